This is an optimization exercise on Yosys and OpenROAD, whose aim is small area and a short achievable clock period, not a production implementation. The RTL was checked by simulation tests, not by an equivalence proof against the original design. Order is by start time. A run may have started before the one above it ended, and the first run may already hold edits. Not every run is shown, and edits may drop behaviour that the tests do not exercise. No activity file was given, so power comes from the tool's default toggle rates.

**flow/run.sh**
```bash
#!/bin/bash
# synth_recipe.tcl (not shown) runs the flow's synth.tcl, then flattens the netlist and writes it again
# the make line also repeats each setting of config.mk as NAME=value (left out here)
make -C /OpenROAD-flow-scripts/flow DESIGN_CONFIG=/design/flow/config.mk WORK_HOME=/design/flow/orfs CLKGATE_MAP_FILE= SYNTH_SCRIPT=/design/flow/synth_recipe.tcl finish
```
**flow/config.mk**
```make
export PLATFORM = sky130hd
export DESIGN_NAME = float_accum_multi
export DESIGN_NICKNAME = float_accum_multi
export VERILOG_FILES = /design/flow/design.v
export SDC_FILE = /design/flow/constraint.sdc
export NUM_CORES = 4
export LEC_CHECK = 0
export CAP_MARGIN = 20
export CORE_MARGIN = 2
export CORE_UTILIZATION = 25
export PLACE_DENSITY = 0.45
export SLEW_MARGIN = 20
```
**flow/constraint.sdc**
```tcl
create_clock -name core_clock -period 10.0 [get_ports {clk}]
set_input_delay 2.0000 -clock core_clock [delete_from_list [all_inputs] [get_ports {clk}]]
set_output_delay 2.0000 -clock core_clock [all_outputs]
set_load 0.01 [all_outputs]
```
**flow/design.v**
```verilog
package float_accum_pkg;
  localparam logic [1:0] MODE_SUM = 2'd0;
  localparam logic [1:0] MODE_MAX = 2'd1;
  localparam logic [1:0] MODE_MIN = 2'd2;
  typedef struct packed {
    logic nan;
    logic pinf;
    logic ninf;
  } flags_t;
  function automatic int unsigned acc_width(int unsigned exp_w, int unsigned man_w,
                                            int unsigned guard_w);
    acc_width = (32'd1 << exp_w) + man_w + guard_w;
  endfunction
  function automatic int unsigned exp_bias(int unsigned exp_w);
    exp_bias = (32'd1 << (exp_w - 1)) - 32'd1;
  endfunction
  function automatic int unsigned exp_max(int unsigned exp_w);
    exp_max = (32'd1 << exp_w) - 32'd1;
  endfunction
  function automatic logic [127:0] nan_const(int unsigned exp_w, int unsigned man_w);
    logic [127:0] v;
    v = (128'(exp_max(exp_w)) << man_w) | (128'd1 << (man_w - 1));
    nan_const = v;
  endfunction
  function automatic logic [127:0] inf_const(logic sign, int unsigned exp_w,
                                             int unsigned man_w);
    logic [127:0] v;
    v = (128'(sign) << (exp_w + man_w)) | (128'(exp_max(exp_w)) << man_w);
    inf_const = v;
  endfunction
endpackage
module clz #(
  parameter int unsigned DATA_W = 32,
  localparam int unsigned CNT_W = $clog2(DATA_W + 1)
) (
  input  logic [DATA_W-1:0] data,
  output logic [CNT_W-1:0]  count
);
  always_comb begin
    count = CNT_W'(DATA_W);
    for (int unsigned i = 0; i < DATA_W; i++) begin
      if (data[i]) count = CNT_W'(DATA_W - 1 - i);
    end
  end
endmodule
module float_fixed_decode #(
  parameter int unsigned EXP_W = 8,
  parameter int unsigned MAN_W = 23,
  parameter int unsigned ACC_W = 287,
  localparam int unsigned DATA_W = 1 + EXP_W + MAN_W
) (
  input  logic [DATA_W-1:0]       data,
  output logic signed [ACC_W-1:0] value,
  output float_accum_pkg::flags_t flags
);
  logic             sign;
  logic [EXP_W-1:0] exp_f;
  logic [MAN_W-1:0] man;
  logic [EXP_W-1:0] shift;
  logic [ACC_W-1:0] mag;
  assign {sign, exp_f, man} = data;
  always_comb begin
    flags = '0;
    value = '0;
    shift = (exp_f == '0) ? '0 : exp_f - EXP_W'(1);
    mag   = ACC_W'({exp_f != '0, man}) << shift;
    if (exp_f == '1) begin
      flags.nan  = (man != '0);
      flags.pinf = (man == '0) && !sign;
      flags.ninf = (man == '0) && sign;
    end else begin
      value = sign ? -mag : mag;
    end
  end
endmodule
module float_accum_multi #(
  parameter int unsigned EXP_W    = 8,
  parameter int unsigned MAN_W    = 23,
  parameter int unsigned GUARD_W  = 8,
  parameter int unsigned STRIDE_W = 16,
  parameter int unsigned DELAY_W  = 7,
  localparam int unsigned DATA_W  = 1 + EXP_W + MAN_W
) (
  input  logic                clk,
  input  logic                rst_n,
  input  logic                run,
  input  logic                running,
  input  logic [STRIDE_W-1:0] strideMinusOne,
  input  logic [DELAY_W-1:0]  delay0,
  input  logic [1:0]          mode,
  input  logic [DATA_W-1:0]   in0,
  output logic [DATA_W-1:0]   out0,
  output logic                done
);
  localparam int unsigned ACC_W   = float_accum_pkg::acc_width(EXP_W, MAN_W, GUARD_W);
  localparam int unsigned CNT_W   = (STRIDE_W > DELAY_W) ? STRIDE_W : DELAY_W;
  localparam int unsigned P_W     = $clog2(ACC_W + 1);
  localparam int unsigned EXP_LIM = float_accum_pkg::exp_max(EXP_W);
  localparam logic [DATA_W-1:0] NAN  = DATA_W'(float_accum_pkg::nan_const(EXP_W, MAN_W));
  localparam logic [DATA_W-1:0] PINF = DATA_W'(float_accum_pkg::inf_const(1'b0, EXP_W, MAN_W));
  localparam logic [DATA_W-1:0] NINF = DATA_W'(float_accum_pkg::inf_const(1'b1, EXP_W, MAN_W));
  logic [CNT_W-1:0] cnt_q, cnt_d;
  logic             start;
  assign start = (cnt_q == '0);
  always_comb begin
    cnt_d = cnt_q;
    if (run) begin
      cnt_d = CNT_W'(delay0);
    end else if (running) begin
      cnt_d = start ? CNT_W'(strideMinusOne) : cnt_q - CNT_W'(1);
    end
  end
  always_ff @(posedge clk or negedge rst_n) begin
    if (!rst_n) cnt_q <= '0;
    else        cnt_q <= cnt_d;
  end
  logic signed [ACC_W-1:0] val_dec;
  float_accum_pkg::flags_t                  flg_dec;
  float_fixed_decode #(
    .EXP_W(EXP_W),
    .MAN_W(MAN_W),
    .ACC_W(ACC_W)
  ) u_decode (
    .data (in0),
    .value(val_dec),
    .flags(flg_dec)
  );
  logic signed [ACC_W-1:0] val1_q;
  float_accum_pkg::flags_t                  flg1_q;
  logic                    start1_q;
  logic [1:0]              mode1_q;
  logic signed [ACC_W-1:0] acc2_q, acc2_d;
  float_accum_pkg::flags_t                  flg2_q, flg2_d;
  logic [1:0]              mode2_q, mode2_d;
  always_comb begin
    acc2_d  = acc2_q;
    flg2_d  = flg2_q;
    mode2_d = mode2_q;
    if (start1_q) begin
      acc2_d  = val1_q;
      flg2_d  = flg1_q;
      mode2_d = mode1_q;
    end else begin
      flg2_d = flg2_q | flg1_q;
      case (mode2_q)
        float_accum_pkg::MODE_MAX: if (val1_q > acc2_q) acc2_d = val1_q;
        float_accum_pkg::MODE_MIN: if (val1_q < acc2_q) acc2_d = val1_q;
        default:  acc2_d = acc2_q + val1_q;
      endcase
    end
  end
  logic [ACC_W-1:0] mag_d;
  logic [P_W-1:0]   lz;
  assign mag_d = acc2_q[ACC_W-1] ? -acc2_q : acc2_q;
  clz #(
    .DATA_W(ACC_W)
  ) u_clz (
    .data (mag_d),
    .count(lz)
  );
  logic [ACC_W-1:0] mag3_q;
  logic [P_W-1:0]   p3_q;
  logic             sign3_q;
  logic             zero3_q;
  float_accum_pkg::flags_t           flg3_q;
  logic             last3_q;
  logic [P_W-1:0]    sh;
  logic              guard, sticky;
  logic [MAN_W:0]    mant;
  logic [MAN_W+1:0]  rnd;
  int unsigned       e_full;
  logic [DATA_W-1:0] res;
  always_comb begin
    sh     = '0;
    guard  = 1'b0;
    sticky = 1'b0;
    mant   = '0;
    rnd    = '0;
    e_full = 0;
    res    = '0;
    if (zero3_q) begin
      res = '0;
    end else if (p3_q < P_W'(MAN_W)) begin
      res = {sign3_q, {EXP_W{1'b0}}, mag3_q[MAN_W-1:0]};
    end else begin
      sh   = p3_q - P_W'(MAN_W);
      mant = (MAN_W+1)'(mag3_q >> sh);
      if (sh != '0) begin
        guard  = mag3_q[sh - P_W'(1)];
        sticky = (mag3_q & ~({ACC_W{1'b1}} << (sh - P_W'(1)))) != '0;
      end
      rnd    = {1'b0, mant} + (MAN_W+2)'(guard & (sticky | mant[0]));
      e_full = 32'(sh) + 32'd1 + 32'(rnd[MAN_W+1]);
      if (e_full >= EXP_LIM) res = sign3_q ? NINF : PINF;
      else                   res = {sign3_q, EXP_W'(e_full), rnd[MAN_W-1:0]};
    end
    if (flg3_q.nan || (flg3_q.pinf && flg3_q.ninf)) res = NAN;
    else if (flg3_q.pinf)                           res = PINF;
    else if (flg3_q.ninf)                           res = NINF;
  end
  always_ff @(posedge clk or negedge rst_n) begin
    if (!rst_n) begin
      val1_q   <= '0;
      flg1_q   <= '0;
      start1_q <= 1'b0;
      mode1_q  <= '0;
      acc2_q   <= '0;
      flg2_q   <= '0;
      mode2_q  <= '0;
      mag3_q   <= '0;
      p3_q     <= '0;
      sign3_q  <= 1'b0;
      zero3_q  <= 1'b0;
      flg3_q   <= '0;
      last3_q  <= 1'b0;
      out0     <= '0;
      done     <= 1'b0;
    end else if (running) begin
      val1_q   <= val_dec;
      flg1_q   <= flg_dec;
      start1_q <= start;
      mode1_q  <= mode;
      acc2_q   <= acc2_d;
      flg2_q   <= flg2_d;
      mode2_q  <= mode2_d;
      mag3_q   <= mag_d;
      p3_q     <= P_W'(ACC_W - 1) - lz;
      sign3_q  <= acc2_q[ACC_W-1];
      zero3_q  <= (mag_d == '0);
      flg3_q   <= flg2_q;
      last3_q  <= start1_q;
      out0     <= res;
      done     <= last3_q;
    end
  end
endmodule
```
==> flow_summary.json, run 1 <==
{
  "post-route-min-period_ns": 9.22,
  "cts.clk_slew.worst_paths_ns": 0.07,
  "critical_path_class": "flip-flop to flip-flop",
  "crit_end": "out0[22]",
  "grt_pass1_vias": 117000,
  "synth_area_per_cell_sq_um": 7.40,
  "synth-seq-cells": 936,
  "cts_buffers": 138,
  "worstSetupStartpoint": "p3_q[0]",
  "reg2reg_to": "out0[22]",
  "synth_enable_flop_cells": 0,
  "run_status": "complete, no violations",
  "setup_tns_ns": 0,
  "grt_pass1_wl_mm": 974,
  "cts_buffer_depth": 4,
  "vias": 125000,
  "drt_iter0_drc": 15700,
  "routed_via_density": 5.99,
  "post_drt_wl_per_cell_um": 34.1,
  "design_area_sq_um": 126000,
  "clock_latency_ns": 0.92,
  "final.setup_skew_ns": 0.0702,
  "pin_count": 94,
  "grt-ovfl-total": 0,
  "rsz0062_at_grt": "no",
  "finalWirelength_mm": 710,
  "cp-start-kind": "flip-flop",
  "ys_top_cells_by_count": "nand2_1 (1745), nor2_1 (1683), o21ai_0 (1292)",
  "hold_buffers": 0,
  "max_freq_mhz": 109,
  "min_path_type": "flip-flop to flip-flop",
  "fin_crit_sh": 0.922,
  "htree_levels": 4,
  "synth_area_sq_um": 111000,
  "synthCells": 15000,
  "cp-end-kind": "flip-flop",
  "ant_nets": 0,
  "syn-num-nets": 15700,
  "dieArea_sq_um": 450000,
  "dr.pass1.iters": 7,
  "netlist.area_leader.share": 0.211,
  "syn2layout_area_growth_pct": 13.0,
  "n_fill_cell": 49200,
  "cts.repair.resized": 0,
  "setup_viol": 0,
  "critPathMaxFanout": 59,
  "synth-async-reset-ratio": 1.00,
  "cp.arrival_ns": 9.96,
  "r2r-start": "p3_q[0]",
  "antenna_found_initial": 42,
  "synth_area_leaders": "dfrtp_1 (21%), ha_1 (6.7%), mux4_2 (6.4%)",
  "dieHeight_um": 671,
  "root_buffer": "clkbuf_16",
  "die_w_um": 671,
  "yosys.cell_count.top_type": "nand2_1",
  "clock_sinks": 936,
  "grt_usage": 0.303,
  "cp_slowest_cell": "dfrtp_4",
  "max-slew-margin-rel": 0.0685,
  "cts_setup_buffers": 0,
  "maxSlewViolCount": 0,
  "yosys_warnings": 3,
  "port_buffers": 93,
  "placed_cell_area_sq_um": 121000,
  "gp_congestion": 1.06,
  "crit_top_cell": "and3_1",
  "cts_tree": "done",
  "drive_above_1_share": 0.100,
  "rrSetupSlack_ns": 0.78,
  "drc": 0,
  "drv_cap": 0,
  "cp.required_ns": 10.74,
  "yosysUniqueCellTypes": 106,
  "start_util": 0.251,
  "r2r_cells": 26,
  "place_hpwl_mm": 570,
  "synth_ff_type": "dfrtp_1",
  "finalHoldViolations": 0,
  "slowest_delay_ns": 0.86,
  "worst_pin_slew_ns": 1.39,
  "grt_max_degree": 173,
  "final_nets": 15500,
  "yosys.area.top_type": "dfrtp_1",
  "coreArea_sq_um": 442000,
  "fp-row-count": 244,
  "seq_area_frac_synth": 0.211
}
-- final cells by class --
type / instances / area, sq um / area share
diodes: 34 / 85.1 / 0.000678
clock buffers: 168 / 3740 / 0.0298
clock inverters: 77 / 838 / 0.00668
inverters: 677 / 2560 / 0.0204
multi-input cells: 12400 / 81800 / 0.652
flip-flops and latches: 936 / 23400 / 0.187
well taps: 5904 / 7390 / 0.0588
repair buffers: 667 / 5710 / 0.0455
-- critical path: cells and delay by family (launching register included) --
| kind | cells | cell delay (ns) |
|---|---|---|
| and+or+nand+nor | 10 | 2.29 |
| DFF | 1 | 0.86 |
| adders and majority gates | 3 | 1.28 |
| buffers and inverters | 4 | 0.89 |
| muxes | 2 | 0.93 |
| AOI/OAI and AO/OA | 7 | 2.64 |
-- layer usage --
metal  GRT usage  part of all wire
met1       0.408              0.43
met2       0.445              0.42
met3      0.0632             0.085
met4       0.177             0.071
met5           0           0.00054
-- cells in the final DEF, fill, tap and decap left out, types with 174 or more instances in the layout --
cell type | synthesis | layout
nand3_1 | 418 | 418
dfrtp_1 | 936 | 934
mux4_2 | 314 | 314
o21ai_0 | 1292 | 1289
o31ai_1 | 208 | 205
a21oi_1 | 1290 | 1286
nor3_1 | 378 | 371
nor4_1 | 266 | 261
o211ai_1 | 378 | 378
mux2i_1 | 291 | 287
inv_1 | 666 | 663
nand4_1 | 237 | 237
xnor2_1 | 689 | 665
a211oi_1 | 175 | 174
nand2_1 | 1745 | 1743
ha_1 | 591 | 589
buf_4 | 7 | 536
nor2_1 | 1683 | 1676
-- state kept, by name, summed over array words and instances (netlist names) --
| signal | flops |
|---|---|
| p3_q | 9 |
| flg1_q | 3 |
| last3_q | 1 |
| cnt_q | 16 |
| start1_q | 1 |
| mode1_q | 2 |
| done | 1 |
| flg2_q | 3 |
| mode2_q | 2 |
| flg3_q | 3 |
| zero3_q | 1 |
| out0 | 32 |
| sign3_q | 1 |
| acc2_q | 287 |
| mag3_q | 287 |
| val1_q | 287 |
-- metrics by stage --
stage                     utilization  instances  hold WS [ns]  setup slack [ns]
after floorplan                     -      15000         0.444              1.64
after global placement          0.273      20600         0.479             0.503
after detailed placement        0.273      20600         0.481             0.490
after CTS                       0.284      20800         0.495             0.885
after global routing            0.284      20800         0.516             0.179
final                           0.284      20800         0.497             0.784
-- how the worst min path moves through the flow --
stage / start / to / slack [ns] / cells after the start
floorplan: flg2_q[2] / flg2_q[2] / 0.44 / 2
global placement: out0[4] / out0[4] / 0.48 / 1
detailed placement: out0[4] / out0[4] / 0.48 / 1
CTS: out0[4] / out0[4] / 0.50 / 1
global route: out0[3] / out0[3] / 0.52 / 1
finish: out0[4] / out0[4] / 0.50 / 1
-- cell families (layout without fill, tap and decap cells) --
kind of cell	count (synthesis)	count (layout)	share of synthesized area
xor gates and xnor gates	814	814	0.0642
muxes	721	721	0.102
other	0	34	0
buffers and inverters	1707	1589	0.0583
and+or+nand+nor	5538	5538	0.230
DFF	936	936	0.211
AOI/OAI and AO/OA	4715	4715	0.269
adders and majority gates	592	592	0.0667
Power of run 1 is not shown: the default activity estimate is doubtful for this run.
==> run 2: changes to the inputs <==
==> flow/design.v (replaced) <==
package float_accum_pkg;
  localparam logic [1:0] MODE_SUM = 2'd0;
  localparam logic [1:0] MODE_MAX = 2'd1;
  localparam logic [1:0] MODE_MIN = 2'd2;
  typedef struct packed {
    logic nan;
    logic pinf;
    logic ninf;
  } flags_t;
  function automatic int unsigned acc_width(int unsigned exp_w, int unsigned man_w,
                                            int unsigned guard_w);
    acc_width = (32'd1 << exp_w) + man_w + guard_w;
  endfunction
  function automatic int unsigned exp_bias(int unsigned exp_w);
    exp_bias = (32'd1 << (exp_w - 1)) - 32'd1;
  endfunction
  function automatic int unsigned exp_max(int unsigned exp_w);
    exp_max = (32'd1 << exp_w) - 32'd1;
  endfunction
  function automatic logic [127:0] nan_const(int unsigned exp_w, int unsigned man_w);
    logic [127:0] v;
    v = (128'(exp_max(exp_w)) << man_w) | (128'd1 << (man_w - 1));
    nan_const = v;
  endfunction
  function automatic logic [127:0] inf_const(logic sign, int unsigned exp_w,
                                             int unsigned man_w);
    logic [127:0] v;
    v = (128'(sign) << (exp_w + man_w)) | (128'(exp_max(exp_w)) << man_w);
    inf_const = v;
  endfunction
endpackage
module clz #(
  parameter int unsigned DATA_W = 32,
  localparam int unsigned CNT_W = $clog2(DATA_W + 1)
) (
  input  logic [DATA_W-1:0] data,
  output logic [CNT_W-1:0]  count
);
  always_comb begin
    count = CNT_W'(DATA_W);
    for (int unsigned i = 0; i < DATA_W; i++) begin
      if (data[i]) count = CNT_W'(DATA_W - 1 - i);
    end
  end
endmodule
module float_fixed_decode #(
  parameter int unsigned EXP_W = 8,
  parameter int unsigned MAN_W = 23,
  parameter int unsigned ACC_W = 287,
  localparam int unsigned DATA_W = 1 + EXP_W + MAN_W
) (
  input  logic [DATA_W-1:0]       data,
  output logic signed [ACC_W-1:0] value,
  output float_accum_pkg::flags_t flags
);
  logic             sign;
  logic [EXP_W-1:0] exp_f;
  logic [MAN_W-1:0] man;
  logic [EXP_W-1:0] shift;
  logic [ACC_W-1:0] mag;
  assign {sign, exp_f, man} = data;
  always_comb begin
    flags = '0;
    value = '0;
    shift = (exp_f == '0) ? '0 : exp_f - EXP_W'(1);
    mag   = ACC_W'({exp_f != '0, man}) << shift;
    if (exp_f == '1) begin
      flags.nan  = (man != '0);
      flags.pinf = (man == '0) && !sign;
      flags.ninf = (man == '0) && sign;
    end else begin
      value = sign ? -mag : mag;
    end
  end
endmodule
module float_accum_multi #(
  parameter int unsigned EXP_W    = 8,
  parameter int unsigned MAN_W    = 23,
  parameter int unsigned GUARD_W  = 8,
  parameter int unsigned STRIDE_W = 16,
  parameter int unsigned DELAY_W  = 7,
  localparam int unsigned DATA_W  = 1 + EXP_W + MAN_W
) (
  input  logic                clk,
  input  logic                rst_n,
  input  logic                run,
  input  logic                running,
  input  logic [STRIDE_W-1:0] strideMinusOne,
  input  logic [DELAY_W-1:0]  delay0,
  input  logic [1:0]          mode,
  input  logic [DATA_W-1:0]   in0,
  output logic [DATA_W-1:0]   out0,
  output logic                done
);
  localparam int unsigned ACC_W = 287;
  localparam int unsigned NBLK  = 9;     
  logic [15:0] cnt_q;
  logic        start;
  assign start = (cnt_q == '0);
  always_ff @(posedge clk or negedge rst_n) begin
    if (!rst_n)       cnt_q <= '0;
    else if (run)     cnt_q <= 16'(delay0);
    else if (running) cnt_q <= start ? strideMinusOne : cnt_q - 16'd1;
  end
  logic [31:0] x1;
  logic [1:0]  mode1;
  logic        start1, v1;
  always_ff @(posedge clk or negedge rst_n) begin
    if (!rst_n) begin
      start1 <= 1'b0;
      v1     <= 1'b0;
    end else if (running) begin
      start1 <= start;
      v1     <= 1'b1;
    end
  end
  always_ff @(posedge clk) begin
    if (running) begin
      x1    <= in0;
      mode1 <= mode;
    end
  end
  logic        step2;
  logic        xs, h, emax;
  logic [7:0]  xe, sh;
  logic [22:0] xf;
  logic [2:0]  fl1;
  assign step2 = running & v1;
  assign {xs, xe, xf} = x1;
  assign emax = &xe;
  assign h    = |xe;
  assign sh   = xe - 8'(h);
  assign fl1  = {emax & |xf, emax & ~|xf & ~xs, emax & ~|xf & xs};   
  logic [23:0] sig;
  logic [24:0] nsig;
  logic [63:0] chunk;
  logic [2:0]  q;
  logic [NBLK*32-1:0] addend;
  assign sig   = (step2 & ~emax) ? {h, xf} : 24'd0;
  assign nsig  = xs ? -{1'b0, sig} : {1'b0, sig};
  assign chunk = {{39{nsig[24]}}, nsig} << sh[4:0];
  assign q     = sh[7:5];
  always_comb begin
    for (int k = 0; k < NBLK; k++) begin
      if (int'(q) == k)              addend[32*k +: 32] = chunk[31:0];
      else if (int'(q) == k - 1)     addend[32*k +: 32] = chunk[63:32];
      else if (k > 1 && int'(q) < k - 1) addend[32*k +: 32] = {32{nsig[24]}};
      else                           addend[32*k +: 32] = '0;
    end
  end
  logic [ACC_W-1:0] acc;
  logic             clr;
  logic [2:0]       flg;       
  logic             wmm, wmin;
  logic             ldz, cur_mm, cur_min, lt, repl;
  logic [ACC_W-1:0] acc_in, sum;
  logic [31:0]      m, kx, km;
  assign ldz     = step2 & (start1 | clr);
  assign acc_in  = ldz ? '0 : acc;
  assign sum     = acc_in + addend[ACC_W-1:0];
  assign cur_mm  = start1 ? (mode1 == 2'd1 || mode1 == 2'd2) : wmm;
  assign cur_min = start1 ? (mode1 == 2'd2) : wmin;
  assign m       = acc[31:0];
  assign kx      = x1[31] ? ~x1 : {1'b1, x1[30:0]};
  assign km      = m[31] ? ~m : {1'b1, m[30:0]};
  assign lt      = kx < km;
  assign repl    = step2 & (start1 | (cur_min ? lt : ~lt));
  always_ff @(posedge clk) begin
    acc[ACC_W-1:32] <= sum[ACC_W-1:32];
    acc[31:0]       <= cur_mm ? (repl ? x1 : m) : sum[31:0];
  end
  always_ff @(posedge clk or negedge rst_n) begin
    if (!rst_n) begin
      clr  <= 1'b1;
      flg  <= '0;
      wmm  <= 1'b0;
      wmin <= 1'b0;
    end else if (step2) begin
      clr <= 1'b0;
      if (start1) begin
        flg  <= fl1;
        wmm  <= (mode1 == 2'd1 || mode1 == 2'd2);
        wmin <= (mode1 == 2'd2);
      end else begin
        flg <= flg | fl1;
      end
    end
  end
  logic            sg;
  logic [287:0]    s288;
  logic [NBLK-1:0] bor, nz, oh;
  logic [63:0]     win;
  logic [31:0]     top;
  logic [4:0]      fine;
  logic [3:0]      bidx;
  logic            los;
  logic [55:0]     w8;
  logic [24:0]     fld_s;
  logic            wst;
  assign sg   = acc[ACC_W-1];
  assign s288 = {sg, acc};
  always_comb begin
    for (int k = 0; k < NBLK; k++) begin
      bor[k] = |s288[32*k +: 32];
      nz[k]  = sg ? ~&s288[32*k +: 32] : bor[k];
    end
    nz[0] = 1'b1;
    for (int k = 0; k < NBLK; k++) begin
      oh[k] = nz[k];
      for (int j = k + 1; j < NBLK; j++) if (nz[j]) oh[k] = 1'b0;
    end
    win  = '0;
    bidx = '0;
    los  = 1'b0;
    for (int k = 0; k < NBLK; k++) begin
      if (oh[k]) begin
        win[63:32] = s288[32*k +: 32];
        if (k > 0) win[31:0] = s288[32*(k-1) +: 32];
        bidx = 4'(k);
        for (int j = 0; j + 1 < k; j++) if (bor[j]) los = 1'b1;
      end
    end
    top = win[63:32] ^ {32{sg}};
    if (oh[0]) top[23] = 1'b1;
    fine = '0;
    for (int i = 0; i < 32; i++) if (top[i]) fine = 5'(i);
  end
  assign w8    = win[63:8];
  assign fld_s = 25'(w8 >> fine);
  always_comb begin
    wst = |win[7:0];
    for (int i = 0; i < 31; i++) if (i < int'(fine) && w8[i]) wst = 1'b1;
  end
  logic        nanr, spec_d, sgm;
  assign nanr   = flg[2] | (flg[1] & flg[0]);
  assign spec_d = clr | |flg;
  assign sgm    = m[31] & |m[30:0];
  logic        sgn3, st3, spec3, spec_s3, spec_e3, spec_n3, last3;
  logic [8:0]  q3;
  logic [24:0] f3;
  always_ff @(posedge clk) begin
    if (running) begin
      if (wmm) begin
        sgn3 <= sgm;
        q3   <= {1'b0, m[30:23]};
        f3   <= {1'b0, m[22:0], 1'b0};
        st3  <= 1'b1;    
      end else begin
        sgn3 <= sg;
        q3   <= {bidx, fine} - 9'd23;
        f3   <= fld_s ^ {25{sg}};
        st3  <= los | wst;
      end
      spec3   <= spec_d;
      spec_e3 <= ~clr;
      spec_n3 <= ~clr & nanr;
      spec_s3 <= ~clr & ~nanr & flg[0];
    end
  end
  always_ff @(posedge clk or negedge rst_n) begin
    if (!rst_n)       last3 <= 1'b0;
    else if (running) last3 <= start1;
  end
  logic        c1, tie, ovf;
  logic [25:0] hh;
  logic [24:0] rnd;
  logic [9:0]  ph;
  logic [31:0] res;
  assign c1  = sgn3 & ~st3;
  assign hh  = {1'b0, f3} + (c1 ? 26'd2 : 26'd1);
  assign tie = (f3[0] ^ c1) & ~st3;
  assign rnd = {hh[25:2], hh[1] & ~tie};
  assign ph  = {1'b0, q3} + {8'd0, rnd[24:23]};
  assign ovf = ph >= 10'd255;
  assign res = spec3 ? {spec_s3, {8{spec_e3}}, spec_n3, 22'd0}
             : ovf   ? {sgn3, 8'hFF, 23'd0}
             :         {sgn3, ph[7:0], rnd[22:0]};
  always_ff @(posedge clk) begin
    if (running) out0 <= res;
  end
  always_ff @(posedge clk or negedge rst_n) begin
    if (!rst_n)       done <= 1'b0;
    else if (running) done <= last3;
  end
endmodule
==> run 2 against run 1 <==
  * Now fails the layout checks on negative setup slack
  * Area after synthesis decreased by 57%
  * Maximum frequency decreased by 9.8%
  * First-iteration DRC count fell by 58%
  * Clock-buffer cell count shrank 87
  * Largest cell class unchanged
  * Sequential cell count down 517
  * Worst hold slack gained 0.018 ns
  * Register-to-register slack got worse by 1.0 ns
  * Core utilization rose by 7.6 points
  * Critical endpoint is now acc[251]
  * Synthesized cell count shrank 55%
  * Final area shrank 45%
==> flow_summary.json, run 2 <==
{
  "htree_levels": 2,
  "clock_sinks": 419,
  "rsz0062_at_grt": "yes",
  "layout_commonest_cell": "buf_4",
  "final_util": 0.360,
  "slowest_delay_ns": 0.47,
  "dr.pass1.iters": 9,
  "drv_cap": 0,
  "seqCellArea_sq_um": 9900,
  "grt_pass1_vias": 58000,
  "vias": 60600,
  "grt_pass1_wl_mm": 427,
  "crit_top_cell": "buf_4",
  "cp-start-kind": "flip-flop",
  "dieHeight_um": 444,
  "largest_reg_flops": 287,
  "setup_viol": 15,
  "most-common-layout-cells": "buf_4 (1736), nand2_1 (721), a21oi_1 (627), nor2_1 (580), o21ai_0 (459)",
  "post-route-min-period_ns": 10.22,
  "seq_area_frac_synth": 0.205,
  "cts_buffer_depth": 3,
  "run_status": "complete, but fails checks",
  "synth-async-reset-ratio": 0.0621,
  "pin_count": 94,
  "syn2layout_area_growth_pct": 43.1,
  "maxSlewViolCount": 0,
  "yosysUniqueCellTypes": 118,
  "gp_congestion": 1.04,
  "finalHoldViolations": 0,
  "cp_slowest_cell": "or4_4",
  "p_total_mw": 24.8,
  "synth_enable_flop_cells": 138,
  "cts.clk_slew.worst_paths_ns": 0.06,
  "drive_above_1_share": 0.291,
  "synthMuxAreaShare": 0.0306,
  "synth_area_per_cell_sq_um": 7.22,
  "so_faults": "negative setup slack",
  "cts_buffers": 61,
  "ys_top_cells_by_count": "nand2_1 (735), a21oi_1 (685), nor2_1 (613)",
  "syn-num-nets": 7091,
  "setup_ws_ns": -0.217,
  "synth_ff_type": "dfxtp_1",
  "cts_tree": "done",
  "post_drt_wl_per_cell_um": 28.1,
  "cp.required_ns": 10.60,
  "synth_area_sq_um": 48300,
  "netlist.area_leader.share": 0.106,
  "top_register": "acc",
  "max_freq_mhz": 97.9,
  "start_util": 0.251,
  "cp-end-kind": "flip-flop",
  "coreArea_sq_um": 192000,
  "synth-seq-cells": 419,
  "final.setup_skew_ns": 0.0684,
  "synth_compound_area_frac": 0.298,
  "ir_drop_mv": 0.214,
  "hold_buffers": 0,
  "yosys.area_share.adder": 0.0864,
  "power.density_nw_per_um2": 358,
  "antenna_found_initial": 21,
  "clock_latency_ns": 0.76,
  "drc": 0,
  "holdWs_ns": 0.515,
  "grt_usage": 0.296,
  "worst_pin_slew_ns": 1.15,
  "min_path_type": "flip-flop to flip-flop",
  "n_fill_cell": 20500,
  "synth_comb_area_leader": "compound AO/OA/AOI/OAI gates",
  "dieArea_sq_um": 197000,
  "max-slew-margin-rel": 0.233,
  "place_hpwl_mm": 246,
  "yosys.cell_count.top_type": "nand2_1",
  "multi_input_area_sq_um": 38400,
  "synth-simple-area-share": 0.250,
  "fp-row-count": 161,
  "synth_area_leaders": "dfxtp_1 (11%), edfxtp_1 (8.6%), ha_1 (8.5%)",
  "drt_iter0_drc": 6560,
  "critPathMaxFanout": 5,
  "yosys_warnings": 1,
  "grt-ovfl-total": 0,
  "finalWirelength_mm": 304,
  "synthCells": 6698,
  "port_buffers": 93,
  "root_buffer": "clkbuf_16",
  "synth_xor_area_frac": 0.0783,
  "cp.arrival_ns": 10.82,
  "yosys.area.top_type": "dfxtp_1",
  "die_w_um": 444,
  "final_nets": 8606,
  "critical_path_class": "flip-flop to flip-flop",
  "ant_nets": 0,
  "grt_max_degree": 82,
  "power_leakage_nw": 29.3,
  "fin_crit_sh": 1.02,
  "routed_via_density": 5.61
}
## run 2: path summary, 6_finish.rpt
| path | cells past startpoint | slack (ns) | start | end |
|---|---|---|---|---|
| min in group asynchronous | 2 | 1.62 | rst_n | v1 |
| max | 53 | -0.22 | x1[1] | acc[251] |
| max in group asynchronous | 2 | 8.07 | rst_n | clr |
| min | 1 | 0.51 | done | done |
| max reg2reg | 53 | -0.22 | x1[1] | acc[251] |
| min reg2reg | 1 | 0.51 | done | done |
## run 2: kinds of logic (layout without fill, tap and decap cells)
logic type                 count (synthesis)  after routing
and+or+nand+nor                         2480           2480
AOI/OAI and AO/OA                       2271           2271
buffers and inverters                    623           2189
xor gates and xnor gates                 432            432
DFF                                      419            419
adders and majority gates                332            332
muxes                                    141            141
other                                      0             11
## run 2: critical path: cells and delay by family, from the launching register on
family                   cells  cell delay (ns)
AO/OA/AOI/OAI               16             2.84
XOR/XNOR                     2             0.24
adder cells (fa/ha/maj)      1             0.23
buffers and inverters       22             2.98
flip-flops                   1             0.41
multiplexers                 2             0.31
AND/OR/NAND/NOR             10             3.02
## run 2: cell type report
type	instances	share of cell area
Multi-Input combinational cell	5656	0.555
Timing Repair Buffer	1897	0.216
Sequential cell	419	0.143
Tap cell	2526	0.0457
Clock buffer	81	0.0246
Inverter	178	0.00966
Clock inverter	33	0.00575
Antenna cell	11	0.000398
## run 2: stage by stage
step	instances	setup slack [ns]	instance area (sq um)	setup TNS (ns)
2_1_floorplan	6698	0.00274	48400	0
3_3_place_gp	10500	-2.25	63200	-119.68
3_5_place_dp	10500	-2.39	63200	-118.44
4_1_cts	10700	-0.323	67800	-3.08
5_1_grt	10800	-0.518	69200	-7.58
6_report	10800	-0.217	69200	-1.35
## run 2: timing repair
action,4_1_cts,5_1_grt
setup endpoints to repair,94,57
pin swaps,138,122
resized for setup,319,222
setup buffers,143,67
## run 2: layer usage
metal	track usage	wire length [um]	vias up
li1	-	-	27800
met1	0.392	131000	29400
met2	0.452	129000	2755
met3	0.0589	24200	662
met4	0.156	19400	14
met5	0	96	-
## run 2: power breakdown
group          internal [mW]  switching, mW  leakage, nW  total (mW)
clock                   1.35          0.995         1.02        2.35
combinational           7.93           9.82         24.5        17.7
sequential              2.71           1.96         3.86        4.67
==> run 3: changes to the inputs <==
--- a/flow/design.v
+++ b/flow/design.v
@@ -93,5 +93,5 @@
   output logic                done
 );
-  localparam int unsigned ACC_W = 287;
+  localparam int unsigned ACC_W = 288;
   localparam int unsigned NBLK  = 9;     
   logic [15:0] cnt_q;
@@ -103,90 +103,112 @@
     else if (running) cnt_q <= start ? strideMinusOne : cnt_q - 16'd1;
   end
-  logic [31:0] x1;
-  logic [1:0]  mode1;
-  logic        start1, v1;
+  logic        is_mm, is_min;      
+  logic        wmm0, wmin0;        
+  logic        s0, h0, emax0;
+  logic [7:0]  e0, eff0;
+  logic [22:0] f0;
+  logic [23:0] y0;
+  logic [85:0] sh0;
+  logic [54:0] chunk0;
+  assign is_mm  = start ? (mode == 2'd1 || mode == 2'd2) : wmm0;
+  assign is_min = start ? (mode == 2'd2) : wmin0;
+  assign {s0, e0, f0} = in0;
+  assign emax0 = &e0;
+  assign h0    = |e0;
+  assign eff0  = {e0[7:1], e0[0] | ~h0};
+  assign y0    = emax0 ? 24'd0 : ({h0, f0} ^ {24{s0}});
+  assign sh0   = {{31{s0 & ~emax0}}, y0, {31{s0 & ~emax0}}} << eff0[4:0];
+  assign chunk0 = is_mm ? {23'd0, in0} : sh0[85:31];
   always_ff @(posedge clk or negedge rst_n) begin
     if (!rst_n) begin
-      start1 <= 1'b0;
-      v1     <= 1'b0;
+      wmm0  <= 1'b0;
+      wmin0 <= 1'b0;
     end else if (running) begin
-      start1 <= start;
-      v1     <= 1'b1;
-    end
-  end
+      wmm0  <= is_mm;
+      wmin0 <= is_min;
+    end
+  end
+  logic [54:0] x1;        
+  logic        xs1;       
+  logic [2:0]  q1;        
+  logic [2:0]  fl1;       
+  logic        mm1, min1, start1, v1, pst1;
   always_ff @(posedge clk) begin
-    if (running) begin
-      x1    <= in0;
-      mode1 <= mode;
-    end
-  end
-  logic        step2;
-  logic        xs, h, emax;
-  logic [7:0]  xe, sh;
-  logic [22:0] xf;
-  logic [2:0]  fl1;
-  assign step2 = running & v1;
-  assign {xs, xe, xf} = x1;
-  assign emax = &xe;
-  assign h    = |xe;
-  assign sh   = xe - 8'(h);
-  assign fl1  = {emax & |xf, emax & ~|xf & ~xs, emax & ~|xf & xs};   
-  logic [23:0] sig;
-  logic [24:0] nsig;
-  logic [63:0] chunk;
-  logic [2:0]  q;
-  logic [NBLK*32-1:0] addend;
-  assign sig   = (step2 & ~emax) ? {h, xf} : 24'd0;
-  assign nsig  = xs ? -{1'b0, sig} : {1'b0, sig};
-  assign chunk = {{39{nsig[24]}}, nsig} << sh[4:0];
-  assign q     = sh[7:5];
-  always_comb begin
-    for (int k = 0; k < NBLK; k++) begin
-      if (int'(q) == k)              addend[32*k +: 32] = chunk[31:0];
-      else if (int'(q) == k - 1)     addend[32*k +: 32] = chunk[63:32];
-      else if (k > 1 && int'(q) < k - 1) addend[32*k +: 32] = {32{nsig[24]}};
-      else                           addend[32*k +: 32] = '0;
+    x1     <= running ? chunk0 : 55'd0;
+    xs1    <= running & s0 & ~emax0 & ~is_mm;
+    q1     <= eff0[7:5];
+    fl1    <= {emax0 & |f0, emax0 & ~|f0 & ~s0, emax0 & ~|f0 & s0};
+    mm1    <= is_mm;
+    min1   <= is_min;
+    start1 <= start;
+  end
+  always_ff @(posedge clk or negedge rst_n) begin
+    if (!rst_n) begin
+      v1   <= 1'b0;
+      pst1 <= 1'b0;
+    end else begin
+      v1 <= running;
+      if (running) pst1 <= start;
     end
   end
   logic [ACC_W-1:0] acc;
   logic             clr;
-  logic [2:0]       flg;       
-  logic             wmm, wmin;
-  logic             ldz, cur_mm, cur_min, lt, repl;
-  logic [ACC_W-1:0] acc_in, sum;
+  logic [2:0]       flg;
+  logic             wmm;
+  logic             ldz, lt, repl;
+  logic [ACC_W-1:0] acc_in, addend, sum;
+  logic [63:0]      chunk;
   logic [31:0]      m, kx, km;
-  assign ldz     = step2 & (start1 | clr);
-  assign acc_in  = ldz ? '0 : acc;
-  assign sum     = acc_in + addend[ACC_W-1:0];
-  assign cur_mm  = start1 ? (mode1 == 2'd1 || mode1 == 2'd2) : wmm;
-  assign cur_min = start1 ? (mode1 == 2'd2) : wmin;
-  assign m       = acc[31:0];
-  assign kx      = x1[31] ? ~x1 : {1'b1, x1[30:0]};
-  assign km      = m[31] ? ~m : {1'b1, m[30:0]};
-  assign lt      = kx < km;
-  assign repl    = step2 & (start1 | (cur_min ? lt : ~lt));
+  logic             cin;
+  assign ldz   = v1 & (start1 | clr);
+  assign cin   = xs1;
+  assign chunk = {{9{cin}}, x1};
+  always_comb begin
+    for (int k = 0; k < NBLK; k++) begin
+      if (int'(q1) == k)          addend[32*k +: 32] = chunk[31:0];
+      else if (int'(q1) == k - 1) addend[32*k +: 32] = chunk[63:32];
+      else                        addend[32*k +: 32] = {32{cin}};
+    end
+  end
+  assign acc_in = ldz ? '0 : acc;
+  always_comb begin
+    logic [ACC_W-1:0] g, p, c;
+    g = acc_in & addend;
+    p = acc_in ^ addend;
+    g[0] = g[0] | (p[0] & cin);
+    for (int l = 0; l < 9; l++)
+      for (int i = (2 << l) - 1; i < ACC_W; i += (2 << l)) begin
+        g[i] = g[i] | (p[i] & g[i - (1 << l)]);
+        p[i] = p[i] & p[i - (1 << l)];
+      end
+    for (int l = 8; l >= 0; l--)
+      for (int i = (3 << l) - 1; i < ACC_W; i += (2 << l)) begin
+        g[i] = g[i] | (p[i] & g[i - (1 << l)]);
+        p[i] = p[i] & p[i - (1 << l)];
+      end
+    sum[0] = acc_in[0] ^ addend[0] ^ cin;
+    for (int i = 1; i < ACC_W; i++) sum[i] = acc_in[i] ^ addend[i] ^ g[i-1];
+  end
+  assign m    = acc[31:0];
+  assign kx   = x1[31] ? ~x1[31:0] : {1'b1, x1[30:0]};
+  assign km   = m[31] ? ~m : {1'b1, m[30:0]};
+  assign lt   = kx < km;
+  assign repl = v1 & (start1 | (min1 ? lt : ~lt));
   always_ff @(posedge clk) begin
     acc[ACC_W-1:32] <= sum[ACC_W-1:32];
-    acc[31:0]       <= cur_mm ? (repl ? x1 : m) : sum[31:0];
+    acc[31:0]       <= mm1 ? (repl ? x1[31:0] : m) : sum[31:0];
   end
   always_ff @(posedge clk or negedge rst_n) begin
     if (!rst_n) begin
-      clr  <= 1'b1;
-      flg  <= '0;
-      wmm  <= 1'b0;
-      wmin <= 1'b0;
-    end else if (step2) begin
+      clr <= 1'b1;
+      flg <= '0;
+      wmm <= 1'b0;
+    end else if (v1) begin
       clr <= 1'b0;
-      if (start1) begin
-        flg  <= fl1;
-        wmm  <= (mode1 == 2'd1 || mode1 == 2'd2);
-        wmin <= (mode1 == 2'd2);
-      end else begin
-        flg <= flg | fl1;
-      end
+      wmm <= mm1;
+      flg <= start1 ? fl1 : (flg | fl1);
     end
   end
   logic            sg;
-  logic [287:0]    s288;
   logic [NBLK-1:0] bor, nz, oh;
   logic [63:0]     win;
@@ -198,10 +220,9 @@
   logic [24:0]     fld_s;
   logic            wst;
-  assign sg   = acc[ACC_W-1];
-  assign s288 = {sg, acc};
+  assign sg = acc[ACC_W-1];
   always_comb begin
     for (int k = 0; k < NBLK; k++) begin
-      bor[k] = |s288[32*k +: 32];
-      nz[k]  = sg ? ~&s288[32*k +: 32] : bor[k];
+      bor[k] = |acc[32*k +: 32];
+      nz[k]  = sg ? ~&acc[32*k +: 32] : bor[k];
     end
     nz[0] = 1'b1;
@@ -215,6 +236,6 @@
     for (int k = 0; k < NBLK; k++) begin
       if (oh[k]) begin
-        win[63:32] = s288[32*k +: 32];
-        if (k > 0) win[31:0] = s288[32*(k-1) +: 32];
+        win[63:32] = acc[32*k +: 32];
+        if (k > 0) win[31:0] = acc[32*(k-1) +: 32];
         bidx = 4'(k);
         for (int j = 0; j + 1 < k; j++) if (bor[j]) los = 1'b1;
@@ -222,5 +243,5 @@
     end
     top = win[63:32] ^ {32{sg}};
-    if (oh[0]) top[23] = 1'b1;
+    if (oh[0]) top[24] = 1'b1;
     fine = '0;
     for (int i = 0; i < 32; i++) if (top[i]) fine = 5'(i);
@@ -236,29 +257,35 @@
   assign spec_d = clr | |flg;
   assign sgm    = m[31] & |m[30:0];
-  logic        sgn3, st3, spec3, spec_s3, spec_e3, spec_n3, last3;
-  logic [8:0]  q3;
-  logic [24:0] f3;
+  logic        sgn_d, st_d;
+  logic [8:0]  q_d;
+  logic [24:0] f_d;
+  always_comb begin
+    if (wmm) begin
+      sgn_d = sgm;
+      q_d   = {1'b0, m[30:23]};
+      f_d   = {1'b0, m[22:0], 1'b0};
+      st_d  = 1'b1;    
+    end else begin
+      sgn_d = sg;
+      q_d   = {bidx, fine} - 9'd24;
+      f_d   = fld_s ^ {25{sg}};
+      st_d  = los | wst;
+    end
+  end
+  localparam int unsigned R_W = 1 + 9 + 25 + 1 + 4;
+  logic [R_W-1:0] r_q, r_d;
+  logic           sgn3, st3, spec3, spec_s3, spec_e3, spec_n3, last3;
+  logic [8:0]     q3;
+  logic [24:0]    f3;
+  assign r_d = (v1 & start1)
+             ? {sgn_d, q_d, f_d, st_d, spec_d, ~clr, ~clr & nanr, ~clr & ~nanr & flg[0]}
+             : r_q;
   always_ff @(posedge clk) begin
-    if (running) begin
-      if (wmm) begin
-        sgn3 <= sgm;
-        q3   <= {1'b0, m[30:23]};
-        f3   <= {1'b0, m[22:0], 1'b0};
-        st3  <= 1'b1;    
-      end else begin
-        sgn3 <= sg;
-        q3   <= {bidx, fine} - 9'd23;
-        f3   <= fld_s ^ {25{sg}};
-        st3  <= los | wst;
-      end
-      spec3   <= spec_d;
-      spec_e3 <= ~clr;
-      spec_n3 <= ~clr & nanr;
-      spec_s3 <= ~clr & ~nanr & flg[0];
-    end
+    r_q <= r_d;
+    if (running) {sgn3, q3, f3, st3, spec3, spec_e3, spec_n3, spec_s3} <= r_d;
   end
   always_ff @(posedge clk or negedge rst_n) begin
     if (!rst_n)       last3 <= 1'b0;
-    else if (running) last3 <= start1;
+    else if (running) last3 <= pst1;
   end
   logic        c1, tie, ovf;
==> run 3 against run 2 <==
  * Now clean on timing, DRC and antenna
  * Cell count decreased by 25%
  * Largest cell class unchanged
  * Sequential cell count increased by 73
  * Critical path depth fell by 33
  * Worst hold slack lost 0.065 ns
  * Critical endpoint is now st3
  * Die area shrank 5.1%
  * Maximum frequency is 17% higher
  * Non-clock buffer count is 1656 lower
  * Sequential power is 2% higher
==> flow_summary.json, run 3 <==
{
  "coreArea_sq_um": 183000,
  "run_status": "complete, no violations",
  "dieArea_sq_um": 187000,
  "clock_latency_ns": 0.71,
  "maxSlewViolCount": 0,
  "yosys_warnings": 1,
  "ys_top_cells_by_count": "nand2_1 (603), a21oi_1 (522), inv_1 (467)",
  "start_util": 0.251,
  "seq_area_frac_synth": 0.240,
  "grt_max_degree": 157,
  "synth_area_sq_um": 45900,
  "synthCells": 5799,
  "grt_pass1_wl_mm": 312,
  "drt_iter0_drc": 4742,
  "most-common-layout-cells": "nand2_1 (602), a21oi_1 (521), inv_1 (467), o21ai_0 (368), dfxtp_1 (353)",
  "wl_met3_mm": 15.8,
  "worst_pin_slew_ns": 1.15,
  "cts_buffers": 67,
  "wl_met2_mm": 97.4,
  "ant_nets": 0,
  "final_nets": 6245,
  "synth_area_per_cell_sq_um": 7.91,
  "cp.arrival_ns": 9.11,
  "clock_sinks": 492,
  "rrSetupSlack_ns": 1.28,
  "synth_enable_flop_cells": 104,
  "max_freq_mhz": 115,
  "cts.repair.resized": 0,
  "cts_tree": "done",
  "critical_path_class": "flip-flop to flip-flop",
  "die_w_um": 432,
  "cts.clk_slew.worst_paths_ns": 0.06,
  "dr.pass1.iters": 9,
  "fin_crit_sh": 0.872,
  "cp-start-kind": "flip-flop",
  "dieHeight_um": 432,
  "pin_count": 94,
  "synth-seq-cells": 492,
  "fp-row-count": 157,
  "setup_viol": 0,
  "setup_tns_ns": 0,
  "gp_congestion": 0.995,
  "min_path_type": "flip-flop to flip-flop",
  "grt-ovfl-total": 0,
  "design_area_sq_um": 51700,
  "routed_via_density": 5.48,
  "place_hpwl_mm": 166,
  "cts_setup_buffers": 0,
  "layout_commonest_cell": "nand2_1",
  "hold_buffers": 0,
  "cts_buffer_depth": 3,
  "syn-num-nets": 6334,
  "drv_cap": 0,
  "wl_met1_mm": 96.7,
  "power_leakage_nw": 22.7,
  "antenna_found_initial": 17,
  "port_buffers": 93,
  "yosysUniqueCellTypes": 107,
  "syn2layout_area_growth_pct": 12.7,
  "synth_area_leaders": "dfxtp_1 (16%), ha_1 (8.9%), edfxtp_1 (6.8%)",
  "top_layer": "met5",
  "largest_reg_flops": 288,
  "yosys.cell_count.top_type": "nand2_1",
  "synth_ff_type": "dfxtp_1",
  "grt_pass1_vias": 42300,
  "finalHoldViolations": 0,
  "htree_levels": 3,
  "top_register": "acc",
  "root_buffer": "clkbuf_16",
  "cp.required_ns": 10.39,
  "final.setup_skew_ns": 0.0393,
  "netlist.area_leader.share": 0.158,
  "ir_drop_mv": 0.127,
  "max-slew-margin-rel": 0.235,
  "yosys.area.top_type": "dfxtp_1",
  "synth-async-reset-ratio": 0.0549,
  "critPathMaxFanout": 18,
  "power.density_nw_per_um2": 320,
  "post_drt_wl_per_cell_um": 27.0,
  "finalWirelength_mm": 220,
  "drive_above_1_share": 0.0722,
  "placed_cell_area_sq_um": 49400,
  "vias": 44600,
  "rsz0062_at_grt": "no",
  "drc": 0,
  "p_total_mw": 16.5,
  "grt_usage": 0.229,
  "post-route-min-period_ns": 8.72,
  "cp-end-kind": "flip-flop"
}
-- run 3: changes by cell type after synthesis, sizes merged, moves of 90 or more --
cell / previous run / this run
a21o: 185 / 293
a21oi: 692 / 525
and2: 310 / 183
dfxtp: 255 / 361
fa: 3 / 147
inv: 176 / 470
nand2: 737 / 603
nor2: 616 / 303
o21ai: 569 / 385
xor2: 173 / 83
-- run 3: power breakdown --
part	total (mW)	internal [mW]	switching, mW	leakage [nW]
logic	9.20	3.61	5.59	17.1
registers	4.76	2.97	1.79	4.45
clock network	2.59	1.49	1.10	1.12
total	16.5	8.07	8.48	22.7
-- run 3: worst paths after layout --
check	startpoint	to	cells past startpoint
min in group asynchronous	rst_n	last3	2
setup / recovery	acc[156]	st3	20
setup reg to reg	acc[156]	st3	20
hold / removal	r_q[18]	r_q[18]	2
max in group asynchronous	rst_n	clr	2
hold reg to reg	r_q[18]	r_q[18]	2
-- run 3: layout make-up --
class,instances,area (sq um)
flip-flops and latches,492,11000
repair buffers,241,2070
clock buffers,83,1850
fillers,19700,131000
inverters,473,1780
multi-input cells,4435,31500
well taps,2385,2980
diodes,4,10.0
clock inverters,38,439
-- run 3: cells by family (layout without fill, tap and decap cells) --
family,Yosys count,count (layout),synth area share
AO/OA/AOI/OAI,1725,1725,0.241
XOR/XNOR,264,264,0.0504
adder cells (fa/ha/maj),475,475,0.154
buffers and inverters,872,835,0.0753
flip-flops,492,492,0.240
multiplexers,239,239,0.0542
other,0,4,0
AND/OR/NAND/NOR,1732,1732,0.185
-- run 3: through the flow --
step	hold WS, ns	setup slack, ns	utilization	cells
floorplan	0.413	3.05	-	5799
detailed placement	0.437	1.51	0.270	8026
CTS	0.455	1.49	0.283	8147
finish	0.450	1.28	0.283	8151
global placement	0.433	1.54	0.270	8026
global route	0.474	0.826	0.283	8148
-- run 3: metal layers --
layer	track usage	up-vias
met5	0	-
met4	0.0943	10
met3	0.0419	388
met2	0.359	1720
met1	0.308	22000
li1	-	20500
-- run 3: critical path, stage by stage (launching register included) --
cell and delay, ns:
dfxtp_1 0.36, nor4_1 0.72, nand4_1 0.29, or4_1 0.70, a22oi_2 0.77, and4_1 0.89
a221oi_1 0.22, o21ai_1 0.47, nor2b_1 0.30, nand4_1 0.16, nand2_1 0.38, nand2_1 0.44
or2_1 0.60, inv_2 0.29, ha_1 0.29, nor2_1 0.07, or4_1 0.39, a2111oi_0 0.42
a21oi_1 0.14, nor4_1 0.33, a31oi_1 0.20
==> run 4: changes to the inputs <==
--- a/flow/config.mk
+++ b/flow/config.mk
@@ -8,5 +8,5 @@
 export CAP_MARGIN = 20
 export CORE_MARGIN = 2
-export CORE_UTILIZATION = 25
-export PLACE_DENSITY = 0.45
+export CORE_UTILIZATION = 55
+export PLACE_DENSITY = 0.65
 export SLEW_MARGIN = 20
==> run 4 against run 3 <==
  * Largest power group unchanged
  * Setup slack better by 0.11 ns
  * Global-route usage is 22 points higher
  * Area after synthesis did not move
  * Sequential cell count did not move
  * Total power down 2.0%
  * Sequential power grew 3%
  * Highest routed layer unchanged
  * Via count is 3.8% higher
  * Non-clock buffer count shrank 28
  * Wire length shrank 10%
  * Critical endpoint unchanged
  * Still clean on timing, DRC and antenna
  * Sequential share of layout area is 0.93 points higher
  * Die area decreased by 54%
==> flow_summary.json, run 4 <==
{
  "run_status": "complete, no violations",
  "power_leakage_nw": 22.4,
  "synth_ff_type": "dfxtp_1",
  "synth_area_sq_um": 45900,
  "routed_via_density": 6.81,
  "syn-num-nets": 6334,
  "dieHeight_um": 293,
  "synth_area_leaders": "dfxtp_1 (16%), ha_1 (8.9%), edfxtp_1 (6.8%)",
  "clock_sinks": 492,
  "most-common-layout-cells": "nand2_1 (602), a21oi_1 (521), inv_1 (467), o21ai_0 (369), dfxtp_1 (354)",
  "cts_buffers": 56,
  "cts_buffer_depth": 3,
  "cts.clk_slew.worst_paths_ns": 0.07,
  "top_register": "acc",
  "drt_iter0_drc": 6534,
  "cp-start-kind": "flip-flop",
  "rsz0062_at_grt": "no",
  "seq_area_frac_synth": 0.240,
  "grt_pass1_wl_mm": 285,
  "critPathMaxFanout": 20,
  "slowest_delay_ns": 0.89,
  "max-slew-margin-rel": 0.160,
  "drive_above_1_share": 0.0644,
  "cp.arrival_ns": 9.00,
  "synth_enable_flop_cells": 104,
  "ant_nets": 0,
  "start_util": 0.557,
  "grt_usage": 0.448,
  "power.density_nw_per_um2": 327,
  "grt_max_degree": 168,
  "finalHoldViolations": 0,
  "multi_input_area_sq_um": 31500,
  "dr.pass1.iters": 7,
  "finalWirelength_mm": 197,
  "max_freq_mhz": 116,
  "syn2layout_area_growth_pct": 8.01,
  "synth-async-reset-ratio": 0.0549,
  "yosys.area.top_type": "dfxtp_1",
  "cp_slowest_cell": "a41oi_1",
  "dieArea_sq_um": 85700,
  "fp-row-count": 105,
  "cp.required_ns": 10.39,
  "coreArea_sq_um": 82400,
  "htree_levels": 2,
  "root_buffer": "clkbuf_16",
  "cts.repair.resized": 0,
  "critPathTopFamily": "simple AND/OR/NAND/NOR gates",
  "final_util": 0.601,
  "pre_cts_ws_ns": 1.82,
  "synthCells": 5799,
  "layout_commonest_cell": "nand2_1",
  "largest_reg_flops": 288,
  "clock_latency_ns": 0.67,
  "crit_buf_inv": 2,
  "antenna_found_initial": 10,
  "setup_ws_ns": 1.39,
  "die_w_um": 293,
  "port_buffers": 93,
  "synth-seq-cells": 492,
  "setup_tns_ns": 0,
  "final_nets": 6206,
  "drv_cap": 0,
  "cts_tree": "done",
  "cp_cell_sequence": "nand4_1, or4_1, o22a_1, a21o_1, buf_4, nor2_1, a22oi_1, a41oi_1, nand4_1, o22a_1, nor2_1, or2_2, nand2_1, clkinv_1, ha_1, nand2b_1, o22ai_1, a2111oi_0, o211ai_1, nor4_1, a31oi_1",
  "holdWs_ns": 0.459,
  "p_total_mw": 16.2,
  "cp-end-kind": "flip-flop",
  "cts_setup_buffers": 0,
  "setup_viol": 0,
  "yosysUniqueCellTypes": 107,
  "post-route-min-period_ns": 8.61,
  "maxSlewViolCount": 0,
  "yosys_warnings": 1,
  "grt_pass1_vias": 42400,
  "final.setup_skew_ns": 0.0350,
  "critical_path_class": "flip-flop to flip-flop",
  "synth_area_per_cell_sq_um": 7.91,
  "vias": 46300,
  "min_path_type": "flip-flop to flip-flop",
  "worst_pin_slew_ns": 1.26,
  "drc": 0,
  "post_drt_wl_per_cell_um": 29.0,
  "ir_drop_mv": 0.245,
  "fin_crit_sh": 0.861,
  "hold_buffers": 0,
  "netlist.area_leader.share": 0.158,
  "seqCellArea_sq_um": 11000,
  "gp_congestion": 1.11,
  "n_fill_cell": 7525,
  "place_hpwl_mm": 148,
  "yosys.cell_count.top_type": "nand2_1",
  "pin_count": 94,
  "grt-ovfl-total": 0,
  "ys_top_cells_by_count": "nand2_1 (603), a21oi_1 (522), inv_1 (467)"
}
==> run 4: worst paths after layout <==
path,cells past startpoint,to,from,slack (ns)
worst min-delay path,2,r_q[10],r_q[10],0.46
worst min register to register,2,r_q[10],r_q[10],0.46
max in group asynchronous,2,clr,rst_n,7.94
min in group asynchronous,2,last3,rst_n,1.75
worst max-delay path,21,st3,acc[287],1.39
worst max register to register,21,st3,acc[287],1.39
==> run 4: final cells by class <==
cell class / instances / share of cell area
tap: 1070 / 0.0270
multi-input combinational: 4435 / 0.636
timing repair buffer: 213 / 0.0372
clock buffer: 75 / 0.0332
inverter: 473 / 0.0358
antenna: 21 / 0.00106
sequential: 492 / 0.223
clock inverter: 26 / 0.00669
==> run 4: power by group <==
group	leakage, nW	switching [mW]	total, mW	internal, mW
combinational	17.0	5.45	9.01	3.57
sequential	4.45	1.94	4.91	2.97
clock	0.990	0.948	2.28	1.33
total	22.4	8.33	16.2	7.87
==> run 4: logic make-up after synthesis <==
| kind of cell | after synthesis | share of synthesized area |
|---|---|---|
| muxes | 239 | 0.0542 |
| DFF | 492 | 0.240 |
| adders and majority gates | 475 | 0.154 |
| AOI/OAI and AO/OA | 1725 | 0.241 |
| and+or+nand+nor | 1732 | 0.185 |
| buffers and inverters | 872 | 0.0753 |
| xor gates and xnor gates | 264 | 0.0504 |
==> run 4: worst register-to-register path: cells and delay by family, from the launching register on <==
family,cells,cell delay [ns]
fa+ha+maj,1,0.25
compound gates,9,3.16
simple gates,9,3.44
flops,1,0.68
buf+inv,2,0.80
==> run 4: per-layer routing <==
layer  share of wire  vias to the layer above  global-route usage
li1                -                    20400                   -
met1            0.39                    22000               0.603
met2            0.40                     3222               0.624
met3            0.14                      705               0.157
met4           0.063                        4               0.242
met5         0.00013                        -                   0
==> run 4: per-stage QoR <==
stage	area [sq um]	instances
after floorplan	45900	5799
after global placement	47500	6683
after detailed placement	47500	6683
after CTS	49500	6784
after global routing	49500	6784
final	49500	6805
==> run 5: changes to the inputs <==
--- a/flow/design.v
+++ b/flow/design.v
@@ -108,6 +108,5 @@
   logic [7:0]  e0, eff0;
   logic [22:0] f0;
-  logic [23:0] y0;
-  logic [85:0] sh0;
+  logic [85:0] sh0, sh1;
   logic [54:0] chunk0;
   assign is_mm  = start ? (mode == 2'd1 || mode == 2'd2) : wmm0;
@@ -117,7 +116,11 @@
   assign h0    = |e0;
   assign eff0  = {e0[7:1], e0[0] | ~h0};
-  assign y0    = emax0 ? 24'd0 : ({h0, f0} ^ {24{s0}});
-  assign sh0   = {{31{s0 & ~emax0}}, y0, {31{s0 & ~emax0}}} << eff0[4:0];
-  assign chunk0 = is_mm ? {23'd0, in0} : sh0[85:31];
+  assign sh0   = {{31{s0}}, {1'b1, f0} ^ {24{s0}}, {31{s0}}} << {e0[4:1], 1'b0};
+  assign sh1   = eff0[0] ? {sh0[84:0], s0} : sh0;
+  always_comb begin
+    chunk0     = sh1[85:31];
+    chunk0[24] = h0 ? sh1[55] : s0;
+    if (is_mm) chunk0 = {23'd0, in0};
+  end
   always_ff @(posedge clk or negedge rst_n) begin
     if (!rst_n) begin
@@ -131,11 +134,21 @@
   logic [54:0] x1;        
   logic        xs1;       
-  logic [2:0]  q1;        
+  logic [NBLK-1:0] lo1;   
+  logic [NBLK-1:0] hi1;   
+  logic [NBLK-1:0] fa1;   
+  logic [NBLK-1:0] fb1;   
   logic [2:0]  fl1;       
   logic        mm1, min1, start1, v1, pst1;
+  logic        ld1;       
+  logic        clr;       
   always_ff @(posedge clk) begin
-    x1     <= running ? chunk0 : 55'd0;
+    x1     <= (running & ~emax0) ? chunk0 : 55'd0;    
     xs1    <= running & s0 & ~emax0 & ~is_mm;
-    q1     <= eff0[7:5];
+    for (int k = 0; k < NBLK; k++) begin
+      lo1[k] <= (int'(eff0[7:5]) == k);
+      hi1[k] <= (int'(eff0[7:5]) == k - 1);
+      fa1[k] <= running & s0 & ~emax0 & ~is_mm & (int'(eff0[7:5]) != k) & (int'(eff0[7:5]) != k - 1);
+      fb1[k] <= running & s0 & ~emax0 & ~is_mm & (int'(eff0[7:5]) != k);
+    end
     fl1    <= {emax0 & |f0, emax0 & ~|f0 & ~s0, emax0 & ~|f0 & s0};
     mm1    <= is_mm;
@@ -147,26 +160,26 @@
       v1   <= 1'b0;
       pst1 <= 1'b0;
+      ld1  <= 1'b0;
     end else begin
-      v1 <= running;
+      v1  <= running;
+      ld1 <= running & (start | (clr & ~v1));
       if (running) pst1 <= start;
     end
   end
   logic [ACC_W-1:0] acc;
-  logic             clr;
   logic [2:0]       flg;
   logic             wmm;
   logic             ldz, lt, repl;
   logic [ACC_W-1:0] acc_in, addend, sum;
-  logic [63:0]      chunk;
   logic [31:0]      m, kx, km;
   logic             cin;
-  assign ldz   = v1 & (start1 | clr);
+  assign ldz   = ld1;
   assign cin   = xs1;
-  assign chunk = {{9{cin}}, x1};
   always_comb begin
     for (int k = 0; k < NBLK; k++) begin
-      if (int'(q1) == k)          addend[32*k +: 32] = chunk[31:0];
-      else if (int'(q1) == k - 1) addend[32*k +: 32] = chunk[63:32];
-      else                        addend[32*k +: 32] = {32{cin}};
+      for (int i = 0; i < 23; i++)
+        addend[32*k + i] = (lo1[k] & x1[i]) | (hi1[k] & x1[32 + i]) | fa1[k];
+      for (int i = 23; i < 32; i++)
+        addend[32*k + i] = (lo1[k] & x1[i]) | fb1[k];
     end
   end
@@ -213,11 +226,9 @@
   logic [NBLK-1:0] bor, nz, oh;
   logic [63:0]     win;
-  logic [31:0]     top;
+  logic [31:0]     top, above;
   logic [4:0]      fine;
   logic [3:0]      bidx;
-  logic            los;
+  logic            los, wst;
   logic [55:0]     w8;
-  logic [24:0]     fld_s;
-  logic            wst;
   assign sg = acc[ACC_W-1];
   always_comb begin
@@ -246,11 +257,10 @@
     fine = '0;
     for (int i = 0; i < 32; i++) if (top[i]) fine = 5'(i);
-  end
-  assign w8    = win[63:8];
-  assign fld_s = 25'(w8 >> fine);
-  always_comb begin
+    above[31] = 1'b0;
+    for (int i = 30; i >= 0; i--) above[i] = above[i+1] | top[i+1];
     wst = |win[7:0];
-    for (int i = 0; i < 31; i++) if (i < int'(fine) && w8[i]) wst = 1'b1;
+    for (int j = 0; j < 31; j++) if (above[j] && win[j+8]) wst = 1'b1;
   end
+  assign w8 = win[63:8];
   logic        nanr, spec_d, sgm;
   assign nanr   = flg[2] | (flg[1] & flg[0]);
@@ -259,29 +269,29 @@
   logic        sgn_d, st_d;
   logic [8:0]  q_d;
-  logic [24:0] f_d;
+  logic [55:0] w_d;
   always_comb begin
     if (wmm) begin
       sgn_d = sgm;
-      q_d   = {1'b0, m[30:23]};
-      f_d   = {1'b0, m[22:0], 1'b0};
-      st_d  = 1'b1;    
+      q_d   = {1'b0, m[30:23]} + 9'd24;
+      w_d   = {31'd0, 1'b0, m[22:0], 1'b0};
+      st_d  = 1'b1;
     end else begin
       sgn_d = sg;
-      q_d   = {bidx, fine} - 9'd24;
-      f_d   = fld_s ^ {25{sg}};
+      q_d   = {bidx, fine};
+      w_d   = w8;
       st_d  = los | wst;
     end
   end
-  localparam int unsigned R_W = 1 + 9 + 25 + 1 + 4;
+  localparam int unsigned R_W = 1 + 9 + 56 + 1 + 1 + 4;
   logic [R_W-1:0] r_q, r_d;
-  logic           sgn3, st3, spec3, spec_s3, spec_e3, spec_n3, last3;
+  logic           sgn3, st3, mm3, spec3, spec_s3, spec_e3, spec_n3, last3;
   logic [8:0]     q3;
-  logic [24:0]    f3;
+  logic [55:0]    w3;
   assign r_d = (v1 & start1)
-             ? {sgn_d, q_d, f_d, st_d, spec_d, ~clr, ~clr & nanr, ~clr & ~nanr & flg[0]}
+             ? {sgn_d, q_d, w_d, st_d, wmm, spec_d, ~clr, ~clr & nanr, ~clr & ~nanr & flg[0]}
              : r_q;
   always_ff @(posedge clk) begin
     r_q <= r_d;
-    if (running) {sgn3, q3, f3, st3, spec3, spec_e3, spec_n3, spec_s3} <= r_d;
+    if (running) {sgn3, q3, w3, st3, mm3, spec3, spec_e3, spec_n3, spec_s3} <= r_d;
   end
   always_ff @(posedge clk or negedge rst_n) begin
@@ -289,18 +299,42 @@
     else if (running) last3 <= pst1;
   end
-  logic        c1, tie, ovf;
-  logic [25:0] hh;
-  logic [24:0] rnd;
-  logic [9:0]  ph;
+  logic [4:0]  sh;
+  logic [55:0] ws;
+  logic [24:0] fld;
+  logic        c1, ci, tie, cout, hid;
+  logic [23:0] tt, pre;
+  logic [22:0] man;
+  logic [9:0]  e0v, e1v, e2v;
+  logic [7:0]  ex;
+  logic        ovf;
   logic [31:0] res;
+  assign sh  = mm3 ? 5'd0 : q3[4:0];
+  assign ws  = w3 >> sh;
+  assign fld = ws[24:0] ^ {25{sgn3 & ~mm3}};
   assign c1  = sgn3 & ~st3;
-  assign hh  = {1'b0, f3} + (c1 ? 26'd2 : 26'd1);
-  assign tie = (f3[0] ^ c1) & ~st3;
-  assign rnd = {hh[25:2], hh[1] & ~tie};
-  assign ph  = {1'b0, q3} + {8'd0, rnd[24:23]};
-  assign ovf = ph >= 10'd255;
+  assign ci  = c1 | fld[0];
+  assign tie = (fld[0] ^ c1) & ~st3;
+  assign tt  = fld[24:1];
+  always_comb begin
+    logic [23:0] a;
+    a = {tt[22:0], 1'b1};
+    for (int d = 1; d < 24; d = d * 2)
+      for (int i = 23; i >= d; i--) a[i] = a[i] & a[i-d];
+    pre = a;
+  end
+  assign cout = ci & pre[23] & tt[23];
+  assign man  = (tt[22:0] ^ ({23{ci}} & pre[22:0])) & ~{22'd0, tie};
+  assign hid  = tt[23] ^ (ci & pre[23]);
+  assign e0v = {1'b0, q3} - 10'd24;
+  assign e1v = {1'b0, q3} - 10'd23;
+  assign e2v = {1'b0, q3} - 10'd22;
+  always_comb begin
+    if (cout)     {ovf, ex} = {e2v >= 10'd255, e2v[7:0]};
+    else if (hid) {ovf, ex} = {e1v >= 10'd255, e1v[7:0]};
+    else          {ovf, ex} = {e0v >= 10'd255, e0v[7:0]};
+  end
   assign res = spec3 ? {spec_s3, {8{spec_e3}}, spec_n3, 22'd0}
              : ovf   ? {sgn3, 8'hFF, 23'd0}
-             :         {sgn3, ph[7:0], rnd[22:0]};
+             :         {sgn3, ex, man};
   always_ff @(posedge clk) begin
     if (running) out0 <= res;
--- a/flow/config.mk
+++ b/flow/config.mk
@@ -8,5 +8,6 @@
 export CAP_MARGIN = 20
 export CORE_MARGIN = 2
-export CORE_UTILIZATION = 55
-export PLACE_DENSITY = 0.65
+export CORE_UTILIZATION = 35
+export PLACE_DENSITY = 0.5
+export SETUP_SLACK_MARGIN = 5
 export SLEW_MARGIN = 20
==> run 5 against run 4 <==
  * Sequential cell count increased by 85
  * Core utilization is 17 points lower
  * Die area grew 66%
  * Final area is 20% higher
  * Maximum frequency is 53% higher
  * Clock power grew 25%
  * Synthesized cell count down 1.2%
  * Highest routed layer unchanged
  * Area after synthesis is 6.2% higher
  * Worst hold slack lost 0.018 ns
  * Critical path depth grew 5
  * Still clean
==> flow_summary.json, run 5 <==
{
  "run_status": "complete, no violations",
  "power.density_nw_per_um2": 292,
  "syn2layout_area_growth_pct": 21.9,
  "root_buffer": "clkbuf_16",
  "ys_top_cells_by_count": "inv_1 (466), nand2_1 (423), dfxtp_1 (413)",
  "ir_drop_mv": 0.143,
  "power_leakage_nw": 25.1,
  "htree_levels": 3,
  "finalHoldViolations": 0,
  "layout_commonest_cell": "inv_1",
  "final_nets": 6420,
  "netlist.area_leader.share": 0.170,
  "synth-seq-cells": 577,
  "grt_pass1_vias": 44900,
  "yosys.area.top_type": "dfxtp_1",
  "cp.required_ns": 10.61,
  "gp_congestion": 1.08,
  "rsz0062_at_grt": "yes",
  "critPathMaxFanout": 8,
  "syn-num-nets": 6267,
  "n_fill_cell": 13800,
  "synth_area_sq_um": 48700,
  "hold_buffers": 0,
  "max-slew-margin-rel": 0.189,
  "yosys_warnings": 1,
  "cp-start-kind": "flip-flop",
  "grt_pass1_wl_mm": 325,
  "fp-row-count": 136,
  "worst_pin_slew_ns": 1.20,
  "drive_above_1_share": 0.186,
  "start_util": 0.354,
  "top_register": "acc",
  "most-common-layout-cells": "inv_1 (452), nand2_1 (415), dfxtp_1 (327), ha_1 (317), a21oi_1 (295)",
  "setup_tns_ns": 0,
  "clock_latency_ns": 0.71,
  "finalWirelength_mm": 232,
  "r2r_cells": 26,
  "wl_met1_mm": 96.6,
  "die_w_um": 377,
  "grt-ovfl-total": 0,
  "final_util": 0.431,
  "fin_crit_sh": 0.563,
  "synth-async-reset-ratio": 0.0485,
  "ant_nets": 0,
  "yosys.cell_count.top_type": "inv_1",
  "clock_sinks": 577,
  "cp-end-kind": "flip-flop",
  "top_layer": "met5",
  "routed_via_density": 6.20,
  "drt_iter0_drc": 5650,
  "coreArea_sq_um": 138000,
  "hold_path_depth": 2,
  "dr.pass1.iters": 6,
  "yosysUniqueCellTypes": 110,
  "critical_path_class": "flip-flop to flip-flop",
  "place_hpwl_mm": 165,
  "wl_met2_mm": 97.7,
  "dieArea_sq_um": 142000,
  "multi_input_area_sq_um": 34900,
  "pin_count": 94,
  "drv_cap": 0,
  "drc": 0,
  "antenna_found_initial": 9,
  "grt_usage": 0.313,
  "synth_enable_flop_cells": 136,
  "port_buffers": 93,
  "dieHeight_um": 377,
  "max_freq_mhz": 178,
  "synth_area_leaders": "dfxtp_1 (17%), ha_1 (8.4%), edfxtp_1 (8.4%)",
  "largest_reg_flops": 288,
  "cts.clk_slew.worst_paths_ns": 0.07,
  "synthCells": 5732,
  "setup_viol": 0,
  "seqCellArea_sq_um": 13200,
  "post_drt_wl_per_cell_um": 30.0,
  "min_path_type": "flip-flop to flip-flop",
  "grt_max_degree": 66,
  "maxSlewViolCount": 0,
  "final.setup_skew_ns": 0.0310,
  "post-route-min-period_ns": 5.63,
  "synth_ff_type": "dfxtp_1",
  "wl_met3_mm": 23.5,
  "cts_buffer_depth": 3,
  "cp.arrival_ns": 6.24,
  "cts_tree": "done",
  "synth_area_per_cell_sq_um": 8.50,
  "cts_buffers": 75,
  "seq_area_frac_synth": 0.268,
  "vias": 48000
}
## run 5: cell types whose count changed after synthesis, moves of 38 or more
cell / previous run / this run
nor3_1: 58 / 96
xnor2_1: 181 / 231
a221o_1: 16 / 171
clkbuf_1: 302 / 244
nand2_1: 603 / 423
and2_1: 182 / 32
a21oi_1: 522 / 348
o21ai_0: 369 / 268
a21o_1: 293 / 222
nand2b_1: 32 / 167
dfxtp_1: 361 / 413
buf_1: 29 / 101
nor2b_1: 45 / 189
## run 5: cell type report
type | count | share of cell area
diodes | 2 | 0.0000842
clock buffers | 103 | 0.0351
clock inverters | 32 | 0.00680
inverters | 468 | 0.0297
multi-input cells | 4300 | 0.588
flip-flops and latches | 577 | 0.222
well taps | 1794 | 0.0378
repair buffers | 463 | 0.0808
## run 5: cell families after synthesis
| logic type | Yosys count | synth area share |
|---|---|---|
| buf+inv | 862 | 0.0695 |
| flops | 577 | 0.268 |
| xor+xnor | 321 | 0.0577 |
| compound gates | 1570 | 0.224 |
| mux | 206 | 0.0529 |
| fa+ha+maj | 474 | 0.144 |
| simple gates | 1722 | 0.184 |
## run 5: final timing paths
check | from | to | slack [ns]
max in group asynchronous | rst_n | clr | 7.98
min reg2reg | r_q[66] | r_q[66] | 0.44
min in group asynchronous | rst_n | cnt_q[11] | 1.70
min | r_q[66] | r_q[66] | 0.44
max reg2reg | ld1 | acc[190] | 4.37
max | ld1 | acc[190] | 4.37
## run 5: what timing repair did
item | 4_1_cts | 5_1_grt
gates resized for setup | 343 | 399
cloned | 17 | 11
setup endpoints to repair | 276 | 163
pin swaps | 83 | 186
hold endpoints to repair | 0 | 0
setup buffers | 107 | 130
## run 5: power breakdown
part	internal, mW	switching (mW)	leakage (nW)
Combinational	3.90	5.10	18.7
Sequential	3.43	2.07	5.23
Clock	1.67	1.17	1.21
Total	9.00	8.33	25.1
## run 5: critical path, stage by stage (launching register included)
cell       delay, ns
dfrtp_4         0.56
buf_6           0.14
buf_12          0.14
nand2b_4        0.14
inv_2           0.05
ha_4            0.26
nand4_1         0.22
nor4_4          0.38
nand4_1         0.17
or4_4           0.58
o2111ai_4       0.39
buf_6           0.16
buf_6           0.09
buf_6           0.08
buf_6           0.08
buf_6           0.09
a21boi_4        0.06
o21ai_4         0.19
a21o_1          0.22
buf_6           0.13
nor2b_4         0.23
a21boi_4        0.09
o21a_1          0.22
o21bai_1        0.17
a21oi_2         0.09
fa_2            0.53
inv_1           0.04
## run 5: metrics by stage
stage / worst slack (ns) / instances / hold WS [ns] / instance area, sq um / total power [mW]
after floorplan: 4.43 / 5732 / 0.408 / 48900 / 9.79
after global placement: 2.77 / 7337 / 0.428 / 51300 / 12.9
after detailed placement: 2.66 / 7337 / 0.430 / 51300 / 12.9
after CTS: 4.47 / 7596 / 0.446 / 56500 / 16.3
after global routing: 4.23 / 7737 / 0.471 / 59400 / 18.3
final: 4.37 / 7739 / 0.441 / 59400 / 17.3
## run 5: routing by layer
layer	track usage	vias up
li1	-	21100
met1	0.424	23600
met2	0.462	2590
met3	0.0713	687
met4	0.166	4
met5	0	-
==> run 6: changes to the inputs <==
--- a/flow/design.v
+++ b/flow/design.v
@@ -262,5 +262,7 @@
     for (int j = 0; j < 31; j++) if (above[j] && win[j+8]) wst = 1'b1;
   end
-  assign w8 = win[63:8];
+  logic [31:0] w32;
+  assign w8  = win[63:8];
+  assign w32 = 32'(w8 >> {fine[4:3], 3'd0});
   logic        nanr, spec_d, sgm;
   assign nanr   = flg[2] | (flg[1] & flg[0]);
@@ -269,23 +271,23 @@
   logic        sgn_d, st_d;
   logic [8:0]  q_d;
-  logic [55:0] w_d;
+  logic [31:0] w_d;
   always_comb begin
     if (wmm) begin
       sgn_d = sgm;
       q_d   = {1'b0, m[30:23]} + 9'd24;
-      w_d   = {31'd0, 1'b0, m[22:0], 1'b0};
+      w_d   = {8'd0, 1'b0, m[22:0], 1'b0};
       st_d  = 1'b1;
     end else begin
       sgn_d = sg;
       q_d   = {bidx, fine};
-      w_d   = w8;
+      w_d   = w32;
       st_d  = los | wst;
     end
   end
-  localparam int unsigned R_W = 1 + 9 + 56 + 1 + 1 + 4;
+  localparam int unsigned R_W = 1 + 9 + 32 + 1 + 1 + 4;
   logic [R_W-1:0] r_q, r_d;
   logic           sgn3, st3, mm3, spec3, spec_s3, spec_e3, spec_n3, last3;
   logic [8:0]     q3;
-  logic [55:0]    w3;
+  logic [31:0]    w3;
   assign r_d = (v1 & start1)
              ? {sgn_d, q_d, w_d, st_d, wmm, spec_d, ~clr, ~clr & nanr, ~clr & ~nanr & flg[0]}
@@ -299,6 +301,6 @@
     else if (running) last3 <= pst1;
   end
-  logic [4:0]  sh;
-  logic [55:0] ws;
+  logic [2:0]  sh;
+  logic [31:0] ws;
   logic [24:0] fld;
   logic        c1, ci, tie, cout, hid;
@@ -309,5 +311,5 @@
   logic        ovf;
   logic [31:0] res;
-  assign sh  = mm3 ? 5'd0 : q3[4:0];
+  assign sh  = mm3 ? 3'd0 : q3[2:0];
   assign ws  = w3 >> sh;
   assign fld = ws[24:0] ^ {25{sgn3 & ~mm3}};
@@ -329,9 +331,6 @@
   assign e1v = {1'b0, q3} - 10'd23;
   assign e2v = {1'b0, q3} - 10'd22;
-  always_comb begin
-    if (cout)     {ovf, ex} = {e2v >= 10'd255, e2v[7:0]};
-    else if (hid) {ovf, ex} = {e1v >= 10'd255, e1v[7:0]};
-    else          {ovf, ex} = {e0v >= 10'd255, e0v[7:0]};
-  end
+  assign ex  = cout ? e2v[7:0] : hid ? e1v[7:0] : e0v[7:0];
+  assign ovf = ~mm3 & (q3 >= 9'd278);
   assign res = spec3 ? {spec_s3, {8{spec_e3}}, spec_n3, 22'd0}
              : ovf   ? {sgn3, 8'hFF, 23'd0}
==> run 6 against run 5 <==
  * Still clean
  * Setup slack better by 0.23 ns
  * Maximum frequency is 4.2% higher
  * Combinational power is 5.8% higher
  * Clock-buffer cell count is 12 lower
  * Clock skew is 0.014 ns higher
  * Die area is 5.5% lower
  * Global-route usage is 1.7 points higher
  * Synthesized cell count is 4.1% lower
==> flow_summary.json, run 6 <==
{
  "run_status": "complete, no violations",
  "cts_buffers": 71,
  "finalWirelength_mm": 230,
  "syn2layout_area_growth_pct": 26.7,
  "finalHoldViolations": 0,
  "yosys.area.top_type": "dfxtp_1",
  "cp.arrival_ns": 5.84,
  "max_freq_mhz": 185,
  "final.setup_skew_ns": 0.0445,
  "dieArea_sq_um": 134000,
  "critical_path_class": "flip-flop to flip-flop",
  "most-common-layout-cells": "inv_1 (445), nand2_1 (365), buf_4 (358), ha_1 (316), a21oi_1 (296)",
  "post-route-min-period_ns": 5.40,
  "seq_area_frac_synth": 0.258,
  "synth-async-reset-ratio": 0.0529,
  "drt_iter0_drc": 5226,
  "grt_pass1_vias": 44500,
  "top_register": "acc",
  "die_w_um": 367,
  "power_leakage_nw": 25.3,
  "drc": 0,
  "slowest_delay_ns": 0.71,
  "gp_congestion": 1.05,
  "yosysUniqueCellTypes": 90,
  "cp_slowest_cell": "a222oi_1",
  "dp_cells": 7117,
  "p_total_mw": 17.5,
  "synth_area_sq_um": 46000,
  "coreArea_sq_um": 131000,
  "grt_usage": 0.330,
  "cp_cell_sequence": "nor4_4, nand2_1, or4_4, o21ai_4, buf_6, mux2_4, a222oi_1, a21o_2, nand3_2, or4_4, a221o_1, nor3_2, nand3_1, a2111oi_4, nor2_1",
  "routed_via_density": 6.09,
  "start_util": 0.351,
  "grt_max_degree": 66,
  "synth_ff_type": "dfxtp_1",
  "r2r-start": "acc[52]",
  "holdWs_ns": 0.444,
  "crit_end": "st3",
  "port_buffers": 93,
  "min_path_type": "flip-flop to flip-flop",
  "vias": 46400,
  "synth_area_leaders": "dfxtp_1 (17%), ha_1 (8.9%), edfxtp_1 (7.3%)",
  "synth_enable_flop_cells": 112,
  "ant_nets": 0,
  "stdcell_count": 7614,
  "root_buffer": "clkbuf_16",
  "post_drt_wl_per_cell_um": 30.2,
  "setup_viol": 0,
  "clock_sinks": 529,
  "fp-row-count": 133,
  "synth-seq-cells": 529,
  "synthCells": 5496,
  "dr.pass1.iters": 7,
  "setup_tns_ns": 0,
  "final_util": 0.445,
  "clock_latency_ns": 0.72,
  "fin_crit_sh": 0.540,
  "pin_count": 94,
  "syn-num-nets": 6031,
  "ir_drop_mv": 0.171,
  "drv_cap": 0,
  "grt-ovfl-total": 0,
  "critPathMaxFanout": 5,
  "antenna_found_initial": 16,
  "cp-end-kind": "flip-flop",
  "yosys_warnings": 1,
  "r2r_cells": 15,
  "layout_commonest_cell": "inv_1",
  "largest_reg_flops": 288,
  "grt_pass1_wl_mm": 325,
  "dieHeight_um": 367,
  "drive_above_1_share": 0.220,
  "maxSlewViolCount": 0,
  "worstSetupStartpoint": "acc[52]",
  "reg2reg_to": "st3",
  "yosys.cell_count.top_type": "inv_1",
  "ys_top_cells_by_count": "inv_1 (465), dfxtp_1 (389), nand2_1 (383)",
  "worst_pin_slew_ns": 1.16,
  "netlist.area_leader.share": 0.169,
  "power.density_nw_per_um2": 301,
  "rrSetupSlack_ns": 4.60,
  "cts_buffer_depth": 3,
  "rsz0062_at_grt": "yes",
  "cp.required_ns": 10.43,
  "place_hpwl_mm": 165,
  "cp-start-kind": "flip-flop",
  "synth_area_per_cell_sq_um": 8.37,
  "cts_tree": "done",
  "max-slew-margin-rel": 0.221,
  "htree_levels": 3,
  "final_nets": 6330,
  "cts.clk_slew.worst_paths_ns": 0.06,
  "crit_top_cell": "or4_4"
}
-- run 6: per-layer routing --
| metal | vias to the layer above | global-route usage | wire length [um] |
|---|---|---|---|
| met2 | 2396 | 0.502 | 98100 |
| met3 | 670 | 0.0603 | 20600 |
| met4 | 8 | 0.195 | 16500 |
| li1 | 20600 | - | - |
| met5 | - | 0 | 59 |
| met1 | 22700 | 0.436 | 94900 |
-- run 6: final cells by class --
class | instances | area, sq um
Antenna cell | 6 | 15.0
Clock buffer | 91 | 1940
Clock inverter | 40 | 459
Fill cell | 12900 | 72600
Inverter | 468 | 1770
Multi-Input combinational cell | 4145 | 34300
Sequential cell | 529 | 12000
Tap cell | 1755 | 2200
Timing Repair Buffer | 580 | 5640
-- run 6: worst min-delay path by stage --
| stage | start | to | cells past startpoint |
|---|---|---|---|
| after global placement | r_q[32] | r_q[32] | 2 |
| after CTS | r_q[1] | r_q[1] | 2 |
| after global routing | r_q[32] | r_q[32] | 2 |
| final | r_q[34] | r_q[34] | 2 |
| after detailed placement | r_q[1] | r_q[1] | 2 |
| after floorplan | r_q[0] | r_q[0] | 2 |
-- run 6: through the flow --
stage               worst slack (ns)  area, sq um
floorplan                       4.80        46200
global placement                2.84        49000
detailed placement              2.88        49000
CTS                             4.81        55600
global route                    4.62        58300
finish                          4.60        58300
-- run 6: where the power goes --
group / leakage, nW / internal (mW) / total, mW / switching, mW
Clock: 1.16 / 1.51 / 2.67 / 1.16
Combinational: 19.3 / 4.03 / 9.52 / 5.49
Sequential: 4.79 / 3.26 / 5.35 / 2.09
Total: 25.3 / 8.81 / 17.5 / 8.74
-- run 6: worst max-delay path, delay by kind of cell, from the launching register on --
| kind | cells | cell delay (ns) |
|---|---|---|
| compound gates | 5 | 2.16 |
| simple gates | 8 | 2.14 |
| flops | 1 | 0.36 |
| mux | 1 | 0.30 |
| buf+inv | 1 | 0.17 |
-- run 6: cell families after synthesis --
logic type,Yosys count,share of synthesized area
AOI/OAI and AO/OA,1538,0.235
xor gates and xnor gates,320,0.0609
adders and majority gates,474,0.152
buffers and inverters,837,0.0691
DFF,529,0.258
muxes,182,0.0427
and+or+nand+nor,1616,0.182
-- run 6: what timing repair did --
item                       in CTS  in global routing
setup buffers                 209                114
gates cloned                   29                  8
setup endpoints to repair     346                179
hold buffers                    0                  0
gates resized for setup       518                378
pin swaps                     158                243
==> run 7: changes to the inputs <==
--- a/flow/config.mk
+++ b/flow/config.mk
@@ -12,2 +12,3 @@
 export SETUP_SLACK_MARGIN = 5
 export SLEW_MARGIN = 20
+export TNS_END_PERCENT = 10
==> run 7 against run 6 <==
  * Still clean on timing, DRC and antenna
  * Non-clock buffer count is 77 lower
  * Largest power group unchanged
  * Clock-buffer cell count is 6 higher
  * Sequential share of layout area is 0.57 points higher
  * Core utilization is 1.3 points lower
  * Highest routed layer unchanged
==> flow_summary.json, run 7 <==
{
  "run_status": "complete, no violations",
  "rsz0062_at_grt": "yes",
  "top_register": "acc",
  "synth_enable_flop_cells": 112,
  "slowest_delay_ns": 0.76,
  "pin_count": 94,
  "maxSlewViolCount": 0,
  "fin_crit_sh": 0.542,
  "holdWs_ns": 0.448,
  "p_clk_frac": 0.162,
  "min_path_type": "flip-flop to flip-flop",
  "grt_pass1_vias": 43700,
  "p_sw_frac": 0.497,
  "rrSetupSlack_ns": 4.58,
  "ir_drop_mv": 0.166,
  "antenna_found_initial": 15,
  "dr.pass1.iters": 8,
  "grt_usage": 0.329,
  "grt_max_degree": 75,
  "yosys_warnings": 1,
  "post-route-min-period_ns": 5.42,
  "p_sw_mw": 8.55,
  "final_nets": 6247,
  "netlist.area_leader.share": 0.169,
  "layout_commonest_cell": "inv_1",
  "reg2reg_to": "st3",
  "crit_top_cell": "a2111oi_4",
  "cts_buffers": 72,
  "dieHeight_um": 367,
  "min_to": "r_q[0]",
  "clock_latency_ns": 0.73,
  "path_depth": 16,
  "power_leakage_nw": 24.5,
  "power_frac_comb": 0.538,
  "ant_nets": 0,
  "grt-ovfl-total": 0,
  "synth_area_leaders": "dfxtp_1 (17%), ha_1 (8.9%), edfxtp_1 (7.3%)",
  "clock_sinks": 529,
  "finalWirelength_mm": 229,
  "yosys.area_share.adder": 0.152,
  "drc": 0,
  "root_buffer": "clkbuf_16",
  "dieArea_sq_um": 134000,
  "port_buffers": 93,
  "drt_iter0_drc": 5096,
  "cp_slowest_cell": "a21oi_1",
  "post_drt_wl_per_cell_um": 30.4,
  "crit_buf_inv": 2,
  "vias": 46300,
  "seqCellArea_sq_um": 12000,
  "critical_path_class": "flip-flop to flip-flop",
  "drv_cap": 0,
  "hold_start": "r_q[0]",
  "cp.required_ns": 10.41,
  "hold_path_depth": 2,
  "syn2layout_area_growth_pct": 22.9,
  "cp.arrival_ns": 5.83,
  "yosysUniqueCellTypes": 90,
  "max_freq_mhz": 185,
  "routed_via_density": 6.15,
  "cts_tree": "done",
  "power.internal_mw": 8.66,
  "ys_top_cells_by_count": "inv_1 (465), dfxtp_1 (389), nand2_1 (383)",
  "synthMuxAreaShare": 0.0427,
  "grt_pass1_wl_mm": 322,
  "critPathMaxFanout": 15,
  "synth_comb_area_leader": "compound AO/OA/AOI/OAI gates",
  "start_util": 0.351,
  "max-slew-margin-rel": 0.263,
  "worst_pin_slew_ns": 1.10,
  "n_fill_cell": 13000,
  "pre_cts_ws_ns": 2.27,
  "synth_area_per_cell_sq_um": 8.37,
  "htree_levels": 3,
  "largest_reg_flops": 288,
  "yosys.area.top_type": "dfxtp_1",
  "syn-num-nets": 6031,
  "synth_ff_type": "dfxtp_1",
  "synth_compound_area_frac": 0.235,
  "synth-simple-area-share": 0.182,
  "setup_ws_ns": 4.58,
  "final.setup_skew_ns": 0.0643,
  "r2r_cells": 16,
  "die_w_um": 367,
  "drive_above_1_share": 0.183,
  "yosys.cell_count.top_type": "inv_1",
  "r2r-start": "acc[137]",
  "setup_viol": 0,
  "cp_cell_sequence": "nor4_1, nand4_1, nor4_4, nor2_2, buf_4, and4_4, bufbuf_16, a221o_1, a211o_1, a21oi_1, and3_1, nand2_1, a2111oi_4, a31oi_2, a2111oi_4, nor2_1",
  "critPathTopFamily": "compound AO/OA/AOI/OAI gates",
  "synth_xor_area_frac": 0.0609,
  "synthCells": 5496,
  "seq_area_frac_synth": 0.258,
  "cp-end-kind": "flip-flop",
  "synth-seq-cells": 529,
  "most-common-layout-cells": "inv_1 (455), nand2_1 (369), buf_4 (325), ha_1 (318), a21oi_1 (315)",
  "synth-async-reset-ratio": 0.0529,
  "power.density_nw_per_um2": 304,
  "setup_tns_ns": 0,
  "gp_congestion": 1.01,
  "multi_input_area_sq_um": 33200,
  "coreArea_sq_um": 131000,
  "place_hpwl_mm": 163,
  "cts.clk_slew.worst_paths_ns": 0.06,
  "cts_buffer_depth": 3,
  "cp-start-kind": "flip-flop",
  "p_seq_frac": 0.300,
  "synth_area_sq_um": 46000,
  "finalHoldViolations": 0,
  "fp-row-count": 133
}
run 7: cell count changes in the layout (fill, tap and decap cells not counted), moves of 15 or more:
cell | previous run | this run
fa_2 | 32 | 5
buf_4 | 358 | 325
dfxtp_2 | 92 | 76
dfxtp_1 | 281 | 302
buf_6 | 74 | 34
fa_1 | 113 | 140
a21oi_1 | 296 | 315
o21ai_0 | 185 | 200
run 7: cell type report:
type / count / area share
tap: 1755 / 0.0388
antenna: 6 / 0.000265
inverter: 468 / 0.0310
multi-input combinational: 4138 / 0.587
sequential: 529 / 0.212
clock inverter: 37 / 0.00960
timing repair buffer: 503 / 0.0867
clock buffer: 97 / 0.0347
run 7: logic make-up after synthesis:
kind of cell,after synthesis
compound gates,1538
simple gates,1616
buf+inv,837
mux,182
fa+ha+maj,474
xor+xnor,320
flops,529
run 7: power by group through the flow:
stage | clock, mW | sequential [mW] | combinational (mW)
final | 2.79 | 5.17 | 9.26
after global routing | 2.91 | 5.14 | 10.1
after CTS | 2.83 | 4.99 | 8.79
after detailed placement | 0 | 5.05 | 8.09
after global placement | 0 | 5.06 | 8.05
after floorplan | 0 | 3.86 | 5.83
run 7: worst max path at each step:
stage,slack [ns],startpoint,end
after floorplan,4.64,ld1,acc[127]
after global placement,2.21,ld1,acc[286]
after detailed placement,2.27,ld1,acc[286]
after CTS,4.77,acc[62],st3
after global routing,4.50,mm3,out0[29]
final,4.58,acc[137],st3
run 7: layer usage:
metal	track usage	routed length, um	up-vias
met3	0.0618	19800	620
met2	0.490	96900	2411
met1	0.433	94800	22900
met5	0	42	-
met4	0.216	17200	6
li1	-	-	20400
run 7: what timing repair did:
item	4_1_cts	5_1_grt
setup buffers	164	85
gates resized for setup	435	182
cloned	25	1
pin swaps	142	117
hold buffers	0	0
setup endpoints to repair	345	188
run 7: stage by stage:
stage / instances / util / total power [mW] / cell area [sq um]
floorplan: 5496 / - / 9.69 / 46200
global placement: 7118 / 0.374 / 13.1 / 49000
detailed placement: 7118 / 0.374 / 13.1 / 49000
CTS: 7441 / 0.421 / 16.6 / 55200
global route: 7527 / 0.432 / 18.2 / 56600
finish: 7533 / 0.432 / 17.2 / 56600
run 7: worst reg2reg max path, stage by stage, from the launching register on:
cell and delay, ns:
dfxtp_1 0.45, nor4_1 0.31, nand4_1 0.21, nor4_4 0.43
nor2_2 0.22, buf_4 0.24, and4_4 0.22, bufbuf_16 0.30
a221o_1 0.36, a211o_1 0.28, a21oi_1 0.76, and3_1 0.37
nand2_1 0.12, a2111oi_4 0.37, a31oi_2 0.09, a2111oi_4 0.29
nor2_1 0.09
==> run 8: changes to the inputs <==
--- a/flow/design.v
+++ b/flow/design.v
@@ -225,6 +225,9 @@
   logic            sg;
   logic [NBLK-1:0] bor, nz, oh;
+  logic [7:0]      gn [NBLK];   
+  logic [7:0]      g8, gl;      
   logic [63:0]     win;
   logic [31:0]     top, above;
+  logic [3:0]      tg;
   logic [4:0]      fine;
   logic [3:0]      bidx;
@@ -234,8 +237,10 @@
   always_comb begin
     for (int k = 0; k < NBLK; k++) begin
+      for (int g = 0; g < 8; g++)
+        gn[k][g] = sg ? ~&acc[32*k + 4*g +: 4] : |acc[32*k + 4*g +: 4];
       bor[k] = |acc[32*k +: 32];
-      nz[k]  = sg ? ~&acc[32*k +: 32] : bor[k];
     end
-    nz[0] = 1'b1;
+    gn[0][6] = 1'b1;
+    for (int k = 0; k < NBLK; k++) nz[k] = |gn[k];
     for (int k = 0; k < NBLK; k++) begin
       oh[k] = nz[k];
@@ -243,4 +248,5 @@
     end
     win  = '0;
+    g8   = '0;
     bidx = '0;
     los  = 1'b0;
@@ -249,4 +255,5 @@
         win[63:32] = acc[32*k +: 32];
         if (k > 0) win[31:0] = acc[32*(k-1) +: 32];
+        g8   = gn[k];
         bidx = 4'(k);
         for (int j = 0; j + 1 < k; j++) if (bor[j]) los = 1'b1;
@@ -255,6 +262,16 @@
     top = win[63:32] ^ {32{sg}};
     if (oh[0]) top[24] = 1'b1;
-    fine = '0;
-    for (int i = 0; i < 32; i++) if (top[i]) fine = 5'(i);
+    for (int g = 0; g < 8; g++) begin
+      gl[g] = g8[g];
+      for (int j = g + 1; j < 8; j++) if (g8[j]) gl[g] = 1'b0;
+    end
+    tg = '0;
+    fine[4:2] = '0;
+    for (int g = 0; g < 8; g++)
+      if (gl[g]) begin
+        tg        = top[4*g +: 4];
+        fine[4:2] = 3'(g);
+      end
+    fine[1:0] = tg[3] ? 2'd3 : tg[2] ? 2'd2 : tg[1] ? 2'd1 : 2'd0;
     above[31] = 1'b0;
     for (int i = 30; i >= 0; i--) above[i] = above[i+1] | top[i+1];
@@ -263,5 +280,5 @@
   end
   logic [31:0] w32;
-  assign w8  = win[63:8];
+  assign w8  = win[63:8] ^ {56{sg}};
   assign w32 = 32'(w8 >> {fine[4:3], 3'd0});
   logic        nanr, spec_d, sgm;
@@ -276,5 +293,5 @@
       sgn_d = sgm;
       q_d   = {1'b0, m[30:23]} + 9'd24;
-      w_d   = {8'd0, 1'b0, m[22:0], 1'b0};
+      w_d   = 32'({1'b0, m[22:0], 1'b0}) << m[25:23];    
       st_d  = 1'b1;
     end else begin
@@ -311,7 +328,7 @@
   logic        ovf;
   logic [31:0] res;
-  assign sh  = mm3 ? 3'd0 : q3[2:0];
+  assign sh  = q3[2:0];
   assign ws  = w3 >> sh;
-  assign fld = ws[24:0] ^ {25{sgn3 & ~mm3}};
+  assign fld = ws[24:0];
   assign c1  = sgn3 & ~st3;
   assign ci  = c1 | fld[0];
==> run 8 against run 7 <==
  * Sequential share of layout area fell by 0.66 points
  * Clock-buffer cell count is 7 higher
  * Non-clock buffer count decreased by 26
  * Largest cell class unchanged
  * Synthesized cell count up 2.7%
  * Highest routed layer unchanged
  * First-iteration DRC count up 12%
==> flow_summary.json, run 8 <==
{
  "reg2reg_to": "w3[24]",
  "drive_above_1_share": 0.180,
  "seq_area_frac_synth": 0.252,
  "vias": 47300,
  "pin_count": 94,
  "post_drt_wl_per_cell_um": 31.0,
  "synth_area_sq_um": 47100,
  "r2r-start": "acc[287]",
  "max-slew-margin-rel": 0.0923,
  "crit_end": "w3[24]",
  "cts.clk_slew.worst_paths_ns": 0.06,
  "grt_pass1_wl_mm": 326,
  "hold_start": "r_q[42]",
  "cp.required_ns": 10.40,
  "power_leakage_nw": 24.5,
  "run_status": "complete, no violations",
  "antenna_found_initial": 12,
  "max_freq_mhz": 189,
  "synth-seq-cells": 529,
  "yosys.area.top_type": "dfxtp_1",
  "dieArea_sq_um": 137000,
  "syn2layout_area_growth_pct": 23.4,
  "cp-start-kind": "flip-flop",
  "fp-row-count": 134,
  "cts_tree": "done",
  "hold_buffers": 0,
  "final_nets": 6326,
  "synth_area_per_cell_sq_um": 8.34,
  "grt_pass1_vias": 43700,
  "critPathMaxFanout": 17,
  "ir_drop_mv": 0.130,
  "setup_tns_ns": 0,
  "final_util": 0.435,
  "fin_crit_sh": 0.528,
  "yosys.cell_count.top_type": "nand2_1",
  "synth_enable_flop_cells": 112,
  "critical_path_class": "flip-flop to flip-flop",
  "synth_ff_type": "dfxtp_1",
  "cp.arrival_ns": 5.68,
  "setup_viol": 0,
  "gp_congestion": 1.01,
  "cts_buffer_depth": 3,
  "die_w_um": 371,
  "dr.pass1.iters": 7,
  "drv_cap": 0,
  "coreArea_sq_um": 133000,
  "final.setup_skew_ns": 0.0309,
  "synth-async-reset-ratio": 0.0529,
  "worst_pin_slew_ns": 1.35,
  "yosysUniqueCellTypes": 96,
  "power.density_nw_per_um2": 304,
  "clock_sinks": 529,
  "root_buffer": "clkbuf_16",
  "place_hpwl_mm": 167,
  "cts_buffers": 71,
  "netlist.area_leader.share": 0.166,
  "grt_usage": 0.331,
  "post-route-min-period_ns": 5.28,
  "r2r_cells": 18,
  "maxSlewViolCount": 0,
  "top_register": "acc",
  "grt_max_degree": 72,
  "worstSetupStartpoint": "acc[287]",
  "synthCells": 5645,
  "placed_cell_area_sq_um": 49700,
  "port_buffers": 93,
  "finalWirelength_mm": 237,
  "most-common-layout-cells": "nand2_1 (452), inv_1 (442), dfxtp_1 (350), a21oi_1 (329), ha_1 (306)",
  "syn-num-nets": 6180,
  "design_area_sq_um": 58100,
  "routed_via_density": 6.20,
  "dieHeight_um": 371,
  "drt_iter0_drc": 5730,
  "start_util": 0.353,
  "cp-end-kind": "flip-flop",
  "rsz0062_at_grt": "yes",
  "drc": 0,
  "ant_nets": 0,
  "largest_reg_flops": 288,
  "synth_area_leaders": "dfxtp_1 (17%), ha_1 (8.7%), edfxtp_1 (7.1%)",
  "clock_latency_ns": 0.71,
  "layout_commonest_cell": "nand2_1",
  "rrSetupSlack_ns": 4.72,
  "min_path_type": "flip-flop to flip-flop",
  "yosys_warnings": 2,
  "finalHoldViolations": 0,
  "htree_levels": 3,
  "pre_cts_ws_ns": 2.32,
  "ys_top_cells_by_count": "nand2_1 (464), inv_1 (447), dfxtp_1 (389)",
  "setup_ws_ns": 4.72,
  "grt-ovfl-total": 0
}
## run 8: final cells by class
cell class              instances  area, sq um
diodes                         10         25.0
clock buffers                 104         2130
clock inverters                27          218
fillers                     13300        75400
inverters                     450         1700
multi-input cells            4262        35000
flip-flops and latches        529        11900
well taps                    1768         2210
repair buffers                477         4900
## run 8: worst min path at each step
| stage | endpoint | slack [ns] | cells past startpoint |
|---|---|---|---|
| after global placement | r_q[4] | 0.43 | 2 |
| after floorplan | r_q[0] | 0.41 | 2 |
| after detailed placement | r_q[31] | 0.44 | 1 |
| after CTS | r_q[32] | 0.46 | 1 |
| after global routing | r_q[42] | 0.47 | 1 |
| final | r_q[42] | 0.45 | 1 |
## run 8: cells by family after synthesis
| kind of cell | after synthesis | synth area share |
|---|---|---|
| AO/OA/AOI/OAI | 1637 | 0.242 |
| XOR/XNOR | 320 | 0.0599 |
| adder cells (fa/ha/maj) | 474 | 0.149 |
| buffers and inverters | 856 | 0.0698 |
| flip-flops | 529 | 0.252 |
| multiplexers | 194 | 0.0484 |
| AND/OR/NAND/NOR | 1635 | 0.179 |
## run 8: critical path, cell delays in order (launching register included)
cell and delay (ns):
dfxtp_4 0.41, buf_8 0.16, or4_4 0.54, mux2i_4 0.26
nand4_1 0.15, buf_6 0.16, nor4_4 0.35, buf_12 0.23
nand3_4 0.21, nor3_2 0.44, buf_4 0.30, nand2_1 0.07
a31oi_1 0.49, nor2_1 0.25, xnor2_1 0.18, nor2_1 0.10
a21oi_1 0.09, a211oi_2 0.38, o21ai_0 0.21
## run 8: power breakdown
| part | switching (mW) | internal [mW] |
|---|---|---|
| combinational | 5.81 | 4.25 |
| sequential | 1.81 | 3.18 |
| clock | 1.11 | 1.49 |
| total | 8.73 | 8.92 |
## run 8: repair_timing
item,CTS,global route
pin swaps,105,138
gates cloned,19,12
gates resized for setup,410,268
setup endpoints to repair,363,259
setup buffers,118,108
## run 8: layer usage
metal	vias to the layer above	global-route usage	routed length (um)
li1	20800	-	-
met1	23000	0.437	96000
met2	2760	0.484	97600
met3	766	0.0752	23900
met4	8	0.212	19100
met5	-	0	57
## run 8: stage by stage
stage               total power [mW]  cells  hold WS (ns)
CTS                             16.6   7496         0.455
global placement                13.2   7227         0.428
detailed placement              13.2   7228         0.438
floorplan                       9.90   5645         0.413
global route                    18.6   7617         0.472
finish                          17.7   7627         0.453
==> run 9: changes to the inputs <==
--- a/flow/config.mk
+++ b/flow/config.mk
@@ -9,6 +9,8 @@
 export CORE_MARGIN = 2
 export CORE_UTILIZATION = 35
+export CTS_BUF_LIST = sky130_fd_sc_hd__clkbuf_8
+export CTS_CLUSTER_SIZE = 20
 export PLACE_DENSITY = 0.5
 export SETUP_SLACK_MARGIN = 5
 export SLEW_MARGIN = 20
-export TNS_END_PERCENT = 10
+export TNS_END_PERCENT = 0
==> run 9 against run 8 <==
  * First-iteration DRC count down 5.2%
  * Via count down 2.2%
  * Sequential power about the same
  * Register-to-register slack worse by 0.29 ns
  * Clock power down 8.8%
  * Area after synthesis unchanged
  * Critical path depth down 2
  * Cell count down 1.2%
  * Clock skew up 0.025 ns
  * Total power down 5.9%
  * Setup slack worse by 0.29 ns
  * Critical endpoint is now st3
==> flow_summary.json, run 9 <==
{
  "power.density_nw_per_um2": 302,
  "gp_congestion": 1.01,
  "top_register": "acc",
  "worst_pin_slew_ns": 1.35,
  "drive_above_1_share": 0.136,
  "max_freq_mhz": 180,
  "dieHeight_um": 371,
  "dieArea_sq_um": 137000,
  "syn-num-nets": 6180,
  "root_buffer": "clkbuf_8",
  "htree_levels": 3,
  "yosys.area.top_type": "dfxtp_1",
  "ys_top_cells_by_count": "nand2_1 (464), inv_1 (447), dfxtp_1 (389)",
  "vias": 46300,
  "cp.arrival_ns": 6.11,
  "die_w_um": 371,
  "drt_iter0_drc": 5430,
  "syn2layout_area_growth_pct": 16.8,
  "hold_buffers": 0,
  "fp-row-count": 134,
  "setup_tns_ns": 0,
  "dr.pass1.iters": 6,
  "multi_input_area_sq_um": 33700,
  "synth_area_sq_um": 47100,
  "drv_cap": 0,
  "grt-ovfl-total": 0,
  "synthCells": 5645,
  "drc": 0,
  "clock_sinks": 529,
  "hold_path_depth": 1,
  "min_path_type": "flip-flop to flip-flop",
  "critical_path_class": "flip-flop to flip-flop",
  "pin_count": 94,
  "most-common-layout-cells": "inv_1 (484), nand2_1 (457), dfxtp_1 (356), a21oi_1 (345), ha_1 (317)",
  "yosys_warnings": 2,
  "clock_latency_ns": 0.86,
  "p_seq_frac": 0.299,
  "fin_crit_sh": 0.557,
  "grt_usage": 0.327,
  "yosysUniqueCellTypes": 96,
  "grt_pass1_wl_mm": 323,
  "ir_drop_mv": 0.118,
  "coreArea_sq_um": 133000,
  "grt_pass1_vias": 43500,
  "power_leakage_nw": 23.3,
  "max-slew-margin-rel": 0.0908,
  "synth-seq-cells": 529,
  "final_nets": 6207,
  "cp.required_ns": 10.54,
  "power.internal_mw": 8.23,
  "seqCellArea_sq_um": 11900,
  "netlist.area_leader.share": 0.166,
  "maxSlewViolCount": 0,
  "n_fill_cell": 13600,
  "synth_ff_type": "dfxtp_1",
  "rsz0062_at_grt": "yes",
  "routed_via_density": 6.14,
  "post-route-min-period_ns": 5.57,
  "post_drt_wl_per_cell_um": 30.4,
  "p_clk_frac": 0.143,
  "pre_cts_ws_ns": 2.32,
  "cts_buffers": 105,
  "layout_commonest_cell": "inv_1",
  "final.setup_skew_ns": 0.0563,
  "cts.clk_slew.worst_paths_ns": 0.06,
  "p_sw_mw": 8.37,
  "start_util": 0.353,
  "grt_max_degree": 72,
  "setup_ws_ns": 4.43,
  "holdWs_ns": 0.449,
  "port_buffers": 93,
  "synth_area_leaders": "dfxtp_1 (17%), ha_1 (8.7%), edfxtp_1 (7.1%)",
  "place_hpwl_mm": 167,
  "seq_area_frac_synth": 0.252,
  "cp-start-kind": "flip-flop",
  "cts_tree": "done",
  "p_sw_frac": 0.504,
  "largest_reg_flops": 288,
  "synth-async-reset-ratio": 0.0529,
  "antenna_found_initial": 11,
  "power_frac_comb": 0.558,
  "r2r_cells": 16,
  "cp-end-kind": "flip-flop",
  "yosys.cell_count.top_type": "nand2_1",
  "synth_enable_flop_cells": 112,
  "run_status": "complete, no violations",
  "finalHoldViolations": 0,
  "critPathMaxFanout": 11,
  "cts_buffer_depth": 3,
  "setup_viol": 0,
  "synth_area_per_cell_sq_um": 8.34,
  "ant_nets": 0,
  "finalWirelength_mm": 229
}
[run 9: metrics by stage]
step	power, mW	instance area [sq um]	std cells	utilization
6_report	16.6	55000	7537	0.412
5_1_grt	17.6	54900	7532	0.412
3_5_place_dp	13.2	49700	7228	0.372
4_1_cts	16.2	54400	7511	0.408
2_1_floorplan	9.90	47100	5645	-
3_3_place_gp	13.2	49700	7227	0.372
[run 9: power by group through the flow]
stage	registers [mW]	clock network [mW]	logic [mW]
2_1_floorplan	3.75	0	6.15
4_1_cts	4.84	2.43	8.96
3_3_place_gp	4.94	0	8.21
5_1_grt	4.96	2.52	10.1
6_report	4.97	2.37	9.26
3_5_place_dp	4.92	0	8.26
[run 9: cells by family (layout without fill, tap and decap cells)]
group / Yosys count / after routing / synth area share
multiplexers: 194 / 194 / 0.0484
AO/OA/AOI/OAI: 1637 / 1638 / 0.242
XOR/XNOR: 320 / 320 / 0.0599
other: 0 / 6 / 0
buffers and inverters: 856 / 972 / 0.0698
flip-flops: 529 / 529 / 0.252
adder cells (fa/ha/maj): 474 / 474 / 0.149
AND/OR/NAND/NOR: 1635 / 1636 / 0.179
[run 9: final timing paths]
kind | to | from | slack [ns]
worst max-delay path | st3 | acc[161] | 4.43
worst min-delay path | r_q[42] | r_q[42] | 0.45
worst max register to register | st3 | acc[161] | 4.43
worst min register to register | r_q[42] | r_q[42] | 0.45
max in group asynchronous | ld1 | rst_n | 8.09
min in group asynchronous | cnt_q[0] | rst_n | 1.56
[run 9: timing repair]
item / 4_1_cts / 5_1_grt
resized for setup: 316 / 69
cloned: 10 / 1
pin swaps: 70 / 45
setup endpoints to repair: 362 / 287
endpoints found under the hold margin: 0 / 0
setup buffers: 75 / 19
[run 9: per-layer routing]
layer / track usage / vias up / part of all wire
met4: 0.211 / 4 / 0.075
met2: 0.474 / 2506 / 0.41
li1: - / 20600 / -
met3: 0.0755 / 609 / 0.096
met1: 0.433 / 22500 / 0.42
met5: 0 / - / 0.00019
[run 9: area by class of cell]
| type | instances | area share |
|---|---|---|
| diodes | 6 | 0.000273 |
| clock buffers | 128 | 0.0321 |
| clock inverters | 70 | 0.00806 |
| inverters | 450 | 0.0308 |
| multi-input cells | 4262 | 0.614 |
| flip-flops and latches | 529 | 0.217 |
| well taps | 1768 | 0.0403 |
| repair buffers | 324 | 0.0576 |
[run 9: critical path: stages, from the launching register on]
cell and delay [ns]:
dfxtp_1 0.43, or4_1 0.72, o22ai_2 0.34, nand4_1 0.29, buf_4 0.23, nor2_1 0.11
buf_4 0.23, nor3_2 0.07, buf_4 0.24, a221o_1 0.36, a221oi_1 0.55, a21oi_1 0.22
a221oi_2 0.47, nor2_1 0.10, or4_1 0.47, nor4_2 0.26, a31oi_1 0.16
==> run 10: changes to the inputs <==
--- a/flow/config.mk
+++ b/flow/config.mk
@@ -6,9 +6,8 @@
 export NUM_CORES = 4
 export LEC_CHECK = 0
-export CAP_MARGIN = 20
+export ABC_AREA = 1
+export CAP_MARGIN = 30
 export CORE_MARGIN = 2
 export CORE_UTILIZATION = 35
-export CTS_BUF_LIST = sky130_fd_sc_hd__clkbuf_8
-export CTS_CLUSTER_SIZE = 20
 export PLACE_DENSITY = 0.5
 export SETUP_SLACK_MARGIN = 5
==> run 10 against run 9 <==
  * Worst hold slack improved by 0.0038 ns
  * Still clean
  * Register-to-register slack got worse by 0.18 ns
  * Highest routed layer unchanged
  * Sequential share of layout area shrank 0.55 points
  * Total power rose by 5.0%
  * Combinational power rose by about 10%
  * Area after synthesis increased by 0.14%
  * Via count up 9.1%
  * Sequential power shrank 9.5%
  * Critical path depth grew 9
  * Clock-buffer cell count is 32 lower
  * Die area rose by 0.14%
==> flow_summary.json, run 10 <==
{
  "synth_area_leaders": "dfxtp_1 (17%), nand2_1 (11%), ha_1 (8.7%)",
  "syn2layout_area_growth_pct": 19.2,
  "hold_buffers": 0,
  "seqCellArea_sq_um": 11900,
  "post-route-min-period_ns": 5.75,
  "power.density_nw_per_um2": 310,
  "critical_path_class": "flip-flop to flip-flop",
  "clock_latency_ns": 0.72,
  "setup_ws_ns": 4.25,
  "start_util": 0.353,
  "vias": 50500,
  "synth_area_per_cell_sq_um": 6.85,
  "coreArea_sq_um": 134000,
  "drv_cap": 0,
  "grt-ovfl-total": 0,
  "power_leakage_nw": 27.0,
  "ant_nets": 0,
  "synth-seq-cells": 529,
  "synth_ff_type": "dfxtp_1",
  "synth_area_sq_um": 47100,
  "root_buffer": "clkbuf_16",
  "synthCells": 6880,
  "cts.clk_slew.worst_paths_ns": 0.06,
  "pre_cts_ws_ns": 1.27,
  "max_freq_mhz": 174,
  "place_hpwl_mm": 188,
  "worst_pin_slew_ns": 1.12,
  "cp-start-kind": "flip-flop",
  "fp-row-count": 134,
  "pin_count": 94,
  "cp.arrival_ns": 6.31,
  "dieHeight_um": 371,
  "ys_top_cells_by_count": "nand2_1 (1329), inv_1 (1010), nor2_1 (728)",
  "synth-async-reset-ratio": 0.0529,
  "port_buffers": 93,
  "rsz0062_at_grt": "yes",
  "finalHoldViolations": 0,
  "setup_viol": 0,
  "cp.required_ns": 10.56,
  "syn-num-nets": 7415,
  "layout_commonest_cell": "nand2_1",
  "final.setup_skew_ns": 0.0462,
  "dr.pass1.iters": 8,
  "top_register": "acc",
  "grt_usage": 0.353,
  "min_path_type": "flip-flop to flip-flop",
  "drive_above_1_share": 0.109,
  "gp_congestion": 1.03,
  "cp-end-kind": "flip-flop",
  "yosys.cell_count.top_type": "nand2_1",
  "largest_reg_flops": 288,
  "maxSlewViolCount": 0,
  "finalWirelength_mm": 247,
  "max-slew-margin-rel": 0.245,
  "antenna_found_initial": 16,
  "routed_via_density": 5.71,
  "clock_sinks": 529,
  "slowest_delay_ns": 0.70,
  "final_nets": 7549,
  "crit_top_cell": "nand2_4",
  "n_fill_cell": 14000,
  "seq_area_frac_synth": 0.252,
  "die_w_um": 371,
  "cts_buffer_depth": 3,
  "grt_max_degree": 70,
  "post_drt_wl_per_cell_um": 27.9,
  "yosys.area.top_type": "dfxtp_1",
  "netlist.area_leader.share": 0.165,
  "grt_pass1_vias": 47600,
  "cp_slowest_cell": "dfxtp_1",
  "most-common-layout-cells": "nand2_1 (1244), inv_1 (984), nor2_1 (686), o21ai_0 (551), a21oi_1 (418)",
  "ir_drop_mv": 0.169,
  "run_status": "complete, no violations",
  "cts_buffers": 71,
  "yosysUniqueCellTypes": 72,
  "drt_iter0_drc": 6222,
  "yosys_warnings": 2,
  "critPathMaxFanout": 12,
  "htree_levels": 3,
  "multi_input_area_sq_um": 31300,
  "fin_crit_sh": 0.575,
  "synth_enable_flop_cells": 112,
  "cts_tree": "done",
  "dieArea_sq_um": 138000,
  "grt_pass1_wl_mm": 349,
  "drc": 0,
  "setup_tns_ns": 0
}
==> run 10: final timing paths <==
path	from	depth (start not counted)	slack, ns	end
hold / removal	fl1[0]	2	0.45	flg[0]
setup / recovery	hi1[6]	25	4.25	acc[287]
hold reg to reg	fl1[0]	2	0.45	flg[0]
setup reg to reg	hi1[6]	25	4.25	acc[287]
max in group asynchronous	rst_n	1	7.97	ld1
min in group asynchronous	rst_n	1	1.38	cnt_q[4]
==> run 10: layout make-up <==
class | instances | share of cell area
Clock buffer | 96 | 0.0349
Clock inverter | 32 | 0.00793
Multi-Input combinational cell | 4974 | 0.558
Tap cell | 1768 | 0.0394
Inverter | 1035 | 0.0720
Sequential cell | 529 | 0.211
Timing Repair Buffer | 398 | 0.0755
Antenna cell | 6 | 0.000267
Timing Repair inverter | 5 | 0.000512
==> run 10: cell families (layout without fill, tap and decap cells) <==
group,count (synthesis),in the layout,share of synthesized area
AND/OR/NAND/NOR,2623,2627,0.230
AO/OA/AOI/OAI,1562,1562,0.197
multiplexers,23,23,0.00491
buffers and inverters,1381,1566,0.113
adder cells (fa/ha/maj),474,474,0.149
flip-flops,529,529,0.252
XOR/XNOR,288,288,0.0535
other,0,6,0
==> run 10: report_power, final <==
group	internal (mW)	switching (mW)	leakage (nW)
clock	1.53	1.17	1.17
combinational	3.45	6.78	21.0
sequential	3.20	1.30	4.78
total	8.19	9.25	27.0
==> run 10: worst max-delay path: cells and delay by family (launching register included) <==
family	cells	cell delay, ns
xor gates and xnor gates	2	0.30
DFF	1	0.70
and+or+nand+nor	14	1.32
adders and majority gates	2	0.76
AOI/OAI and AO/OA	4	1.87
buffers and inverters	3	0.61
==> run 10: what timing repair did <==
| action | CTS | global route |
|---|---|---|
| hold endpoints to repair | 0 | 0 |
| gates cloned | 32 | 0 |
| setup buffers | 158 | 6 |
| gates resized for setup | 412 | 33 |
| setup endpoints to repair | 350 | 283 |
| pin swaps | 132 | 24 |
==> run 10: layer usage <==
layer | wire length [um] | global-route usage | up-vias | part of all wire
met2 | 104000 | 0.526 | 2506 | 0.42
met1 | 109000 | 0.499 | 24500 | 0.44
met3 | 24500 | 0.0719 | 458 | 0.099
met5 | 64 | 0 | - | 0.00026
met4 | 10000 | 0.134 | 10 | 0.041
li1 | - | - | 23100 | -
==> run 10: through the flow <==
stage / hold WS [ns] / total power, mW / instances / utilization / area [sq um]
2_1_floorplan: 0.414 / 9.93 / 6880 / - / 47300
3_3_place_gp: 0.428 / 13.6 / 8500 / 0.372 / 49700
3_5_place_dp: 0.436 / 13.7 / 8510 / 0.373 / 49800
4_1_cts: 0.456 / 17.1 / 8828 / 0.419 / 56000
5_1_grt: 0.473 / 18.5 / 8838 / 0.420 / 56100
6_report: 0.452 / 17.4 / 8843 / 0.420 / 56200
==> run 11: changes to the inputs <==
--- a/flow/design.v
+++ b/flow/design.v
@@ -321,9 +321,12 @@
   logic [31:0] ws;
   logic [24:0] fld;
-  logic        c1, ci, tie, cout, hid;
-  logic [23:0] tt, pre;
+  logic        c1, ci, tie, cout, hid, lo1s, lo_all;
+  logic [23:0] tt;
+  logic [7:0]  all23, all24;
+  logic        a23, a24;
+  logic [11:0] lo_inc, hi_inc;
+  logic [11:0] lo_pre, hi_pre;
   logic [22:0] man;
-  logic [9:0]  e0v, e1v, e2v;
-  logic [7:0]  ex;
+  logic [7:0]  e0v, m1, m2, ex;
   logic        ovf;
   logic [31:0] res;
@@ -336,17 +339,28 @@
   assign tt  = fld[24:1];
   always_comb begin
-    logic [23:0] a;
-    a = {tt[22:0], 1'b1};
-    for (int d = 1; d < 24; d = d * 2)
-      for (int i = 23; i >= d; i--) a[i] = a[i] & a[i-d];
-    pre = a;
+    for (int k = 0; k < 8; k++) begin
+      all23[k] = &w3[k+1 +: 23];
+      all24[k] = &w3[k+1 +: 24];
+    end
   end
-  assign cout = ci & pre[23] & tt[23];
-  assign man  = (tt[22:0] ^ ({23{ci}} & pre[22:0])) & ~{22'd0, tie};
-  assign hid  = tt[23] ^ (ci & pre[23]);
-  assign e0v = {1'b0, q3} - 10'd24;
-  assign e1v = {1'b0, q3} - 10'd23;
-  assign e2v = {1'b0, q3} - 10'd22;
-  assign ex  = cout ? e2v[7:0] : hid ? e1v[7:0] : e0v[7:0];
+  assign a23 = all23[sh];
+  assign a24 = all24[sh];
+  assign cout = ci & a24;
+  assign hid  = tt[23] ^ (ci & a23);
+  always_comb begin
+    lo_pre[0] = 1'b1;
+    for (int i = 1; i < 12; i++) lo_pre[i] = lo_pre[i-1] & tt[i-1];
+    hi_pre[0] = 1'b1;
+    for (int i = 1; i < 11; i++) hi_pre[i] = hi_pre[i-1] & tt[12+i-1];
+    hi_pre[11] = 1'b0;
+  end
+  assign lo_all = &tt[11:0];
+  assign lo_inc = tt[11:0] ^ ({12{ci}} & lo_pre);
+  assign hi_inc = {1'b0, tt[22:12]} ^ ({12{ci & lo_all}} & hi_pre);
+  assign man    = {hi_inc[10:0], lo_inc[11:1], lo_inc[0] & ~tie};
+  assign e0v = 8'(q3 - 9'd24);
+  assign m1  = e0v ^ (e0v + 8'd1);
+  assign m2  = e0v ^ (e0v + 8'd2);
+  assign ex  = e0v ^ ({8{hid}} & m1) ^ ({8{cout}} & m2);
   assign ovf = ~mm3 & (q3 >= 9'd278);
   assign res = spec3 ? {spec_s3, {8{spec_e3}}, spec_n3, 22'd0}
--- a/flow/config.mk
+++ b/flow/config.mk
@@ -6,5 +6,4 @@
 export NUM_CORES = 4
 export LEC_CHECK = 0
-export ABC_AREA = 1
 export CAP_MARGIN = 30
 export CORE_MARGIN = 2
==> run 11 against run 10 <==
  * Maximum frequency up 8.7%
  * Combinational power down 6%
  * Setup slack better by 0.46 ns
  * Clock-buffer cell count up 8
  * Core utilization down 0.68 points
  * Sequential share of layout area up 0.060 points
  * Global-route usage down 3.5 points
  * Non-clock buffer count down 41
  * Largest cell class unchanged
  * Largest power group unchanged
  * Highest routed layer unchanged
==> flow_summary.json, run 11 <==
{
  "run_status": "complete, no violations",
  "most-common-layout-cells": "nand2_1 (454), inv_1 (450), dfxtp_1 (356), a21oi_1 (335), ha_1 (326)",
  "vias": 47500,
  "critPathMaxFanout": 30,
  "dr.pass1.iters": 10,
  "pin_count": 94,
  "synth-async-reset-ratio": 0.0529,
  "synth_enable_flop_cells": 112,
  "syn2layout_area_growth_pct": 16.9,
  "syn-num-nets": 6273,
  "synth_ff_type": "dfxtp_1",
  "setup_viol": 0,
  "ant_nets": 0,
  "grt-ovfl-total": 0,
  "min_to": "r_q[4]",
  "drv_cap": 0,
  "antenna_found_initial": 10,
  "ir_drop_mv": 0.136,
  "cts_buffers": 73,
  "gp_congestion": 1.04,
  "ys_top_cells_by_count": "nand2_1 (459), inv_1 (451), dfxtp_1 (389)",
  "synth_area_leaders": "dfxtp_1 (16%), ha_1 (8.6%), edfxtp_1 (7.0%)",
  "synth-seq-cells": 529,
  "max_freq_mhz": 189,
  "grt_pass1_vias": 45000,
  "die_w_um": 374,
  "reg2reg_to": "st3",
  "final.setup_skew_ns": 0.0580,
  "setup_tns_ns": 0,
  "start_util": 0.354,
  "netlist.area_leader.share": 0.162,
  "synth_area_per_cell_sq_um": 8.37,
  "hold_path_depth": 2,
  "seq_area_frac_synth": 0.247,
  "htree_levels": 3,
  "critical_path_class": "flip-flop to flip-flop",
  "cts_tree": "done",
  "power.density_nw_per_um2": 306,
  "root_buffer": "clkbuf_16",
  "drive_above_1_share": 0.129,
  "place_hpwl_mm": 170,
  "cp.required_ns": 10.41,
  "post_drt_wl_per_cell_um": 30.4,
  "cts.clk_slew.worst_paths_ns": 0.06,
  "yosys_warnings": 2,
  "rrSetupSlack_ns": 4.71,
  "min_path_type": "flip-flop to flip-flop",
  "r2r_cells": 13,
  "layout_commonest_cell": "nand2_1",
  "dieArea_sq_um": 140000,
  "finalWirelength_mm": 231,
  "top_register": "acc",
  "p_total_mw": 17.2,
  "setup_ws_ns": 4.71,
  "design_area_sq_um": 56100,
  "fin_crit_sh": 0.529,
  "grt_usage": 0.318,
  "port_buffers": 93,
  "grt_max_degree": 70,
  "cts_buffer_depth": 3,
  "dieHeight_um": 374,
  "cp.arrival_ns": 5.69,
  "worst_pin_slew_ns": 1.12,
  "coreArea_sq_um": 136000,
  "yosys.cell_count.top_type": "nand2_1",
  "synth_area_sq_um": 48000,
  "fp-row-count": 135,
  "max-slew-margin-rel": 0.245,
  "yosysUniqueCellTypes": 103,
  "cp-end-kind": "flip-flop",
  "drt_iter0_drc": 6320,
  "rsz0062_at_grt": "yes",
  "power_leakage_nw": 24.1,
  "post-route-min-period_ns": 5.29,
  "synthCells": 5737,
  "maxSlewViolCount": 0,
  "final_nets": 6287,
  "r2r-start": "acc[92]",
  "placed_cell_area_sq_um": 50700,
  "grt_pass1_wl_mm": 327,
  "pre_cts_ws_ns": 3.18,
  "clock_sinks": 529,
  "routed_via_density": 6.25,
  "hold_start": "r_q[4]",
  "cp-start-kind": "flip-flop",
  "finalHoldViolations": 0,
  "clock_latency_ns": 0.73,
  "yosys.area.top_type": "dfxtp_1",
  "drc": 0,
  "largest_reg_flops": 288
}
run 11: cell count changes after synthesis, moves of 123 or more:
cell      delta
a221o_1    +161
nand3_1    -200
nor2_1     -458
nor2b_1    +189
o21ai_0    -318
nand2_1    -870
inv_1      -559
nand2b_1   +154
mux2i_1    +123
a21o_1     +236
run 11: kinds of logic (layout without fill, tap and decap cells):
group / count (synthesis) / count (layout) / share of synthesized area
adders and majority gates: 475 / 475 / 0.146
other: 0 / 3 / 0
xor gates and xnor gates: 329 / 329 / 0.0602
buffers and inverters: 873 / 945 / 0.0714
muxes: 207 / 207 / 0.0518
and+or+nand+nor: 1651 / 1651 / 0.180
AOI/OAI and AO/OA: 1673 / 1673 / 0.244
DFF: 529 / 529 / 0.247
run 11: repair_timing:
item,CTS,global route
setup endpoints to repair,313,198
setup buffers,79,23
gates cloned,12,4
resized for setup,284,89
pin swaps,49,37
hold buffers,0,0
run 11: worst max-delay path by stage:
stage / from / end / slack (ns)
floorplan: q3[1] / out0[22] / 4.77
global placement: acc[287] / w3[25] / 3.17
detailed placement: ld1 / acc[219] / 3.18
CTS: ld1 / acc[287] / 4.90
global route: ld1 / acc[110] / 4.72
finish: acc[92] / st3 / 4.71
run 11: metal layers:
metal,GRT usage,part of all wire,up-vias
li1,-,-,21000
met1,0.432,0.42,23400
met2,0.478,0.43,2546
met3,0.0677,0.096,576
met4,0.155,0.059,8
met5,0,0.00027,-
run 11: through the flow:
stage	hold WS [ns]	std cells	util
after floorplan	0.408	5737	-
after global placement	0.432	7333	0.373
after CTS	0.451	7562	0.408
after global routing	0.478	7590	0.413
final	0.447	7593	0.413
after detailed placement	0.438	7338	0.373
run 11: cell type report:
type,instances,area (sq um)
Multi-Input combinational cell,4335,34300
Fill cell,13700,79700
Timing Repair Buffer,357,3610
Inverter,455,1720
Antenna cell,3,7.51
Tap cell,1781,2230
Clock inverter,29,312
Clock buffer,104,2100
Sequential cell,529,11900
run 11: worst max-delay path: stages, from the launching register on:
cell and delay [ns]:
dfxtp_1 0.45, or4_1 0.68, o22ai_2 0.32, nand4_1 0.19, o211ai_1 0.42, nor4_2 0.07
buf_6 0.22, a222oi_1 0.73, a21oi_1 0.28, a221o_1 0.44, a2111o_1 0.44, a2111o_1 0.34
nor4_1 0.24, a31oi_1 0.15
run 11: where the power goes:
group          internal, mW  total, mW  switching [mW]  leakage, nW
clock                  1.57       2.69            1.12         1.17
combinational          3.84       9.54            5.70         18.2
sequential             3.18       4.94            1.76         4.78
total                  8.59       17.2            8.58         24.1
==> run 12: changes to the inputs <==
--- a/flow/design.v
+++ b/flow/design.v
@@ -228,9 +228,9 @@
   logic [7:0]      g8, gl;      
   logic [63:0]     win;
-  logic [31:0]     top, above;
+  logic [31:0]     top;
   logic [3:0]      tg;
   logic [4:0]      fine;
   logic [3:0]      bidx;
-  logic            los, wst;
+  logic            los, cst;
   logic [55:0]     w8;
   assign sg = acc[ACC_W-1];
@@ -274,12 +274,12 @@
       end
     fine[1:0] = tg[3] ? 2'd3 : tg[2] ? 2'd2 : tg[1] ? 2'd1 : 2'd0;
-    above[31] = 1'b0;
-    for (int i = 30; i >= 0; i--) above[i] = above[i+1] | top[i+1];
-    wst = |win[7:0];
-    for (int j = 0; j < 31; j++) if (above[j] && win[j+8]) wst = 1'b1;
   end
   logic [31:0] w32;
+  logic [2:0]  ob;
   assign w8  = win[63:8] ^ {56{sg}};
   assign w32 = 32'(w8 >> {fine[4:3], 3'd0});
+  always_comb
+    for (int i = 0; i < 3; i++) ob[i] = |win[8*i + 8 +: 8];
+  assign cst = los | |win[7:0] | (ob[0] & |fine[4:3]) | (ob[1] & fine[4]) | (ob[2] & &fine[4:3]);
   logic        nanr, spec_d, sgm;
   assign nanr   = flg[2] | (flg[1] & flg[0]);
@@ -299,5 +299,5 @@
       q_d   = {bidx, fine};
       w_d   = w32;
-      st_d  = los | wst;
+      st_d  = cst;
     end
   end
@@ -321,10 +321,9 @@
   logic [31:0] ws;
   logic [24:0] fld;
-  logic        c1, ci, tie, cout, hid, lo1s, lo_all;
+  logic        c1, ci, tie, cout, hid;
   logic [23:0] tt;
   logic [7:0]  all23, all24;
   logic        a23, a24;
-  logic [11:0] lo_inc, hi_inc;
-  logic [11:0] lo_pre, hi_pre;
+  logic [22:0] tt_inc;
   logic [22:0] man;
   logic [7:0]  e0v, m1, m2, ex;
@@ -334,7 +333,11 @@
   assign ws  = w3 >> sh;
   assign fld = ws[24:0];
-  assign c1  = sgn3 & ~st3;
+  logic [6:0] msk;
+  logic       st;
+  assign msk = 7'((8'd1 << sh) - 8'd1);
+  assign st  = st3 | (sgn3 ? ~&(w3[6:0] | ~msk) : |(w3[6:0] & msk));
+  assign c1  = sgn3 & ~st;
   assign ci  = c1 | fld[0];
-  assign tie = (fld[0] ^ c1) & ~st3;
+  assign tie = (fld[0] ^ c1) & ~st;
   assign tt  = fld[24:1];
   always_comb begin
@@ -348,15 +351,6 @@
   assign cout = ci & a24;
   assign hid  = tt[23] ^ (ci & a23);
-  always_comb begin
-    lo_pre[0] = 1'b1;
-    for (int i = 1; i < 12; i++) lo_pre[i] = lo_pre[i-1] & tt[i-1];
-    hi_pre[0] = 1'b1;
-    for (int i = 1; i < 11; i++) hi_pre[i] = hi_pre[i-1] & tt[12+i-1];
-    hi_pre[11] = 1'b0;
-  end
-  assign lo_all = &tt[11:0];
-  assign lo_inc = tt[11:0] ^ ({12{ci}} & lo_pre);
-  assign hi_inc = {1'b0, tt[22:12]} ^ ({12{ci & lo_all}} & hi_pre);
-  assign man    = {hi_inc[10:0], lo_inc[11:1], lo_inc[0] & ~tie};
+  assign tt_inc = tt[22:0] + 23'd1;
+  assign man    = ci ? {tt_inc[22:1], tt_inc[0] & ~tie} : tt[22:0];
   assign e0v = 8'(q3 - 9'd24);
   assign m1  = e0v ^ (e0v + 8'd1);
==> run 12 against run 11 <==
  * Register-to-register slack got worse by 0.13 ns
  * Cell count fell by 0.53%
  * Maximum frequency fell by 2.4%
  * Wire length fell by 5.9%
  * Clock-buffer cell count fell by 7
  * Worst hold slack got worse by 0.0030 ns
  * Via count fell by 3.6%
  * First-iteration DRC count fell by 17%
  * Total power fell by 3.7%
  * Die area fell by 1.3%
  * Clock skew fell by 0.028 ns
  * Largest power group unchanged
==> flow_summary.json, run 12 <==
{
  "p_sw_frac": 0.492,
  "ir_drop_mv": 0.156,
  "synthCells": 5700,
  "dr.pass1.iters": 10,
  "grt_pass1_wl_mm": 311,
  "cp-start-kind": "flip-flop",
  "synth_area_per_cell_sq_um": 8.31,
  "maxSlewViolCount": 0,
  "rsz0062_at_grt": "yes",
  "clock_latency_ns": 0.71,
  "power_leakage_nw": 23.5,
  "p_clk_frac": 0.161,
  "syn2layout_area_growth_pct": 16.6,
  "yosys_warnings": 2,
  "finalWirelength_mm": 217,
  "pin_count": 94,
  "htree_levels": 3,
  "cts_buffers": 70,
  "grt-ovfl-total": 0,
  "dieHeight_um": 372,
  "pre_cts_ws_ns": 2.16,
  "synth_ff_type": "dfxtp_1",
  "setup_tns_ns": 0,
  "coreArea_sq_um": 135000,
  "grt_pass1_vias": 43600,
  "setup_viol": 0,
  "synth-async-reset-ratio": 0.0529,
  "max-slew-margin-rel": 0.284,
  "seq_area_frac_synth": 0.250,
  "synth_area_leaders": "dfxtp_1 (16%), ha_1 (8.8%), edfxtp_1 (7.1%)",
  "yosys.area.top_type": "dfxtp_1",
  "synth_enable_flop_cells": 112,
  "cp-end-kind": "flip-flop",
  "top_register": "acc",
  "p_sw_mw": 8.14,
  "yosys.cell_count.top_type": "inv_1",
  "hold_buffers": 0,
  "power.internal_mw": 8.40,
  "routed_via_density": 6.05,
  "grt_usage": 0.307,
  "run_status": "complete, no violations",
  "antenna_found_initial": 13,
  "final_util": 0.409,
  "design_area_sq_um": 55200,
  "cp.arrival_ns": 5.85,
  "ys_top_cells_by_count": "inv_1 (486), nand2_1 (460), a21oi_1 (394)",
  "cts.clk_slew.worst_paths_ns": 0.06,
  "cts_buffer_depth": 3,
  "holdWs_ns": 0.444,
  "placed_cell_area_sq_um": 50000,
  "yosysUniqueCellTypes": 99,
  "die_w_um": 372,
  "post-route-min-period_ns": 5.42,
  "fin_crit_sh": 0.542,
  "power_frac_comb": 0.548,
  "largest_reg_flops": 288,
  "fp-row-count": 135,
  "finalHoldViolations": 0,
  "max_freq_mhz": 185,
  "netlist.area_leader.share": 0.164,
  "drt_iter0_drc": 5260,
  "clock_sinks": 529,
  "root_buffer": "clkbuf_16",
  "ant_nets": 0,
  "cp.required_ns": 10.43,
  "rrSetupSlack_ns": 4.58,
  "vias": 45700,
  "final_nets": 6252,
  "power.density_nw_per_um2": 299,
  "setup_ws_ns": 4.58,
  "post_drt_wl_per_cell_um": 28.8,
  "syn-num-nets": 6240,
  "grt_max_degree": 76,
  "most-common-layout-cells": "inv_1 (484), nand2_1 (455), a21oi_1 (368), dfxtp_1 (361), ha_1 (331)",
  "place_hpwl_mm": 160,
  "synth_area_sq_um": 47400,
  "final.setup_skew_ns": 0.0297,
  "dieArea_sq_um": 138000,
  "port_buffers": 93,
  "critPathMaxFanout": 24,
  "drive_above_1_share": 0.120,
  "drv_cap": 0,
  "critical_path_class": "flip-flop to flip-flop",
  "start_util": 0.351,
  "gp_congestion": 1.00,
  "synth-seq-cells": 529,
  "min_path_type": "flip-flop to flip-flop",
  "drc": 0,
  "p_seq_frac": 0.290,
  "layout_commonest_cell": "inv_1",
  "n_fill_cell": 13500,
  "worst_pin_slew_ns": 1.06,
  "cts_tree": "done"
}
==> run 12: changes by cell type in the layout (fill, tap and decap cells not counted), moves of 28 or more <==
cell / delta
a21o_1: -74
o22ai_1: +46
inv_1: +34
a21oi_1: +33
o22ai_2: -29
nor2_1: +28
==> run 12: worst paths after layout <==
path,from,cells after the start,to
setup / recovery,acc[120],13,w3[7]
hold / removal,r_q[30],1,r_q[30]
setup reg to reg,acc[120],13,w3[7]
hold reg to reg,r_q[30],1,r_q[30]
max in group asynchronous,rst_n,2,ld1
min in group asynchronous,rst_n,2,cnt_q[7]
==> run 12: metrics by stage <==
stage	total power [mW]	cells
after floorplan	9.88	5700
after global placement	13.0	7274
after detailed placement	13.1	7285
after CTS	16.3	7540
after global routing	17.6	7549
final	16.5	7553
==> run 12: critical path, cell delays in order (launching register included) <==
cell and delay (ns):
dfxtp_1 0.37, or4_1 0.71, o22a_1 0.37, or4b_2 0.75, nor2_4 0.33, nor4_4 0.09
bufbuf_16 0.34, a222oi_1 0.47, o2bb2ai_1 0.18, a21oi_1 0.08, a21oi_1 0.67, mux2i_1 0.31
xnor2_1 0.31, o221ai_2 0.15
==> run 12: what timing repair did <==
item | 4_1_cts | 5_1_grt
cloned | 16 | 0
pin swaps | 73 | 17
setup endpoints to repair | 337 | 258
setup buffers | 111 | 8
resized for setup | 278 | 22
==> run 12: cells by family after synthesis <==
| kind of cell | Yosys count | synth area share |
|---|---|---|
| mux | 212 | 0.0523 |
| fa+ha+maj | 480 | 0.150 |
| xor+xnor | 337 | 0.0625 |
| flops | 529 | 0.250 |
| simple gates | 1605 | 0.173 |
| compound gates | 1635 | 0.238 |
| buf+inv | 902 | 0.0744 |
==> run 12: layout make-up <==
cell class / instances / area, sq um / area share
clock inverter: 31 / 353 / 0.00639
multi-input combinational: 4270 / 33200 / 0.602
timing repair buffer: 352 / 3630 / 0.0657
clock buffer: 97 / 2040 / 0.0369
inverter: 489 / 1840 / 0.0333
tap: 1781 / 2230 / 0.0403
antenna: 4 / 10.0 / 0.000181
sequential: 529 / 11900 / 0.216
==> run 12: per-layer routing <==
metal / global-route usage / vias to the layer above / share of wire
met2: 0.474 / 2251 / 0.44
met5: 0.000350 / - / 0.00015
met1: 0.396 / 22300 / 0.41
met3: 0.0616 / 558 / 0.085
li1: - / 20600 / -
met4: 0.184 / 4 / 0.068
==> run 12: power groups by stage <==
stage	clock network [mW]	logic [mW]	registers, mW
final	2.67	9.07	4.80
after global routing	2.80	9.97	4.80
after CTS	2.72	8.87	4.72
after detailed placement	0	8.30	4.80
after global placement	0	8.20	4.83
after floorplan	0	6.13	3.75
==> run 13: changes to the inputs <==
==> flow/design.v: back to that of run 11 <==
--- a/flow/config.mk
+++ b/flow/config.mk
@@ -8,6 +8,6 @@
 export CAP_MARGIN = 30
 export CORE_MARGIN = 2
-export CORE_UTILIZATION = 35
-export PLACE_DENSITY = 0.5
+export CORE_UTILIZATION = 45
+export PLACE_DENSITY = 0.6
 export SETUP_SLACK_MARGIN = 5
 export SLEW_MARGIN = 20
==> run 13 against run 12 <==
  * Critical path type unchanged
  * Clock-buffer cell count did not move
  * Synthesized cell count is 0.65% higher
  * Worst hold slack is essentially flat
  * Register-to-register slack better by 0.04 ns
  * Critical path depth grew 3
  * Sequential power is 3% higher
  * First-iteration DRC count grew 12%
  * Wire length grew 2.7%
  * Area after synthesis rose by 1.4%
  * Sequential share of layout area barely moved
  * Non-clock buffer count is 4 lower
  * Still clean on timing, DRC and antenna
  * Highest routed layer unchanged
  * Die area down 21%
==> flow_summary.json, run 13 <==
{
  "maxSlewViolCount": 0,
  "run_status": "complete, no violations",
  "synth_area_leaders": "dfxtp_1 (16%), ha_1 (8.6%), edfxtp_1 (7.0%)",
  "die_w_um": 331,
  "min_path_type": "flip-flop to flip-flop",
  "r2r-start": "acc[121]",
  "rsz0062_at_grt": "yes",
  "cp.required_ns": 10.39,
  "slowest_delay_ns": 0.72,
  "post_drt_wl_per_cell_um": 31.0,
  "max-slew-margin-rel": 0.275,
  "finalHoldViolations": 0,
  "cp-start-kind": "flip-flop",
  "drc": 0,
  "cts.clk_slew.worst_paths_ns": 0.06,
  "rrSetupSlack_ns": 4.62,
  "cp-end-kind": "flip-flop",
  "netlist.area_leader.share": 0.162,
  "cp.arrival_ns": 5.77,
  "hold_buffers": 0,
  "antenna_found_initial": 9,
  "yosys.cell_count.top_type": "nand2_1",
  "dp_cells": 6955,
  "place_hpwl_mm": 165,
  "yosys_warnings": 2,
  "cts_tree": "done",
  "final.setup_skew_ns": 0.0347,
  "power_leakage_nw": 24.1,
  "syn-num-nets": 6273,
  "critPathMaxFanout": 9,
  "gp_congestion": 1.05,
  "finalWirelength_mm": 223,
  "grt_max_degree": 71,
  "vias": 47700,
  "drv_cap": 0,
  "grt_pass1_wl_mm": 319,
  "grt_usage": 0.400,
  "ys_top_cells_by_count": "nand2_1 (459), inv_1 (451), dfxtp_1 (389)",
  "synth_area_per_cell_sq_um": 8.37,
  "port_buffers": 93,
  "cp_slowest_cell": "or4_1",
  "synth_area_sq_um": 48000,
  "critical_path_class": "flip-flop to flip-flop",
  "largest_reg_flops": 288,
  "yosysUniqueCellTypes": 103,
  "seq_area_frac_synth": 0.247,
  "holdWs_ns": 0.444,
  "clock_latency_ns": 0.69,
  "drive_above_1_share": 0.122,
  "root_buffer": "clkbuf_16",
  "fin_crit_sh": 0.538,
  "fp-row-count": 119,
  "ir_drop_mv": 0.147,
  "drt_iter0_drc": 5889,
  "hold_start": "r_q[4]",
  "final_nets": 6275,
  "r2r_cells": 16,
  "dieArea_sq_um": 109000,
  "worst_pin_slew_ns": 1.08,
  "routed_via_density": 6.64,
  "most-common-layout-cells": "nand2_1 (451), inv_1 (450), dfxtp_1 (363), a21oi_1 (336), ha_1 (328)",
  "reg2reg_to": "st3",
  "dieHeight_um": 331,
  "synth-seq-cells": 529,
  "start_util": 0.455,
  "yosys.area.top_type": "dfxtp_1",
  "synth-async-reset-ratio": 0.0529,
  "layout_commonest_cell": "nand2_1",
  "htree_levels": 3,
  "dr.pass1.iters": 10,
  "top_register": "acc",
  "max_freq_mhz": 186,
  "cts_buffers": 70,
  "post-route-min-period_ns": 5.38,
  "setup_viol": 0,
  "clock_sinks": 529,
  "min_to": "r_q[4]",
  "hold_path_depth": 2,
  "power.density_nw_per_um2": 310,
  "crit_top_cell": "buf_4",
  "synth_ff_type": "dfxtp_1",
  "syn2layout_area_growth_pct": 15.1,
  "critPathTopFamily": "compound AO/OA/AOI/OAI gates",
  "synthCells": 5737,
  "grt-ovfl-total": 0,
  "cts_buffer_depth": 3,
  "stdcell_count": 7193,
  "setup_tns_ns": 0,
  "crit_buf_inv": 3,
  "cp_cell_sequence": "or4_1, o22ai_2, nand4_1, buf_4, buf_4, a211oi_2, buf_4, nand4_2, nand2_2, o21ai_0, a221oi_1, o2111ai_2, o21a_1, a2111o_1, nor4_1, a31oi_1",
  "coreArea_sq_um": 106000,
  "synth_enable_flop_cells": 112,
  "pin_count": 94,
  "ant_nets": 0,
  "grt_pass1_vias": 45100
}
==> run 13: cell count changes after synthesis, moves of 15 or more <==
cell / delta
inv_1: -35
nand3_1: +23
o221ai_1: -15
a21o_1: +74
a21oi_1: -41
a31oi_1: +35
xor2_1: -16
a221oi_1: -15
nor2_1: -32
mux2_2: -22
a22oi_1: -23
==> run 13: what timing repair did <==
| action | CTS | global route |
|---|---|---|
| pin swaps | 46 | 26 |
| cloned | 9 | 1 |
| setup endpoints to repair | 345 | 248 |
| gates resized for setup | 258 | 61 |
| setup buffers | 82 | 10 |
==> run 13: layout make-up <==
class,instances,area [sq um]
antenna,5,12.5
clock buffer,97,1990
clock inverter,33,418
fill,10100,50300
inverter,455,1720
multi-input combinational,4335,34100
sequential,529,11900
tap,1391,1740
timing repair buffer,348,3440
==> run 13: worst max path at each step <==
stage                   from        to  cells past startpoint
finish              acc[121]       st3                     16
global route             ld1  acc[152]                     22
CTS                 acc[188]       st3                     14
detailed placement       ld1  acc[191]                     18
global placement    acc[217]    w3[25]                     14
floorplan              q3[1]  out0[22]                     18
==> run 13: worst min-delay path, cell delays in order, from the launching register on <==
cell and delay, ns:
dfxtp_1 0.30, nand2_1 0.04, nand2_1 0.07
==> run 13: layer usage <==
layer	GRT usage	wire length, um	part of all wire
met1	0.530	90200	0.40
met5	0	70	0.00031
met3	0.0903	23300	0.10
met2	0.593	93900	0.42
met4	0.239	15600	0.070
==> run 13: stage by stage <==
stage | setup WS [ns] | util | cell area (sq um) | power [mW]
6_report | 4.62 | 0.524 | 55300 | 17.1
3_3_place_gp | 3.02 | 0.475 | 50100 | 13.4
3_5_place_dp | 3.08 | 0.476 | 50200 | 13.5
5_1_grt | 4.64 | 0.523 | 55300 | 18.0
4_1_cts | 4.91 | 0.520 | 54900 | 16.6
2_1_floorplan | 4.77 | - | 48000 | 10.2
==> run 13: where the power goes <==
part | internal, mW | switching [mW]
clock | 1.58 | 1.11
combinational | 3.81 | 5.66
sequential | 3.18 | 1.78
total | 8.57 | 8.55
==> run 13: logic make-up after synthesis <==
group	synth area share
mux	0.0518
flops	0.247
xor+xnor	0.0602
fa+ha+maj	0.146
buf+inv	0.0714
simple gates	0.180
compound gates	0.244
==> run 14: changes to the inputs <==
--- a/flow/config.mk
+++ b/flow/config.mk
@@ -8,7 +8,7 @@
 export CAP_MARGIN = 30
 export CORE_MARGIN = 2
-export CORE_UTILIZATION = 45
-export PLACE_DENSITY = 0.6
+export CORE_UTILIZATION = 35
+export PLACE_DENSITY = 0.5
 export SETUP_SLACK_MARGIN = 5
 export SLEW_MARGIN = 20
-export TNS_END_PERCENT = 0
+export TNS_END_PERCENT = 5
==> run 14 against run 13 <==
  * Still clean
  * Wire length increased by 5.5%
  * Clock-buffer cell count is 7 higher
  * Sequential cell count is the same
  * Worst hold slack gained 0.0033 ns
  * Highest routed layer unchanged
==> flow_summary.json, run 14 <==
{
  "synth_area_sq_um": 48000,
  "seq_area_frac_synth": 0.247,
  "post-route-min-period_ns": 5.19,
  "cts.clk_slew.worst_paths_ns": 0.06,
  "layout_commonest_cell": "nand2_1",
  "synth-async-reset-ratio": 0.0529,
  "largest_reg_flops": 288,
  "place_hpwl_mm": 170,
  "final_nets": 6365,
  "drc": 0,
  "vias": 48200,
  "synthCells": 5737,
  "ant_nets": 0,
  "cp-start-kind": "flip-flop",
  "syn-num-nets": 6273,
  "yosys_warnings": 2,
  "power.density_nw_per_um2": 306,
  "antenna_found_initial": 9,
  "drive_above_1_share": 0.159,
  "synth_enable_flop_cells": 112,
  "most-common-layout-cells": "nand2_1 (453), inv_1 (449), dfxtp_1 (348), ha_1 (325), a21oi_1 (320)",
  "power_leakage_nw": 24.8,
  "start_util": 0.354,
  "grt_max_degree": 70,
  "finalHoldViolations": 0,
  "min_path_type": "flip-flop to flip-flop",
  "synth_area_leaders": "dfxtp_1 (16%), ha_1 (8.6%), edfxtp_1 (7.0%)",
  "clock_latency_ns": 0.72,
  "pre_cts_ws_ns": 3.18,
  "pin_count": 94,
  "dieHeight_um": 374,
  "grt_pass1_vias": 45100,
  "maxSlewViolCount": 0,
  "gp_congestion": 1.04,
  "ys_top_cells_by_count": "nand2_1 (459), inv_1 (451), dfxtp_1 (389)",
  "critPathMaxFanout": 6,
  "finalWirelength_mm": 235,
  "setup_ws_ns": 4.81,
  "die_w_um": 374,
  "htree_levels": 3,
  "ir_drop_mv": 0.138,
  "setup_tns_ns": 0,
  "yosysUniqueCellTypes": 103,
  "rsz0062_at_grt": "yes",
  "clock_sinks": 529,
  "max-slew-margin-rel": 0.239,
  "drt_iter0_drc": 5944,
  "cts_tree": "done",
  "syn2layout_area_growth_pct": 20.4,
  "yosys.cell_count.top_type": "nand2_1",
  "run_status": "complete, no violations",
  "coreArea_sq_um": 136000,
  "cp.required_ns": 10.44,
  "worst_pin_slew_ns": 1.13,
  "max_freq_mhz": 193,
  "synth-seq-cells": 529,
  "cp-end-kind": "flip-flop",
  "dieArea_sq_um": 140000,
  "netlist.area_leader.share": 0.162,
  "yosys.area.top_type": "dfxtp_1",
  "port_buffers": 93,
  "dr.pass1.iters": 9,
  "synth_area_per_cell_sq_um": 8.37,
  "post_drt_wl_per_cell_um": 30.7,
  "final.setup_skew_ns": 0.0536,
  "setup_viol": 0,
  "cts_buffer_depth": 3,
  "grt_pass1_wl_mm": 328,
  "grt-ovfl-total": 0,
  "top_register": "acc",
  "hold_buffers": 0,
  "routed_via_density": 6.29,
  "synth_ff_type": "dfxtp_1",
  "drv_cap": 0,
  "critical_path_class": "flip-flop to flip-flop",
  "grt_usage": 0.319,
  "cp.arrival_ns": 5.62,
  "cts_buffers": 73,
  "root_buffer": "clkbuf_16",
  "fp-row-count": 135,
  "fin_crit_sh": 0.519
}
run 14: worst paths after layout:
check / startpoint / end / slack (ns) / depth (start not counted)
max: acc[287] / w3[28] / 4.81 / 18
min reg2reg: r_q[4] / r_q[4] / 0.45 / 2
min in group asynchronous: rst_n / cnt_q[11] / 1.70 / 2
max in group asynchronous: rst_n / clr / 7.98 / 2
max reg2reg: acc[287] / w3[28] / 4.81 / 18
min: r_q[4] / r_q[4] / 0.45 / 2
run 14: where the power goes:
group	leakage (nW)	total, mW	switching [mW]	internal (mW)
sequential	4.79	4.97	1.79	3.19
combinational	18.8	10.1	5.94	4.11
clock	1.17	2.69	1.12	1.57
total	24.8	17.7	8.84	8.87
run 14: area by class of cell:
type / count / area, sq um
fillers: 13600 / 78000
diodes: 2 / 5.00
inverters: 455 / 1720
multi-input cells: 4335 / 35100
clock buffers: 104 / 2100
repair buffers: 435 / 4440
clock inverters: 29 / 312
flip-flops and latches: 529 / 11900
well taps: 1781 / 2230
run 14: critical path: stages (launching register included):
cell and delay, ns:
dfxtp_4 0.40, buf_4 0.16, buf_4 0.15, nor4_2 0.31, mux2i_2 0.20, or4_4 0.65
nor4_4 0.37, buf_12 0.19, buf_4 0.13, nand4_4 0.23, clkbuf_4 0.30, o22ai_1 0.19
a31oi_1 0.08, a211oi_1 0.52, a211oi_1 0.21, xnor2_1 0.29, o221ai_1 0.25, nand2_1 0.20
nand3_1 0.11
run 14: kinds of logic after synthesis:
kind of cell,synth area share
AO/OA/AOI/OAI,0.244
adder cells (fa/ha/maj),0.146
XOR/XNOR,0.0602
flip-flops,0.247
AND/OR/NAND/NOR,0.180
buffers and inverters,0.0714
multiplexers,0.0518
run 14: per-layer routing:
layer / part of all wire / GRT usage / wire length [um] / up-vias
met5: 0.00010 / 0 / 24 / -
met4: 0.061 / 0.161 / 14400 / 4
met3: 0.10 / 0.0680 / 24200 / 652
met2: 0.42 / 0.477 / 99400 / 2750
met1: 0.41 / 0.432 / 97300 / 23700
li1: - / - / - / 21100
run 14: per-stage QoR:
step	power, mW	utilization	instance area (sq um)	hold WS (ns)	cells
global placement	13.5	0.373	50600	0.432	7333
CTS	16.8	0.409	55500	0.451	7569
finish	17.7	0.426	57800	0.447	7670
floorplan	10.2	-	48000	0.408	5737
global route	18.7	0.426	57800	0.477	7668
detailed placement	13.5	0.373	50700	0.438	7338
run 14: timing repair:
| action | CTS | global route |
|---|---|---|
| resized for setup | 286 | 293 |
| setup buffers | 85 | 87 |
| endpoints found under the setup margin | 313 | 197 |
| cloned | 13 | 11 |
| pin swaps | 51 | 110 |
==> run 15: changes to the inputs <==
==> flow/design.v: back to that of run 12 <==
--- a/flow/config.mk
+++ b/flow/config.mk
@@ -8,7 +8,7 @@
 export CAP_MARGIN = 30
 export CORE_MARGIN = 2
-export CORE_UTILIZATION = 35
-export PLACE_DENSITY = 0.5
+export CORE_UTILIZATION = 45
+export PLACE_DENSITY = 0.6
 export SETUP_SLACK_MARGIN = 5
 export SLEW_MARGIN = 20
-export TNS_END_PERCENT = 5
+export TNS_END_PERCENT = 0
==> run 15 against run 14 <==
  * Clock-buffer cell count decreased by 10
  * Clock power increased by 5%
  * Cell count decreased by 7.0%
  * Die area decreased by 23%
  * Critical path type unchanged
  * Critical endpoint is now w3[16]
  * Largest cell class unchanged
  * Highest routed layer unchanged
==> flow_summary.json, run 15 <==
{
  "root_buffer": "clkbuf_16",
  "dr.pass1.iters": 10,
  "cts.clk_slew.worst_paths_ns": 0.06,
  "seq_area_frac_synth": 0.250,
  "cp.required_ns": 10.39,
  "ant_nets": 0,
  "rsz0062_at_grt": "yes",
  "largest_reg_flops": 288,
  "drt_iter0_drc": 6095,
  "r2r-start": "acc[168]",
  "yosys.area.top_type": "dfxtp_1",
  "max_freq_mhz": 182,
  "netlist.area_leader.share": 0.164,
  "synth_ff_type": "dfxtp_1",
  "power.internal_mw": 8.51,
  "die_w_um": 328,
  "syn2layout_area_growth_pct": 14.7,
  "syn-num-nets": 6240,
  "wl_met3_mm": 23.0,
  "synth-seq-cells": 529,
  "grt_pass1_wl_mm": 300,
  "reg2reg_to": "w3[16]",
  "cp-end-kind": "flip-flop",
  "placed_cell_area_sq_um": 49400,
  "cts_buffer_depth": 3,
  "routed_via_density": 6.48,
  "yosys_warnings": 2,
  "fin_crit_sh": 0.550,
  "hold_path_depth": 1,
  "p_seq_frac": 0.291,
  "drive_above_1_share": 0.115,
  "power_leakage_nw": 23.3,
  "run_status": "complete, no violations",
  "wl_met1_mm": 84.5,
  "critPathMaxFanout": 8,
  "hold_start": "r_q[31]",
  "finalWirelength_mm": 209,
  "dp_cells": 6898,
  "grt_max_degree": 72,
  "grt_usage": 0.378,
  "holdWs_ns": 0.451,
  "final.setup_skew_ns": 0.0373,
  "layout_commonest_cell": "inv_1",
  "power_frac_comb": 0.539,
  "p_sw_mw": 8.07,
  "top_register": "acc",
  "yosysUniqueCellTypes": 99,
  "worst_pin_slew_ns": 1.13,
  "setup_viol": 0,
  "r2r_cells": 12,
  "p_clk_frac": 0.170,
  "critical_path_class": "flip-flop to flip-flop",
  "design_area_sq_um": 54300,
  "coreArea_sq_um": 105000,
  "top_layer": "met5",
  "hold_buffers": 0,
  "start_util": 0.452,
  "synth_enable_flop_cells": 112,
  "clock_sinks": 529,
  "cts_buffers": 69,
  "final_util": 0.518,
  "synthCells": 5700,
  "power.density_nw_per_um2": 305,
  "stdcell_count": 7131,
  "post-route-min-period_ns": 5.50,
  "grt-ovfl-total": 0,
  "dieHeight_um": 328,
  "clock_latency_ns": 0.68,
  "cts_tree": "done",
  "most-common-layout-cells": "inv_1 (482), nand2_1 (454), a21oi_1 (371), dfxtp_1 (369), ha_1 (329)",
  "finalHoldViolations": 0,
  "antenna_found_initial": 7,
  "grt_pass1_vias": 43100,
  "synth_area_per_cell_sq_um": 8.31,
  "p_sw_frac": 0.487,
  "max-slew-margin-rel": 0.248,
  "gp_congestion": 1.08,
  "n_fill_cell": 9992,
  "htree_levels": 3,
  "cp-start-kind": "flip-flop",
  "min_to": "r_q[31]",
  "synth_area_leaders": "dfxtp_1 (16%), ha_1 (8.8%), edfxtp_1 (7.1%)",
  "ir_drop_mv": 0.203,
  "port_buffers": 93,
  "synth_area_sq_um": 47400,
  "final_nets": 6223,
  "setup_tns_ns": 0,
  "pin_count": 94,
  "cp.arrival_ns": 5.89,
  "drc": 0,
  "wl_met2_mm": 87.7,
  "vias": 46200,
  "fp-row-count": 119,
  "rrSetupSlack_ns": 4.50,
  "drv_cap": 0,
  "min_path_type": "flip-flop to flip-flop",
  "maxSlewViolCount": 0,
  "synth-async-reset-ratio": 0.0529,
  "post_drt_wl_per_cell_um": 29.3,
  "yosys.cell_count.top_type": "inv_1",
  "dieArea_sq_um": 108000,
  "place_hpwl_mm": 154,
  "ys_top_cells_by_count": "inv_1 (486), nand2_1 (460), a21oi_1 (394)"
}
[run 15: changes by cell type after synthesis, sizes merged, moves of 13 or more]
cell	before	now
a21o	293	219
a21oi	354	396
inv	453	489
a31oi	76	42
nor2	273	305
a22oi	13	36
mux2	32	54
nand3	127	105
nand4	120	98
xor2	75	92
o221ai	27	43
a221oi	31	46
o21bai	21	34
[run 15: per-layer routing]
layer / track usage / vias up
met5: 0 / -
met4: 0.210 / 12
met3: 0.0862 / 653
met2: 0.560 / 2562
met1: 0.507 / 22400
li1: - / 20600
[run 15: per-stage QoR]
stage               power, mW  setup slack (ns)
finish                   16.6              4.50
floorplan                9.88              4.82
CTS                      16.2              4.79
global route             17.5              4.51
detailed placement       13.0              2.60
global placement         12.8              2.61
[run 15: cell type report]
cell class                      count  area, sq um  share of cell area
Sequential cell                   529        11900               0.219
Antenna cell                        3         7.51            0.000138
Multi-Input combinational cell   4269        33100               0.609
Clock inverter                     31          497             0.00914
Inverter                          489         1840              0.0339
Timing Repair Buffer              325         3220              0.0593
Clock buffer                       94         2040              0.0375
Tap cell                         1391         1740              0.0320
[run 15: cell families (layout without fill, tap and decap cells)]
group / after synthesis / after routing / synth area share
flip-flops: 529 / 529 / 0.250
AO/OA/AOI/OAI: 1635 / 1635 / 0.238
other: 0 / 3 / 0
XOR/XNOR: 337 / 337 / 0.0625
buffers and inverters: 902 / 939 / 0.0744
AND/OR/NAND/NOR: 1605 / 1605 / 0.173
multiplexers: 212 / 212 / 0.0523
adder cells (fa/ha/maj): 480 / 480 / 0.150
[run 15: critical path, cell delays in order, from the launching register on]
cell and delay (ns):
dfxtp_1 0.41, or4_1 0.62, o22ai_2 0.35, nand4_1 0.32, nor4_4 0.70, nand4_1 0.55, o22ai_1 0.33, a211oi_1 0.11
o221ai_1 0.53, xor2_1 0.43, mux2i_1 0.20, a211oi_2 0.50, o21ai_1 0.16
[run 15: worst max path at each step]
stage               slack, ns  endpoint     start  cells after the start
floorplan                4.82  acc[286]       ld1                     19
global placement         2.61  acc[287]       ld1                     21
detailed placement       2.60  acc[286]       ld1                     19
CTS                      4.79  acc[286]       ld1                     19
global route             4.51  acc[287]    fa1[3]                     19
finish                   4.50    w3[16]  acc[168]                     12
[run 15: repair_timing]
item                                    CTS  global route
pin swaps                                57            22
endpoints found under the setup margin  302           240
gates resized for setup                 240            28
setup buffers                            73            18
gates cloned                             11             2
[run 15: power by group through the flow]
stage | Combinational (mW) | Sequential [mW] | Clock (mW)
after floorplan | 6.13 | 3.75 | 0
after global placement | 8.05 | 4.79 | 0
after detailed placement | 8.21 | 4.77 | 0
after CTS | 8.66 | 4.72 | 2.84
after global routing | 9.79 | 4.83 | 2.91
final | 8.93 | 4.83 | 2.82
==> run 16: changes to the inputs <==
==> flow/design.v: back to that of run 11 <==
--- a/flow/config.mk
+++ b/flow/config.mk
@@ -8,6 +8,6 @@
 export CAP_MARGIN = 30
 export CORE_MARGIN = 2
-export CORE_UTILIZATION = 45
-export PLACE_DENSITY = 0.6
+export CORE_UTILIZATION = 35
+export PLACE_DENSITY = 0.62
 export SETUP_SLACK_MARGIN = 5
 export SLEW_MARGIN = 20
==> run 16 against run 15 <==
  * Still clean
  * Register-to-register slack improved by 0.29 ns
  * Area after synthesis rose by 1.4%
  * Setup slack improved by 0.29 ns
==> flow_summary.json, run 16 <==
{
  "port_buffers": 93,
  "final_nets": 6302,
  "largest_reg_flops": 288,
  "crit_buf_inv": 2,
  "cts_buffers": 70,
  "hold_buffers": 0,
  "synth_enable_flop_cells": 112,
  "ir_drop_mv": 0.161,
  "fin_crit_sh": 0.521,
  "start_util": 0.354,
  "drive_above_1_share": 0.137,
  "post_drt_wl_per_cell_um": 30.9,
  "drv_cap": 0,
  "finalHoldViolations": 0,
  "min_path_type": "flip-flop to flip-flop",
  "max_freq_mhz": 192,
  "antenna_found_initial": 11,
  "cts_tree": "done",
  "setup_viol": 0,
  "dr.pass1.iters": 10,
  "cp.arrival_ns": 5.59,
  "setup_tns_ns": 0,
  "cp-start-kind": "flip-flop",
  "syn-num-nets": 6273,
  "most-common-layout-cells": "nand2_1 (450), inv_1 (448), dfxtp_1 (347), a21oi_1 (329), ha_1 (325)",
  "synth_area_sq_um": 48000,
  "cp-end-kind": "flip-flop",
  "post-route-min-period_ns": 5.21,
  "cp_cell_sequence": "or4_1, o22ai_4, nand4_1, nor2_2, buf_8, mux2_2, o221ai_1, o21ai_1, a222oi_1, xnor2_2, buf_4, o21ai_0, o211a_1, nor4_1, a31oi_1",
  "yosys.cell_count.top_type": "nand2_1",
  "worst_pin_slew_ns": 0.960,
  "syn2layout_area_growth_pct": 17.3,
  "gp_congestion": 1.08,
  "n_fill_cell": 13500,
  "top_register": "acc",
  "power_leakage_nw": 24.3,
  "final.setup_skew_ns": 0.0441,
  "yosys.area.top_type": "dfxtp_1",
  "seq_area_frac_synth": 0.247,
  "yosys_warnings": 2,
  "fp-row-count": 135,
  "grt_max_degree": 85,
  "dieArea_sq_um": 140000,
  "critical_path_class": "flip-flop to flip-flop",
  "die_w_um": 374,
  "slowest_delay_ns": 0.83,
  "cp_slowest_cell": "a222oi_1",
  "routed_via_density": 6.36,
  "synth-async-reset-ratio": 0.0529,
  "ant_nets": 0,
  "coreArea_sq_um": 136000,
  "cts_buffer_depth": 3,
  "root_buffer": "clkbuf_16",
  "critPathMaxFanout": 31,
  "vias": 48400,
  "power.density_nw_per_um2": 307,
  "synth_area_leaders": "dfxtp_1 (16%), ha_1 (8.6%), edfxtp_1 (7.0%)",
  "grt_pass1_vias": 45300,
  "yosysUniqueCellTypes": 103,
  "synth_area_per_cell_sq_um": 8.37,
  "ys_top_cells_by_count": "nand2_1 (459), inv_1 (451), dfxtp_1 (389)",
  "finalWirelength_mm": 235,
  "synth-seq-cells": 529,
  "setup_ws_ns": 4.79,
  "layout_commonest_cell": "nand2_1",
  "clock_latency_ns": 0.68,
  "synthCells": 5737,
  "grt_usage": 0.320,
  "synth_ff_type": "dfxtp_1",
  "dieHeight_um": 374,
  "clock_sinks": 529,
  "maxSlewViolCount": 0,
  "run_status": "complete, no violations",
  "critPathTopFamily": "compound AO/OA/AOI/OAI gates",
  "rsz0062_at_grt": "yes",
  "grt_pass1_wl_mm": 329,
  "grt-ovfl-total": 0,
  "pin_count": 94,
  "htree_levels": 3,
  "cp.required_ns": 10.38,
  "netlist.area_leader.share": 0.162,
  "pre_cts_ws_ns": 2.94,
  "place_hpwl_mm": 175,
  "cts.clk_slew.worst_paths_ns": 0.06,
  "drc": 0,
  "max-slew-margin-rel": 0.353,
  "drt_iter0_drc": 6371
}
run 16: cell count changes after synthesis, moves of 23 or more:
| cell | delta |
|---|---|
| a21o_1 | +74 |
| a21oi_1 | -41 |
| a31oi_1 | +35 |
| inv_1 | -35 |
| nor2_1 | -32 |
| a22oi_1 | -23 |
| nand3_1 | +23 |
run 16: layout make-up:
| type | instances | area (sq um) | share of cell area |
|---|---|---|---|
| antenna | 1 | 2.50 | 0.0000444 |
| clock buffer | 104 | 2070 | 0.0368 |
| clock inverter | 22 | 229 | 0.00406 |
| inverter | 455 | 1720 | 0.0306 |
| multi-input combinational | 4336 | 34500 | 0.611 |
| sequential | 529 | 11900 | 0.212 |
| tap | 1781 | 2230 | 0.0395 |
| timing repair buffer | 374 | 3710 | 0.0659 |
run 16: path summary, 6_finish.rpt:
check / startpoint / end / slack, ns / cells after the start
worst max-delay path: acc[44] / st3 / 4.79 / 15
worst min-delay path: r_q[32] / r_q[32] / 0.45 / 1
worst max register to register: acc[44] / st3 / 4.79 / 15
worst min register to register: r_q[32] / r_q[32] / 0.45 / 1
max in group asynchronous: rst_n / clr / 7.91 / 2
min in group asynchronous: rst_n / cnt_q[9] / 1.76 / 2
run 16: routing by layer:
layer  share of wire  up-vias  track usage
li1                -    21000            -
met5         0.00015        -            0
met2            0.42     2962        0.477
met4           0.075        4        0.202
met3            0.11      693       0.0643
met1            0.40    23700        0.421
run 16: power by group:
part | switching [mW] | internal (mW) | total [mW]
Clock | 1.07 | 1.51 | 2.59
Sequential | 1.91 | 3.18 | 5.09
Combinational | 5.71 | 3.91 | 9.63
Total | 8.69 | 8.61 | 17.3
run 16: kinds of logic after synthesis:
logic type      synth area share
buf+inv                   0.0714
simple gates               0.180
fa+ha+maj                  0.146
flops                      0.247
compound gates             0.244
xor+xnor                  0.0602
mux                       0.0518
run 16: timing repair:
item,CTS,global route
setup buffers,85,46
pin swaps,63,57
setup endpoints to repair,335,218
hold endpoints to repair,0,0
gates resized for setup,296,135
cloned,7,6
run 16: through the flow:
| stage | std cells | instance area (sq um) | total power [mW] | util | hold slack (ns) |
|---|---|---|---|---|---|
| global route | 7601 | 56300 | 18.2 | 0.415 | 0.484 |
| floorplan | 5737 | 48000 | 10.2 | - | 0.408 |
| detailed placement | 7326 | 50600 | 13.6 | 0.373 | 0.440 |
| finish | 7602 | 56400 | 17.3 | 0.415 | 0.454 |
| global placement | 7316 | 50500 | 13.4 | 0.372 | 0.429 |
| CTS | 7544 | 55200 | 16.7 | 0.407 | 0.453 |
==> run 17: changes to the inputs <==
--- a/flow/config.mk
+++ b/flow/config.mk
@@ -8,6 +8,6 @@
 export CAP_MARGIN = 30
 export CORE_MARGIN = 2
-export CORE_UTILIZATION = 35
-export PLACE_DENSITY = 0.62
+export CORE_UTILIZATION = 30
+export PLACE_DENSITY = 0.45
 export SETUP_SLACK_MARGIN = 5
 export SLEW_MARGIN = 20
==> run 17 against run 16 <==
  * Sequential cell count is the same
  * Critical path depth decreased by 1
  * Synthesized cell count unchanged
  * Clock-buffer cell count decreased by 5
  * Critical endpoint unchanged
  * Largest power group unchanged
==> flow_summary.json, run 17 <==
{
  "post_drt_wl_per_cell_um": 30.1,
  "maxSlewViolCount": 0,
  "ir_drop_mv": 0.119,
  "pre_cts_ws_ns": 2.91,
  "gp_congestion": 0.995,
  "synth-seq-cells": 529,
  "grt_usage": 0.283,
  "grt_pass1_vias": 44800,
  "max_freq_mhz": 189,
  "rsz0062_at_grt": "yes",
  "cts.clk_slew.worst_paths_ns": 0.06,
  "die_w_um": 404,
  "largest_reg_flops": 288,
  "coreArea_sq_um": 159000,
  "layout_commonest_cell": "nand2_1",
  "cts_buffer_depth": 3,
  "antenna_found_initial": 6,
  "setup_tns_ns": 0,
  "dieArea_sq_um": 163000,
  "syn2layout_area_growth_pct": 19.0,
  "grt.met3_usage": 0.0611,
  "final.setup_skew_ns": 0.0505,
  "top_register": "acc",
  "grt_max_degree": 71,
  "finalHoldViolations": 0,
  "power.density_nw_per_um2": 307,
  "cp_slowest_cell": "a222oi_1",
  "yosys.cell_count.top_type": "nand2_1",
  "cp.required_ns": 10.41,
  "clock_latency_ns": 0.73,
  "cts_tree": "done",
  "power_frac_comb": 0.560,
  "drc": 0,
  "synth_area_sq_um": 48000,
  "syn-num-nets": 6273,
  "netlist.area_leader.share": 0.162,
  "grt_util_met2": 0.421,
  "synth_area_leaders": "dfxtp_1 (16%), ha_1 (8.6%), edfxtp_1 (7.0%)",
  "holdWs_ns": 0.446,
  "synth-async-reset-ratio": 0.0529,
  "cp-end-kind": "flip-flop",
  "crit_top_cell": "o21ai_0",
  "synth_ff_type": "dfxtp_1",
  "synth_area_per_cell_sq_um": 8.37,
  "cp_cell_sequence": "or4_1, o22ai_2, nand4_1, nor2_2, clkbuf_8, mux2_2, o221ai_2, o21ai_0, a222oi_1, xnor2_1, o21ai_0, o211a_1, nor4_2, a31oi_1",
  "post-route-min-period_ns": 5.30,
  "p_clk_frac": 0.164,
  "place_hpwl_mm": 176,
  "cts_buffers": 75,
  "synth_enable_flop_cells": 112,
  "critical_path_class": "flip-flop to flip-flop",
  "seq_area_frac_synth": 0.247,
  "port_buffers": 93,
  "vias": 47300,
  "slowest_delay_ns": 0.77,
  "drive_above_1_share": 0.138,
  "yosys.area.top_type": "dfxtp_1",
  "run_status": "complete, no violations",
  "p_seq_frac": 0.277,
  "ys_top_cells_by_count": "nand2_1 (459), inv_1 (451), dfxtp_1 (389)",
  "most-common-layout-cells": "nand2_1 (452), inv_1 (447), dfxtp_1 (361), a21oi_1 (332), ha_1 (327)",
  "yosysUniqueCellTypes": 103,
  "setup_viol": 0,
  "ant_nets": 0,
  "power.internal_mw": 8.80,
  "power_leakage_nw": 24.5,
  "synthCells": 5737,
  "final_nets": 6304,
  "root_buffer": "clkbuf_16",
  "use_met1": 0.384,
  "grt-busiest-layer": "met2",
  "cp-start-kind": "flip-flop",
  "max-slew-margin-rel": 0.205,
  "dr.pass1.iters": 8,
  "finalWirelength_mm": 238,
  "pin_count": 94,
  "start_util": 0.303,
  "fin_crit_sh": 0.530,
  "cp.arrival_ns": 5.71,
  "hold_buffers": 0,
  "yosys_warnings": 2,
  "p_sw_mw": 8.77,
  "min_path_type": "flip-flop to flip-flop",
  "routed_via_density": 5.98,
  "worst_pin_slew_ns": 1.18,
  "drv_cap": 0,
  "fp-row-count": 146,
  "drt_iter0_drc": 6138,
  "grt-ovfl-total": 0,
  "setup_ws_ns": 4.70,
  "grt_pass1_wl_mm": 335,
  "htree_levels": 3,
  "clock_sinks": 529,
  "p_sw_frac": 0.499,
  "dieHeight_um": 404,
  "critPathMaxFanout": 31
}
run 17: path summary, 6_finish.rpt:
kind | endpoint | slack [ns] | cells past startpoint | start
worst max-delay path | st3 | 4.70 | 14 | acc[40]
worst min-delay path | r_q[41] | 0.45 | 2 | r_q[41]
worst max register to register | st3 | 4.70 | 14 | acc[40]
worst min register to register | r_q[41] | 0.45 | 2 | r_q[41]
max in group asynchronous | ld1 | 7.95 | 2 | rst_n
min in group asynchronous | cnt_q[3] | 1.69 | 2 | rst_n
run 17: logic make-up (layout without fill, tap and decap cells):
kind of cell | after synthesis | after routing | synth area share
other cells | 0 | 8 | 0
xor+xnor | 329 | 329 | 0.0602
simple gates | 1651 | 1652 | 0.180
flops | 529 | 529 | 0.247
buf+inv | 873 | 966 | 0.0714
fa+ha+maj | 475 | 475 | 0.146
compound gates | 1673 | 1673 | 0.244
mux | 207 | 207 | 0.0518
run 17: worst max-delay path, delay by kind of cell (launching register included):
| family | cells | cell delay, ns |
|---|---|---|
| flip-flops | 1 | 0.41 |
| buffers and inverters | 1 | 0.32 |
| AND/OR/NAND/NOR | 4 | 1.33 |
| AO/OA/AOI/OAI | 7 | 2.17 |
| multiplexers | 1 | 0.39 |
| XOR/XNOR | 1 | 0.31 |
run 17: through the flow:
step | area (sq um) | total power [mW] | utilization | std cells
6_report | 57200 | 17.6 | 0.360 | 7911
3_3_place_gp | 51000 | 13.6 | 0.321 | 7630
5_1_grt | 57100 | 18.6 | 0.360 | 7903
2_1_floorplan | 48000 | 10.2 | - | 5737
3_5_place_dp | 51100 | 13.7 | 0.322 | 7638
4_1_cts | 56400 | 17.1 | 0.355 | 7876
run 17: final cells by class:
class / count / area [sq um]
fillers: 16300 / 102000
multi-input cells: 4336 / 34500
flip-flops and latches: 529 / 11900
repair buffers: 371 / 3790
well taps: 2072 / 2590
clock buffers: 99 / 2130
inverters: 455 / 1720
clock inverters: 41 / 472
diodes: 8 / 20.0
run 17: power groups by stage:
stage                     registers [mW]  logic, mW  clock network [mW]
final                               4.86       9.83                2.88
after global routing                4.86       10.7                3.02
after CTS                           4.76       9.42                2.93
after detailed placement            4.83       8.85                   0
after global placement              4.86       8.78                   0
after floorplan                     3.74       6.42                   0
run 17: per-layer routing:
| metal | wire length [um] | vias to the layer above |
|---|---|---|
| met3 | 21900 | 556 |
| met4 | 14400 | 0 |
| met1 | 101000 | 23400 |
| met2 | 100000 | 2410 |
| met5 | 0 | - |
| li1 | - | 21000 |
run 17: timing repair:
action	in CTS	in global routing
cloned	10	5
resized for setup	328	105
pin swaps	65	42
endpoints found under the setup margin	367	228
setup buffers	88	21
==> run 18: changes to the inputs <==
--- a/flow/design.v
+++ b/flow/design.v
@@ -189,5 +189,5 @@
     g = acc_in & addend;
     p = acc_in ^ addend;
-    g[0] = g[0] | (p[0] & cin);
+    g[0] = cin;
     for (int l = 0; l < 9; l++)
       for (int i = (2 << l) - 1; i < ACC_W; i += (2 << l)) begin
@@ -200,5 +200,5 @@
         p[i] = p[i] & p[i - (1 << l)];
       end
-    sum[0] = acc_in[0] ^ addend[0] ^ cin;
+    sum[0] = acc_in[0] ^ addend[0] ^ cin;    
     for (int i = 1; i < ACC_W; i++) sum[i] = acc_in[i] ^ addend[i] ^ g[i-1];
   end
@@ -321,10 +321,9 @@
   logic [31:0] ws;
   logic [24:0] fld;
-  logic        c1, ci, tie, cout, hid, lo1s, lo_all;
+  logic        c1, ci, tie, cout, hid;
   logic [23:0] tt;
   logic [7:0]  all23, all24;
   logic        a23, a24;
-  logic [11:0] lo_inc, hi_inc;
-  logic [11:0] lo_pre, hi_pre;
+  logic [22:0] tt_inc;
   logic [22:0] man;
   logic [7:0]  e0v, m1, m2, ex;
@@ -348,15 +347,6 @@
   assign cout = ci & a24;
   assign hid  = tt[23] ^ (ci & a23);
-  always_comb begin
-    lo_pre[0] = 1'b1;
-    for (int i = 1; i < 12; i++) lo_pre[i] = lo_pre[i-1] & tt[i-1];
-    hi_pre[0] = 1'b1;
-    for (int i = 1; i < 11; i++) hi_pre[i] = hi_pre[i-1] & tt[12+i-1];
-    hi_pre[11] = 1'b0;
-  end
-  assign lo_all = &tt[11:0];
-  assign lo_inc = tt[11:0] ^ ({12{ci}} & lo_pre);
-  assign hi_inc = {1'b0, tt[22:12]} ^ ({12{ci & lo_all}} & hi_pre);
-  assign man    = {hi_inc[10:0], lo_inc[11:1], lo_inc[0] & ~tie};
+  assign tt_inc = tt[22:0] + 23'd1;
+  assign man    = ci ? {tt_inc[22:1], tt_inc[0] & ~tie} : tt[22:0];
   assign e0v = 8'(q3 - 9'd24);
   assign m1  = e0v ^ (e0v + 8'd1);
--- a/flow/config.mk
+++ b/flow/config.mk
@@ -8,6 +8,6 @@
 export CAP_MARGIN = 30
 export CORE_MARGIN = 2
-export CORE_UTILIZATION = 30
-export PLACE_DENSITY = 0.45
+export CORE_UTILIZATION = 35
+export PLACE_DENSITY = 0.5
 export SETUP_SLACK_MARGIN = 5
 export SLEW_MARGIN = 20
==> run 18 against run 17 <==
  * First-iteration DRC count fell by 16%
  * Core utilization up 4.9 points
  * Wire length fell by 5.0%
  * Global-route usage increased by 3.8 points
  * Register-to-register slack lost 0.08 ns
  * Synthesized cell count decreased by 0.80%
  * Sequential share of layout area grew 0.70 points
  * Clock skew increased by 0.013 ns
==> flow_summary.json, run 18 <==
{
  "clock_sinks": 529,
  "cp.required_ns": 10.42,
  "finalWirelength_mm": 226,
  "synth_ff_type": "dfxtp_1",
  "syn2layout_area_growth_pct": 16.4,
  "hold_start": "r_q[1]",
  "final.setup_skew_ns": 0.0634,
  "cp_cell_sequence": "buf_12, buf_8, nand3_1, o22ai_1, nand4_1, o211ai_1, nor4_4, buf_6, a222oi_1, nand2_1, a221oi_1, buf_4, xnor2_1, a21oi_1, a221oi_2, o21ai_1",
  "pin_count": 94,
  "synthCells": 5691,
  "synth-seq-cells": 529,
  "antenna_found_initial": 8,
  "synth_enable_flop_cells": 112,
  "dieHeight_um": 372,
  "critical_path_class": "flip-flop to flip-flop",
  "ys_top_cells_by_count": "inv_1 (449), nand2_1 (431), dfxtp_1 (389)",
  "setup_ws_ns": 4.62,
  "finalHoldViolations": 0,
  "grt_pass1_wl_mm": 323,
  "drv_cap": 0,
  "vias": 46600,
  "pre_cts_ws_ns": 2.87,
  "die_w_um": 372,
  "gp_congestion": 1.02,
  "run_status": "complete, no violations",
  "coreArea_sq_um": 135000,
  "power.density_nw_per_um2": 311,
  "netlist.area_leader.share": 0.164,
  "slowest_delay_ns": 0.81,
  "grt-busiest-layer": "met2",
  "fin_crit_sh": 0.538,
  "cp-start-kind": "flip-flop",
  "post-route-min-period_ns": 5.38,
  "fp-row-count": 135,
  "dr.pass1.iters": 6,
  "dieArea_sq_um": 139000,
  "grt.met3_usage": 0.0721,
  "grt_util_met2": 0.485,
  "drive_above_1_share": 0.119,
  "hold_buffers": 0,
  "cp-end-kind": "flip-flop",
  "synth_area_sq_um": 47500,
  "min_path_type": "flip-flop to flip-flop",
  "yosysUniqueCellTypes": 102,
  "largest_reg_flops": 288,
  "routed_via_density": 6.15,
  "max-slew-margin-rel": 0.256,
  "clock_latency_ns": 0.72,
  "placed_cell_area_sq_um": 50400,
  "maxSlewViolCount": 0,
  "post_drt_wl_per_cell_um": 29.8,
  "final_nets": 6270,
  "cts_buffer_depth": 3,
  "cp_slowest_cell": "a222oi_1",
  "most-common-layout-cells": "inv_1 (444), nand2_1 (428), dfxtp_1 (374), a21oi_1 (336), ha_1 (325)",
  "drt_iter0_drc": 5130,
  "cts_tree": "done",
  "ant_nets": 0,
  "cts.clk_slew.worst_paths_ns": 0.08,
  "seqCellArea_sq_um": 11900,
  "synth-async-reset-ratio": 0.0529,
  "synth_area_leaders": "dfxtp_1 (16%), ha_1 (8.7%), edfxtp_1 (7.1%)",
  "yosys.area.top_type": "dfxtp_1",
  "worst_pin_slew_ns": 1.12,
  "grt_pass1_vias": 44300,
  "multi_input_area_sq_um": 33500,
  "root_buffer": "clkbuf_16",
  "top_register": "acc",
  "cp.arrival_ns": 5.79,
  "synth_area_per_cell_sq_um": 8.34,
  "worstSetupStartpoint": "acc[287]",
  "yosys_warnings": 2,
  "n_fill_cell": 13700,
  "setup_viol": 0,
  "grt-ovfl-total": 0,
  "start_util": 0.352,
  "ir_drop_mv": 0.145,
  "use_met1": 0.420,
  "critPathMaxFanout": 47,
  "grt_max_degree": 72,
  "seq_area_frac_synth": 0.250,
  "final_util": 0.409,
  "port_buffers": 93,
  "cts_buffers": 73,
  "design_area_sq_um": 55200,
  "drc": 0,
  "syn-num-nets": 6225,
  "grt_usage": 0.321,
  "htree_levels": 3,
  "layout_commonest_cell": "inv_1",
  "place_hpwl_mm": 167,
  "yosys.cell_count.top_type": "inv_1",
  "power_leakage_nw": 24.1,
  "setup_tns_ns": 0,
  "r2r-start": "acc[287]",
  "max_freq_mhz": 186,
  "rsz0062_at_grt": "yes"
}
## run 18: cell types whose count changed in the layout (fill, tap and decap cells not counted), moves of 18 or more
cell      before  now
a31oi_1       60   42
a22oi_1       13   35
mux2i_1      133  152
o22ai_1       32   54
nand2_1      452  428
buf_4        205  224
o211ai_1      50   29
nor2_1       261  302
a221oi_1      24   44
## run 18: per-stage QoR
stage / std cells / power (mW) / hold WS (ns)
3_3_place_gp: 7333 / 13.6 / 0.434
4_1_cts: 7563 / 16.9 / 0.450
6_report: 7580 / 17.2 / 0.450
3_5_place_dp: 7339 / 13.7 / 0.437
2_1_floorplan: 5691 / 10.1 / 0.413
5_1_grt: 7574 / 18.2 / 0.474
## run 18: cell families after synthesis
logic type | share of synthesized area
AND/OR/NAND/NOR | 0.180
AO/OA/AOI/OAI | 0.242
buffers and inverters | 0.0696
flip-flops | 0.250
adder cells (fa/ha/maj) | 0.147
XOR/XNOR | 0.0607
multiplexers | 0.0499
## run 18: where the power goes
group          switching, mW  internal (mW)  total [mW]  leakage, nW
clock                   1.15           1.59        2.74         1.20
sequential              1.62           3.20        4.81         4.78
combinational           5.82           3.82        9.64         18.2
## run 18: cell type report
class	count	area share
multi-input combinational	4312	0.606
clock inverter	38	0.00813
clock buffer	94	0.0363
antenna	6	0.000272
inverter	451	0.0307
sequential	529	0.215
timing repair buffer	369	0.0628
tap	1781	0.0403
## run 18: final timing paths
kind                               end  slack [ns]  cells past startpoint
worst max-delay path            w3[28]        4.62                     16
worst min-delay path            r_q[1]        0.45                      2
max in group asynchronous          clr        7.97                      2
worst max register to register  w3[28]        4.62                     16
worst min register to register  r_q[1]        0.45                      2
min in group asynchronous         wmm0        1.70                      2
## run 18: worst max-delay path, delay by kind of cell, from the launching register on
kind	cells	cell delay, ns
AO/OA/AOI/OAI	7	2.76
buffers and inverters	4	1.00
AND/OR/NAND/NOR	4	0.77
flip-flops	1	0.41
XOR/XNOR	1	0.14
## run 18: timing repair
action | 4_1_cts | 5_1_grt
gates resized for setup | 252 | 25
setup endpoints to repair | 344 | 244
setup buffers | 81 | 9
cloned | 11 | 0
pin swaps | 58 | 17
## run 18: routing by layer
| metal | part of all wire | vias to the layer above |
|---|---|---|
| li1 | - | 20700 |
| met1 | 0.42 | 22900 |
| met2 | 0.43 | 2385 |
| met3 | 0.091 | 568 |
| met4 | 0.066 | 0 |
| met5 | 0 | - |
==> run 19: changes to the inputs <==
--- a/flow/config.mk
+++ b/flow/config.mk
@@ -9,5 +9,5 @@
 export CORE_MARGIN = 2
 export CORE_UTILIZATION = 35
-export PLACE_DENSITY = 0.5
+export PLACE_DENSITY = 0.62
 export SETUP_SLACK_MARGIN = 5
 export SLEW_MARGIN = 20
==> run 19 against run 18 <==
  * Via count down 0.15%
  * Setup slack worse by 0.0046 ns
  * Critical path depth rose by 1
  * Combinational power shrank 0.7%
  * Die area stayed put
  * Clock-buffer cell count fell by 1
  * Clock skew is 0.0016 ns higher
  * Cell count decreased by 0.53%
  * Highest routed layer is now met5
==> flow_summary.json, run 19 <==
{
  "run_status": "complete, no violations",
  "synthCells": 5691,
  "synth_enable_flop_cells": 112,
  "power_leakage_nw": 23.8,
  "dieArea_sq_um": 139000,
  "most-common-layout-cells": "inv_1 (445), nand2_1 (424), dfxtp_1 (373), a21oi_1 (342), ha_1 (325)",
  "p_sw_mw": 8.31,
  "cts_tree": "done",
  "power_frac_comb": 0.570,
  "htree_levels": 3,
  "synth_area_per_cell_sq_um": 8.34,
  "cp.required_ns": 10.39,
  "p_clk_frac": 0.154,
  "max_freq_mhz": 186,
  "ir_drop_mv": 0.156,
  "synth_area_leaders": "dfxtp_1 (16%), ha_1 (8.7%), edfxtp_1 (7.1%)",
  "layout_commonest_cell": "inv_1",
  "cp.arrival_ns": 5.78,
  "place_hpwl_mm": 157,
  "rsz0062_at_grt": "yes",
  "maxSlewViolCount": 0,
  "routed_via_density": 6.17,
  "post-route-min-period_ns": 5.38,
  "hold_buffers": 0,
  "drive_above_1_share": 0.112,
  "finalHoldViolations": 0,
  "syn-num-nets": 6225,
  "n_fill_cell": 13500,
  "final_util": 0.406,
  "gp_congestion": 1.08,
  "grt_max_degree": 70,
  "yosys_warnings": 2,
  "grt_pass1_wl_mm": 306,
  "yosys.cell_count.top_type": "inv_1",
  "cts_buffers": 66,
  "drc": 0,
  "min_path_type": "flip-flop to flip-flop",
  "max-slew-margin-rel": 0.0875,
  "critPathMaxFanout": 15,
  "netlist.area_leader.share": 0.164,
  "seqCellArea_sq_um": 11900,
  "root_buffer": "clkbuf_16",
  "setup_tns_ns": 0,
  "multi_input_area_sq_um": 33300,
  "drv_cap": 0,
  "synth-async-reset-ratio": 0.0529,
  "coreArea_sq_um": 135000,
  "yosysUniqueCellTypes": 102,
  "ys_top_cells_by_count": "inv_1 (449), nand2_1 (431), dfxtp_1 (389)",
  "critical_path_class": "flip-flop to flip-flop",
  "clock_sinks": 529,
  "top_register": "acc",
  "holdWs_ns": 0.447,
  "dieHeight_um": 372,
  "pin_count": 94,
  "start_util": 0.352,
  "largest_reg_flops": 288,
  "port_buffers": 93,
  "power.internal_mw": 8.49,
  "setup_viol": 0,
  "fp-row-count": 135,
  "cp-end-kind": "flip-flop",
  "post_drt_wl_per_cell_um": 28.3,
  "clock_latency_ns": 0.73,
  "p_seq_frac": 0.277,
  "synth-seq-cells": 529,
  "cts.clk_slew.worst_paths_ns": 0.06,
  "vias": 46500,
  "grt_usage": 0.301,
  "grt_pass1_vias": 44000,
  "antenna_found_initial": 8,
  "yosys.area.top_type": "dfxtp_1",
  "cts_buffer_depth": 3,
  "final.setup_skew_ns": 0.0650,
  "synth_ff_type": "dfxtp_1",
  "p_sw_frac": 0.495,
  "drt_iter0_drc": 5799,
  "fin_crit_sh": 0.538,
  "grt-ovfl-total": 0,
  "dr.pass1.iters": 9,
  "die_w_um": 372,
  "synth_area_sq_um": 47500,
  "cp-start-kind": "flip-flop",
  "ant_nets": 0,
  "seq_area_frac_synth": 0.250,
  "power.density_nw_per_um2": 307,
  "finalWirelength_mm": 213,
  "final_nets": 6238,
  "syn2layout_area_growth_pct": 15.4,
  "worst_pin_slew_ns": 1.36
}
-- run 19: cell counts after synthesis --
Identical to the previous run, type by type.
-- run 19: timing repair --
| item | 4_1_cts | 5_1_grt |
|---|---|---|
| setup buffers | 68 | 13 |
| endpoints found under the setup margin | 319 | 259 |
| resized for setup | 188 | 60 |
| pin swaps | 49 | 29 |
| cloned | 6 | 1 |
-- run 19: metal layers --
metal	routed length, um	share of wire	track usage
met1	84500	0.40	0.386
met2	90500	0.42	0.452
met3	22100	0.10	0.0756
met4	15900	0.074	0.188
met5	19	0.000089	0
-- run 19: area by class of cell --
type / count / share of cell area
Multi-Input combinational cell: 4310 / 0.609
Sequential cell: 529 / 0.217
Timing Repair Buffer: 346 / 0.0600
Tap cell: 1781 / 0.0407
Clock buffer: 93 / 0.0344
Inverter: 451 / 0.0311
Clock inverter: 25 / 0.00741
Antenna cell: 5 / 0.000229
-- run 19: cell families after synthesis --
| kind of cell | Yosys count | share of synthesized area |
|---|---|---|
| simple gates | 1649 | 0.180 |
| flops | 529 | 0.250 |
| mux | 213 | 0.0499 |
| buf+inv | 852 | 0.0696 |
| compound gates | 1646 | 0.242 |
| fa+ha+maj | 473 | 0.147 |
| xor+xnor | 329 | 0.0607 |
-- run 19: path summary, 6_finish.rpt --
| path | cells after the start | from | slack (ns) | endpoint |
|---|---|---|---|---|
| setup / recovery | 17 | acc[184] | 4.62 | w3[9] |
| hold / removal | 2 | r_q[4] | 0.45 | r_q[4] |
| setup reg to reg | 17 | acc[184] | 4.62 | w3[9] |
| hold reg to reg | 2 | r_q[4] | 0.45 | r_q[4] |
| max in group asynchronous | 2 | rst_n | 7.99 | ld1 |
| min in group asynchronous | 2 | rst_n | 1.69 | wmin0 |
-- run 19: worst max-delay path, cell delays in order, from the launching register on --
cell and delay [ns]:
dfxtp_1 0.48, or4_1 0.68, o22ai_1 0.39, nand4_1 0.21, nor2_1 0.13, buf_4 0.28
nor3_4 0.09, buf_4 0.18, buf_4 0.14, a22oi_1 0.26, o21ai_0 0.32, a21oi_1 0.65
xnor2_1 0.35, nor2_1 0.07, a21oi_1 0.17, nor2_1 0.06, a21oi_1 0.33, o221ai_1 0.28
-- run 19: power groups by stage --
stage	combinational, mW	sequential [mW]	clock (mW)
after global routing	10.4	4.66	2.70
after detailed placement	8.85	4.63	0
final	9.57	4.65	2.59
after CTS	9.24	4.56	2.62
after floorplan	6.37	3.78	0
after global placement	8.68	4.64	0
-- run 19: stage by stage --
stage                     power (mW)  instance area (sq um)  cells  setup slack, ns
final                           16.8                  54700   7540             4.62
after CTS                       16.4                  54300   7518             4.82
after detailed placement        13.5                  50400   7326             2.92
after global placement          13.3                  50300   7323             2.95
after global routing            17.8                  54700   7535             4.67
after floorplan                 10.1                  47500   5691             4.94
==> run 20: changes to the inputs <==
--- a/flow/design.v
+++ b/flow/design.v
@@ -224,6 +224,8 @@
   end
   logic            sg;
-  logic [NBLK-1:0] bor, nz, oh;
+  logic [NBLK-1:0] bor, nzp, nzn, ohp, ohn, oh;
   logic [7:0]      gn [NBLK];   
+  logic [7:0]      go [NBLK];   
+  logic [7:0]      gz [NBLK];   
   logic [7:0]      g8, gl;      
   logic [63:0]     win;
@@ -237,14 +239,25 @@
   always_comb begin
     for (int k = 0; k < NBLK; k++) begin
-      for (int g = 0; g < 8; g++)
-        gn[k][g] = sg ? ~&acc[32*k + 4*g +: 4] : |acc[32*k + 4*g +: 4];
-      bor[k] = |acc[32*k +: 32];
+      for (int g = 0; g < 8; g++) begin
+        go[k][g] = |acc[32*k + 4*g +: 4];
+        gz[k][g] = ~&acc[32*k + 4*g +: 4];
+        gn[k][g] = sg ? gz[k][g] : go[k][g];
+      end
+      bor[k] = |go[k];
+      nzp[k] = bor[k];
+      nzn[k] = |gz[k];
     end
     gn[0][6] = 1'b1;
-    for (int k = 0; k < NBLK; k++) nz[k] = |gn[k];
+    nzp[0]   = 1'b1;
+    nzn[0]   = 1'b1;
     for (int k = 0; k < NBLK; k++) begin
-      oh[k] = nz[k];
-      for (int j = k + 1; j < NBLK; j++) if (nz[j]) oh[k] = 1'b0;
+      ohp[k] = nzp[k];
+      ohn[k] = nzn[k];
+      for (int j = k + 1; j < NBLK; j++) begin
+        if (nzp[j]) ohp[k] = 1'b0;
+        if (nzn[j]) ohn[k] = 1'b0;
+      end
     end
+    oh = sg ? ohn : ohp;
     win  = '0;
     g8   = '0;
--- a/flow/config.mk
+++ b/flow/config.mk
@@ -9,5 +9,5 @@
 export CORE_MARGIN = 2
 export CORE_UTILIZATION = 35
-export PLACE_DENSITY = 0.62
+export PLACE_DENSITY = 0.5
 export SETUP_SLACK_MARGIN = 5
 export SLEW_MARGIN = 20
==> run 20 against run 19 <==
  * Worst hold slack lost 0.0024 ns
  * Largest power group unchanged
  * Combinational power up 0.9%
  * Global-route usage up 0.91 points
  * Total power up 2.7%
  * First-iteration DRC count decreased by 0.60%
  * Still clean
==> flow_summary.json, run 20 <==
{
  "p_clk_frac": 0.161,
  "worst_pin_slew_ns": 1.08,
  "p_total_mw": 17.2,
  "ant_nets": 0,
  "yosysUniqueCellTypes": 98,
  "drt_iter0_drc": 5764,
  "yosys.cell_count.top_type": "inv_1",
  "power.internal_mw": 8.60,
  "most-common-layout-cells": "inv_1 (457), nand2_1 (405), dfxtp_1 (348), ha_1 (329)",
  "synth-async-reset-ratio": 0.0529,
  "placed_cell_area_sq_um": 49800,
  "drv_cap": 0,
  "place_hpwl_mm": 161,
  "finalHoldViolations": 0,
  "p_sw_frac": 0.502,
  "gp_congestion": 1.05,
  "r2r_cells": 13,
  "yosys.area.top_type": "dfxtp_1",
  "syn-num-nets": 6157,
  "power.density_nw_per_um2": 314,
  "wl_met3_mm": 19.5,
  "synth-seq-cells": 529,
  "yosys_warnings": 4,
  "power_frac_comb": 0.560,
  "synth_area_sq_um": 47200,
  "grt_pass1_vias": 43400,
  "seq_area_frac_synth": 0.251,
  "cp.required_ns": 10.40,
  "synthCells": 5622,
  "cp.arrival_ns": 5.83,
  "grt_pass1_wl_mm": 311,
  "wl_met1_mm": 87.9,
  "synth_enable_flop_cells": 112,
  "cp-start-kind": "flip-flop",
  "coreArea_sq_um": 134000,
  "port_buffers": 93,
  "cts_buffer_depth": 3,
  "grt_usage": 0.311,
  "die_w_um": 371,
  "post_drt_wl_per_cell_um": 29.3,
  "routed_via_density": 6.16,
  "syn2layout_area_growth_pct": 16.3,
  "rsz0062_at_grt": "yes",
  "synth_area_per_cell_sq_um": 8.39,
  "p_sw_mw": 8.65,
  "drc": 0,
  "post-route-min-period_ns": 5.42,
  "critical_path_class": "flip-flop to flip-flop",
  "min_path_type": "flip-flop to flip-flop",
  "pre_cts_ws_ns": 2.71,
  "setup_ws_ns": 4.58,
  "top_register": "acc",
  "synth_area_leaders": "dfxtp_1 (17%), ha_1 (8.8%), edfxtp_1 (7.1%)",
  "dr.pass1.iters": 9,
  "layout_commonest_cell": "inv_1",
  "fp-row-count": 134,
  "grt-ovfl-total": 0,
  "grt_max_degree": 78,
  "drive_above_1_share": 0.122,
  "ys_top_cells_by_count": "inv_1 (458), nand2_1 (412), dfxtp_1 (389)",
  "cts_buffers": 73,
  "cts_tree": "done",
  "top_layer": "met5",
  "critPathMaxFanout": 20,
  "synth_ff_type": "dfxtp_1",
  "clock_sinks": 529,
  "htree_levels": 3,
  "finalWirelength_mm": 219,
  "clock_latency_ns": 0.72,
  "dieHeight_um": 371,
  "fin_crit_sh": 0.542,
  "pin_count": 94,
  "final.setup_skew_ns": 0.0422,
  "setup_viol": 0,
  "root_buffer": "clkbuf_16",
  "dieArea_sq_um": 138000,
  "wl_met2_mm": 94.5,
  "cts.clk_slew.worst_paths_ns": 0.06,
  "n_fill_cell": 13300,
  "setup_tns_ns": 0,
  "max_freq_mhz": 184,
  "antenna_found_initial": 4,
  "max-slew-margin-rel": 0.276,
  "vias": 45900,
  "largest_reg_flops": 288,
  "cp-end-kind": "flip-flop",
  "hold_path_depth": 2,
  "run_status": "complete, no violations",
  "final_nets": 6152,
  "design_area_sq_um": 54900,
  "p_seq_frac": 0.279,
  "start_util": 0.353,
  "maxSlewViolCount": 0,
  "power_leakage_nw": 23.4,
  "ir_drop_mv": 0.132,
  "netlist.area_leader.share": 0.165
}
==> run 20: stage by stage <==
step | instances | hold slack [ns] | utilization
after floorplan | 5622 | 0.413 | -
after global placement | 7200 | 0.433 | 0.372
after detailed placement | 7207 | 0.436 | 0.373
after CTS | 7441 | 0.451 | 0.409
after global routing | 7447 | 0.470 | 0.411
final | 7450 | 0.444 | 0.411
==> run 20: power by group through the flow <==
stage	sequential (mW)	clock (mW)	combinational, mW
after floorplan	3.82	0	6.48
after global placement	4.70	0	9.01
after detailed placement	4.69	0	9.09
after CTS	4.70	2.81	9.44
after global routing	4.85	2.89	10.6
final	4.81	2.77	9.66
==> run 20: worst max-delay path, cell delays in order, from the launching register on <==
cell and delay, ns:
dfxtp_1 0.42, nor4_2 0.47, nand4_1 0.24, or2_2 0.36, and4_4 0.24, or2_4 0.36
buf_12 0.20, a221oi_1 0.64, a31oi_1 0.44, xnor2_1 0.73, a32oi_1 0.23, a211o_1 0.35
nor4_1 0.26, a31oi_1 0.16
==> run 20: final timing paths <==
check | slack, ns | end | from
max | 4.58 | st3 | acc[122]
min | 0.44 | r_q[4] | r_q[4]
max reg2reg | 4.58 | st3 | acc[122]
min reg2reg | 0.44 | r_q[4] | r_q[4]
max in group asynchronous | 7.89 | ld1 | rst_n
min in group asynchronous | 1.44 | last3 | rst_n
==> run 20: repair_timing <==
item | 4_1_cts | 5_1_grt
resized for setup | 295 | 36
setup buffers | 82 | 4
pin swaps | 74 | 10
setup endpoints to repair | 362 | 198
cloned | 16 | 1
hold buffers | 0 | 0
==> run 20: final cells by class <==
cell class	count	area, sq um	area share
Inverter	460	1730	0.0316
Clock buffer	110	2180	0.0397
Multi-Input combinational cell	4232	33300	0.607
Clock inverter	26	297	0.00540
Timing Repair Buffer	321	3210	0.0585
Antenna cell	4	10.0	0.000182
Tap cell	1768	2210	0.0403
Sequential cell	529	11900	0.217
==> run 20: metal layers <==
metal,vias up,track usage
met4,4,0.195
met2,2408,0.477
li1,20500,-
met3,622,0.0644
met5,-,0
met1,22400,0.397
==> run 20: cells by family (layout without fill, tap and decap cells) <==
kind of cell    Yosys count  in the layout  synth area share
flops                   529            529             0.251
mux                     208            208            0.0528
compound gates         1556           1559             0.234
other cells               0              4                 0
simple gates           1658           1660             0.181
buf+inv                 866            917            0.0711
fa+ha+maj               474            474             0.149
xor+xnor                331            331            0.0615
==> run 21: changes to the inputs <==
--- a/flow/config.mk
+++ b/flow/config.mk
@@ -9,5 +9,5 @@
 export CORE_MARGIN = 2
 export CORE_UTILIZATION = 35
-export PLACE_DENSITY = 0.5
+export PLACE_DENSITY = 0.62
 export SETUP_SLACK_MARGIN = 5
 export SLEW_MARGIN = 20
==> run 21 against run 20 <==
  * Largest cell class unchanged
  * Clock skew is essentially flat
  * Largest power group unchanged
  * Total power grew 0.73%
  * Clock-buffer cell count shrank 7
  * Die area is the same
  * Sequential cell count is the same
  * Maximum frequency shrank 2.6%
  * Setup slack lost 0.15 ns
  * Non-clock buffer count grew 18
  * Clock power shrank 6%
==> flow_summary.json, run 21 <==
{
  "ant_nets": 0,
  "dieArea_sq_um": 138000,
  "run_status": "complete, no violations",
  "critPathMaxFanout": 9,
  "cp.required_ns": 10.37,
  "max_freq_mhz": 179,
  "grt_usage": 0.295,
  "yosys.cell_count.top_type": "inv_1",
  "htree_levels": 3,
  "synth_area_sq_um": 47200,
  "worst_pin_slew_ns": 1.12,
  "antenna_found_initial": 8,
  "cts_tree": "done",
  "top_register": "acc",
  "finalHoldViolations": 0,
  "ir_drop_mv": 0.151,
  "power_leakage_nw": 23.4,
  "post_drt_wl_per_cell_um": 28.4,
  "final_nets": 6164,
  "cp_cell_sequence": "nand4_1, nor4_1, nand2_2, a211oi_2, buf_4, a221oi_1, and3_1, a31o_2, xnor2_1, a21oi_1, nor4_1, nand4_1, nor4_1, a31oi_1",
  "r2r_cells": 14,
  "critical_path_class": "flip-flop to flip-flop",
  "layout_commonest_cell": "inv_1",
  "largest_reg_flops": 288,
  "synth-seq-cells": 529,
  "routed_via_density": 6.33,
  "finalWirelength_mm": 212,
  "cts.clk_slew.worst_paths_ns": 0.06,
  "place_hpwl_mm": 155,
  "maxSlewViolCount": 0,
  "synthCells": 5622,
  "critPathTopFamily": "simple AND/OR/NAND/NOR gates",
  "vias": 47200,
  "cp.arrival_ns": 5.94,
  "die_w_um": 371,
  "drive_above_1_share": 0.124,
  "synth_area_per_cell_sq_um": 8.39,
  "synth_area_leaders": "dfxtp_1 (17%), ha_1 (8.8%), edfxtp_1 (7.1%)",
  "fp-row-count": 134,
  "rsz0062_at_grt": "yes",
  "yosys.area.top_type": "dfxtp_1",
  "dp_cells": 7198,
  "drv_cap": 0,
  "path_depth": 14,
  "seq_area_frac_synth": 0.251,
  "netlist.area_leader.share": 0.165,
  "ys_top_cells_by_count": "inv_1 (458), nand2_1 (412), dfxtp_1 (389)",
  "synth-async-reset-ratio": 0.0529,
  "grt_max_degree": 78,
  "clock_sinks": 529,
  "most-common-layout-cells": "inv_1 (456), nand2_1 (406), dfxtp_1 (361), ha_1 (325), a21oi_1 (322)",
  "hold_path_depth": 1,
  "min_path_type": "flip-flop to flip-flop",
  "max-slew-margin-rel": 0.256,
  "cp_slowest_cell": "a211oi_2",
  "stdcell_count": 7459,
  "final.setup_skew_ns": 0.0419,
  "dr.pass1.iters": 10,
  "pin_count": 94,
  "start_util": 0.353,
  "synth_ff_type": "dfxtp_1",
  "setup_viol": 0,
  "setup_tns_ns": 0,
  "synth_enable_flop_cells": 112,
  "cp-end-kind": "flip-flop",
  "drc": 0,
  "cts_buffers": 70,
  "yosys_warnings": 4,
  "coreArea_sq_um": 134000,
  "gp_congestion": 1.11,
  "syn-num-nets": 6157,
  "grt_pass1_wl_mm": 301,
  "cts_buffer_depth": 3,
  "slowest_delay_ns": 0.84,
  "power.density_nw_per_um2": 316,
  "cp-start-kind": "flip-flop",
  "dieHeight_um": 371,
  "syn2layout_area_growth_pct": 16.6,
  "yosysUniqueCellTypes": 98,
  "port_buffers": 93,
  "post-route-min-period_ns": 5.57,
  "clock_latency_ns": 0.70,
  "root_buffer": "clkbuf_16",
  "crit_buf_inv": 1,
  "fin_crit_sh": 0.557,
  "grt-ovfl-total": 0,
  "grt_pass1_vias": 44500,
  "drt_iter0_drc": 6726,
  "crit_top_cell": "nor4_1"
}
[run 21: report_power, final]
group / internal [mW] / switching [mW]
Clock: 1.50 / 1.11
Sequential: 3.22 / 1.69
Combinational: 3.84 / 6.01
[run 21: cell families after synthesis]
kind of cell / Yosys count / synth area share
AO/OA/AOI/OAI: 1556 / 0.234
XOR/XNOR: 331 / 0.0615
adder cells (fa/ha/maj): 474 / 0.149
buffers and inverters: 866 / 0.0711
flip-flops: 529 / 0.251
multiplexers: 208 / 0.0528
AND/OR/NAND/NOR: 1658 / 0.181
[run 21: repair_timing]
action,in CTS,in global routing
gates cloned,10,8
hold buffers,0,0
resized for setup,200,132
setup buffers,46,60
pin swaps,33,77
setup endpoints to repair,304,218
[run 21: cell type report]
cell class                 count  area [sq um]
sequential                   529         11900
inverter                     460          1730
tap                         1768          2210
timing repair buffer         339          3450
multi-input combinational   4229         33300
fill                       13200         78600
antenna                        8          20.0
clock inverter                23           279
clock buffer                 103          2100
[run 21: final timing paths]
path	from	to	slack (ns)
hold / removal	r_q[31]	r_q[31]	0.45
setup reg to reg	acc[194]	st3	4.43
setup / recovery	acc[194]	st3	4.43
max in group asynchronous	rst_n	ld1	8.14
hold reg to reg	r_q[31]	r_q[31]	0.45
min in group asynchronous	rst_n	done	1.33
[run 21: layer usage]
metal | GRT usage | vias up | wire (um)
met1 | 0.364 | 22800 | 79000
met4 | 0.192 | 4 | 17200
li1 | - | 20500 | -
met2 | 0.451 | 3088 | 90100
met3 | 0.0807 | 848 | 25100
met5 | 0 | - | 231
[run 21: through the flow]
stage | hold slack, ns | cell area, sq um | power, mW | setup slack [ns] | utilization
floorplan | 0.413 | 47200 | 10.3 | 5.11 | -
global placement | 0.428 | 49600 | 13.5 | 3.03 | 0.371
detailed placement | 0.438 | 49700 | 13.7 | 2.99 | 0.372
CTS | 0.451 | 53600 | 16.6 | 4.86 | 0.401
global route | 0.472 | 55000 | 18.3 | 4.67 | 0.411
finish | 0.449 | 55000 | 17.4 | 4.43 | 0.412
==> run 22: changes to the inputs <==
--- a/flow/design.v
+++ b/flow/design.v
@@ -141,4 +141,5 @@
   logic        mm1, min1, start1, v1, pst1;
   logic        ld1;       
+  logic        ld1b, ld1c;   
   logic        clr;       
   always_ff @(posedge clk) begin
@@ -156,4 +157,9 @@
     start1 <= start;
   end
+  always_ff @(posedge clk) ld1b <= running & (start | (clr & ~v1));
+  always_ff @(posedge clk or negedge rst_n) begin
+    if (!rst_n) ld1c <= 1'b1;
+    else        ld1c <= running & (start | (clr & ~v1));
+  end
   always_ff @(posedge clk or negedge rst_n) begin
     if (!rst_n) begin
@@ -184,5 +190,6 @@
     end
   end
-  assign acc_in = ldz ? '0 : acc;
+  assign acc_in = {ld1c ? 96'd0 : acc[287:192], ld1b ? 96'd0 : acc[191:96],
+                    ldz ? 96'd0 : acc[95:0]};
   always_comb begin
     logic [ACC_W-1:0] g, p, c;
--- a/flow/config.mk
+++ b/flow/config.mk
@@ -9,5 +9,5 @@
 export CORE_MARGIN = 2
 export CORE_UTILIZATION = 35
-export PLACE_DENSITY = 0.62
+export PLACE_DENSITY = 0.5
 export SETUP_SLACK_MARGIN = 5
 export SLEW_MARGIN = 20
==> run 22 against run 21 <==
  * Still clean on timing, DRC and antenna
  * Cell count is 0.12% lower
  * Setup slack better by 0.0094 ns
  * Worst hold slack better by 0.0061 ns
  * Sequential power is 2% lower
  * Clock power is 2% lower
==> flow_summary.json, run 22 <==
{
  "cts_buffer_depth": 3,
  "dr.pass1.iters": 10,
  "syn2layout_area_growth_pct": 15.9,
  "cts.clk_slew.worst_paths_ns": 0.06,
  "pin_count": 94,
  "finalWirelength_mm": 221,
  "p_total_mw": 17.0,
  "power.density_nw_per_um2": 313,
  "crit_buf_inv": 1,
  "cp-start-kind": "flip-flop",
  "min_path_type": "flip-flop to flip-flop",
  "grt_max_degree": 82,
  "setup_viol": 0,
  "grt-busiest-layer": "met2",
  "synth_area_per_cell_sq_um": 8.35,
  "synth_enable_flop_cells": 112,
  "yosysUniqueCellTypes": 103,
  "synthCells": 5614,
  "layout_commonest_cell": "nand2_1",
  "gp_congestion": 1.04,
  "start_util": 0.352,
  "maxSlewViolCount": 0,
  "drive_above_1_share": 0.114,
  "hold_path_depth": 1,
  "synth_ff_type": "dfxtp_1",
  "largest_reg_flops": 288,
  "post-route-min-period_ns": 5.56,
  "post_drt_wl_per_cell_um": 29.6,
  "fin_crit_sh": 0.556,
  "clock_sinks": 531,
  "n_fill_cell": 13500,
  "vias": 45700,
  "max_freq_mhz": 180,
  "die_w_um": 370,
  "yosys_warnings": 4,
  "root_buffer": "clkbuf_16",
  "cp_cell_sequence": "nand4_1, nor4_1, nand2_1, nor4b_4, or3b_2, nand2_1, buf_12, a22oi_1, a31oi_2, xnor2_1, and3_1, a21o_1, o2111ai_1, a2111oi_2, a41oi_1",
  "grt_usage": 0.314,
  "critPathTopFamily": "simple AND/OR/NAND/NOR gates",
  "grt_pass1_vias": 42600,
  "drv_cap": 0,
  "most-common-layout-cells": "nand2_1 (460), inv_1 (447), dfxtp_1 (362), a21oi_1 (351), nor2_1 (327)",
  "final_nets": 6154,
  "yosys.area.top_type": "dfxtp_1",
  "r2r_cells": 15,
  "syn-num-nets": 6148,
  "top_register": "acc",
  "ant_nets": 0,
  "port_buffers": 93,
  "power_leakage_nw": 23.0,
  "clock_latency_ns": 0.71,
  "cp.arrival_ns": 5.93,
  "synth-async-reset-ratio": 0.0546,
  "fp-row-count": 134,
  "routed_via_density": 6.13,
  "critPathMaxFanout": 50,
  "max-slew-margin-rel": 0.294,
  "grt.met3_usage": 0.0669,
  "use_met1": 0.427,
  "slowest_delay_ns": 0.57,
  "drc": 0,
  "rsz0062_at_grt": "yes",
  "drt_iter0_drc": 5864,
  "place_hpwl_mm": 164,
  "coreArea_sq_um": 133000,
  "worst_pin_slew_ns": 1.06,
  "cts_buffers": 71,
  "cp_slowest_cell": "dfxtp_1",
  "path_depth": 15,
  "final.setup_skew_ns": 0.0586,
  "ys_top_cells_by_count": "nand2_1 (464), inv_1 (450), dfxtp_1 (390)",
  "cp-end-kind": "flip-flop",
  "synth_area_sq_um": 46900,
  "synth_area_leaders": "dfxtp_1 (17%), ha_1 (8.8%), edfxtp_1 (7.2%)",
  "grt_pass1_wl_mm": 312,
  "crit_top_cell": "nand2_1",
  "synth-seq-cells": 531,
  "grt-ovfl-total": 0,
  "yosys.cell_count.top_type": "nand2_1",
  "critical_path_class": "flip-flop to flip-flop",
  "seq_area_frac_synth": 0.254,
  "antenna_found_initial": 10,
  "finalHoldViolations": 0,
  "grt_util_met2": 0.463,
  "ir_drop_mv": 0.161,
  "dieArea_sq_um": 137000,
  "htree_levels": 3,
  "dieHeight_um": 370,
  "cts_tree": "done",
  "setup_tns_ns": 0,
  "cp.required_ns": 10.37,
  "run_status": "complete, no violations",
  "netlist.area_leader.share": 0.167
}
-- run 22: cell count changes after synthesis, sizes merged, moves of 12 or more --
cell / before / now
o21ai: 240 / 269
o21a: 33 / 17
o2111ai: 4 / 16
a22oi: 109 / 72
clkbuf: 277 / 257
a211oi: 67 / 47
nand4: 148 / 128
and4: 14 / 30
a21o: 194 / 212
a221oi: 48 / 62
buf: 129 / 142
nand2: 412 / 464
a21oi: 339 / 371
-- run 22: timing repair --
action,4_1_cts,5_1_grt
setup endpoints to repair,339,214
hold buffers,0,0
gates cloned,9,2
setup buffers,55,29
resized for setup,226,80
pin swaps,48,29
-- run 22: worst paths after layout --
| kind | start | to | slack, ns |
|---|---|---|---|
| setup / recovery | acc[215] | st3 | 4.44 |
| hold / removal | r_q[44] | r_q[44] | 0.46 |
| setup reg to reg | acc[215] | st3 | 4.44 |
| hold reg to reg | r_q[44] | r_q[44] | 0.46 |
| max in group asynchronous | rst_n | ld1 | 7.88 |
| min in group asynchronous | rst_n | cnt_q[0] | 1.73 |
-- run 22: worst register-to-register path: cells and delay by family, from the launching register on --
kind	cells	cell delay (ns)
simple gates	7	2.51
flops	1	0.57
xor+xnor	1	0.38
buf+inv	1	0.28
compound gates	6	1.49
-- run 22: layout make-up --
cell class                      count  area (sq um)  share of cell area
Antenna cell                        6          15.0            0.000276
Clock buffer                       98          1990              0.0366
Clock inverter                     31           285             0.00525
Inverter                          452          1710              0.0315
Multi-Input combinational cell   4235         33000               0.607
Sequential cell                   531         12000               0.220
Tap cell                         1768          2210              0.0407
Timing Repair Buffer              328          3180              0.0586
Timing Repair inverter              1          5.00           0.0000921
-- run 22: metrics by stage --
stage	setup slack, ns	instance area [sq um]	hold slack [ns]	instances	utilization
2_1_floorplan	4.83	46900	0.413	5614	-
4_1_cts	4.49	53600	0.455	7412	0.402
5_1_grt	4.39	54300	0.484	7444	0.408
6_report	4.44	54300	0.455	7450	0.408
3_5_place_dp	2.64	49600	0.439	7219	0.373
3_3_place_gp	2.69	49600	0.438	7215	0.372
-- run 22: per-layer routing --
layer,vias to the layer above,part of all wire
li1,20400,-
met1,22300,0.42
met2,2494,0.42
met3,527,0.10
met4,6,0.062
met5,-,0.00025
-- run 22: power breakdown --
group	total (mW)	internal, mW	switching (mW)
combinational	9.59	3.72	5.87
sequential	4.83	3.22	1.61
clock	2.57	1.46	1.12
total	17.0	8.40	8.60
-- run 22: cells by family (layout without fill, tap and decap cells) --
group | after synthesis | after routing | synth area share
xor+xnor | 339 | 339 | 0.0633
other cells | 0 | 6 | 0
buf+inv | 851 | 910 | 0.0698
compound gates | 1547 | 1549 | 0.231
mux | 195 | 195 | 0.0494
flops | 531 | 531 | 0.254
simple gates | 1678 | 1679 | 0.183
fa+ha+maj | 473 | 473 | 0.149
==> run 23: changes to the inputs <==
--- a/flow/config.mk
+++ b/flow/config.mk
@@ -9,5 +9,5 @@
 export CORE_MARGIN = 2
 export CORE_UTILIZATION = 35
-export PLACE_DENSITY = 0.5
+export PLACE_DENSITY = 0.62
 export SETUP_SLACK_MARGIN = 5
 export SLEW_MARGIN = 20
==> run 23 against run 22 <==
  * Critical endpoint is now acc[238]
  * Clock power hardly changed
  * Highest routed layer unchanged
  * Via count is 1.0% higher
  * First-iteration DRC count is 14% higher
  * Maximum frequency is 1.5% higher
  * Cell count is 0.26% lower
  * Critical path type unchanged
  * Die area stayed put
  * Final area is 0.15% higher
  * Combinational power hardly changed
  * Non-clock buffer count is 11 lower
  * Core utilization is 0.063 points higher
  * Global-route usage is 2.0 points lower
  * Largest cell class unchanged
  * Still clean
  * Largest power group unchanged
  * Area after synthesis stayed put
==> flow_summary.json, run 23 <==
{
  "run_status": "complete, no violations",
  "power.density_nw_per_um2": 310,
  "cts.clk_slew.worst_paths_ns": 0.06,
  "r2r-start": "x1[32]",
  "post-route-min-period_ns": 5.48,
  "cts_tree": "done",
  "dieHeight_um": 370,
  "final.setup_skew_ns": 0.0405,
  "power_leakage_nw": 23.0,
  "yosys.area_share.adder": 0.149,
  "synth_enable_flop_cells": 112,
  "ys_top_cells_by_count": "nand2_1 (464), inv_1 (450), dfxtp_1 (390)",
  "dr.pass1.iters": 10,
  "critPathTopFamily": "compound AO/OA/AOI/OAI gates",
  "clock_sinks": 531,
  "ir_drop_mv": 0.127,
  "max_freq_mhz": 182,
  "finalHoldViolations": 0,
  "synth-async-reset-ratio": 0.0546,
  "layout_commonest_cell": "nand2_1",
  "cts_buffers": 69,
  "setup_viol": 0,
  "most-common-layout-cells": "nand2_1 (459), inv_1 (447), dfxtp_1 (358), a21oi_1 (339), nor2_1 (325)",
  "largest_reg_flops": 288,
  "min_path_type": "flip-flop to flip-flop",
  "start_util": 0.352,
  "cp_cell_sequence": "a221o_1, ha_1, nand3_1, nor2_1, a22oi_1, o21ai_1, a21oi_2, a21boi_4, o31ai_2, buf_4, a21o_4, a211o_4, a221o_1, a21o_1, a21o_1, a41oi_2, fa_1, inv_1",
  "p_sw_mw": 8.43,
  "p_clk_frac": 0.153,
  "critical_path_class": "flip-flop to flip-flop",
  "antenna_found_initial": 12,
  "coreArea_sq_um": 133000,
  "crit_end": "acc[238]",
  "p_sw_frac": 0.499,
  "post_drt_wl_per_cell_um": 28.1,
  "synth_area_sq_um": 46900,
  "drive_above_1_share": 0.118,
  "place_hpwl_mm": 152,
  "gp_congestion": 1.07,
  "cts_buffer_depth": 3,
  "seq_area_frac_synth": 0.254,
  "syn2layout_area_growth_pct": 16.0,
  "top_register": "acc",
  "critPathMaxFanout": 8,
  "vias": 46200,
  "drc": 0,
  "p_seq_frac": 0.280,
  "r2r_cells": 18,
  "holdWs_ns": 0.443,
  "grt_pass1_vias": 42700,
  "power.internal_mw": 8.45,
  "die_w_um": 370,
  "worstSetupStartpoint": "x1[32]",
  "grt_pass1_wl_mm": 297,
  "drt_iter0_drc": 6682,
  "yosys.area.top_type": "dfxtp_1",
  "grt_usage": 0.294,
  "yosysUniqueCellTypes": 103,
  "root_buffer": "clkbuf_16",
  "rrSetupSlack_ns": 4.52,
  "grt_max_degree": 82,
  "power_frac_comb": 0.567,
  "drv_cap": 0,
  "synth-seq-cells": 531,
  "grt-ovfl-total": 0,
  "htree_levels": 3,
  "cp.required_ns": 10.62,
  "synth_area_leaders": "dfxtp_1 (17%), ha_1 (8.8%), edfxtp_1 (7.2%)",
  "cp-end-kind": "flip-flop",
  "synth_xor_area_frac": 0.0633,
  "ant_nets": 0,
  "synthMuxAreaShare": 0.0494,
  "rsz0062_at_grt": "yes",
  "yosys.cell_count.top_type": "nand2_1",
  "fin_crit_sh": 0.548,
  "worst_pin_slew_ns": 1.03,
  "max-slew-margin-rel": 0.315,
  "pin_count": 94,
  "final_nets": 6143,
  "cp_slowest_cell": "dfxtp_1",
  "slowest_delay_ns": 0.93,
  "maxSlewViolCount": 0,
  "synthCells": 5614,
  "cp-start-kind": "flip-flop",
  "crit_buf_inv": 2,
  "synth_ff_type": "dfxtp_1",
  "synth-simple-area-share": 0.183,
  "yosys_warnings": 4,
  "finalWirelength_mm": 209,
  "reg2reg_to": "acc[238]",
  "clock_latency_ns": 0.68,
  "synth_compound_area_frac": 0.231,
  "syn-num-nets": 6148,
  "fp-row-count": 134,
  "routed_via_density": 6.21,
  "path_depth": 18,
  "port_buffers": 93,
  "synth_comb_area_leader": "compound AO/OA/AOI/OAI gates",
  "setup_tns_ns": 0,
  "cp.arrival_ns": 6.10,
  "synth_area_per_cell_sq_um": 8.35,
  "dieArea_sq_um": 137000,
  "netlist.area_leader.share": 0.167
}
==> run 23: final cells by class <==
class,count,area (sq um)
Sequential cell,531,12000
Timing Repair Buffer,317,3110
Antenna cell,3,7.51
Clock buffer,95,1990
Inverter,452,1710
Multi-Input combinational cell,4237,33100
Timing Repair inverter,1,5.00
Clock inverter,27,309
Fill cell,13300,78700
Tap cell,1768,2210
==> run 23: repair_timing <==
item / in CTS / in global routing
hold buffers: 0 / 0
resized for setup: 213 / 133
pin swaps: 51 / 54
hold endpoints to repair: 0 / 0
setup buffers: 55 / 36
setup endpoints to repair: 334 / 229
gates cloned: 11 / 2
==> run 23: per-stage QoR <==
| step | cell area, sq um | instances | util | power (mW) | worst slack [ns] |
|---|---|---|---|---|---|
| 6_report | 54400 | 7431 | 0.409 | 16.9 | 4.52 |
| 5_1_grt | 54400 | 7430 | 0.409 | 17.8 | 4.52 |
| 4_1_cts | 53400 | 7390 | 0.401 | 16.3 | 4.58 |
| 3_5_place_dp | 49500 | 7202 | 0.372 | 13.4 | 2.89 |
| 2_1_floorplan | 46900 | 5614 | - | 10.1 | 4.83 |
| 3_3_place_gp | 49400 | 7196 | 0.371 | 13.2 | 3.01 |
==> run 23: cell families after synthesis <==
| kind of cell | count (synthesis) |
|---|---|
| simple gates | 1678 |
| buf+inv | 851 |
| fa+ha+maj | 473 |
| flops | 531 |
| compound gates | 1547 |
| xor+xnor | 339 |
| mux | 195 |
==> run 23: worst register-to-register path, stage by stage, from the launching register on <==
cell and delay [ns]:
dfxtp_1 0.93, a221o_1 0.45, ha_1 0.38, nand3_1 0.14, nor2_1 0.06, a22oi_1 0.25, o21ai_1 0.27, a21oi_2 0.19
a21boi_4 0.27, o31ai_2 0.11, buf_4 0.18, a21o_4 0.24, a211o_4 0.34, a221o_1 0.38, a21o_1 0.27, a21o_1 0.28
a41oi_2 0.20, fa_1 0.44, inv_1 0.06
==> run 23: power groups by stage <==
stage	Sequential [mW]	Combinational (mW)	Clock, mW
6_report	4.73	9.57	2.59
5_1_grt	4.74	10.4	2.69
4_1_cts	4.59	9.10	2.61
3_5_place_dp	4.63	8.77	0
3_3_place_gp	4.62	8.63	0
2_1_floorplan	3.82	6.31	0
==> run 23: worst min path at each step <==
stage | to | slack (ns) | cells past startpoint | start
floorplan | r_q[0] | 0.41 | 2 | r_q[0]
global placement | r_q[44] | 0.43 | 1 | r_q[44]
detailed placement | r_q[0] | 0.43 | 2 | r_q[0]
CTS | r_q[0] | 0.45 | 2 | r_q[0]
global route | r_q[4] | 0.46 | 2 | r_q[4]
finish | r_q[0] | 0.44 | 2 | r_q[0]
==> run 23: metal layers <==
layer	up-vias	wire length (um)	global-route usage
li1	20300	-	-
met1	22400	82900	0.386
met2	2775	85700	0.428
met3	661	23700	0.0718
met4	12	16700	0.189
met5	-	87	0

static timing again, ports no longer ideal:
No port has a modelled driver above. Below, the same layouts with a new extraction and two added sets of constraints. Step 1 (the two cells are an assumption about what drives the block):
set clk [get_ports {clk}]
set_driving_cell -lib_cell sky130_fd_sc_hd__clkbuf_16 $clk
set_driving_cell -lib_cell sky130_fd_sc_hd__buf_2 [delete_from_list [all_inputs] $clk]
Step 2 also shifts input and output timing later by t, the mid clock arrival at the registers, as if the neighbouring blocks saw the same clock. Slacks: ideal / step 1 / step 2; pairs: ideal / step 1.
run | t (ns) | setup slack, ns | cell pins on the clock port's net
run 1 | 1.001 | 0.784 / 0.784 / 0.344 | 1
run 2 | 0.821 | -0.217 / -0.217 / -0.913 | 1
run 3 | 0.774 | 1.279 / 1.279 / 1.279 | 1
run 4 | 0.730 | 1.391 / 1.391 / 1.391 | 1
run 5 | 0.774 | 4.368 / 4.368 / 4.368 | 1
run 6 | 0.776 | 4.595 / 4.595 / 4.567 | 1
run 7 | 0.780 | 4.583 / 4.583 / 4.197 | 1
run 8 | 0.770 | 4.718 / 4.718 / 4.718 | 1
run 9 | 0.910 | 4.430 / 4.430 / 4.430 | 1
run 10 | 0.791 | 4.254 / 4.254 / 4.143 | 1
run 11 | 0.781 | 4.712 / 4.712 / 4.710 | 1
run 12 | 0.768 | 4.585 / 4.585 / 4.320 | 1
run 13 | 0.740 | 4.624 / 4.624 / 4.624 | 1
run 14 | 0.771 | 4.815 / 4.815 / 4.694 | 1
run 15 | 0.736 | 4.502 / 4.502 / 4.352 | 1
run 16 | 0.742 | 4.788 / 4.788 / 4.513 | 1
run 17 | 0.787 | 4.703 / 4.703 / 4.394 | 1
run 18 | 0.772 | 4.622 / 4.622 / 4.146 | 1
run 19 | 0.778 | 4.617 / 4.617 / 4.617 | 1
run 20 | 0.776 | 4.576 / 4.576 / 4.499 | 1
run 21 | 0.759 | 4.428 / 4.428 / 4.294 | 1
run 22 | 0.766 | 4.438 / 4.438 / 4.438 | 1
run 23 | 0.738 | 4.519 / 4.519 / 4.519 | 1
For run 2, which loses most, drivers alone change the setup slack by 0.000 ns; drivers and shift together by -0.696 ns.
